Source: an optimization exercise on an open RTL-to-GDS flow (aim: small area). Production flows keep margins and buffers that such runs may drop. At most, simulation tests tie the RTL to the original design; equivalence was not proved. Runs are listed by start time; runs that overlapped did not see each other's results, and the first one shown may already differ from the original design. Not every run is shown, and edits may drop behaviour that the tests do not exercise. Function not checked in runs 3 to 6: the RTL went through the layout flow alone. Power and IR drop assume default switching activity.

===== flow/constraint.sdc =====
create_clock -name core_clock -period 5.0 [get_ports {WEb}]
set_input_delay 1.0000 -clock core_clock [delete_from_list [all_inputs] [get_ports {WEb}]]
set_output_delay 1.0000 -clock core_clock [all_outputs]
set_load 0.01 [all_outputs]

===== flow/run.sh =====
#!/bin/bash
# synth_recipe.tcl (not shown) runs the flow's synth.tcl, then flattens the netlist and writes it again
# the make line also repeats each setting of config.mk as NAME=value (left out here)
make -C /OpenROAD-flow-scripts/flow DESIGN_CONFIG=/design/flow/config.mk WORK_HOME=/design/flow/orfs CLKGATE_MAP_FILE= SYNTH_SCRIPT=/design/flow/synth_recipe.tcl finish

===== flow/config.mk =====
export PLATFORM = sky130hd
export DESIGN_NAME = dualPortMem
export DESIGN_NICKNAME = dualPortMem
export VERILOG_FILES = /design/flow/design.v
export SDC_FILE = /design/flow/constraint.sdc
export NUM_CORES = 4
export LEC_CHECK = 0
export CAP_MARGIN = 20
export CORE_MARGIN = 2
export CORE_UTILIZATION = 40
export SLEW_MARGIN = 20

===== flow/design.v =====
package dpMemPkg;
  localparam int addrBits = 4;
  localparam int dataBits = 16;
  localparam int memDepth = 16;
  localparam int cntBits = 8;
  typedef struct packed {
    logic                valid;
    logic [addrBits-1:0] addr;
    logic [dataBits-1:0] data;
  } wrReq_t;
  typedef struct packed {
    logic                valid;
    logic [addrBits-1:0] addr;
  } rdReq_t;
  typedef struct packed {
    logic [dataBits-1:0] data;
    logic                poisoned;
  } rdRsp_t;
  typedef enum logic [1:0] {
    psIdle,
    psAccess,
    psReadWait
  } portState_t;
endpackage
`timescale 1ns/1ps
module apbMemPort (
  input  logic                             WEb,
  input  logic                             rstN,
  input  logic                             psel,
  input  logic                             penable,
  input  logic                             pwrite,
  input  logic [dpMemPkg::addrBits-1:0]    paddr,
  input  logic [dpMemPkg::dataBits-1:0]    pwdata,
  output logic [dpMemPkg::dataBits-1:0]    prdata,
  output logic                             pready,
  output logic                             pslverr,
  output dpMemPkg::wrReq_t                 wrReq,
  output dpMemPkg::rdReq_t                 rdReq,
  input  logic                             collide,
  input  dpMemPkg::rdRsp_t                 rdRsp
);
  dpMemPkg::portState_t               state;
  dpMemPkg::portState_t               stateNext;
  logic [dpMemPkg::addrBits-1:0]      setupAddr;
  logic                               rdBad;
  logic                               setupNow;
  logic                               accessNow;
  logic                               addrStable;
  logic                               inAccess;
  logic                               inReadWait;
  logic                               rdErr;
  assign setupNow   = psel && !penable;
  assign accessNow  = psel && penable;
  assign inAccess   = (state == dpMemPkg::psAccess) && accessNow;
  assign inReadWait = (state == dpMemPkg::psReadWait) && accessNow;
  assign addrStable = (paddr == setupAddr);
  always_comb
  begin
    stateNext = state;
    case (state)
      dpMemPkg::psIdle:
      begin
        if (setupNow)
        begin
          stateNext = dpMemPkg::psAccess;
        end
      end
      dpMemPkg::psAccess:
      begin
        if (!psel)
        begin
          stateNext = dpMemPkg::psIdle;
        end
        else if (penable)
        begin
          stateNext = pwrite ? dpMemPkg::psIdle : dpMemPkg::psReadWait;
        end
      end
      dpMemPkg::psReadWait:
      begin
        stateNext = dpMemPkg::psIdle;
      end
      default:
      begin
        stateNext = dpMemPkg::psIdle;
      end
    endcase
  end
  always_ff @(posedge WEb or negedge rstN)
  begin
    if (!rstN)
    begin
      state <= dpMemPkg::psIdle;
      rdBad <= 1'b0;
    end
    else
    begin
      state <= stateNext;
      if (inAccess && !pwrite)
      begin
        rdBad <= !addrStable;
      end
    end
  end
  always_ff @(posedge WEb)
  begin
    if (setupNow && (state != dpMemPkg::psReadWait))
    begin
      setupAddr <= paddr;
    end
  end
  always_comb
  begin
    wrReq.valid = inAccess && pwrite && addrStable;
    wrReq.addr  = paddr;
    wrReq.data  = pwdata;
    rdReq.valid = inAccess && !pwrite && addrStable;
    rdReq.addr  = paddr;
  end
  assign rdErr = rdBad || rdRsp.poisoned;
  assign prdata = (inReadWait && !rdErr) ? rdRsp.data : '0;
  assign pready = (inAccess && pwrite) || inReadWait;
  always_comb
  begin
    pslverr = 1'b0;
    if (inAccess && pwrite)
    begin
      pslverr = !addrStable || collide;
    end
    else if (inReadWait)
    begin
      pslverr = rdErr;
    end
  end
endmodule
`timescale 1ns/1ps
module memCore (
  input  logic                          WEb,
  input  logic                          rstN,
  input  dpMemPkg::wrReq_t              wrReqA,
  input  dpMemPkg::wrReq_t              wrReqB,
  input  dpMemPkg::rdReq_t              rdReqA,
  input  dpMemPkg::rdReq_t              rdReqB,
  output logic                          collideA,
  output logic                          collideB,
  output dpMemPkg::rdRsp_t              rdRspA,
  output dpMemPkg::rdRsp_t              rdRspB,
  output logic [dpMemPkg::cntBits-1:0]  collisionCount
);
  logic [dpMemPkg::dataBits-1:0] mem [dpMemPkg::memDepth];
  logic [dpMemPkg::memDepth-1:0] poison;
  logic                          collision;
  logic                          sameAddr;
  logic                          counterFull;
  assign sameAddr  = (wrReqA.addr == wrReqB.addr);
  assign collision = wrReqA.valid && wrReqB.valid && sameAddr;
  assign collideA = collision;
  assign collideB = collision;
  assign counterFull = (collisionCount == {dpMemPkg::cntBits{1'b1}});
  always_ff @(posedge WEb or negedge rstN)
  begin
    if (!rstN)
    begin
      for (int i = 0; i < dpMemPkg::memDepth; i++)
      begin
        mem[i] <= '0;
      end
      poison <= '0;
    end
    else if (collision)
    begin
      mem[wrReqA.addr]    <= '0;
      poison[wrReqA.addr] <= 1'b1;
    end
    else
    begin
      if (wrReqA.valid)
      begin
        mem[wrReqA.addr]    <= wrReqA.data;
        poison[wrReqA.addr] <= 1'b0;
      end
      if (wrReqB.valid)
      begin
        mem[wrReqB.addr]    <= wrReqB.data;
        poison[wrReqB.addr] <= 1'b0;
      end
    end
  end
  always_ff @(posedge WEb)
  begin
    if (rdReqA.valid)
    begin
      rdRspA.data     <= mem[rdReqA.addr];
      rdRspA.poisoned <= poison[rdReqA.addr];
    end
  end
  always_ff @(posedge WEb)
  begin
    if (rdReqB.valid)
    begin
      rdRspB.data     <= mem[rdReqB.addr];
      rdRspB.poisoned <= poison[rdReqB.addr];
    end
  end
  always_ff @(posedge WEb or negedge rstN)
  begin
    if (!rstN)
    begin
      collisionCount <= '0;
    end
    else if (collision && !counterFull)
    begin
      collisionCount <= collisionCount + 1'b1;
    end
  end
endmodule
`timescale 1ns/1ps
module dualPortMem (
  input  logic                          WEb,
  input  logic                          rstN,
  input  logic                          pselA,
  input  logic                          penableA,
  input  logic                          pwriteA,
  input  logic [dpMemPkg::addrBits-1:0] paddrA,
  input  logic [dpMemPkg::dataBits-1:0] pwdataA,
  output logic [dpMemPkg::dataBits-1:0] prdataA,
  output logic                          preadyA,
  output logic                          pslverrA,
  input  logic                          pselB,
  input  logic                          penableB,
  input  logic                          pwriteB,
  input  logic [dpMemPkg::addrBits-1:0] paddrB,
  input  logic [dpMemPkg::dataBits-1:0] pwdataB,
  output logic [dpMemPkg::dataBits-1:0] prdataB,
  output logic                          preadyB,
  output logic                          pslverrB,
  output logic [dpMemPkg::cntBits-1:0]  collisionCount
);
  dpMemPkg::wrReq_t wrReqA;
  dpMemPkg::wrReq_t wrReqB;
  dpMemPkg::rdReq_t rdReqA;
  dpMemPkg::rdReq_t rdReqB;
  dpMemPkg::rdRsp_t rdRspA;
  dpMemPkg::rdRsp_t rdRspB;
  logic             collideA;
  logic             collideB;
  apbMemPort portA (
    .WEb     (WEb),
    .rstN    (rstN),
    .psel    (pselA),
    .penable (penableA),
    .pwrite  (pwriteA),
    .paddr   (paddrA),
    .pwdata  (pwdataA),
    .prdata  (prdataA),
    .pready  (preadyA),
    .pslverr (pslverrA),
    .wrReq   (wrReqA),
    .rdReq   (rdReqA),
    .collide (collideA),
    .rdRsp   (rdRspA)
  );
  apbMemPort portB (
    .WEb     (WEb),
    .rstN    (rstN),
    .psel    (pselB),
    .penable (penableB),
    .pwrite  (pwriteB),
    .paddr   (paddrB),
    .pwdata  (pwdataB),
    .prdata  (prdataB),
    .pready  (preadyB),
    .pslverr (pslverrB),
    .wrReq   (wrReqB),
    .rdReq   (rdReqB),
    .collide (collideB),
    .rdRsp   (rdRspB)
  );
  memCore core (
    .WEb            (WEb),
    .rstN           (rstN),
    .wrReqA         (wrReqA),
    .wrReqB         (wrReqB),
    .rdReqA         (rdReqA),
    .rdReqB         (rdReqB),
    .collideA       (collideA),
    .collideB       (collideB),
    .rdRspA         (rdRspA),
    .rdRspB         (rdRspB),
    .collisionCount (collisionCount)
  );
endmodule

==> flow_summary_export.csv, run 1 <==
group,metric,value,unit
timing,worstMarginPinSlew,1.23,ns
place,place_congestion,1.03,
timing,finalSetupViolCount,0,
pwr,clkPwrFrac,49.5,%
setup_path,critPathLaunchType,"primary input",
yosys,syn-num-nets,2313,
floorplan,die-area,55000,um2
place,postPlaceCellArea,23000,um2
drt,antenna_left,0,
yosys,avgSynthCellArea,9.43,um2
floorplan,die_x,235,um
setup_path,crit_type,"primary input to output port",
yosys,ys_ff_latch,328,
global_routing,grt_usage,39.6,%
yosys,syn_inst,2253,
setup_path,cp_slowest_cell,"clkdlybuf4s50_1",
setup_path,r2r_cells,7,
drt,drt-wirelength-per-cell,37.2,um
global_routing,grt_pass1_wl,158000,um
global_routing,grt_max_degree,121,
timing,slew_headroom,17.9,%
timing,final.period_utilization,88.5,%
setup_path,worstPathCellList,"clkdlybuf4s50_1 > xnor2_1 > and4_1 > a311oi_4 > a21oi_1 > clkdlybuf4s50_1",
pwr,leakage,10.1,nW
pwr,intPower,4.98,mW
drt,drt-vias-per-instance,7.61,
final_layout,final_cell_mix,"286 x dfrtp_1, 142 x buf_4, 141 x and3_1",
global_routing,overflow,0,
setup_path,r2r-start,"portA.setupAddr[3]",
clocking,clock_sinks,328,
clocking,cts-root-buf,"clkbuf_16",
global_routing,antenna_found_initial,3,
setup_path,required,4.00,ns
setup_path,arrival,3.43,ns
clocking,tritoncts,"built",
pwr,swShare,27.5,%
place,hpwl,76700,um
pwr,share_comb_of_total_power,10.0,%
floorplan,num_io_pins,92,
timing,hold_viol,0,
drt,first_pass_iters,8,
pwr,p_sw,1.89,mW
place,portBuffers,91,
clocking,cts_hold_buf,0,
yosys,synth_edf_count,42,
pwr,max-vdd-ir-drop,0.218,mV
timing,fmax,226,MHz
timing,grt_setup_unrepaired,"false",
yosys,async_flop_share,87.2,%
drt,drcViolationCount,0,
min_path,hold_path.class,"primary input to asynchronous set/reset pin",
pwr,seq_power_share,40.5,%
drt,routed_wl,110000,um
floorplan,core.rowCount,84,
final_layout,fin_area,24600,um2
clocking,clk_pin_slew,0.06,ns
timing,finClkSkew,0.0217,ns
drt,drt_iter0_markers,4075,
yosys,synth-warning-count,3,
floorplan,die_h,235,um
final_layout,drive_above_1_share,12.8,%
final_layout,fin_nets,2297,
final_layout,syn2layout_area_growth,15.6,%
yosys,post_synth_num_cell_types,76,
floorplan,initial_core_util,40.5,%
yosys,synth.cell_area,21300,um2
status,run_status,"no timing/DRC/antenna violations",
timing,maxSlewViolCount,0,
setup_path,cp-end-kind,"output port",
floorplan,core_area,52600,um2
global_routing,grt_pass1_vias,20900,
setup_path,timing.critical_path.mode_cell,"clkdlybuf4s50_1",
clocking,cts_buffers,43,
timing,period_needed,4.43,ns
yosys,synth-seq-area-share,39.6,%
clocking,cts_setup_buffers,0,
flow_run,drv_cap,0,
clocking,clock_latency,0.58,ns
setup_path,critPathMaxFanout,10,
final_layout,layout_commonest_cell,"dfrtp_1",
yosys,yosys_most_used_dff,"dfrtp_1",
timing,tns,0,ns
drt,dr_total_vias,22500,
clocking,h-tree-depth,2,
pwr,powerDensity,280,nW/um2
setup_path,setup.worst_path.start,"paddrB[0]",
setup_path,cp_slowest_stage_delay,0.70,ns
clocking,post_cts_resized,0,
clocking,cts_max_path_buffers,3,
worst max-delay path, delay by kind of cell:
kind            cells  cell delay, ns
compound gates      2            0.38
xor+xnor            1            0.33
buf+inv             2            1.27
simple gates        1            0.44
cell type report:
type                       count  area [um2]
antenna                        3        7.51
clock buffer                  60        1220
clock inverter                19         280
fill                        4906       28000
inverter                      27         101
multi-input combinational   1595       11500
sequential                   328        8420
tap                          688         861
timing repair buffer         242        2160
sequential cells by signal, summed over array words and instances, names as in the netlist:
register             flops
portA.rdBad              1
portB.rdBad              1
portA.setupAddr          4
core.rdRspB             17
core.collisionCount      8
portB.state              2
core.rdRspA             17
core.mem               256
core.poison             16
portA.state              2
portB.setupAddr          4
power groups by stage:
stage	Combinational, mW	Clock (mW)	Sequential, mW
after detailed placement	0.650	0	2.83
after floorplan	0.309	0	2.81
after CTS	0.652	3.41	2.78
after global routing	0.699	3.52	2.78
final	0.687	3.40	2.79
after global placement	0.648	0	2.83
final timing paths:
| path | to | slack (ns) |
|---|---|---|
| worst max-delay path | pslverrB | 0.57 |
| worst min-delay path | core.mem[14][4] | 0.41 |
| worst max register to register | core.mem[12][9] | 1.64 |
| worst min register to register | portB.state[0] | 0.45 |
| max in group asynchronous | core.mem[2][10] | 3.40 |
| min in group core_clock | portB.state[0] | 0.45 |
synth_stat cells, drive strengths merged, types with 3 or more instances:
master	instances	area share [%]
a211oi	61	2.2
a21boi	46	1.6
a21oi	38	0.89
a221o	116	5.5
a221oi	34	1.4
a222oi	30	1.4
a22o	44	1.8
a22oi	51	2.1
a311oi	4	0.22
a31oi	109	3.2
a32o	20	0.94
a32oi	13	0.61
a41oi	24	0.99
and2	39	1.1
and3	141	4.1
and3b	10	0.41
and4	5	0.21
buf	87	2.4
clkbuf	216	3.8
dfrtp	286	34
edfxtp	42	5.9
ha	12	0.71
inv	26	0.46
mux2	15	0.79
mux2i	26	1.2
mux4	12	1.3
nand2	93	1.6
nand3	82	1.9
nand3b	3	0.11
nand4	39	1.2
nor2	65	1.2
nor2b	8	0.24
nor3	20	0.72
nor3b	12	0.42
nor4	92	2.7
o211a	6	0.28
o211ai	21	0.74
o21ai	145	3.4
o22ai	18	0.53
o2bb2ai	81	3.3
o31a	14	0.58
or2	3	0.088
or3	4	0.12
xnor2	11	0.45
xor2	11	0.45
through the flow:
step	util, %	setup WS [ns]	hold WS (ns)	total power [mW]	instances
floorplan	-	1.14	0.411	3.11	2253
global placement	43.8	0.642	0.427	3.48	2879
detailed placement	43.8	0.631	0.440	3.48	2879
CTS	46.7	0.625	0.448	6.84	2958
global route	46.7	0.466	0.464	7.01	2961
finish	46.7	0.573	0.406	6.87	2962
logic make-up after synthesis:
group           share of synthesized area, %
compound gates                          32.3
simple gates                            16.6
buf+inv                                 6.66
flops                                   39.6
mux                                     3.29
xor+xnor                               0.906
fa+ha+maj                              0.706
layer usage:
| metal | wire, um | share of wire (%) | up-vias | global-route usage (%) |
|---|---|---|---|---|
| li1 | - | - | 9025 | - |
| met1 | 45100 | 41 | 11300 | 56.8 |
| met2 | 44000 | 40 | 1970 | 53.8 |
| met3 | 16800 | 15 | 290 | 14.9 |
| met4 | 4310 | 3.9 | 0 | 14.3 |
| met5 | 0 | 0 | - | 0 |
==> run 2: changes to the inputs <==
==> flow/design.v (replaced) <==
package dpMemPkg;
  localparam int addrBits = 4;
  localparam int dataBits = 16;
  localparam int memDepth = 16;
  localparam int cntBits = 8;
endpackage
`timescale 1ns/1ps
module apbMemPort (
  input  logic                             WEb,
  input  logic                             rstN,
  input  logic                             psel,
  input  logic                             penable,
  input  logic                             pwrite,
  input  logic [dpMemPkg::addrBits-1:0]    paddr,
  output logic                             setupSeen,    
  output logic                             wrNow,        
  output logic                             wrAccess,     
  output logic                             addrStable,
  output logic                             rdWait,       
  output logic                             rdBad         
);
  logic [dpMemPkg::addrBits-1:0] setupAddr;
  logic                          inAccess;
  assign inAccess   = psel && penable && setupSeen;
  assign addrStable = (paddr == setupAddr);
  assign wrAccess   = inAccess && pwrite;
  assign wrNow      = wrAccess && addrStable;
  always_ff @(posedge WEb or negedge rstN)
  begin
    if (!rstN)
    begin
      rdWait <= 1'b0;
    end
    else
    begin
      rdWait <= inAccess && !pwrite;
    end
  end
  always_ff @(posedge WEb)
  begin
    setupSeen <= psel && !penable;
    setupAddr <= paddr;
    rdBad     <= !addrStable;
  end
endmodule
`timescale 1ns/1ps
module memCore (
  input  logic                          WEb,
  input  logic                          rstN,
  input  logic [dpMemPkg::addrBits-1:0] paddrA,
  input  logic [dpMemPkg::dataBits-1:0] pwdataA,
  input  logic                          pwriteA,
  input  logic                          setupSeenA,
  input  logic                          wrNowA,
  input  logic                          rdWaitA,
  input  logic                          rdBadA,
  input  logic [dpMemPkg::addrBits-1:0] paddrB,
  input  logic [dpMemPkg::dataBits-1:0] pwdataB,
  input  logic                          setupSeenB,
  input  logic                          wrNowB,
  input  logic                          rdWaitB,
  input  logic                          rdBadB,
  output logic                          collision,
  output logic [dpMemPkg::dataBits-1:0] rdDataA,
  output logic                          rdErrA,
  output logic [dpMemPkg::dataBits-1:0] rdDataB,
  output logic                          rdErrB,
  output logic [dpMemPkg::cntBits-1:0]  collisionCount
);
  logic [dpMemPkg::dataBits-1:0] mem [dpMemPkg::memDepth];
  logic [dpMemPkg::memDepth-1:0] poison;
  logic [dpMemPkg::memDepth-1:0] wrSel;
  logic [dpMemPkg::memDepth-1:0] rdSel;
  logic                          clearing;
  logic                          heldValid;
  logic [dpMemPkg::addrBits-1:0] heldAddr;
  logic [dpMemPkg::dataBits-1:0] heldData;
  logic                          wrAny;
  logic [dpMemPkg::addrBits-1:0] wrAddr;
  logic [dpMemPkg::dataBits-1:0] wrData;
  logic                          liveA;
  logic                          liveB;
  logic                          selA;
  logic [dpMemPkg::addrBits-1:0] rdAddr;
  logic [dpMemPkg::dataBits-1:0] rdWord;
  logic                          rdPoison;
  logic [dpMemPkg::dataBits-1:0] capData;
  logic                          capPoison;
  logic                          capForA;
  logic                          capForB;
  logic                          useCapA;
  logic                          useCapB;
  logic                          counterFull;
  assign collision = wrNowA && wrNowB && (paddrA == paddrB);
  always_ff @(posedge WEb or negedge rstN)
  begin
    if (!rstN)
    begin
      clearing <= 1'b1;
    end
    else
    begin
      clearing <= 1'b0;
    end
  end
  always_comb
  begin
    if (heldValid)
    begin
      wrAddr = heldAddr;
      wrData = heldData;
    end
    else if (wrNowA)
    begin
      wrAddr = paddrA;
      wrData = pwdataA;
    end
    else
    begin
      wrAddr = paddrB;
      wrData = pwdataB;
    end
  end
  assign wrAny = heldValid || wrNowA || wrNowB;
  always_ff @(posedge WEb)
  begin
    heldValid <= wrNowA && wrNowB && !collision;
    heldAddr  <= paddrB;
    heldData  <= pwdataB;
  end
  always_comb
  begin
    for (int i = 0; i < dpMemPkg::memDepth; i++)
    begin
      wrSel[i] = clearing || (wrAny && (wrAddr == i));
    end
  end
  for (genvar i = 0; i < dpMemPkg::memDepth; i++)
  begin : gWord
    always_ff @(posedge WEb)
    begin
      if (wrSel[i])
      begin
        mem[i]    <= clearing ? '0 : wrData;
        poison[i] <= !clearing && collision;
      end
    end
  end
  assign liveA = rdWaitA && !useCapA;
  assign liveB = rdWaitB && !useCapB;
  assign selA  = liveA || (!liveB && setupSeenA && !pwriteA);
  assign rdAddr = selA ? paddrA : paddrB;
  always_comb
  begin
    rdWord   = '0;
    rdPoison = 1'b0;
    for (int i = 0; i < dpMemPkg::memDepth; i++)
    begin
      rdSel[i] = (rdAddr == i);
      rdWord   = rdWord | (mem[i] & {dpMemPkg::dataBits{rdSel[i]}});
      rdPoison = rdPoison | (poison[i] & rdSel[i]);
    end
  end
  assign capForA = selA && !liveA;
  assign capForB = !selA && !liveB;
  always_ff @(posedge WEb)
  begin
    capData   <= rdWord;
    capPoison <= rdPoison;
    useCapA   <= capForA;
    useCapB   <= capForB;
  end
  assign rdErrA  = rdBadA || (useCapA ? capPoison : rdPoison);
  assign rdErrB  = rdBadB || (useCapB ? capPoison : rdPoison);
  assign rdDataA = rdErrA ? '0 : (useCapA ? capData : rdWord);
  assign rdDataB = rdErrB ? '0 : (useCapB ? capData : rdWord);
  assign counterFull = &collisionCount;
  always_ff @(posedge WEb or negedge rstN)
  begin
    if (!rstN)
    begin
      collisionCount <= '0;
    end
    else if (collision && !counterFull)
    begin
      collisionCount <= collisionCount + 1'b1;
    end
  end
endmodule
`timescale 1ns/1ps
module dualPortMem (
  input  logic                          WEb,
  input  logic                          rstN,
  input  logic                          pselA,
  input  logic                          penableA,
  input  logic                          pwriteA,
  input  logic [dpMemPkg::addrBits-1:0] paddrA,
  input  logic [dpMemPkg::dataBits-1:0] pwdataA,
  output logic [dpMemPkg::dataBits-1:0] prdataA,
  output logic                          preadyA,
  output logic                          pslverrA,
  input  logic                          pselB,
  input  logic                          penableB,
  input  logic                          pwriteB,
  input  logic [dpMemPkg::addrBits-1:0] paddrB,
  input  logic [dpMemPkg::dataBits-1:0] pwdataB,
  output logic [dpMemPkg::dataBits-1:0] prdataB,
  output logic                          preadyB,
  output logic                          pslverrB,
  output logic [dpMemPkg::cntBits-1:0]  collisionCount
);
  logic setupSeenA, wrNowA, wrAccessA, addrStableA, rdWaitA, rdBadA, rdErrA;
  logic setupSeenB, wrNowB, wrAccessB, addrStableB, rdWaitB, rdBadB, rdErrB;
  logic collision;
  apbMemPort portA (
    .WEb        (WEb),
    .rstN       (rstN),
    .psel       (pselA),
    .penable    (penableA),
    .pwrite     (pwriteA),
    .paddr      (paddrA),
    .setupSeen  (setupSeenA),
    .wrNow      (wrNowA),
    .wrAccess   (wrAccessA),
    .addrStable (addrStableA),
    .rdWait     (rdWaitA),
    .rdBad      (rdBadA)
  );
  apbMemPort portB (
    .WEb        (WEb),
    .rstN       (rstN),
    .psel       (pselB),
    .penable    (penableB),
    .pwrite     (pwriteB),
    .paddr      (paddrB),
    .setupSeen  (setupSeenB),
    .wrNow      (wrNowB),
    .wrAccess   (wrAccessB),
    .addrStable (addrStableB),
    .rdWait     (rdWaitB),
    .rdBad      (rdBadB)
  );
  memCore core (
    .WEb            (WEb),
    .rstN           (rstN),
    .paddrA         (paddrA),
    .pwdataA        (pwdataA),
    .pwriteA        (pwriteA),
    .setupSeenA     (setupSeenA),
    .wrNowA         (wrNowA),
    .rdWaitA        (rdWaitA),
    .rdBadA         (rdBadA),
    .paddrB         (paddrB),
    .pwdataB        (pwdataB),
    .setupSeenB     (setupSeenB),
    .wrNowB         (wrNowB),
    .rdWaitB        (rdWaitB),
    .rdBadB         (rdBadB),
    .collision      (collision),
    .rdDataA        (prdataA),
    .rdErrA         (rdErrA),
    .rdDataB        (prdataB),
    .rdErrB         (rdErrB),
    .collisionCount (collisionCount)
  );
  assign preadyA  = wrAccessA || rdWaitA;
  assign preadyB  = wrAccessB || rdWaitB;
  assign pslverrA = rdWaitA ? rdErrA : (!addrStableA || collision);
  assign pslverrB = rdWaitB ? rdErrB : (!addrStableB || collision);
endmodule
==> run 2 against run 1 <==
  * Fmax fell by 9.3%
  * Utilization rose by 5.3 points
  * Clock power fell by 25%
  * Clock-buffer cell count fell by 9
  * Sequential power rose by 15%
  * Synthesized area fell by 36%
  * Final cell count fell by 44%
  * Clock skew fell by 0.0076 ns
  * Wire length fell by 64%
  * Worst setup slack got worse by 0.45 ns
  * Critical path type unchanged
  * Largest cell class is now sequential cells
  * Highest routed layer unchanged
==> flow_summary_export.csv, run 2 <==
group,metric,value,unit
status,run_status,"no timing/DRC/antenna violations",
floorplan,die-area,35400,um2
drt,first_pass_iters,7,
drt,antenna_left,0,
timing,finClkSkew,0.0141,ns
clocking,cts_max_path_buffers,3,
final_layout,layout_commonest_cell,"edfxtp_1",
setup_path,r2r_setup_slack,2.05,ns
timing,hold_viol,0,
yosys,synth_top_area_cell,"edfxtp_1",
pwr,leakage,6.67,nW
timing,slew_headroom,29.7,%
pwr,seq_power_share,50.7,%
drt,drt-vias-per-instance,5.63,
global_routing,grt_util_met3,4.00,%
clocking,cts_buffers,36,
final_layout,largest_register_ffs,256,
yosys,synth.most_common_cell,"edfxtp_1",
final_layout,drive_above_1_share,20.8,%
global_routing,grtUsageMet2,35.7,%
place,portBuffers,91,
setup_path,crit_type,"primary input to output port",
floorplan,core_area,33400,um2
setup_path,r2r_end,"core.mem[4][8]",
final_layout,max_flop_register,"core.mem",
min_path,hold_path.class,"register to register",
timing,worstMarginPinSlew,1.05,ns
drt,drcViolationCount,0,
global_routing,grt_pass1_vias,8987,
setup_path,cp_slowest_stage_delay,0.63,ns
global_routing,grtUsageMet1,30.6,%
clocking,clock_sinks,331,
yosys,post_synth_num_cell_types,60,
setup_path,cp_slowest_cell,"clkdlybuf4s50_1",
yosys,synth_top_area_share,60.2,%
yosys,ys_ff_latch,331,
timing,maxSlewViolCount,0,
floorplan,die_h,188,um
pwr,powerDensity,363,nW/um2
global_routing,grt_usage,22.3,%
clocking,h-tree-depth,2,
setup_path,cp-end-kind,"output port",
pwr,clkPwrFrac,40.2,%
yosys,syn-num-nets,1021,
global_routing,antenna_found_initial,0,
final_layout,diodes,0,
drt,drt-wirelength-per-cell,23.5,um
setup_path,critPathMaxFanout,9,
yosys,synth_edf_count,272,
min_path,min_path_cells,2,
setup_path,critPathLaunchType,"primary input",
global_routing,grt_pass1_wl,58100,um
place,dp.cells,1607,
yosys,synth-seq-area-share,69.3,%
setup_path,required,4.00,ns
global_routing,overflow,0,
clocking,cts-root-buf,"clkbuf_16",
floorplan,die_x,188,um
final_layout,final.fill_count,2778,
yosys,syn_inst,972,
floorplan,core.rowCount,67,
setup_path,r2r-start,"portA.setupAddr[3]",
clocking,tritoncts,"built",
yosys,synth-warning-count,3,
final_layout,fin_cells,1673,
final_layout,fin_nets,1248,
setup_path,arrival,3.88,ns
final_layout,final_cell_mix,"272 x edfxtp_1, 135 x buf_4, 84 x a22oi_1",
yosys,async_flop_share,3.32,%
final_layout,syn2layout_area_growth,28.4,%
timing,final.period_utilization,97.6,%
global_routing,busiest_layer,"met2",
floorplan,initial_core_util,40.6,%
pwr,p_sw,1.44,mW
setup_path,timing.critical_path.mode_cell,"buf_4",
pwr,max-vdd-ir-drop,0.185,mV
yosys,yosys-top-cells-count,"272 x edfxtp_1, 84 x a22oi_1, 63 x nand2_1",
yosys,synth_area_leaders,"edfxtp_1 60%, dfxtp_1 7.1%, a22oi_1 4.6%",
setup_path,r2r_cells,8,
pwr,share_comb_of_total_power,9.1,%
yosys,synth.cell_area,13600,um2
setup_path,worstPathCellList,"clkdlybuf4s50_1 > buf_4 > and4b_1 > mux2_4 > a22o_1 > a221oi_1 > and4_1 > buf_4 > o22ai_1 > dlygate4sd2_1",
pwr,finalPower,6.32,mW
yosys,yosys_most_used_dff,"edfxtp_1",
min_path,min_to,"portB.rdWait",
floorplan,num_io_pins,92,
drt,drt_iter0_markers,787,
timing,finalSetupViolCount,0,
clocking,clock_latency,0.52,ns
yosys,avgSynthCellArea,14.0,um2
min_path,min_from,"portB.setupSeen",
clocking,clk_pin_slew,0.06,ns
place,place_congestion,0.892,
pwr,swShare,22.7,%
drt,dr_total_vias,9412,
pwr,intPower,4.88,mW
timing,period_needed,4.88,ns
timing,fmax,205,MHz
place,hpwl,25300,um
drt,routed_wl,39300,um
flow_run,drv_cap,0,
clocking,cts_hold_buf,0,
global_routing,grt_max_degree,44,
[run 2: final cells by class]
| cell class | count | area (um2) | area share, % |
|---|---|---|---|
| multi-input combinational | 565 | 3960 | 22.7 |
| tap | 448 | 561 | 3.22 |
| timing repair buffer | 246 | 2290 | 13.1 |
| clock inverter | 13 | 98.8 | 0.567 |
| sequential | 331 | 9410 | 54.0 |
| clock buffer | 51 | 1030 | 5.92 |
| inverter | 19 | 71.3 | 0.409 |
[run 2: cells by family (layout without fill, tap and decap cells)]
kind of cell	after synthesis	in the layout	synth area share (%)
mux	67	67	5.13
flops	331	331	69.3
simple gates	252	252	9.35
compound gates	225	225	12.4
other cells	1	1	0.0276
fa+ha+maj	1	1	0.0922
buf+inv	76	329	2.44
xor+xnor	19	19	1.23
[run 2: worst max-delay path: cells and delay by family]
kind | cells | cell delay [ns]
multiplexers | 1 | 0.39
AO/OA/AOI/OAI | 3 | 0.56
AND/OR/NAND/NOR | 2 | 0.56
buffers and inverters | 4 | 1.35
[run 2: power by group through the flow]
stage,logic [mW],clock network (mW),registers (mW)
detailed placement,0.573,0,3.26
CTS,0.574,2.58,3.20
finish,0.578,2.54,3.20
global route,0.616,2.68,3.22
floorplan,0.253,0,3.24
global placement,0.570,0,3.25
[run 2: repair_timing]
item | 4_1_cts | 5_1_grt
endpoints found under the setup margin | 32 | 33
cloned | 0 | 0
resized for setup | 46 | 27
pin swaps | 1 | 0
setup buffers | 2 | 0
[run 2: worst max path at each step]
stage                       end  slack [ns]      start  depth (start not counted)
floorplan           prdataA[10]        0.90    pwriteA                         10
global placement    prdataA[10]       -0.32    pwriteA                         13
detailed placement  prdataA[10]       -0.35    pwriteA                         13
CTS                  prdataA[8]        0.06    pwriteA                         14
global route        prdataA[13]       -0.01    pwriteA                         13
finish               prdataA[4]        0.12  paddrA[1]                         10
[run 2: layer usage]
| metal | vias up | wire length (um) |
|---|---|---|
| met5 | - | 0 |
| met4 | 0 | 1330 |
| met3 | 74 | 2990 |
| met2 | 365 | 18400 |
| met1 | 4721 | 16600 |
| li1 | 4252 | - |
[run 2: through the flow]
stage               utilization, %  TNS (ns)  setup slack [ns]  area [um2]  hold WS (ns)
floorplan                        -         0             0.901       13600         0.429
global placement              48.5     -5.82            -0.322       16200         0.441
detailed placement            48.5     -6.84            -0.350       16200         0.443
CTS                           51.9         0            0.0639       17400         0.450
global route                  52.1   -0.0149           -0.0142       17400         0.468
finish                        52.1         0             0.120       17400         0.447
==> run 3: changes to the inputs <==
--- a/flow/design.v
+++ b/flow/design.v
@@ -17,9 +17,9 @@
   output logic                             wrAccess,     
   output logic                             addrStable,
   output logic                             rdWait,       
-  output logic                             rdBad         
+  output logic                             rdBad,        
+  output logic [dpMemPkg::addrBits-1:0]    setupAddr     
 );
-  logic [dpMemPkg::addrBits-1:0] setupAddr;
   logic                          inAccess;
   assign inAccess   = psel && penable && setupSeen;
   assign addrStable = (paddr == setupAddr);
@@ -60,6 +60,7 @@
   input  logic                          wrNowB,
   input  logic                          rdWaitB,
   input  logic                          rdBadB,
+  input  logic [dpMemPkg::addrBits-1:0] setupAddrB,
   output logic                          collision,
   output logic [dpMemPkg::dataBits-1:0] rdDataA,
   output logic                          rdErrA,
@@ -72,9 +73,8 @@
   logic [dpMemPkg::memDepth-1:0] wrSel;
   logic [dpMemPkg::memDepth-1:0] rdSel;
   logic                          clearing;
+  logic                          bothWrite;
   logic                          heldValid;
-  logic [dpMemPkg::addrBits-1:0] heldAddr;
-  logic [dpMemPkg::dataBits-1:0] heldData;
   logic                          wrAny;
   logic [dpMemPkg::addrBits-1:0] wrAddr;
   logic [dpMemPkg::dataBits-1:0] wrData;
@@ -91,7 +91,8 @@
   logic                          useCapA;
   logic                          useCapB;
   logic                          counterFull;
-  assign collision = wrNowA && wrNowB && (paddrA == paddrB);
+  assign bothWrite = wrNowA && wrNowB;
+  assign collision = bothWrite && (paddrA == paddrB);
   always_ff @(posedge WEb or negedge rstN)
   begin
     if (!rstN)
@@ -107,8 +108,8 @@
   begin
     if (heldValid)
     begin
-      wrAddr = heldAddr;
-      wrData = heldData;
+      wrAddr = setupAddrB;
+      wrData = capData;
     end
     else if (wrNowA)
     begin
@@ -124,9 +125,7 @@
   assign wrAny = heldValid || wrNowA || wrNowB;
   always_ff @(posedge WEb)
   begin
-    heldValid <= wrNowA && wrNowB && !collision;
-    heldAddr  <= paddrB;
-    heldData  <= pwdataB;
+    heldValid <= bothWrite && !collision;
   end
   always_comb
   begin
@@ -152,11 +151,11 @@
   assign rdAddr = selA ? paddrA : paddrB;
   always_comb
   begin
-    rdWord   = '0;
+    rdWord   = bothWrite ? pwdataB : '0;
     rdPoison = 1'b0;
     for (int i = 0; i < dpMemPkg::memDepth; i++)
     begin
-      rdSel[i] = (rdAddr == i);
+      rdSel[i] = !bothWrite && (rdAddr == i);
       rdWord   = rdWord | (mem[i] & {dpMemPkg::dataBits{rdSel[i]}});
       rdPoison = rdPoison | (poison[i] & rdSel[i]);
     end
@@ -212,6 +211,7 @@
   logic setupSeenA, wrNowA, wrAccessA, addrStableA, rdWaitA, rdBadA, rdErrA;
   logic setupSeenB, wrNowB, wrAccessB, addrStableB, rdWaitB, rdBadB, rdErrB;
   logic collision;
+  logic [dpMemPkg::addrBits-1:0] setupAddrA, setupAddrB;
   apbMemPort portA (
     .WEb        (WEb),
     .rstN       (rstN),
@@ -224,7 +224,8 @@
     .wrAccess   (wrAccessA),
     .addrStable (addrStableA),
     .rdWait     (rdWaitA),
-    .rdBad      (rdBadA)
+    .rdBad      (rdBadA),
+    .setupAddr  (setupAddrA)
   );
   apbMemPort portB (
     .WEb        (WEb),
@@ -238,7 +239,8 @@
     .wrAccess   (wrAccessB),
     .addrStable (addrStableB),
     .rdWait     (rdWaitB),
-    .rdBad      (rdBadB)
+    .rdBad      (rdBadB),
+    .setupAddr  (setupAddrB)
   );
   memCore core (
     .WEb            (WEb),
@@ -256,6 +258,7 @@
     .wrNowB         (wrNowB),
     .rdWaitB        (rdWaitB),
     .rdBadB         (rdBadB),
+    .setupAddrB     (setupAddrB),
     .collision      (collision),
     .rdDataA        (prdataA),
     .rdErrA         (rdErrA),
--- a/flow/config.mk
+++ b/flow/config.mk
@@ -5,7 +5,9 @@
 export SDC_FILE = /design/flow/constraint.sdc
 export NUM_CORES = 4
 export LEC_CHECK = 0
-export CAP_MARGIN = 20
+export CAP_MARGIN = 0
 export CORE_MARGIN = 2
 export CORE_UTILIZATION = 40
-export SLEW_MARGIN = 20
+export CTS_BUF_LIST = sky130_fd_sc_hd__clkbuf_4
+export GPL_TIMING_DRIVEN = 0
+export SLEW_MARGIN = 0
==> run 3 against run 2 <==
  * Still clean on timing, DRC and antenna
  * First-iteration DRC count is 51% higher
  * Clock skew is 0.058 ns higher
  * Synthesized area is 5.7% lower
  * Critical path type unchanged
  * Critical endpoint is now prdataB[15]
==> flow_summary_export.csv, run 3 <==
group,metric,value,unit
final_layout,max_flop_register,"core.mem",
timing,finClkSkew,0.0725,ns
global_routing,grt_usage,25.8,%
timing,period_needed,4.95,ns
timing,hold-worst-slack,0.425,ns
timing,hold_viol,0,
timing,final.period_utilization,99.0,%
pwr,max-vdd-ir-drop,0.130,mV
clocking,cts_buffers,82,
drt,dr_total_vias,9197,
global_routing,grt_pass1_wl,61500,um
clocking,h-tree-depth,3,
yosys,async_flop_share,3.49,%
floorplan,die-area,33400,um2
yosys,synth_edf_count,272,
setup_path,cp_slowest_stage_delay,0.63,ns
place,dp.cells,1344,
place,place_congestion,0.818,
setup_path,cp-end-kind,"output port",
final_layout,drive_above_1_share,29.0,%
drt,drt_iter0_markers,1185,
drt,routed_wl,43100,um
yosys,post_synth_num_cell_types,60,
global_routing,grt_pass1_vias,8850,
pwr,powerDensity,364,nW/um2
final_layout,largest_registers,"core.mem (256), core.capData (16), core.poison (16)",
yosys,synth_area_leaders,"edfxtp_1 64%, a22oi_1 5.4%, dfxtp_1 5.0%",
final_layout,fin_area,16200,um2
setup_path,critical_path.top_delay_family,"simple AND/OR/NAND/NOR gates",
setup_path,critPathLaunchType,"primary input",
global_routing,antenna_found_initial,1,
final_layout,fin_nets,1130,
yosys,synth-seq-area-share,71.0,%
clocking,tritoncts,"built",
pwr,leakage,6.05,nW
setup_path,worst-path-buf-inv,6,
clocking,clk_pin_slew,0.06,ns
floorplan,num_io_pins,92,
timing,tns,0,ns
setup_path,timing.critical_path.mode_cell,"buf_6",
pwr,swShare,25.0,%
yosys,yosys-top-cells-count,"272 x edfxtp_1, 92 x a22oi_1, 60 x nor2_1",
timing,worstMarginPinSlew,1.39,ns
clocking,cts_hold_buf,0,
pwr,clkPwrFrac,38.5,%
pwr,intPower,4.43,mW
yosys,syn_inst,846,
drt,drt-wirelength-per-cell,27.8,um
setup_path,arrival,3.95,ns
pwr,seq_power_share,52.1,%
final_layout,largest_register_ffs,256,
global_routing,overflow,0,
place,hpwl,25300,um
setup_path,cp_slowest_cell,"or4_4",
yosys,synth.cell_area,12800,um2
place,portBuffers,91,
yosys,synth_top_area_cell,"edfxtp_1",
floorplan,core.rowCount,65,
clocking,clock_latency,0.72,ns
drt,antenna_left,0,
global_routing,grt_max_degree,18,
min_path,hold_path.class,"primary input to register",
flow_run,drv_cap,0,
timing,slew_headroom,7.51,%
yosys,synth-warning-count,3,
setup_path,crit_type,"primary input to output port",
clocking,clock_sinks,315,
final_layout,layout_commonest_cell,"edfxtp_1",
timing,fmax,202,MHz
setup_path,required,4.00,ns
timing,maxSlewViolCount,0,
setup_path,worstPathCellList,"dlygate4sd2_1 > nand2b_4 > o22ai_4 > buf_4 > buf_6 > mux2_4 > a22oi_2 > a21oi_1 > or4_4 > nor3_4 > buf_12 > buf_6 > a22o_1 > buf_2",
floorplan,die_h,183,um
clocking,cts-root-buf,"clkbuf_4",
final_layout,final_cell_mix,"272 x edfxtp_1, 132 x clkbuf_4, 89 x a22oi_1",
final_layout,syn2layout_area_growth,26.8,%
floorplan,core_area,31600,um2
clocking,cts_max_path_buffers,3,
yosys,synth.most_common_cell,"edfxtp_1",
final_layout,fin_cells,1549,
drt,first_pass_iters,5,
drt,drcViolationCount,0,
timing,finalSetupViolCount,0,
floorplan,die_x,183,um
yosys,ys_ff_latch,315,
place,postPlaceCellArea,14300,um2
yosys,synth_top_area_share,63.9,%
status,run_status,"no timing/DRC/antenna violations",
floorplan,initial_core_util,40.5,%
yosys,yosys_most_used_dff,"edfxtp_1",
setup_path,critPathMaxFanout,7,
pwr,p_sw,1.48,mW
drt,drt-vias-per-instance,5.94,
pwr,share_comb_of_total_power,9.3,%
yosys,avgSynthCellArea,15.1,um2
yosys,syn-num-nets,895,
run 3: changes by cell type after synthesis, moves of 9 or more:
cell and delta:
nand2_1 -34, a22o_1 +27, mux2i_1 -27, o22ai_1 -25, nand3_1 -22, inv_1 -17
dfxtp_1 -16, nand2b_1 -16, nor3_1 +9, o21bai_1 -9, xnor2_1 -9
run 3: worst register-to-register path: stages (launching register included):
cell and delay [ns]:
dfxtp_1 0.43, xnor2_4 0.16, nand4_4 0.16, buf_4 0.18, nor2_1 0.21, buf_1 0.77
mux2i_1 0.26, o21ai_0 0.17, nor3_1 0.45, a21o_1 1.07
run 3: cell type report:
type / instances / area [um2]
Buffer: 45 / 383
Tap cell: 402 / 503
Clock buffer: 126 / 946
Antenna cell: 1 / 2.50
Timing Repair Buffer: 155 / 1300
Clock inverter: 23 / 138
Inverter: 2 / 7.51
Sequential cell: 315 / 9080
Fill cell: 2667 / 15300
Multi-Input combinational cell: 480 / 3850
run 3: cells by family after synthesis:
group,Yosys count,synth area share [%]
AND/OR/NAND/NOR,185,7.74
AO/OA/AOI/OAI,237,14.2
flip-flops,315,71.0
adder cells (fa/ha/maj),1,0.0978
buffers and inverters,51,2.15
XOR/XNOR,19,1.77
multiplexers,37,2.98
other,1,0.0293
run 3: per-layer routing:
layer | track usage [%] | routed length [um] | vias to the layer above
li1 | - | - | 3952
met1 | 35.5 | 17200 | 4594
met2 | 40.9 | 19900 | 574
met3 | 6.06 | 4700 | 77
met4 | 8.58 | 1250 | 0
met5 | 0 | 0 | -
run 3: final timing paths:
path / start / endpoint / slack (ns) / cells after the start
max: pwriteA / prdataB[15] / 0.05 / 14
min: paddrA[2] / portA.setupAddr[2] / 0.42 / 1
max reg2reg: portA.setupAddr[1] / core.poison[2] / 0.71 / 9
min reg2reg: portB.setupSeen / portB.rdWait / 0.46 / 2
max in group asynchronous: rstN / core.clearing / 4.03 / 1
min in group asynchronous: rstN / portB.rdWait / 0.61 / 1
run 3: timing repair:
item / 4_1_cts / 5_1_grt
pin swaps: 30 / 17
hold endpoints to repair: 0 / 0
gates cloned: 2 / 0
setup buffers: 49 / 9
gates resized for setup: 266 / 24
setup endpoints to repair: 34 / 34
run 3: metrics by stage:
stage / setup slack, ns / total power, mW / utilization (%)
after floorplan: 0.591 / 3.36 / -
after global placement: -2.17 / 3.58 / 45.0
after detailed placement: -1.79 / 3.60 / 45.3
after CTS: 0.00224 / 5.91 / 51.1
after global routing: -0.0354 / 6.13 / 51.4
final: 0.0492 / 5.91 / 51.4
run 3: power by group through the flow:
stage               Sequential, mW  Combinational [mW]  Clock, mW
floorplan                     3.12               0.245          0
global placement              3.13               0.458          0
detailed placement            3.13               0.465          0
CTS                           3.08               0.531       2.30
global route                  3.09               0.574       2.46
finish                        3.08               0.550       2.28
==> run 4: changes to the inputs <==
==> flow/config.mk (replaced) <==
export PLATFORM = sky130hd
export DESIGN_NAME = dualPortMem
export DESIGN_NICKNAME = dualPortMem
export VERILOG_FILES = /design/flow/design.v
export SDC_FILE = /design/flow/constraint.sdc
export NUM_CORES = 4
export LEC_CHECK = 0
export CAP_MARGIN = 20
export CORE_MARGIN = 2
export CORE_UTILIZATION = 40
export GPL_TIMING_DRIVEN = 0
export SLEW_MARGIN = 20
==> run 4 against run 3 <==
  * Clock skew shrank 0.064 ns
  * Total power shrank 2.1%
  * Critical endpoint is now prdataB[7]
  * Utilization shrank 0.075 points
  * Synthesized cell count is the same
  * Clock power shrank 6%
  * Worst setup slack gained 0.024 ns
  * Clock-buffer cell count shrank 84
  * Synthesized area is the same
  * Combinational power grew 1%
  * Die area is the same
  * Cell area shrank 0.15%
==> flow_summary_export.csv, run 4 <==
group,metric,value,unit
status,run_status,"no timing/DRC/antenna violations",
setup_path,arrival,3.93,ns
yosys,syn-num-nets,895,
floorplan,core_area,31600,um2
timing,hold-worst-slack,0.475,ns
setup_path,timing.critical_path.mode_cell,"buf_12",
min_path,min_from,"portB.setupSeen",
floorplan,num_io_pins,92,
setup_path,critPathMaxFanout,5,
final_layout,largest_register_ffs,256,
final_layout,largest_registers,"core.mem (256), core.capData (16), core.poison (16)",
global_routing,overflow,0,
global_routing,grt_usage,25.3,%
floorplan,core.rowCount,65,
setup_path,cp-end-kind,"output port",
setup_path,critPathLaunchType,"primary input",
final_layout,fin_cells,1462,
global_routing,grt_max_degree,18,
yosys,synth.most_common_cell,"edfxtp_1",
yosys,synth-warning-count,3,
yosys,avgSynthCellArea,15.1,um2
timing,finClkSkew,0.00829,ns
yosys,async_flop_share,3.49,%
clocking,clk_pin_slew,0.06,ns
pwr,leakage,5.91,nW
drt,drt_iter0_markers,1257,
floorplan,initial_core_util,40.5,%
final_layout,multiInputGateArea,3890,um2
yosys,synth.cell_area,12800,um2
setup_path,required,4.00,ns
yosys,synth_top_area_cell,"edfxtp_1",
clocking,tritoncts,"built",
clocking,cts-root-buf,"clkbuf_16",
yosys,syn_inst,846,
drt,routed_wl,43000,um
setup_path,crit_type,"primary input to output port",
yosys,synth_top_area_share,63.9,%
timing,maxSlewViolCount,0,
timing,slew_headroom,17.4,%
drt,drt-vias-per-instance,6.20,
setup_path,cp_slowest_cell,"or4_4",
global_routing,antenna_found_initial,0,
timing,period_needed,4.93,ns
final_layout,regArea,9080,um2
pwr,powerDensity,357,nW/um2
clocking,cts_buffers,31,
setup_path,endpoint,"prdataB[7]",
yosys,synth_edf_count,272,
clocking,h-tree-depth,1,
global_routing,grt_pass1_vias,8513,
timing,hold_viol,0,
final_layout,diodes,0,
place,hpwl,25600,um
final_layout,final_cell_mix,"272 x edfxtp_1, 88 x a22oi_1, 60 x buf_4",
floorplan,die_h,183,um
setup_path,r2r_end,"core.mem[1][9]",
yosys,yosys_most_used_dff,"edfxtp_1",
setup_path,worstPathCellList,"clkdlybuf4s15_2 > xnor2_4 > nand4_4 > or4_4 > buf_12 > nand2_8 > a21oi_2 > or4_4 > nor3_4 > buf_12 > buf_12 > a22o_1 > buf_2",
setup_path,setup.worst_path.start,"paddrA[1]",
timing,tns,0,ns
setup_path,r2r_cells,9,
pwr,finalPower,5.79,mW
drt,dr_total_vias,9065,
flow_run,drv_cap,0,
setup_path,cp_slowest_stage_delay,0.65,ns
final_layout,max_flop_register,"core.mem",
timing,setup_slack,0.0731,ns
floorplan,die_x,183,um
timing,final.period_utilization,98.5,%
clocking,clock_latency,0.58,ns
drt,drt-wirelength-per-cell,29.4,um
place,portBuffers,91,
min_path,hold_path.class,"register to register",
timing,finalSetupViolCount,0,
pwr,max-vdd-ir-drop,0.297,mV
place,place_congestion,0.818,
yosys,synth-seq-area-share,71.0,%
timing,worstMarginPinSlew,1.24,ns
place,dp_slack,-1.57,ns
global_routing,grt_pass1_wl,60600,um
place,postPlaceCellArea,14300,um2
drt,first_pass_iters,5,
setup_path,r2r-start,"portA.setupAddr[1]",
yosys,yosys-top-cells-count,"272 x edfxtp_1, 92 x a22oi_1, 60 x nor2_1",
drt,drcViolationCount,0,
clocking,clock_sinks,315,
final_layout,syn2layout_area_growth,26.6,%
yosys,ys_ff_latch,315,
final_layout,fin_area,16200,um2
final_layout,drive_above_1_share,24.6,%
yosys,synth_area_leaders,"edfxtp_1 64%, a22oi_1 5.4%, dfxtp_1 5.0%",
place,dp.cells,1346,
setup_path,r2r_setup_slack,0.70,ns
final_layout,final_util,51.3,%
clocking,cts_hold_buf,0,
final_layout,final.fill_count,2649,
clocking,cts_max_path_buffers,3,
timing,fmax,203,MHz
final_layout,layout_commonest_cell,"edfxtp_1",
drt,antenna_left,0,
final_layout,fin_nets,1085,
yosys,post_synth_num_cell_types,60,
floorplan,die-area,33400,um2
timing,grt_setup_unrepaired,"true",
run 4: power by group:
part           internal (mW)  total, mW  leakage (nW)  switching [mW]
Clock                   1.16       2.15         0.445           0.993
Combinational          0.204      0.557          2.21           0.353
Sequential              3.02       3.08          3.25          0.0576
Total                   4.39       5.79          5.91            1.40
run 4: layer usage:
layer	wire, um	GRT usage (%)
met1	17300	35.6
met2	19600	39.9
met3	4440	4.83
met4	1580	8.00
met5	0	0
run 4: timing repair:
item | CTS | global route
setup endpoints to repair | 34 | 61
pin swaps | 26 | 20
resized for setup | 255 | 51
setup buffers | 50 | 11
gates cloned | 2 | 1
run 4: critical path, delay by kind of cell:
kind	cells	cell delay (ns)
AND/OR/NAND/NOR	5	1.62
buffers and inverters	5	0.90
XOR/XNOR	1	0.21
AO/OA/AOI/OAI	2	0.18
run 4: final cells by class:
| class | count | share of cell area (%) |
|---|---|---|
| clock buffers | 42 | 5.11 |
| inverters | 2 | 0.0464 |
| flip-flops and latches | 315 | 56.1 |
| clock inverters | 15 | 0.518 |
| well taps | 402 | 3.11 |
| multi-input cells | 480 | 24.0 |
| plain buffers | 44 | 2.38 |
| repair buffers | 162 | 8.71 |
run 4: worst min path at each step:
stage,to,slack [ns],cells past startpoint
after floorplan,portB.rdWait,0.43,2
after global placement,portB.rdWait,0.45,2
after detailed placement,portB.rdWait,0.45,2
after CTS,portB.rdWait,0.46,2
after global routing,portB.rdWait,0.50,2
final,portB.rdWait,0.48,2
run 4: kinds of logic (layout without fill, tap and decap cells):
logic type,after synthesis,in the layout,share of synthesized area (%)
flip-flops,315,315,71.0
AO/OA/AOI/OAI,237,237,14.2
AND/OR/NAND/NOR,185,185,7.74
buffers and inverters,51,265,2.15
multiplexers,37,37,2.98
XOR/XNOR,19,19,1.77
adder cells (fa/ha/maj),1,1,0.0978
other,1,1,0.0293
==> run 5: changes to the inputs <==
--- a/flow/design.v
+++ b/flow/design.v
@@ -13,6 +13,7 @@
   input  logic                             pwrite,
   input  logic [dpMemPkg::addrBits-1:0]    paddr,
   output logic                             setupSeen,    
+  output logic                             rdSetupSeen,  
   output logic                             wrNow,        
   output logic                             wrAccess,     
   output logic                             addrStable,
@@ -38,7 +39,8 @@
   end
   always_ff @(posedge WEb)
   begin
-    setupSeen <= psel && !penable;
+    setupSeen   <= psel && !penable;
+    rdSetupSeen <= psel && !penable && !pwrite;
     setupAddr <= paddr;
     rdBad     <= !addrStable;
   end
@@ -49,14 +51,13 @@
   input  logic                          rstN,
   input  logic [dpMemPkg::addrBits-1:0] paddrA,
   input  logic [dpMemPkg::dataBits-1:0] pwdataA,
-  input  logic                          pwriteA,
-  input  logic                          setupSeenA,
+  input  logic                          rdSetupSeenA,
+  input  logic [dpMemPkg::addrBits-1:0] setupAddrA,
   input  logic                          wrNowA,
   input  logic                          rdWaitA,
   input  logic                          rdBadA,
   input  logic [dpMemPkg::addrBits-1:0] paddrB,
   input  logic [dpMemPkg::dataBits-1:0] pwdataB,
-  input  logic                          setupSeenB,
   input  logic                          wrNowB,
   input  logic                          rdWaitB,
   input  logic                          rdBadB,
@@ -147,8 +148,8 @@
   end
   assign liveA = rdWaitA && !useCapA;
   assign liveB = rdWaitB && !useCapB;
-  assign selA  = liveA || (!liveB && setupSeenA && !pwriteA);
-  assign rdAddr = selA ? paddrA : paddrB;
+  assign selA  = liveA || (!liveB && rdSetupSeenA);
+  assign rdAddr = selA ? setupAddrA : setupAddrB;
   always_comb
   begin
     rdWord   = bothWrite ? pwdataB : '0;
@@ -211,6 +212,7 @@
   logic setupSeenA, wrNowA, wrAccessA, addrStableA, rdWaitA, rdBadA, rdErrA;
   logic setupSeenB, wrNowB, wrAccessB, addrStableB, rdWaitB, rdBadB, rdErrB;
   logic collision;
+  logic rdSetupSeenA, rdSetupSeenB;
   logic [dpMemPkg::addrBits-1:0] setupAddrA, setupAddrB;
   apbMemPort portA (
     .WEb        (WEb),
@@ -220,6 +222,7 @@
     .pwrite     (pwriteA),
     .paddr      (paddrA),
     .setupSeen  (setupSeenA),
+    .rdSetupSeen(rdSetupSeenA),
     .wrNow      (wrNowA),
     .wrAccess   (wrAccessA),
     .addrStable (addrStableA),
@@ -235,6 +238,7 @@
     .pwrite     (pwriteB),
     .paddr      (paddrB),
     .setupSeen  (setupSeenB),
+    .rdSetupSeen(rdSetupSeenB),
     .wrNow      (wrNowB),
     .wrAccess   (wrAccessB),
     .addrStable (addrStableB),
@@ -247,14 +251,13 @@
     .rstN           (rstN),
     .paddrA         (paddrA),
     .pwdataA        (pwdataA),
-    .pwriteA        (pwriteA),
-    .setupSeenA     (setupSeenA),
+    .rdSetupSeenA   (rdSetupSeenA),
+    .setupAddrA     (setupAddrA),
     .wrNowA         (wrNowA),
     .rdWaitA        (rdWaitA),
     .rdBadA         (rdBadA),
     .paddrB         (paddrB),
     .pwdataB        (pwdataB),
-    .setupSeenB     (setupSeenB),
     .wrNowB         (wrNowB),
     .rdWaitB        (rdWaitB),
     .rdBadB         (rdBadB),
==> flow/flow/run.sh (new file) <==
#!/bin/bash
# Own layout flow: the standard ORFS flow (standard.sh) with
#  - synthesis: the standard flow's synthesis script, with abc's combinational mapping script set to an
#    area-oriented one (flow/area.abc); flip-flops are mapped by dfflibmap before abc, unchanged
#  - port buffers: every input and output still gets a buffer, of the smallest size
#  - clock tree: larger sink clusters and no dummy loads
# The make output goes to flow_make.log here; each ORFS step keeps its own log in orfs/logs/.
set -euo pipefail
cd "$(dirname "$0")/.."
FLOWDIR=$PWD/flow
export OWN_ABC=$FLOWDIR/area.abc
bash standard.sh \
  "SYNTH_SCRIPT=$FLOWDIR/synth.tcl" \
  "BUFFER_PORTS_ARGS=-buffer_cell sky130_fd_sc_hd__buf_1" \
  "CTS_ARGS=-sink_clustering_enable -repair_clock_nets -dont_use_dummy_load -sink_clustering_size 30 -sink_clustering_max_diameter 120" \
  finish > flow_make.log 2>&1
==> flow/flow/area.abc (new file) <==
strash
dc2
dch -f
amap
topo
==> flow/flow/synth.tcl (new file) <==
# The standard synthesis script, with only the combinational mapping script of abc swapped
# for an area-oriented one; the flip-flops are mapped before abc runs and are left as they are
set ::own_abc_script $::env(OWN_ABC)
proc abc {args} {
  set i [lsearch -exact $args -script]
  if { $i >= 0 } {
    lset args [expr { $i + 1 }] $::own_abc_script
  }
  yosys abc {*}$args
}
proc synth {args} { yosys synth -nofsm -noshare {*}$args }
source $::env(SCRIPTS_DIR)/synth.tcl
# left out here: clear keep_hierarchy, flatten, clean up, hide names made inside functions, write 1_2_yosys.v
==> flow/standard.sh (new file) <==
#!/bin/bash
# synth_recipe.tcl (not shown) runs the flow's synth.tcl, then flattens the netlist and writes it again
# the make line also repeats each setting of config.mk as NAME=value (left out here)
make -C /OpenROAD-flow-scripts/flow DESIGN_CONFIG=/design/flow/config.mk WORK_HOME=/design/flow/orfs CLKGATE_MAP_FILE= SYNTH_SCRIPT=/design/flow/synth_recipe.tcl "${@:-finish}"
removed: flow/run.sh
==> run 5 against run 4 <==
  * Now fails the layout checks on negative setup slack
  * Cell area is 6.8% lower
  * Die area is 7.1% lower
  * Sequential share of layout area is 4.3 points higher
  * Clock skew is 0.037 ns higher
  * Largest cell class unchanged
  * Largest power group unchanged
==> flow_summary_export.csv, run 5 <==
group,metric,value,unit
yosys,synth_fa_ha_area_share,0.105,%
yosys,ys_ff_latch,316,
setup_path,r2r_setup_slack,0.39,ns
timing,tns,-9.97,ns
global_routing,grt_usage,25.1,%
drt,drt-vias-per-instance,6.44,
timing,grt_setup_unrepaired,"true",
setup_path,cp_slowest_stage_delay,0.57,ns
yosys,synth.most_common_cell,"edfxtp_1",
drt,antenna_left,0,
setup_path,arrival,4.39,ns
pwr,powerDensity,321,nW/um2
floorplan,die_h,176,um
timing,fmax,186,MHz
setup_path,cp_slowest_cell,"or4_4",
final_layout,final_cell_mix,"272 x edfxtp_1, 66 x a222oi_1, 55 x nand2_1",
min_path,min_to,"portA.rdWait",
final_layout,fin_nets,967,
pwr,finalPower,4.84,mW
yosys,post_synth_num_cell_types,38,
setup_path,critPathMaxFanout,10,
yosys,synthMuxAreaShare,0,%
drt,routed_wl,39200,um
yosys,synth_area_leaders,"edfxtp_1 69%, a222oi_1 5.6%, dfxtp_1 5.6%",
setup_path,required,4.00,ns
drt,first_pass_iters,6,
floorplan,die-area,31000,um2
yosys,syn_inst,725,
clocking,cts_buffers,14,
yosys,syn-num-nets,774,
floorplan,core_area,29400,um2
flow_run,drv_cap,0,
setup_path,r2r-start,"portA.setupAddr[2]",
global_routing,grt_pass1_wl,55500,um
timing,final.period_utilization,108,%
floorplan,core.rowCount,63,
global_routing,grt_pass1_vias,7863,
floorplan,initial_core_util,40.3,%
setup_path,crit_type,"primary input to output port",
yosys,yosys-top-cells-count,"272 x edfxtp_1, 66 x a222oi_1, 56 x nand2_1",
setup_path,critPathLaunchType,"primary input",
yosys,yosys_most_used_dff,"edfxtp_1",
timing,finClkSkew,0.0452,ns
global_routing,grt_max_degree,33,
status,run_status,"finished with violations",
clocking,clock_sinks,316,
drt,dr_total_vias,8416,
min_path,min_path_cells,2,
clocking,cts-root-buf,"clkbuf_16",
min_path,min_from,"portA.setupSeen",
floorplan,num_io_pins,92,
final_layout,final_util,51.3,%
timing,maxSlewViolCount,0,
yosys,synth.cell_area,11900,um2
drt,drcViolationCount,0,
place,place_congestion,0.808,
yosys,synth_comb_area_leader,"compound AO/OA/AOI/OAI gates",
place,portBuffers,91,
timing,setup_slack,-0.390,ns
pwr,max-vdd-ir-drop,0.176,mV
final_layout,largest_register_ffs,256,
clocking,clock_latency,0.51,ns
setup_path,r2r_cells,12,
clocking,tritoncts,"built",
yosys,synth_top_area_share,68.9,%
global_routing,antenna_found_initial,1,
setup_path,timing.critical_path.mode_cell,"buf_6",
min_path,hold_path.class,"register to register",
timing,slew_headroom,31.7,%
yosys,synth_edf_count,272,
final_layout,drive_above_1_share,25.4,%
global_routing,overflow,0,
final_layout,largest_registers,"core.mem (256), core.capData (16), core.poison (16)",
place,hpwl,24100,um
clocking,cts_max_path_buffers,3,
timing,worstMarginPinSlew,1.02,ns
setup_path,r2r_end,"core.mem[13][10]",
clocking,clk_pin_slew,0.12,ns
yosys,synth_compound_area_share,16.0,%
setup_path,cp-end-kind,"output port",
yosys,synth_top_area_cell,"edfxtp_1",
setup_path,worstPathCellList,"buf_6 > clkinv_4 > o22ai_2 > or4_4 > nor2_4 > nand2_4 > buf_6 > nand3_4 > buf_4 > nor3_4 > buf_8 > a221oi_1 > nand4_1 > buf_6 > a221oi_4 > buf_12 > buf_8 > o221a_1 > buf_2",
timing,period_needed,5.39,ns
final_layout,syn2layout_area_growth,27.2,%
drt,drt-wirelength-per-cell,30.0,um
floorplan,die_x,176,um
yosys,synth-seq-area-share,76.8,%
yosys,synth-simple-area-share,5.96,%
timing,finalSetupViolCount,34,
yosys,avgSynthCellArea,16.4,um2
yosys,async_flop_share,3.48,%
final_layout,max_flop_register,"core.mem",
drt,drt_iter0_markers,1117,
final_layout,layout_commonest_cell,"edfxtp_1",
timing,hold_viol,0,
pwr,leakage,5.39,nW
clocking,h-tree-depth,1,
yosys,synth_xor_area_share,0,%
status,violations,"negative setup slack",
yosys,synth-warning-count,3,
-- run 5: per-layer routing --
| metal | up-vias | GRT usage (%) | routed length, um | share of wire (%) |
|---|---|---|---|---|
| met3 | 82 | 3.96 | 3310 | 8.4 |
| met2 | 444 | 42.4 | 19500 | 50 |
| met5 | - | 0 | 0 | 0 |
| met1 | 4358 | 33.1 | 15000 | 38 |
| met4 | 0 | 8.57 | 1340 | 3.4 |
| li1 | 3532 | - | - | - |
-- run 5: metrics by stage --
stage | cells | setup slack [ns] | area, um2 | hold slack [ns]
detailed placement | 1242 | -2.30 | 13900 | 0.443
global route | 1306 | -0.483 | 15100 | 0.432
finish | 1307 | -0.390 | 15100 | 0.407
global placement | 1206 | -3.67 | 12900 | 0.433
floorplan | 725 | -0.125 | 12100 | 0.419
CTS | 1299 | -0.330 | 14800 | 0.407
-- run 5: final cells by class --
type	count	area, um2
repair buffers	175	1580
clock buffers	14	350
diodes	1	2.50
fillers	2340	14300
flip-flops and latches	316	9110
inverters	36	186
well taps	390	488
multi-input cells	375	3370
-- run 5: kinds of logic after synthesis --
kind of cell               after synthesis
and+or+nand+nor                        142
other                                    1
adders and majority gates                1
AOI/OAI and AO/OA                      229
buffers and inverters                   36
DFF                                    316
-- run 5: how the worst max path moves through the flow --
stage,cells past startpoint,end,slack (ns),from
floorplan,13,prdataA[0],-0.13,paddrA[0]
global placement,9,core.mem[5][3],-3.67,paddrA[0]
detailed placement,13,pslverrA,-2.30,core.useCapB
CTS,19,prdataA[9],-0.33,paddrA[3]
global route,19,prdataA[8],-0.48,paddrA[2]
finish,19,prdataA[9],-0.39,paddrA[2]
-- run 5: critical path, delay by kind of cell --
family                 cells  cell delay (ns)
buffers and inverters      9             1.26
AND/OR/NAND/NOR            6             1.20
AO/OA/AOI/OAI              4             0.90
-- run 5: repair_timing --
| action | 4_1_cts | 5_1_grt |
|---|---|---|
| cloned | 3 | 0 |
| hold buffers | 0 | 0 |
| pin swaps | 27 | 12 |
| setup endpoints to repair | 321 | 108 |
| setup buffers | 43 | 7 |
| endpoints found under the hold margin | 0 | 0 |
| resized for setup | 91 | 27 |
-- run 5: power by group --
group	switching, mW	internal, mW
combinational	0.353	0.194
clock	0.763	0.509
sequential	0.0483	2.98
total	1.16	3.68
==> run 6: changes to the inputs <==
==> flow/run.sh (new file) <==
#!/bin/bash
# synth_recipe.tcl (not shown) runs the flow's synth.tcl, then flattens the netlist and writes it again
# the make line also repeats each setting of config.mk as NAME=value (left out here)
make -C /OpenROAD-flow-scripts/flow DESIGN_CONFIG=/design/flow/config.mk WORK_HOME=/design/flow/orfs CLKGATE_MAP_FILE= SYNTH_SCRIPT=/design/flow/synth_recipe.tcl finish
--- a/flow/config.mk
+++ b/flow/config.mk
@@ -8,5 +8,7 @@
 export CAP_MARGIN = 20
 export CORE_MARGIN = 2
 export CORE_UTILIZATION = 40
+export CTS_CLUSTER_DIAMETER = 120
+export CTS_CLUSTER_SIZE = 30
 export GPL_TIMING_DRIVEN = 0
 export SLEW_MARGIN = 20
removed: flow/flow/run.sh
removed: flow/flow/area.abc
removed: flow/flow/synth.tcl
removed: flow/standard.sh
==> run 6 against run 5 <==
  * The layout still fails its checks (negative setup slack)
  * Hold slack better by 0.056 ns
  * Synthesized area is 18% higher
  * Wire length is 20% higher
  * Worst setup slack better by 0.36 ns
  * Utilization is 2.0 points lower
  * First-iteration DRC count is 20% higher
  * Non-clock buffer count is 31 higher
  * Total power is 6.4% higher
  * Sequential cell count stayed put
  * Die area is 17% higher
  * Synthesized cell count is 51% higher
  * Fmax is 7.1% higher
==> flow_summary_export.csv, run 6 <==
group,metric,value,unit
clocking,clock_latency,0.52,ns
yosys,synth_edf_count,272,
setup_path,crit_type,"register to output port",
final_layout,fin_cells,1696,
global_routing,overflow,0,
pwr,seq_power_share,59.7,%
setup_path,r2r_end,"core.mem[8][4]",
yosys,async_flop_share,3.48,%
yosys,synth.most_common_cell,"edfxtp_1",
yosys,synthMuxAreaShare,2.86,%
timing,maxSlewViolCount,0,
place,portBuffers,91,
clocking,clock_sinks,316,
timing,slew_headroom,21.8,%
drt,dr_total_vias,10600,
setup_path,critPathLaunchType,"register",
timing,final.period_utilization,101,%
timing,hold_viol,0,
yosys,synth_compound_area_share,9.81,%
pwr,leakage,6.40,nW
yosys,post_synth_num_cell_types,55,
yosys,syn_inst,1096,
yosys,synth_area_leaders,"edfxtp_1 58%, nand4_1 6.9%, dfxtp_1 4.7%",
drt,first_pass_iters,6,
final_layout,layout_commonest_cell,"edfxtp_1",
status,run_status,"finished with violations",
place,hpwl,31400,um
yosys,yosys-top-cells-count,"272 x edfxtp_1, 155 x nand4_1, 75 x nor2_1",
place,dp.cells,1645,
yosys,synth_fa_ha_area_share,0.0895,%
setup_path,cp_slowest_stage_delay,0.52,ns
global_routing,grt_pass1_wl,68300,um
drt,drt_iter0_markers,1338,
setup_path,r2r_cells,10,
setup_path,cp_num_cells,11,
pwr,share_comb_of_total_power,12.8,%
status,violations,"negative setup slack",
yosys,synth.cell_area,14000,um2
yosys,synth-seq-area-share,65.1,%
setup_path,cp-end-kind,"output port",
clocking,cts_max_path_buffers,3,
setup_path,setup.worst_path.start,"portA.rdWait",
setup_path,endpoint,"prdataA[4]",
timing,fmax,199,MHz
setup_path,worst-path-buf-inv,4,
yosys,synth_top_area_cell,"edfxtp_1",
setup_path,r2r_setup_slack,0.77,ns
pwr,intPower,3.83,mW
drt,drcViolationCount,0,
timing,tns,-0.0326,ns
yosys,avgSynthCellArea,12.8,um2
yosys,synth_top_area_share,58.4,%
yosys,synth-simple-area-share,16.9,%
floorplan,core_area,34500,um2
floorplan,die_x,191,um
clocking,h-tree-depth,1,
clocking,cts-root-buf,"clkbuf_16",
global_routing,antenna_found_initial,0,
timing,hold-worst-slack,0.463,ns
floorplan,initial_core_util,40.6,%
final_layout,largest_registers,"core.mem (256), core.capData (16), core.poison (16)",
pwr,max-vdd-ir-drop,0.190,mV
pwr,powerDensity,303,nW/um2
yosys,synth-warning-count,3,
floorplan,die-area,36500,um2
pwr,swShare,25.7,%
pwr,clkPwrFrac,27.4,%
yosys,syn-num-nets,1145,
yosys,ys_ff_latch,316,
timing,finClkSkew,0.0209,ns
final_layout,fin_nets,1282,
final_layout,final_util,49.3,%
final_layout,syn2layout_area_growth,21.5,%
floorplan,die_h,191,um
global_routing,grt_max_degree,32,
setup_path,critPathMaxFanout,10,
final_layout,largest_register_ffs,256,
clocking,cts_buffers,14,
global_routing,grt_usage,25.6,%
floorplan,core.rowCount,68,
final_layout,regArea,9110,um2
setup_path,required,4.00,ns
final_layout,max_flop_register,"core.mem",
clocking,tritoncts,"built",
final_layout,drive_above_1_share,16.9,%
final_layout,final.fill_count,3024,
min_path,hold_path.class,"register to register",
setup_path,worstPathCellList,"nor2b_1 > a21oi_4 > buf_8 > mux2_2 > clkbuf_2 > clkbuf_1 > nand4_1 > o2111ai_2 > nor4_4 > a211oi_1 > clkdlybuf4s50_1",
timing,period_needed,5.03,ns
floorplan,num_io_pins,92,
final_layout,multiInputGateArea,4980,um2
yosys,synth_xor_area_share,1.19,%
drt,drt-vias-per-instance,6.25,
place,place_congestion,0.863,
flow_run,drv_cap,0,
yosys,yosys_most_used_dff,"edfxtp_1",
timing,worstMarginPinSlew,1.17,ns
timing,grt_setup_unrepaired,"true",
yosys,synth_comb_area_leader,"simple AND/OR/NAND/NOR gates",
clocking,clk_pin_slew,0.11,ns
final_layout,diodes,0,
pwr,finalPower,5.15,mW
setup_path,critical_path.top_delay_family,"buffers and inverters",
timing,finalSetupViolCount,1,
global_routing,grt_pass1_vias,10100,
drt,drt-wirelength-per-cell,27.8,um
timing,setup_slack,-0.0326,ns
setup_path,cp_slowest_cell,"clkdlybuf4s50_1",
pwr,p_sw,1.33,mW
setup_path,r2r-start,"portA.setupAddr[0]",
final_layout,final_cell_mix,"272 x edfxtp_1, 155 x nand4_1, 61 x nor2_1",
drt,antenna_left,0,
setup_path,arrival,4.03,ns
drt,routed_wl,47100,um
## run 6: cell count changes after synthesis, sizes merged, moves of 21 or more
cell	before	now
nand4	17	155
clkbuf	0	64
nor2	12	76
a222oi	66	3
inv	0	56
nor2b	2	51
o2111ai	1	48
clkinv	36	0
mux2i	0	34
a211oi	1	33
o221a	32	0
o21ai	34	4
buf	0	21
nand2b	0	21
## run 6: worst reg2reg max path, cell delays in order (launching register included)
cell,delay [ns]
dfxtp_1,0.33
clkbuf_1,0.29
xnor2_1,0.15
and4_1,0.19
buf_2,0.17
inv_2,0.09
nor2_2,0.69
mux2i_1,0.18
o21ai_1,0.52
nor2b_1,0.30
a21o_1,0.94
## run 6: cell families after synthesis
family,after synthesis
AO/OA/AOI/OAI,163
AND/OR/NAND/NOR,416
XOR/XNOR,19
adder cells (fa/ha/maj),1
multiplexers,39
buffers and inverters,141
other,1
flip-flops,316
## run 6: stage by stage
stage	setup WS (ns)	cell area [um2]
after floorplan	1.05	14000
after global placement	-1.24	15500
after detailed placement	-1.18	15600
after CTS	-0.000313	16800
after global routing	-0.0817	17000
final	-0.0326	17000
## run 6: per-layer routing
layer | vias to the layer above | share of wire [%] | global-route usage, %
met5 | - | 0 | 0
met4 | 0 | 3.0 | 7.99
met3 | 112 | 10 | 4.87
met2 | 641 | 47 | 41.9
met1 | 5293 | 39 | 34.6
li1 | 4547 | - | -
## run 6: how the worst min path moves through the flow
stage	start	to	slack (ns)	cells past startpoint
finish	portB.setupSeen	portB.rdWait	0.46	2
global placement	portB.setupSeen	portB.rdWait	0.45	2
global route	portB.setupSeen	portB.rdWait	0.49	2
CTS	portB.setupSeen	portB.rdWait	0.47	2
floorplan	portB.setupSeen	portB.rdWait	0.43	2
detailed placement	portB.setupSeen	portB.rdWait	0.45	2
## run 6: cell type report
class,instances,share of cell area (%)
buffer,83,2.86
clock buffer,23,2.39
clock inverter,1,0.0957
inverter,56,1.24
multi-input combinational,639,29.3
sequential,316,53.6
tap,455,3.35
timing repair buffer,123,7.15
## run 6: what timing repair did
item | in CTS | in global routing
endpoints found under the setup margin | 34 | 21
gates resized for setup | 170 | 35
setup buffers | 21 | 6
cloned | 1 | 0
hold buffers | 0 | 0
pin swaps | 19 | 4
## run 6: power groups by stage
| stage | Clock (mW) | Sequential, mW | Combinational (mW) |
|---|---|---|---|
| global placement | 0 | 3.14 | 0.538 |
| detailed placement | 0 | 3.14 | 0.554 |
| floorplan | 0 | 3.12 | 0.290 |
| finish | 1.41 | 3.08 | 0.662 |
| CTS | 1.41 | 3.08 | 0.634 |
| global route | 1.50 | 3.09 | 0.692 |
==> run 7: changes to the inputs <==
--- a/flow/design.v
+++ b/flow/design.v
@@ -13,7 +13,8 @@
   input  logic                             pwrite,
   input  logic [dpMemPkg::addrBits-1:0]    paddr,
   output logic                             setupSeen,    
-  output logic                             rdSetupSeen,  
+  output logic                             rdSetupNow,   
+  output logic                             rdAccessNow,  
   output logic                             wrNow,        
   output logic                             wrAccess,     
   output logic                             addrStable,
@@ -26,6 +27,8 @@
   assign addrStable = (paddr == setupAddr);
   assign wrAccess   = inAccess && pwrite;
   assign wrNow      = wrAccess && addrStable;
+  assign rdSetupNow  = psel && !penable && !pwrite;
+  assign rdAccessNow = inAccess && !pwrite;
   always_ff @(posedge WEb or negedge rstN)
   begin
     if (!rstN)
@@ -34,13 +37,12 @@
     end
     else
     begin
-      rdWait <= inAccess && !pwrite;
+      rdWait <= rdAccessNow;
     end
   end
   always_ff @(posedge WEb)
   begin
-    setupSeen   <= psel && !penable;
-    rdSetupSeen <= psel && !penable && !pwrite;
+    setupSeen <= psel && !penable;
     setupAddr <= paddr;
     rdBad     <= !addrStable;
   end
@@ -51,7 +53,9 @@
   input  logic                          rstN,
   input  logic [dpMemPkg::addrBits-1:0] paddrA,
   input  logic [dpMemPkg::dataBits-1:0] pwdataA,
-  input  logic                          rdSetupSeenA,
+  input  logic                          rdSetupNowA,
+  input  logic                          rdAccessNowA,
+  input  logic                          rdAccessNowB,
   input  logic [dpMemPkg::addrBits-1:0] setupAddrA,
   input  logic                          wrNowA,
   input  logic                          rdWaitA,
@@ -82,6 +86,7 @@
   logic                          liveA;
   logic                          liveB;
   logic                          selA;
+  logic                          selANext;
   logic [dpMemPkg::addrBits-1:0] rdAddr;
   logic [dpMemPkg::dataBits-1:0] rdWord;
   logic                          rdPoison;
@@ -141,22 +146,23 @@
     begin
       if (wrSel[i])
       begin
-        mem[i]    <= clearing ? '0 : wrData;
+        mem[i]    <= (clearing || collision) ? '0 : wrData;
         poison[i] <= !clearing && collision;
       end
     end
   end
   assign liveA = rdWaitA && !useCapA;
   assign liveB = rdWaitB && !useCapB;
-  assign selA  = liveA || (!liveB && rdSetupSeenA);
+  assign selANext = (rdAccessNowA && !capForA) ||
+                    (!(rdAccessNowB && !capForB) && rdSetupNowA);
   assign rdAddr = selA ? setupAddrA : setupAddrB;
   always_comb
   begin
-    rdWord   = bothWrite ? pwdataB : '0;
+    rdWord   = '0;
     rdPoison = 1'b0;
     for (int i = 0; i < dpMemPkg::memDepth; i++)
     begin
-      rdSel[i] = !bothWrite && (rdAddr == i);
+      rdSel[i] = (rdAddr == i);
       rdWord   = rdWord | (mem[i] & {dpMemPkg::dataBits{rdSel[i]}});
       rdPoison = rdPoison | (poison[i] & rdSel[i]);
     end
@@ -165,15 +171,16 @@
   assign capForB = !selA && !liveB;
   always_ff @(posedge WEb)
   begin
-    capData   <= rdWord;
+    capData   <= bothWrite ? pwdataB : rdWord;
     capPoison <= rdPoison;
     useCapA   <= capForA;
     useCapB   <= capForB;
+    selA      <= selANext;
   end
   assign rdErrA  = rdBadA || (useCapA ? capPoison : rdPoison);
   assign rdErrB  = rdBadB || (useCapB ? capPoison : rdPoison);
-  assign rdDataA = rdErrA ? '0 : (useCapA ? capData : rdWord);
-  assign rdDataB = rdErrB ? '0 : (useCapB ? capData : rdWord);
+  assign rdDataA = rdBadA ? '0 : (useCapA ? capData : rdWord);
+  assign rdDataB = rdBadB ? '0 : (useCapB ? capData : rdWord);
   assign counterFull = &collisionCount;
   always_ff @(posedge WEb or negedge rstN)
   begin
@@ -212,7 +219,7 @@
   logic setupSeenA, wrNowA, wrAccessA, addrStableA, rdWaitA, rdBadA, rdErrA;
   logic setupSeenB, wrNowB, wrAccessB, addrStableB, rdWaitB, rdBadB, rdErrB;
   logic collision;
-  logic rdSetupSeenA, rdSetupSeenB;
+  logic rdSetupNowA, rdAccessNowA, rdSetupNowB, rdAccessNowB;
   logic [dpMemPkg::addrBits-1:0] setupAddrA, setupAddrB;
   apbMemPort portA (
     .WEb        (WEb),
@@ -222,7 +229,8 @@
     .pwrite     (pwriteA),
     .paddr      (paddrA),
     .setupSeen  (setupSeenA),
-    .rdSetupSeen(rdSetupSeenA),
+    .rdSetupNow (rdSetupNowA),
+    .rdAccessNow(rdAccessNowA),
     .wrNow      (wrNowA),
     .wrAccess   (wrAccessA),
     .addrStable (addrStableA),
@@ -238,7 +246,8 @@
     .pwrite     (pwriteB),
     .paddr      (paddrB),
     .setupSeen  (setupSeenB),
-    .rdSetupSeen(rdSetupSeenB),
+    .rdSetupNow (rdSetupNowB),
+    .rdAccessNow(rdAccessNowB),
     .wrNow      (wrNowB),
     .wrAccess   (wrAccessB),
     .addrStable (addrStableB),
@@ -251,7 +260,9 @@
     .rstN           (rstN),
     .paddrA         (paddrA),
     .pwdataA        (pwdataA),
-    .rdSetupSeenA   (rdSetupSeenA),
+    .rdSetupNowA    (rdSetupNowA),
+    .rdAccessNowA   (rdAccessNowA),
+    .rdAccessNowB   (rdAccessNowB),
     .setupAddrA     (setupAddrA),
     .wrNowA         (wrNowA),
     .rdWaitA        (rdWaitA),
==> flow/flow/run.sh (new file) <==
#!/bin/bash
# Own layout flow: the standard ORFS flow (standard.sh) with
#  - synthesis: the standard flow's synthesis script, with abc's combinational mapping script set to an
#    area-oriented one (flow/area.abc); flip-flops are mapped by dfflibmap before abc, unchanged
#  - port buffers: every input and output still gets a buffer, of the smallest size
#  - clock tree: larger sink clusters and no dummy loads
# The make output goes to flow_make.log here; each ORFS step keeps its own log in orfs/logs/.
set -euo pipefail
cd "$(dirname "$0")/.."
FLOWDIR=$PWD/flow
export OWN_ABC=$FLOWDIR/area.abc
bash standard.sh \
  "SYNTH_SCRIPT=$FLOWDIR/synth.tcl" \
  "BUFFER_PORTS_ARGS=-buffer_cell sky130_fd_sc_hd__buf_1" \
  "CTS_ARGS=-sink_clustering_enable -repair_clock_nets -dont_use_dummy_load -sink_clustering_size 24 -sink_clustering_max_diameter 100" \
  finish > flow_make.log 2>&1
==> flow/flow/area.abc (new file) <==
strash
dc2
dch -f
amap
topo
==> flow/flow/synth.tcl (new file) <==
# The standard synthesis script, with only the combinational mapping script of abc swapped
# for an area-oriented one; the flip-flops are mapped before abc runs and are left as they are
set ::own_abc_script $::env(OWN_ABC)
proc abc {args} {
  set i [lsearch -exact $args -script]
  if { $i >= 0 } {
    lset args [expr { $i + 1 }] $::own_abc_script
  }
  yosys abc {*}$args
}
proc synth {args} { yosys synth -nofsm -noshare {*}$args }
source $::env(SCRIPTS_DIR)/synth.tcl
# left out here: clear keep_hierarchy, flatten, clean up, hide names made inside functions, write 1_2_yosys.v
==> flow/standard.sh (new file) <==
#!/bin/bash
# synth_recipe.tcl (not shown) runs the flow's synth.tcl, then flattens the netlist and writes it again
# the make line also repeats each setting of config.mk as NAME=value (left out here)
make -C /OpenROAD-flow-scripts/flow DESIGN_CONFIG=/design/flow/config.mk WORK_HOME=/design/flow/orfs CLKGATE_MAP_FILE= SYNTH_SCRIPT=/design/flow/synth_recipe.tcl "${@:-finish}"
--- a/flow/config.mk
+++ b/flow/config.mk
@@ -8,7 +8,6 @@
 export CAP_MARGIN = 20
 export CORE_MARGIN = 2
 export CORE_UTILIZATION = 40
-export CTS_CLUSTER_DIAMETER = 120
-export CTS_CLUSTER_SIZE = 30
 export GPL_TIMING_DRIVEN = 0
+export SETUP_SLACK_MARGIN = 0.1
 export SLEW_MARGIN = 20
removed: flow/run.sh
==> run 7 against run 6 <==
  * Now clean on timing, DRC and antenna
  * Final cell count decreased by 19%
  * Hold slack better by 0.020 ns
  * Combinational power fell by 13%
  * Fmax grew 4.7%
  * Synthesized cell count is 30% lower
  * Clock-buffer cell count is 6 lower
  * Critical path type unchanged
  * Highest routed layer unchanged
==> flow_summary_export.csv, run 7 <==
group,metric,value,unit
status,run_status,"no timing/DRC/antenna violations",
pwr,share_comb_of_total_power,11.2,%
global_routing,grt_pass1_vias,8162,
floorplan,core.rowCount,63,
setup_path,setup.worst_path.start,"core.selA",
final_layout,max_flop_register,"core.mem",
clocking,clk_pin_slew,0.09,ns
clocking,cts_max_path_buffers,3,
pwr,p_sw,1.23,mW
final_layout,layout_commonest_cell,"edfxtp_1",
yosys,syn_inst,767,
setup_path,r2r_end,"core.mem[7][7]",
yosys,post_synth_num_cell_types,35,
timing,final.period_utilization,96.1,%
final_layout,largest_registers,"core.mem (256), core.capData (16), core.poison (16)",
floorplan,num_io_pins,92,
final_layout,diodes,0,
place,place_congestion,0.772,
place,hpwl,25400,um
setup_path,critPathMaxFanout,8,
yosys,synth_area_leaders,"edfxtp_1 68%, dfxtp_1 5.5%, a222oi_1 3.9%",
floorplan,die-area,31400,um2
timing,finalSetupViolCount,0,
place,dp.cells,1331,
timing,finClkSkew,0.0512,ns
drt,dr_total_vias,8671,
setup_path,arrival,3.81,ns
yosys,syn-num-nets,816,
setup_path,r2r_cells,13,
flow_run,drv_cap,0,
floorplan,core_area,29600,um2
final_layout,final.fill_count,2447,
yosys,ys_ff_latch,316,
yosys,synth_top_area_share,68.1,%
timing,fmax,208,MHz
clocking,clock_latency,0.51,ns
timing,maxSlewViolCount,0,
pwr,max-vdd-ir-drop,0.193,mV
clocking,tritoncts,"built",
clocking,cts-root-buf,"clkbuf_16",
drt,drcViolationCount,0,
setup_path,cp_slowest_stage_delay,0.55,ns
final_layout,drive_above_1_share,19.2,%
pwr,seq_power_share,61.9,%
drt,drt-wirelength-per-cell,27.8,um
setup_path,crit_type,"register to output port",
pwr,intPower,3.91,mW
setup_path,r2r-start,"portA.setupAddr[3]",
timing,period_needed,4.81,ns
setup_path,endpoint,"pslverrB",
clocking,cts_buffers,17,
place,dp_slack,-1.24,ns
pwr,powerDensity,348,nW/um2
yosys,synth_top_area_cell,"edfxtp_1",
clocking,h-tree-depth,1,
setup_path,r2r_setup_slack,0.56,ns
floorplan,die_h,177,um
global_routing,busiest_layer,"met2",
setup_path,critPathLaunchType,"register",
final_layout,syn2layout_area_growth,23.3,%
yosys,avgSynthCellArea,15.6,um2
yosys,yosys_most_used_dff,"edfxtp_1",
global_routing,grtUsageMet2,40.8,%
drt,antenna_left,0,
timing,worstMarginPinSlew,1.05,ns
yosys,async_flop_share,3.48,%
setup_path,cp_slowest_cell,"nor4_2",
yosys,synth.most_common_cell,"edfxtp_1",
global_routing,grt_max_degree,36,
setup_path,timing.critical_path.mode_cell,"clkinv_2",
floorplan,die_x,177,um
timing,setup_slack,0.193,ns
floorplan,initial_core_util,40.6,%
drt,first_pass_iters,7,
yosys,synth_edf_count,272,
global_routing,grt_util_met3,2.86,%
timing,slew_headroom,29.5,%
yosys,synth-seq-area-share,75.9,%
global_routing,overflow,0,
final_layout,fin_nets,1030,
final_layout,final_cell_mix,"272 x edfxtp_1, 91 x buf_1, 65 x nand2_1",
timing,grt_setup_unrepaired,"false",
global_routing,antenna_found_initial,0,
setup_path,worstPathCellList,"clkinv_2 > o22ai_4 > clkinv_2 > nor4_2 > buf_4 > buf_2 > a222oi_1 > nand3_1 > nand3b_1 > a2111oi_0 > a31oi_1 > buf_1",
clocking,clock_sinks,316,
clocking,cts_hold_buf,0,
drt,drt-vias-per-instance,6.33,
yosys,synth.cell_area,12000,um2
setup_path,cp-end-kind,"output port",
drt,drt_iter0_markers,1229,
pwr,clkPwrFrac,26.9,%
final_layout,final_util,50.0,%
place,postPlaceCellArea,14000,um2
global_routing,grtUsageMet1,31.4,%
pwr,swShare,23.9,%
min_path,hold_path.class,"register to register",
final_layout,fin_cells,1369,
final_layout,largest_register_ffs,256,
yosys,yosys-top-cells-count,"272 x edfxtp_1, 67 x nand2_1, 47 x a222oi_1",
global_routing,grt_pass1_wl,54400,um
drt,routed_wl,38100,um
pwr,leakage,4.97,nW
yosys,synth-warning-count,3,
setup_path,required,4.00,ns
global_routing,grt_usage,24.0,%
final_layout,fin_area,14800,um2
timing,hold_viol,0,
place,portBuffers,91,
-- run 7: cell types whose count changed after synthesis, sizes merged, moves of 43 or more --
cell	change
o2111ai	-48
inv	-56
nor2b	-49
clkinv	+43
clkbuf	-64
nor2	-45
a222oi	+44
nand4	-142
-- run 7: what timing repair did --
| action | CTS | global route |
|---|---|---|
| endpoints found under the setup margin | 583 | 118 |
| pin swaps | 4 | 6 |
| gates resized for setup | 27 | 6 |
| setup buffers | 9 | 12 |
-- run 7: worst min-delay path by stage --
| stage | start | to | slack [ns] | cells after the start |
|---|---|---|---|---|
| 3_5_place_dp | portA.rdWait | core.useCapA | 0.47 | 1 |
| 6_report | portB.setupSeen | portB.rdWait | 0.48 | 2 |
| 4_1_cts | portA.rdWait | core.useCapA | 0.49 | 1 |
| 5_1_grt | portB.setupSeen | portB.rdWait | 0.51 | 2 |
| 3_3_place_gp | portA.rdWait | core.useCapA | 0.47 | 1 |
| 2_1_floorplan | portB.setupSeen | portB.rdWait | 0.45 | 2 |
-- run 7: area by class of cell --
class	count	area [um2]	area share (%)
clock buffers	17	425	2.88
inverters	43	174	1.18
multi-input cells	408	3310	22.4
flip-flops and latches	316	9110	61.6
well taps	390	488	3.30
repair buffers	195	1280	8.67
-- run 7: cell families after synthesis --
group	synth area share, %
AO/OA/AOI/OAI	16.2
XOR/XNOR	0.146
adder cells (fa/ha/maj)	0.104
buffers and inverters	1.35
flip-flops	75.9
other	0.0313
AND/OR/NAND/NOR	6.33
-- run 7: power by group through the flow --
| stage | combinational, mW | clock [mW] | sequential (mW) |
|---|---|---|---|
| final | 0.576 | 1.38 | 3.18 |
| after global routing | 0.610 | 1.49 | 3.20 |
| after CTS | 0.545 | 1.40 | 3.18 |
| after detailed placement | 0.518 | 0 | 3.24 |
| after global placement | 0.427 | 0 | 3.24 |
| after floorplan | 0.256 | 0 | 3.21 |
-- run 7: through the flow --
step                      hold WS [ns]  TNS (ns)  total power [mW]
final                            0.483         0              5.14
after global routing             0.507         0              5.30
after CTS                        0.489         0              5.12
after detailed placement         0.469   -488.96              3.76
after global placement           0.473  -1863.35              3.67
after floorplan                  0.446     -8.38              3.47
-- run 7: critical path, delay by kind of cell (launching register included) --
kind / cells / cell delay, ns
buf+inv: 5 / 1.19
simple gates: 3 / 0.90
compound gates: 4 / 0.71
flops: 1 / 0.51
-- run 7: per-layer routing --
| metal | part of all wire, % | vias up | routed length [um] |
|---|---|---|---|
| met1 | 39 | 4424 | 14700 |
| met2 | 49 | 485 | 18800 |
| met3 | 8.1 | 97 | 3070 |
| met4 | 3.9 | 0 | 1490 |
| met5 | 0 | - | 0 |
| li1 | - | 3665 | - |
==> run 8: changes to the inputs <==
--- a/flow/design.v
+++ b/flow/design.v
@@ -51,18 +51,18 @@
 module memCore (
   input  logic                          WEb,
   input  logic                          rstN,
-  input  logic [dpMemPkg::addrBits-1:0] paddrA,
   input  logic [dpMemPkg::dataBits-1:0] pwdataA,
   input  logic                          rdSetupNowA,
   input  logic                          rdAccessNowA,
   input  logic                          rdAccessNowB,
   input  logic [dpMemPkg::addrBits-1:0] setupAddrA,
   input  logic                          wrNowA,
+  input  logic                          wrAccessA,
   input  logic                          rdWaitA,
   input  logic                          rdBadA,
-  input  logic [dpMemPkg::addrBits-1:0] paddrB,
   input  logic [dpMemPkg::dataBits-1:0] pwdataB,
   input  logic                          wrNowB,
+  input  logic                          wrAccessB,
   input  logic                          rdWaitB,
   input  logic                          rdBadB,
   input  logic [dpMemPkg::addrBits-1:0] setupAddrB,
@@ -79,6 +79,8 @@
   logic [dpMemPkg::memDepth-1:0] rdSel;
   logic                          clearing;
   logic                          bothWrite;
+  logic                          bothAccess;
+  logic                          sameAddr;
   logic                          heldValid;
   logic                          wrAny;
   logic [dpMemPkg::addrBits-1:0] wrAddr;
@@ -97,8 +99,10 @@
   logic                          useCapA;
   logic                          useCapB;
   logic                          counterFull;
-  assign bothWrite = wrNowA && wrNowB;
-  assign collision = bothWrite && (paddrA == paddrB);
+  assign sameAddr   = (setupAddrA == setupAddrB);
+  assign bothWrite  = wrNowA && wrNowB;
+  assign bothAccess = wrAccessA && wrAccessB;
+  assign collision  = bothWrite && sameAddr;
   always_ff @(posedge WEb or negedge rstN)
   begin
     if (!rstN)
@@ -119,12 +123,12 @@
     end
     else if (wrNowA)
     begin
-      wrAddr = paddrA;
+      wrAddr = setupAddrA;
       wrData = pwdataA;
     end
     else
     begin
-      wrAddr = paddrB;
+      wrAddr = setupAddrB;
       wrData = pwdataB;
     end
   end
@@ -171,7 +175,7 @@
   assign capForB = !selA && !liveB;
   always_ff @(posedge WEb)
   begin
-    capData   <= bothWrite ? pwdataB : rdWord;
+    capData   <= bothAccess ? pwdataB : rdWord;
     capPoison <= rdPoison;
     useCapA   <= capForA;
     useCapB   <= capForB;
@@ -258,18 +262,18 @@
   memCore core (
     .WEb            (WEb),
     .rstN           (rstN),
-    .paddrA         (paddrA),
     .pwdataA        (pwdataA),
     .rdSetupNowA    (rdSetupNowA),
     .rdAccessNowA   (rdAccessNowA),
     .rdAccessNowB   (rdAccessNowB),
     .setupAddrA     (setupAddrA),
     .wrNowA         (wrNowA),
+    .wrAccessA      (wrAccessA),
     .rdWaitA        (rdWaitA),
     .rdBadA         (rdBadA),
-    .paddrB         (paddrB),
     .pwdataB        (pwdataB),
     .wrNowB         (wrNowB),
+    .wrAccessB      (wrAccessB),
     .rdWaitB        (rdWaitB),
     .rdBadB         (rdBadB),
     .setupAddrB     (setupAddrB),
==> flow/config.mk (replaced) <==
export PLATFORM = sky130hd
export DESIGN_NAME = dualPortMem
export DESIGN_NICKNAME = dualPortMem
export VERILOG_FILES = /design/flow/design.v
export SDC_FILE = /design/flow/constraint.sdc
export NUM_CORES = 4
export LEC_CHECK = 0
export CAP_MARGIN = 0
export CORE_MARGIN = 2
export CORE_UTILIZATION = 40
export GPL_TIMING_DRIVEN = 0
export SETUP_SLACK_MARGIN = 0.2
export SLEW_MARGIN = 0
==> run 8 against run 7 <==
  * First-iteration DRC count down 0.33%
  * Register-to-register slack worse by 0.09 ns
  * Worst setup slack improved by 0.041 ns
==> flow_summary_export.csv, run 8 <==
group,metric,value,unit
status,run_status,"no timing/DRC/antenna violations",
final_layout,multiInputGateArea,3110,um2
yosys,synth-warning-count,3,
floorplan,core_area,29600,um2
floorplan,num_io_pins,92,
setup_path,arrival,3.77,ns
floorplan,core.rowCount,63,
final_layout,fin_nets,1011,
drt,routed_wl,37200,um
clocking,cts_max_path_buffers,3,
setup_path,required,4.00,ns
flow_run,drv_cap,0,
pwr,finalPower,5.16,mW
pwr,p_sw,1.25,mW
yosys,async_flop_share,3.48,%
place,postPlaceCellArea,13700,um2
setup_path,crit_type,"register to output port",
place,portBuffers,91,
final_layout,max_flop_register,"core.mem",
final_layout,syn2layout_area_growth,22.2,%
drt,dr_total_vias,8424,
global_routing,grt_pass1_wl,52900,um
floorplan,die-area,31300,um2
final_layout,layout_commonest_cell,"edfxtp_1",
drt,antenna_left,0,
setup_path,critPathMaxFanout,8,
floorplan,die_h,177,um
timing,finClkSkew,0.0499,ns
place,place_congestion,0.765,
yosys,post_synth_num_cell_types,37,
yosys,syn_inst,782,
pwr,seq_power_share,61.8,%
global_routing,overflow,0,
yosys,avgSynthCellArea,15.3,um2
timing,maxSlewViolCount,0,
clocking,clock_latency,0.51,ns
global_routing,grt_usage,23.4,%
timing,finalSetupViolCount,0,
setup_path,critPathLaunchType,"register",
floorplan,die_x,177,um
pwr,leakage,4.80,nW
setup_path,cp_slowest_cell,"dfxtp_2",
final_layout,final_util,49.4,%
yosys,synth_top_area_cell,"edfxtp_1",
global_routing,grt_max_degree,25,
timing,period_needed,4.77,ns
drt,drt-wirelength-per-cell,27.6,um
yosys,synth_edf_count,272,
floorplan,initial_core_util,40.4,%
timing,fmax,210,MHz
drt,drt-vias-per-instance,6.24,
pwr,intPower,3.91,mW
yosys,synth.cell_area,11900,um2
pwr,clkPwrFrac,27.2,%
drt,drcViolationCount,0,
yosys,synth_top_area_share,68.4,%
yosys,synth.most_common_cell,"edfxtp_1",
pwr,max-vdd-ir-drop,0.196,mV
clocking,cts_buffers,17,
final_layout,final.fill_count,2402,
clocking,h-tree-depth,1,
place,hpwl,24100,um
global_routing,antenna_found_initial,1,
pwr,powerDensity,354,nW/um2
min_path,hold_path.class,"register to register",
pwr,swShare,24.3,%
timing,hold_viol,0,
drt,drt_iter0_markers,1225,
pwr,share_comb_of_total_power,11.0,%
drt,first_pass_iters,6,
clocking,cts-root-buf,"clkbuf_16",
setup_path,worstPathCellList,"clkinv_2 > o22ai_4 > clkinv_2 > nor3_2 > buf_6 > buf_6 > a22o_1 > a2111oi_0 > and4_1 > a221oi_1 > buf_1",
setup_path,cp_slowest_stage_delay,0.49,ns
timing,final.period_utilization,95.3,%
final_layout,regArea,9110,um2
final_layout,final_cell_mix,"272 x edfxtp_1, 109 x nand2_1, 91 x buf_1",
final_layout,largest_register_ffs,256,
timing,slew_headroom,17.3,%
timing,worstMarginPinSlew,1.23,ns
timing,grt_setup_unrepaired,"true",
yosys,yosys_most_used_dff,"edfxtp_1",
yosys,ys_ff_latch,316,
yosys,yosys-top-cells-count,"272 x edfxtp_1, 110 x nand2_1, 57 x a222oi_1",
yosys,synth_area_leaders,"edfxtp_1 68%, dfxtp_1 5.5%, a222oi_1 4.8%",
final_layout,fin_area,14600,um2
final_layout,largest_registers,"core.mem (256), core.capData (16), core.poison (16)",
yosys,syn-num-nets,831,
clocking,clock_sinks,316,
global_routing,grt_pass1_vias,8072,
clocking,tritoncts,"built",
timing,tns,0,ns
setup_path,cp-end-kind,"output port",
final_layout,drive_above_1_share,14.8,%
yosys,synth-seq-area-share,76.2,%
clocking,clk_pin_slew,0.09,ns
run 8: changes by cell type after synthesis, sizes merged, moves of 8 or more:
| cell | delta |
|---|---|
| a22o | -9 |
| nor4 | -15 |
| a221oi | +19 |
| a22oi | -19 |
| clkinv | +8 |
| o22ai | -8 |
| a21oi | -15 |
| nor3 | +16 |
| nand2 | +43 |
| nor2 | -13 |
| a311oi | -15 |
| a31oi | +15 |
| o221a | -12 |
| a222oi | +10 |
run 8: routing by layer:
metal	vias up	track usage (%)	part of all wire [%]
met5	-	0	0
met1	4206	30.9	38
met2	528	39.0	48
met4	0	8.99	4.1
li1	3588	-	-
met3	102	4.02	9.7
run 8: path summary, 6_finish.rpt:
check                                   startpoint  cells past startpoint  slack, ns                      to
worst min register to register     portB.setupSeen                      2       0.48            portB.rdWait
worst max register to register  portA.setupAddr[2]                     13       0.47         core.mem[14][5]
worst max-delay path                     core.selA                     11       0.23              prdataB[6]
min in group asynchronous                     rstN                      1       0.52            portA.rdWait
worst min-delay path               portB.setupSeen                      2       0.48            portB.rdWait
max in group asynchronous                     rstN                      1       4.03  core.collisionCount[7]
run 8: worst max-delay path: cells and delay by family (launching register included):
family	cells	cell delay [ns]
DFF	1	0.49
buffers and inverters	5	1.14
AOI/OAI and AO/OA	4	0.87
and+or+nand+nor	2	0.74
run 8: area by class of cell:
| class | count | share of cell area, % |
|---|---|---|
| diodes | 1 | 0.0171 |
| clock buffers | 17 | 2.91 |
| inverters | 51 | 1.36 |
| multi-input cells | 415 | 21.3 |
| flip-flops and latches | 316 | 62.4 |
| well taps | 390 | 3.34 |
| repair buffers | 161 | 8.70 |
run 8: power by group through the flow:
stage	Clock, mW	Sequential (mW)	Combinational, mW
2_1_floorplan	0	3.22	0.254
3_3_place_gp	0	3.24	0.417
3_5_place_dp	0	3.24	0.491
4_1_cts	1.41	3.19	0.536
5_1_grt	1.50	3.21	0.603
6_report	1.41	3.19	0.567
run 8: through the flow:
step                      instances  setup WS [ns]  hold WS, ns
after floorplan                 782          0.185        0.446
after global placement         1263          -2.95        0.479
after detailed placement       1308         -0.635        0.474
after CTS                      1343          0.260        0.487
after global routing           1350         0.0833        0.522
final                          1351          0.234        0.483
run 8: cell families (layout without fill, tap and decap cells):
| logic type | Yosys count | in the layout | synth area share [%] |
|---|---|---|---|
| AOI/OAI and AO/OA | 218 | 218 | 14.8 |
| xor gates and xnor gates | 2 | 2 | 0.147 |
| adders and majority gates | 1 | 1 | 0.105 |
| buffers and inverters | 51 | 229 | 1.60 |
| DFF | 316 | 316 | 76.2 |
| other | 1 | 2 | 0.0314 |
| and+or+nand+nor | 193 | 193 | 7.15 |
run 8: timing repair:
action	in CTS	in global routing
hold buffers	0	0
endpoints found under the setup margin	137	113
pin swaps	8	3
setup buffers	18	6
gates resized for setup	35	14
==> run 9: changes to the inputs <==
==> flow/config.mk (replaced) <==
export PLATFORM = sky130hd
export DESIGN_NAME = dualPortMem
export DESIGN_NICKNAME = dualPortMem
export VERILOG_FILES = /design/flow/design.v
export SDC_FILE = /design/flow/constraint.sdc
export NUM_CORES = 4
export LEC_CHECK = 0
export CAP_MARGIN = 20
export CORE_MARGIN = 2
export CORE_UTILIZATION = 60
export GPL_TIMING_DRIVEN = 0
export PLACE_DENSITY = 0.7
export SETUP_SLACK_MARGIN = 0.2
export SLEW_MARGIN = 20
==> run 9 against run 8 <==
  * Critical endpoint is now prdataA[1]
  * Still clean
  * Highest routed layer unchanged
  * Worst setup slack gained 0.066 ns
  * Global-route usage grew 11 points
  * Combinational power increased by 1%
  * Clock power is 3% lower
  * Final cell count shrank 9.5%
  * Via count up 3.9%
  * Utilization rose by 25 points
  * Largest power group unchanged
==> flow_summary_export.csv, run 9 <==
group,metric,value,unit
yosys,post_synth_num_cell_types,37,
final_layout,fin_area,14500,um2
global_routing,antenna_found_initial,0,
floorplan,core_area,19500,um2
min_path,hold_path.class,"primary input to asynchronous set/reset pin",
pwr,powerDensity,354,nW/um2
timing,final.period_utilization,94.0,%
timing,finClkSkew,0.0491,ns
final_layout,syn2layout_area_growth,21.4,%
timing,hold_viol,0,
global_routing,overflow,0,
status,run_status,"no timing/DRC/antenna violations",
clocking,clock_sinks,316,
clocking,clk_pin_slew,0.09,ns
pwr,swShare,23.9,%
final_layout,diodes,0,
timing,period_needed,4.70,ns
drt,routed_wl,36900,um
pwr,clkPwrFrac,26.6,%
drt,antenna_left,0,
floorplan,initial_core_util,61.2,%
yosys,synth_top_area_cell,"edfxtp_1",
clocking,tritoncts,"built",
yosys,synth-warning-count,3,
clocking,cts-root-buf,"clkbuf_16",
timing,grt_setup_unrepaired,"false",
floorplan,core.rowCount,51,
final_layout,largest_register_ffs,256,
setup_path,r2r-start,"portA.setupAddr[1]",
pwr,p_sw,1.23,mW
setup_path,crit_type,"register to output port",
setup_path,setup.worst_path.start,"core.selA",
place,hpwl,24300,um
floorplan,die-area,21100,um2
clocking,h-tree-depth,1,
final_layout,fin_nets,1009,
place,postPlaceCellArea,13700,um2
final_layout,layout_commonest_cell,"edfxtp_1",
timing,maxSlewViolCount,0,
drt,dr_total_vias,8754,
yosys,syn-num-nets,831,
timing,hold-worst-slack,0.475,ns
drt,first_pass_iters,8,
place,portBuffers,91,
drt,drt_iter0_markers,1404,
yosys,synth.cell_area,11900,um2
global_routing,grt_max_degree,30,
place,place_congestion,0.831,
final_layout,final.fill_count,1197,
pwr,intPower,3.91,mW
yosys,syn_inst,782,
clocking,cts_buffers,17,
pwr,finalPower,5.14,mW
drt,drt-vias-per-instance,7.16,
yosys,synth.most_common_cell,"edfxtp_1",
final_layout,final_cell_mix,"272 x edfxtp_1, 108 x nand2_1, 91 x buf_1",
setup_path,critPathLaunchType,"register",
clocking,clock_latency,0.51,ns
pwr,share_comb_of_total_power,11.2,%
global_routing,grt_pass1_wl,53400,um
flow_run,drv_cap,0,
floorplan,die_h,145,um
yosys,synth_edf_count,272,
pwr,max-vdd-ir-drop,0.238,mV
timing,worstMarginPinSlew,1.15,ns
floorplan,num_io_pins,92,
yosys,synth_area_leaders,"edfxtp_1 68%, dfxtp_1 5.5%, a222oi_1 4.8%",
final_layout,max_flop_register,"core.mem",
setup_path,required,4.00,ns
timing,finalSetupViolCount,0,
setup_path,arrival,3.70,ns
global_routing,grt_usage,34.6,%
clocking,cts_max_path_buffers,3,
floorplan,die_x,145,um
drt,drcViolationCount,0,
final_layout,largest_registers,"core.mem (256), core.capData (16), core.poison (16)",
yosys,yosys_most_used_dff,"edfxtp_1",
setup_path,cp-end-kind,"output port",
timing,slew_headroom,23.0,%
drt,drt-wirelength-per-cell,30.2,um
yosys,ys_ff_latch,316,
yosys,synth-seq-area-share,76.2,%
pwr,seq_power_share,62.2,%
pwr,leakage,4.80,nW
yosys,yosys-top-cells-count,"272 x edfxtp_1, 110 x nand2_1, 57 x a222oi_1",
yosys,avgSynthCellArea,15.3,um2
timing,fmax,213,MHz
setup_path,critPathMaxFanout,9,
global_routing,grt_pass1_vias,8601,
yosys,async_flop_share,3.48,%
final_layout,drive_above_1_share,16.0,%
yosys,synth_top_area_share,68.4,%
-- run 9: cell counts after synthesis --
Identical to the previous run, type by type.
-- run 9: final timing paths --
| path | to | slack [ns] | cells past startpoint |
|---|---|---|---|
| worst min register to register | core.useCapB | 0.48 | 1 |
| min in group core_clock | core.useCapB | 0.48 | 1 |
| worst max-delay path | prdataA[1] | 0.30 | 12 |
| max in group asynchronous | core.collisionCount[1] | 4.03 | 1 |
| worst min-delay path | core.collisionCount[4] | 0.48 | 1 |
| worst max register to register | core.mem[6][0] | 0.44 | 13 |
-- run 9: critical path, cell delays in order, from the launching register on --
cell	delay, ns
dfxtp_4	0.44
clkinv_2	0.19
o22ai_2	0.33
clkinv_1	0.19
nand2_2	0.22
nor3_4	0.09
buf_4	0.20
buf_4	0.20
a222oi_1	0.34
clkinv_1	0.15
a2111oi_2	0.46
a221oi_1	0.17
buf_1	0.19
-- run 9: routing by layer --
layer  track usage (%)  wire, um
met2              56.2     17500
met3              7.39      5190
met5                 0         0
met1              45.7     12400
met4              15.1      1840
-- run 9: layout make-up --
cell class                      count  area [um2]  area share (%)
Clock buffer                       17         425            2.93
Tap cell                          265         332            2.29
Sequential cell                   316        9110            62.8
Multi-Input combinational cell    415        3220            22.2
Timing Repair Buffer              159        1230            8.45
Inverter                           51         195            1.35
-- run 9: power by group through the flow --
stage / logic [mW] / registers (mW) / clock network, mW
3_3_place_gp: 0.405 / 3.24 / 0
5_1_grt: 0.604 / 3.21 / 1.46
4_1_cts: 0.539 / 3.19 / 1.37
6_report: 0.574 / 3.19 / 1.37
2_1_floorplan: 0.254 / 3.22 / 0
3_5_place_dp: 0.509 / 3.25 / 0
-- run 9: cell families (layout without fill, tap and decap cells) --
kind of cell / Yosys count / after routing / synth area share (%)
flip-flops: 316 / 316 / 76.2
XOR/XNOR: 2 / 2 / 0.147
AO/OA/AOI/OAI: 218 / 218 / 14.8
buffers and inverters: 51 / 227 / 1.60
AND/OR/NAND/NOR: 193 / 193 / 7.15
other: 1 / 1 / 0.0314
adder cells (fa/ha/maj): 1 / 1 / 0.105
-- run 9: timing repair --
item / CTS / global route
setup buffers: 8 / 3
resized for setup: 25 / 16
pin swaps: 5 / 3
endpoints found under the setup margin: 176 / 150
hold buffers: 0 / 0
gates cloned: 0 / 0
-- run 9: per-stage QoR --
step / std cells / setup WS (ns) / util (%) / TNS, ns
floorplan: 782 / 0.185 / - / 0
global placement: 1138 / -3.01 / 64.7 / -647.72
detailed placement: 1195 / -0.697 / 70.1 / -78.70
CTS: 1220 / 0.224 / 73.3 / 0
global route: 1223 / 0.165 / 74.3 / 0
finish: 1223 / 0.300 / 74.3 / 0
==> run 10: changes to the inputs <==
--- a/flow/config.mk
+++ b/flow/config.mk
@@ -7,8 +7,7 @@
 export LEC_CHECK = 0
 export CAP_MARGIN = 20
 export CORE_MARGIN = 2
-export CORE_UTILIZATION = 60
+export CORE_UTILIZATION = 40
 export GPL_TIMING_DRIVEN = 0
-export PLACE_DENSITY = 0.7
 export SETUP_SLACK_MARGIN = 0.2
 export SLEW_MARGIN = 20
==> run 10 against run 9 <==
  * Critical path depth did not move
  * Fmax is 1.6% lower
  * Clock skew rose by 0.0015 ns
  * Non-clock buffer count is 3 lower
  * Worst setup slack worse by 0.076 ns
==> flow_summary_export.csv, run 10 <==
group,metric,value,unit
yosys,syn-num-nets,831,
final_layout,fin_area,14500,um2
setup_path,worstPathCellList,"clkinv_2 > o22ai_2 > or2_1 > nor3_4 > buf_4 > a22o_1 > a221oi_1 > and4_1 > nand3_1 > a2111oi_0 > a31oi_1 > buf_1",
clocking,cts_max_path_buffers,3,
timing,period_needed,4.78,ns
setup_path,critPathLaunchType,"register",
pwr,intPower,3.90,mW
final_layout,fin_cells,1346,
place,portBuffers,91,
yosys,yosys_most_used_dff,"edfxtp_1",
setup_path,crit_type,"register to output port",
yosys,post_synth_num_cell_types,37,
place,hpwl,24800,um
pwr,finalPower,5.14,mW
yosys,synth-warning-count,3,
setup_path,cp-end-kind,"output port",
timing,grt_setup_unrepaired,"true",
final_layout,final_cell_mix,"272 x edfxtp_1, 107 x nand2_1, 91 x buf_1",
global_routing,overflow,0,
floorplan,core_area,29600,um2
setup_path,critPathMaxFanout,6,
global_routing,grt_pass1_wl,52000,um
place,dp_slack,-0.456,ns
pwr,max-vdd-ir-drop,0.199,mV
pwr,seq_power_share,62.0,%
yosys,synth-simple-area-share,7.15,%
yosys,synth.cell_area,11900,um2
drt,dr_total_vias,8430,
setup_path,required,4.00,ns
yosys,synth_fa_ha_area_share,0.105,%
final_layout,largest_register_ffs,256,
flow_run,drv_cap,0,
floorplan,core.rowCount,63,
setup_path,r2r_cells,13,
status,run_status,"no timing/DRC/antenna violations",
setup_path,cp_slowest_cell,"a2111oi_0",
global_routing,grt_pass1_vias,7882,
yosys,synth_compound_area_share,14.8,%
setup_path,critical_path.top_delay_family,"compound AO/OA/AOI/OAI gates",
timing,finClkSkew,0.0505,ns
final_layout,final.fill_count,2474,
setup_path,endpoint,"pslverrA",
setup_path,setup.worst_path.start,"core.selA",
setup_path,r2r_end,"core.mem[14][4]",
pwr,clkPwrFrac,27.3,%
setup_path,r2r-start,"portA.setupAddr[2]",
final_layout,max_flop_register,"core.mem",
drt,routed_wl,36700,um
yosys,synth_xor_area_share,0.147,%
global_routing,antenna_found_initial,1,
place,place_congestion,0.765,
place,dp.cells,1321,
place,postPlaceCellArea,13800,um2
pwr,p_sw,1.24,mW
drt,drt-wirelength-per-cell,27.3,um
yosys,synthMuxAreaShare,0,%
timing,maxSlewViolCount,0,
timing,tns,0,ns
drt,drt-vias-per-instance,6.26,
setup_path,arrival,3.78,ns
yosys,syn_inst,782,
yosys,ys_ff_latch,316,
timing,fmax,209,MHz
clocking,clock_latency,0.52,ns
final_layout,fin_nets,1006,
clocking,clock_sinks,316,
yosys,synth_edf_count,272,
timing,setup_slack,0.224,ns
timing,hold_viol,0,
final_layout,drive_above_1_share,15.9,%
yosys,synth_top_area_share,68.4,%
timing,final.period_utilization,95.5,%
final_layout,layout_commonest_cell,"edfxtp_1",
yosys,synth_area_leaders,"edfxtp_1 68%, dfxtp_1 5.5%, a222oi_1 4.8%",
timing,slew_headroom,22.7,%
pwr,leakage,4.75,nW
timing,worstMarginPinSlew,1.16,ns
setup_path,cp_slowest_stage_delay,0.53,ns
clocking,cts-root-buf,"clkbuf_16",
setup_path,r2r_setup_slack,0.43,ns
yosys,async_flop_share,3.48,%
yosys,synth_comb_area_leader,"compound AO/OA/AOI/OAI gates",
clocking,tritoncts,"built",
setup_path,cp_num_cells,12,
yosys,synth-seq-area-share,76.2,%
drt,antenna_left,0,
clocking,h-tree-depth,1,
pwr,swShare,24.2,%
clocking,clk_pin_slew,0.11,ns
yosys,avgSynthCellArea,15.3,um2
final_layout,syn2layout_area_growth,21.7,%
floorplan,die-area,31300,um2
final_layout,largest_registers,"core.mem (256), core.capData (16), core.poison (16)",
timing,hold-worst-slack,0.497,ns
global_routing,grt_usage,23.1,%
floorplan,die_h,177,um
min_path,hold_path.class,"primary input to asynchronous set/reset pin",
floorplan,initial_core_util,40.4,%
timing,finalSetupViolCount,0,
global_routing,grt_max_degree,25,
drt,drcViolationCount,0,
yosys,synth.most_common_cell,"edfxtp_1",
setup_path,worst-path-buf-inv,3,
floorplan,num_io_pins,92,
floorplan,die_x,177,um
drt,first_pass_iters,5,
drt,drt_iter0_markers,1238,
pwr,share_comb_of_total_power,10.7,%
yosys,synth_top_area_cell,"edfxtp_1",
final_layout,final_util,49.2,%
clocking,cts_buffers,17,
pwr,powerDensity,353,nW/um2
yosys,yosys-top-cells-count,"272 x edfxtp_1, 110 x nand2_1, 57 x a222oi_1",
==> run 10: power by group through the flow <==
stage | Combinational, mW | Sequential (mW) | Clock, mW
global route | 0.585 | 3.21 | 1.50
CTS | 0.520 | 3.18 | 1.41
floorplan | 0.254 | 3.22 | 0
global placement | 0.417 | 3.24 | 0
finish | 0.548 | 3.19 | 1.40
detailed placement | 0.505 | 3.24 | 0
==> run 10: layer usage <==
layer | wire [um] | share of wire [%] | up-vias | global-route usage (%)
met1 | 14100 | 38 | 4332 | 30.5
li1 | - | - | 3585 | -
met3 | 3260 | 8.9 | 88 | 3.41
met2 | 18300 | 50 | 425 | 39.2
met4 | 1060 | 2.9 | 0 | 7.51
met5 | 0 | 0 | - | 0
==> run 10: layout make-up <==
cell class                      instances  area, um2  area share [%]
Multi-Input combinational cell        415       3190            21.9
Clock buffer                           17        425            2.92
Timing Repair Buffer                  156       1140            7.83
Sequential cell                       316       9110            62.6
Antenna cell                            1       2.50          0.0172
Tap cell                              390        488            3.36
Inverter                               51        195            1.34
==> run 10: what timing repair did <==
action | 4_1_cts | 5_1_grt
hold buffers | 0 | 0
setup buffers | 4 | 3
pin swaps | 3 | 4
gates resized for setup | 20 | 14
endpoints found under the setup margin | 112 | 108
==> run 10: how the worst min path moves through the flow <==
stage / end / slack, ns / depth (start not counted)
after floorplan: portB.rdWait / 0.45 / 2
after global placement: portB.rdWait / 0.48 / 2
after detailed placement: portB.rdWait / 0.48 / 2
after CTS: portB.rdWait / 0.50 / 2
after global routing: core.collisionCount[7] / 0.53 / 1
final: core.collisionCount[5] / 0.50 / 1
==> run 10: logic make-up after synthesis <==
group / Yosys count
DFF: 316
AOI/OAI and AO/OA: 218
and+or+nand+nor: 193
buffers and inverters: 51
xor gates and xnor gates: 2
adders and majority gates: 1
other: 1
==> run 10: worst register-to-register path: cells and delay by family (launching register included) <==
kind	cells	cell delay, ns
compound gates	3	1.00
flops	1	0.36
simple gates	4	1.51
buf+inv	6	1.42
==> run 11: changes to the inputs <==
==> flow/flow/area.abc (replaced) <==
strash
dc2
dch -f
amap
topo
stime -c
buffer -c
upsize -c
dnsize -c
==> run 11 against run 10 <==
  * Still clean
  * Via count is 2.6% lower
  * Sequential share of layout area hardly changed
  * Non-clock buffer count is 6 higher
  * Utilization is 1.6 points lower
  * Sequential cell count stayed put
  * Sequential power hardly changed
  * Critical path depth is 1 higher
  * Final cell count is 0.82% higher
  * Wire length is 4.4% lower
  * Hold slack worse by 0.034 ns
  * Worst setup slack better by 0.17 ns
  * Critical endpoint is now prdataA[0]
  * Largest power group unchanged
==> flow_summary_export.csv, run 11 <==
group,metric,value,unit
clocking,cts_max_path_buffers,3,
yosys,synth_top_area_share,65.7,%
clocking,clock_latency,0.50,ns
clocking,clk_pin_slew,0.10,ns
yosys,synth-simple-area-share,8.39,%
pwr,leakage,4.88,nW
floorplan,num_io_pins,92,
global_routing,overflow,0,
status,run_status,"no timing/DRC/antenna violations",
drt,dr_total_vias,8213,
timing,final.period_utilization,92.2,%
min_path,hold_path.class,"primary input to asynchronous set/reset pin",
pwr,powerDensity,353,nW/um2
timing,period_needed,4.61,ns
yosys,synth_comb_area_leader,"compound AO/OA/AOI/OAI gates",
setup_path,cp_slowest_cell,"nor3_4",
setup_path,cp_slowest_stage_delay,0.47,ns
final_layout,final_util,47.6,%
clocking,h-tree-depth,1,
yosys,synth_compound_area_share,14.9,%
place,dp_slack,0.559,ns
global_routing,grt_pass1_vias,8095,
floorplan,die-area,32500,um2
timing,maxSlewViolCount,0,
yosys,synth_area_leaders,"edfxtp_1 66%, dfxtp_1 5.3%, a222oi_1 4.6%",
final_layout,layout_commonest_cell,"edfxtp_1",
global_routing,grt_pass1_wl,52400,um
yosys,post_synth_num_cell_types,60,
drt,antenna_left,0,
timing,finalSetupViolCount,0,
pwr,max-vdd-ir-drop,0.256,mV
floorplan,die_x,180,um
timing,slew_headroom,38.3,%
setup_path,critPathMaxFanout,10,
setup_path,critPathLaunchType,"register",
final_layout,fin_area,14600,um2
yosys,yosys_most_used_dff,"edfxtp_1",
setup_path,worstPathCellList,"buf_6 > inv_4 > o22ai_1 > inv_1 > or2_1 > buf_4 > nor3_4 > clkbuf_4 > a222oi_1 > nand3_1 > nor2_1 > a221oi_1 > buf_1",
setup_path,required,4.00,ns
yosys,synth_top_area_cell,"edfxtp_1",
place,portBuffers,91,
timing,fmax,217,MHz
yosys,synth-warning-count,3,
clocking,cts-root-buf,"clkbuf_16",
place,postPlaceCellArea,13900,um2
final_layout,syn2layout_area_growth,17.1,%
yosys,synth_xor_area_share,0.141,%
yosys,synth_fa_ha_area_share,0.101,%
setup_path,critical_path.top_delay_family,"buffers and inverters",
drt,routed_wl,35100,um
yosys,syn-num-nets,868,
final_layout,largest_register_ffs,256,
global_routing,grt_max_degree,25,
clocking,cts_hold_buf,0,
floorplan,core_area,30600,um2
clocking,clock_sinks,316,
yosys,avgSynthCellArea,15.2,um2
place,hpwl,23800,um
timing,finClkSkew,0.0540,ns
final_layout,largest_registers,"core.mem (256), core.capData (16), core.poison (16)",
setup_path,worst-path-buf-inv,6,
place,place_congestion,0.866,
timing,setup_slack,0.390,ns
setup_path,cp_num_cells,13,
yosys,yosys-top-cells-count,"272 x edfxtp_1, 109 x nand2_1, 57 x a222oi_1",
setup_path,r2r_cells,11,
drt,drt-vias-per-instance,6.05,
setup_path,crit_type,"register to output port",
timing,worstMarginPinSlew,0.923,ns
timing,hold-worst-slack,0.463,ns
final_layout,fin_nets,1012,
yosys,synth.cell_area,12400,um2
floorplan,core.rowCount,64,
yosys,synthMuxAreaShare,0,%
setup_path,arrival,3.61,ns
final_layout,final_cell_mix,"272 x edfxtp_1, 109 x nand2_1, 92 x buf_1",
drt,drt_iter0_markers,1228,
floorplan,initial_core_util,40.6,%
yosys,synth_edf_count,272,
final_layout,max_flop_register,"core.mem",
clocking,cts_buffers,17,
timing,hold_viol,0,
drt,first_pass_iters,7,
floorplan,die_h,180,um
global_routing,grt_usage,21.4,%
yosys,async_flop_share,3.48,%
yosys,synth-seq-area-share,73.2,%
yosys,synth.most_common_cell,"edfxtp_1",
global_routing,antenna_found_initial,0,
timing,grt_setup_unrepaired,"false",
final_layout,drive_above_1_share,15.1,%
yosys,syn_inst,819,
drt,drcViolationCount,0,
final_layout,diodes,0,
flow_run,drv_cap,0,
drt,drt-wirelength-per-cell,25.9,um
yosys,ys_ff_latch,316,
clocking,tritoncts,"built",
setup_path,cp-end-kind,"output port",
run 11: cell count changes in the layout (fill, tap and decap cells not counted), moves of 7 or more:
cell      before  now
clkinv_1      48    2
inv_1          0   42
clkbuf_1       0   16
buf_4         34   20
nor3_2        11    1
nor3_4         6   16
buf_2          0    9
buf_6         13    6
run 11: power by group:
group	internal, mW	switching [mW]	leakage (nW)
Combinational	0.189	0.398	1.64
Sequential	3.10	0.0720	3.04
Clock	0.611	0.773	0.209
run 11: cells by family after synthesis:
group                      after synthesis
DFF                                    316
and+or+nand+nor                        193
buffers and inverters                   88
xor gates and xnor gates                 2
other                                    1
AOI/OAI and AO/OA                      218
adders and majority gates                1
run 11: area by class of cell:
cell class	instances	area, um2
fill	2648	16000
sequential	316	9100
multi-input combinational	415	3250
timing repair buffer	125	883
tap	396	495
clock buffer	17	425
inverter	51	201
buffer	37	193
run 11: repair_timing:
item | 4_1_cts | 5_1_grt
resized for setup | 2 | 5
pin swaps | 1 | 6
setup buffers | 2 | 11
setup endpoints to repair | 18 | 26
run 11: per-stage QoR:
step                TNS, ns  power, mW  std cells
global placement    -261.10       3.73       1306
finish                    0       5.14       1357
detailed placement        0       3.79       1325
global route              0       5.31       1357
floorplan                 0       3.51        819
CTS                       0       5.13       1344
run 11: final timing paths:
kind / start / endpoint / slack, ns
worst max-delay path: core.selA / prdataA[0] / 0.39
worst min-delay path: rstN / portA.rdWait / 0.46
worst max register to register: portB.setupAddr[2] / core.mem[6][11] / 1.26
worst min register to register: portB.rdWait / core.useCapB / 0.47
max in group asynchronous: rstN / core.collisionCount[1] / 4.15
min in group core_clock: portB.rdWait / core.useCapB / 0.47
run 11: layer usage:
metal  routed length [um]  vias up  part of all wire (%)  GRT usage (%)
met4                  699        0                   2.0           4.39
li1                     -     3594                     -              -
met1                14300     4209                    41           29.8
met2                17400      368                    50           36.7
met3                 2640       42                   7.5           2.16
met5                    0        -                     0              0
==> run 12: changes to the inputs <==
--- a/flow/flow/run.sh
+++ b/flow/flow/run.sh
@@ -12,5 +12,5 @@
 bash standard.sh \
   "SYNTH_SCRIPT=$FLOWDIR/synth.tcl" \
   "BUFFER_PORTS_ARGS=-buffer_cell sky130_fd_sc_hd__buf_1" \
-  "CTS_ARGS=-sink_clustering_enable -repair_clock_nets -dont_use_dummy_load -sink_clustering_size 24 -sink_clustering_max_diameter 100" \
+  "CTS_ARGS=-sink_clustering_enable -repair_clock_nets -dont_use_dummy_load -sink_clustering_size 14 -sink_clustering_max_diameter 60 -buf_list sky130_fd_sc_hd__clkbuf_8" \
   finish > flow_make.log 2>&1
==> run 12 against run 11 <==
  * Fmax fell by 1.1%
  * Final cell count up 0.88%
  * Clock power down 9%
  * First-iteration DRC count up 0.98%
  * Synthesized area unchanged
  * Sequential cell count is the same
  * Non-clock buffer count is 3 higher
  * Synthesized cell count unchanged
  * Utilization fell by 0.15 points
  * Critical path depth down 1
  * Critical endpoint is now prdataA[6]
==> flow_summary_export.csv, run 12 <==
group,metric,value,unit
setup_path,r2r-start,"portA.setupAddr[1]",
status,run_status,"no timing/DRC/antenna violations",
setup_path,setup.worst_path.start,"core.selA",
final_layout,fin_nets,1024,
final_layout,largest_registers,"core.mem (256), core.capData (16), core.poison (16)",
yosys,synth_top_area_share,65.7,%
yosys,synth_xor_area_share,0.141,%
yosys,async_flop_share,3.48,%
pwr,max-vdd-ir-drop,0.190,mV
clocking,cts-root-buf,"clkbuf_8",
yosys,synth-seq-area-share,73.2,%
yosys,post_synth_num_cell_types,60,
final_layout,final_util,47.4,%
yosys,synth_compound_area_share,14.9,%
global_routing,antenna_found_initial,0,
flow_run,drv_cap,0,
timing,grt_setup_unrepaired,"false",
final_layout,multiInputGateArea,3260,um2
drt,dr_total_vias,8255,
timing,period_needed,4.66,ns
drt,drt-vias-per-instance,6.03,
yosys,synth_area_leaders,"edfxtp_1 66%, dfxtp_1 5.3%, a222oi_1 4.6%",
final_layout,max_flop_register,"core.mem",
final_layout,diodes,0,
place,dp.cells,1325,
final_layout,regArea,9100,um2
setup_path,crit_type,"register to output port",
clocking,clk_pin_slew,0.09,ns
global_routing,grt_usage,21.6,%
timing,slew_headroom,38.9,%
pwr,leakage,4.87,nW
floorplan,core.rowCount,64,
global_routing,grt_pass1_wl,52900,um
drt,drt_iter0_markers,1240,
final_layout,layout_commonest_cell,"edfxtp_1",
yosys,synth.cell_area,12400,um2
place,postPlaceCellArea,13900,um2
setup_path,critPathMaxFanout,10,
timing,setup_slack,0.339,ns
place,dp_slack,0.559,ns
global_routing,overflow,0,
final_layout,final.fill_count,2638,
place,portBuffers,91,
timing,worstMarginPinSlew,0.914,ns
floorplan,die-area,32500,um2
clocking,cts_max_path_buffers,3,
timing,final.period_utilization,93.2,%
clocking,cts_hold_buf,0,
pwr,finalPower,5.02,mW
clocking,h-tree-depth,1,
clocking,clock_latency,0.58,ns
global_routing,grt_max_degree,17,
floorplan,initial_core_util,40.6,%
yosys,yosys-top-cells-count,"272 x edfxtp_1, 109 x nand2_1, 57 x a222oi_1",
yosys,syn_inst,819,
drt,first_pass_iters,6,
timing,fmax,215,MHz
setup_path,arrival,3.66,ns
final_layout,largest_register_ffs,256,
pwr,powerDensity,346,nW/um2
min_path,hold_path.class,"primary input to asynchronous set/reset pin",
clocking,cts_buffers,26,
yosys,synthMuxAreaShare,0,%
final_layout,final_cell_mix,"272 x edfxtp_1, 109 x nand2_1, 92 x buf_1",
yosys,synth_comb_area_leader,"compound AO/OA/AOI/OAI gates",
timing,finClkSkew,0.0383,ns
floorplan,die_x,180,um
setup_path,cp-end-kind,"output port",
final_layout,syn2layout_area_growth,16.7,%
floorplan,die_h,180,um
clocking,clock_sinks,316,
yosys,synth.most_common_cell,"edfxtp_1",
yosys,synth_edf_count,272,
place,hpwl,23800,um
floorplan,num_io_pins,92,
timing,maxSlewViolCount,0,
yosys,syn-num-nets,868,
yosys,avgSynthCellArea,15.2,um2
final_layout,drive_above_1_share,16.3,%
yosys,synth_fa_ha_area_share,0.101,%
global_routing,grt_pass1_vias,8207,
drt,drcViolationCount,0,
drt,drt-wirelength-per-cell,25.9,um
yosys,yosys_most_used_dff,"edfxtp_1",
setup_path,critPathLaunchType,"register",
clocking,tritoncts,"built",
final_layout,fin_cells,1369,
yosys,synth-simple-area-share,8.39,%
floorplan,core_area,30600,um2
yosys,synth_top_area_cell,"edfxtp_1",
place,place_congestion,0.866,
timing,finalSetupViolCount,0,
setup_path,required,4.00,ns
yosys,ys_ff_latch,316,
yosys,synth-warning-count,3,
drt,routed_wl,35500,um
final_layout,fin_area,14500,um2
timing,hold_viol,0,
drt,antenna_left,0,
==> run 12: worst paths after layout <==
kind / endpoint / slack (ns) / depth (start not counted)
worst max-delay path: prdataA[6] / 0.34 / 12
worst min-delay path: portA.rdWait / 0.42 / 1
worst max register to register: core.mem[14][2] / 1.30 / 11
worst min register to register: core.useCapB / 0.49 / 1
max in group asynchronous: core.collisionCount[2] / 4.20 / 1
min in group core_clock: core.useCapB / 0.49 / 1
==> run 12: cells by family after synthesis <==
family / Yosys count
flops: 316
compound gates: 218
simple gates: 193
buf+inv: 88
xor+xnor: 2
fa+ha+maj: 1
other cells: 1
==> run 12: through the flow <==
stage	hold WS, ns	TNS (ns)
after floorplan	0.439	0
after global placement	0.466	-261.10
after detailed placement	0.469	0
after CTS	0.423	0
after global routing	0.464	0
final	0.416	0
==> run 12: worst max-delay path, stage by stage, from the launching register on <==
cell	delay [ns]
dfxtp_1	0.33
buf_6	0.15
inv_4	0.07
o22ai_1	0.23
inv_1	0.09
or2_1	0.23
buf_4	0.17
nor3_4	0.48
clkbuf_4	0.40
a222oi_1	0.13
and4_1	0.27
a221oi_1	0.34
buf_1	0.20
==> run 12: layer usage <==
metal	track usage [%]	wire, um	vias up
li1	-	-	3621
met1	30.2	14600	4202
met2	36.7	17500	389
met3	2.22	2670	43
met4	4.81	715	0
met5	0	0	-
==> run 12: where the power goes <==
part / internal [mW] / switching (mW) / leakage [nW] / total (mW)
registers: 3.10 / 0.0731 / 3.04 / 3.17
logic: 0.191 / 0.398 / 1.65 / 0.589
clock network: 0.464 / 0.793 / 0.187 / 1.26
==> run 12: what timing repair did <==
| item | CTS | global route |
|---|---|---|
| gates resized for setup | 4 | 5 |
| setup endpoints to repair | 22 | 26 |
| setup buffers | 1 | 15 |
| pin swaps | 2 | 7 |
==> run 12: final cells by class <==
cell class / instances / area share [%]
Inverter: 51 / 1.39
Timing Repair Buffer: 128 / 6.16
Sequential cell: 316 / 62.8
Tap cell: 396 / 3.42
Multi-Input combinational cell: 415 / 22.5
Clock buffer: 26 / 2.47
Buffer: 37 / 1.33
==> run 13: changes to the inputs <==
--- a/flow/flow/run.sh
+++ b/flow/flow/run.sh
@@ -12,5 +12,5 @@
 bash standard.sh \
   "SYNTH_SCRIPT=$FLOWDIR/synth.tcl" \
   "BUFFER_PORTS_ARGS=-buffer_cell sky130_fd_sc_hd__buf_1" \
-  "CTS_ARGS=-sink_clustering_enable -repair_clock_nets -dont_use_dummy_load -sink_clustering_size 14 -sink_clustering_max_diameter 60 -buf_list sky130_fd_sc_hd__clkbuf_8" \
+  "CTS_ARGS=-sink_clustering_enable -repair_clock_nets -dont_use_dummy_load -sink_clustering_size 30 -sink_clustering_max_diameter 100" \
   finish > flow_make.log 2>&1
==> run 13 against run 12 <==
  * Non-clock buffer count shrank 1
  * Clock power is essentially flat
  * Clock skew shrank 0.0089 ns
  * Total power grew 0.19%
  * Sequential cell count is the same
  * Fmax grew 1.3%
  * Critical endpoint unchanged
==> flow_summary_export.csv, run 13 <==
group,metric,value,unit
drt,first_pass_iters,7,
final_layout,max_flop_register,"core.mem",
timing,hold_viol,0,
final_layout,final_util,47.4,%
clocking,cts_max_path_buffers,3,
final_layout,largest_register_ffs,256,
yosys,synth-seq-area-share,73.2,%
pwr,leakage,4.86,nW
timing,maxSlewViolCount,0,
timing,slew_headroom,39.8,%
timing,finClkSkew,0.0293,ns
final_layout,fin_area,14500,um2
clocking,clock_sinks,316,
final_layout,final_cell_mix,"272 x edfxtp_1, 109 x nand2_1, 92 x buf_1",
pwr,finalPower,5.03,mW
floorplan,core.rowCount,64,
global_routing,grt_pass1_wl,52200,um
yosys,async_flop_share,3.48,%
place,portBuffers,91,
final_layout,fin_nets,1011,
pwr,share_comb_of_total_power,11.8,%
yosys,ys_ff_latch,316,
yosys,synth_area_leaders,"edfxtp_1 66%, dfxtp_1 5.3%, a222oi_1 4.6%",
final_layout,drive_above_1_share,15.3,%
clocking,clock_latency,0.50,ns
floorplan,die-area,32500,um2
place,hpwl,23800,um
place,place_congestion,0.866,
global_routing,antenna_found_initial,0,
clocking,cts-root-buf,"clkbuf_16",
drt,dr_total_vias,8210,
status,run_status,"no timing/DRC/antenna violations",
floorplan,die_h,180,um
yosys,post_synth_num_cell_types,60,
setup_path,r2r_end,"core.mem[14][3]",
clocking,tritoncts,"built",
final_layout,largest_registers,"core.mem (256), core.capData (16), core.poison (16)",
yosys,synth_top_area_cell,"edfxtp_1",
timing,worstMarginPinSlew,0.900,ns
min_path,hold_path.class,"primary input to asynchronous set/reset pin",
floorplan,initial_core_util,40.6,%
yosys,avgSynthCellArea,15.2,um2
final_layout,diodes,0,
setup_path,critPathMaxFanout,10,
global_routing,grt_pass1_vias,8048,
setup_path,cp-end-kind,"output port",
drt,routed_wl,35300,um
timing,fmax,217,MHz
flow_run,drv_cap,0,
drt,dr.max_layer_used,"met4",
yosys,syn-num-nets,868,
drt,wl_met2,17600,um
setup_path,r2r-start,"portA.setupAddr[1]",
floorplan,die_x,180,um
yosys,synth-warning-count,3,
drt,drt-wirelength-per-cell,26.0,um
yosys,yosys-top-cells-count,"272 x edfxtp_1, 109 x nand2_1, 57 x a222oi_1",
final_layout,layout_commonest_cell,"edfxtp_1",
clocking,clk_pin_slew,0.11,ns
drt,antenna_left,0,
pwr,powerDensity,347,nW/um2
yosys,syn_inst,819,
global_routing,grt_usage,21.4,%
setup_path,critPathLaunchType,"register",
place,postPlaceCellArea,13900,um2
clocking,cts_buffers,14,
clocking,h-tree-depth,1,
timing,finalSetupViolCount,0,
setup_path,setup.worst_path.start,"core.selA",
drt,wl_met1,14500,um
setup_path,r2r_setup_slack,1.21,ns
global_routing,grt_max_degree,31,
pwr,max-vdd-ir-drop,0.201,mV
drt,drcViolationCount,0,
yosys,synth.cell_area,12400,um2
setup_path,arrival,3.60,ns
yosys,synth.most_common_cell,"edfxtp_1",
floorplan,core_area,30600,um2
pwr,p_sw,1.23,mW
drt,dr_wl_met3,2620,um
pwr,swShare,24.4,%
timing,grt_setup_unrepaired,"false",
pwr,intPower,3.80,mW
timing,final.period_utilization,92.0,%
setup_path,required,4.00,ns
setup_path,endpoint,"prdataA[6]",
pwr,seq_power_share,63.1,%
yosys,synth_top_area_share,65.7,%
drt,drt-vias-per-instance,6.05,
pwr,clkPwrFrac,25.1,%
drt,drt_iter0_markers,1238,
timing,period_needed,4.60,ns
global_routing,overflow,0,
setup_path,crit_type,"register to output port",
clocking,cts_hold_buf,0,
setup_path,r2r_cells,11,
yosys,yosys_most_used_dff,"edfxtp_1",
final_layout,syn2layout_area_growth,16.7,%
yosys,synth_edf_count,272,
floorplan,num_io_pins,92,
## run 13: cells by family after synthesis
kind of cell / count (synthesis) / synth area share [%]
buffers and inverters: 88 / 3.14
AND/OR/NAND/NOR: 193 / 8.39
flip-flops: 316 / 73.2
adder cells (fa/ha/maj): 1 / 0.101
AO/OA/AOI/OAI: 218 / 14.9
XOR/XNOR: 2 / 0.141
other: 1 / 0.0302
## run 13: metrics by stage
step	instances	setup TNS (ns)	hold WS (ns)	setup slack, ns
final	1356	0	0.456	0.400
after global routing	1356	0	0.506	0.212
after CTS	1341	0	0.473	0.207
after detailed placement	1325	0	0.469	0.559
after global placement	1306	-261.10	0.466	-1.63
after floorplan	819	0	0.439	0.741
## run 13: worst min path at each step
stage	from	to
2_1_floorplan	portB.rdWait	core.useCapB
3_3_place_gp	portB.rdWait	core.useCapB
3_5_place_dp	portB.rdWait	core.useCapB
4_1_cts	rstN	core.collisionCount[7]
5_1_grt	rstN	core.collisionCount[5]
6_report	rstN	core.collisionCount[7]
## run 13: repair_timing
action / 4_1_cts / 5_1_grt
gates resized for setup: 2 / 7
hold endpoints to repair: 0 / 0
setup endpoints to repair: 18 / 26
setup buffers: 2 / 14
cloned: 0 / 0
pin swaps: 1 / 6
## run 13: final cells by class
class                      instances  area (um2)
inverter                          51         201
tap                              396         495
fill                            2638       16100
timing repair buffer             127         895
buffer                            37         194
multi-input combinational        415        3260
sequential                       316        9100
clock buffer                      14         350
## run 13: power groups by stage
stage / Combinational [mW] / Sequential (mW) / Clock (mW)
2_1_floorplan: 0.303 / 3.21 / 0
3_3_place_gp: 0.497 / 3.23 / 0
3_5_place_dp: 0.560 / 3.23 / 0
4_1_cts: 0.564 / 3.17 / 1.27
5_1_grt: 0.629 / 3.19 / 1.37
6_report: 0.592 / 3.17 / 1.26
## run 13: per-layer routing
metal | GRT usage (%) | up-vias
li1 | - | 3604
met1 | 29.9 | 4197
met2 | 36.7 | 372
met3 | 2.12 | 37
met4 | 3.90 | 0
met5 | 0 | -
## run 13: worst max-delay path, cell delays in order (launching register included)
cell,delay (ns)
dfxtp_1,0.34
buf_6,0.15
inv_4,0.07
o22ai_1,0.24
inv_1,0.10
or2_1,0.23
buf_4,0.17
nor3_4,0.41
buf_2,0.42
a222oi_1,0.17
and4_1,0.28
a221oi_1,0.32
buf_1,0.20
==> run 14: changes to the inputs <==
--- a/flow/config.mk
+++ b/flow/config.mk
@@ -6,8 +6,11 @@
 export NUM_CORES = 4
 export LEC_CHECK = 0
 export CAP_MARGIN = 20
+export CELL_PAD_IN_SITES_DETAIL_PLACEMENT = 0
+export CELL_PAD_IN_SITES_GLOBAL_PLACEMENT = 0
 export CORE_MARGIN = 2
 export CORE_UTILIZATION = 40
+export GPL_ROUTABILITY_DRIVEN = 0
 export GPL_TIMING_DRIVEN = 0
 export SETUP_SLACK_MARGIN = 0.2
 export SLEW_MARGIN = 20
==> run 14 against run 13 <==
  * Critical path depth is the same
  * Global-route usage is the same
  * Clock skew is the same
  * Sequential cell count is the same
  * Highest routed layer unchanged
==> flow_summary_export.csv, run 14 <==
group,metric,value,unit
place,portBuffers,91,
drt,drt-wirelength-per-cell,26.0,um
drt,drcViolationCount,0,
floorplan,core_area,30600,um2
final_layout,multiInputGateArea,3260,um2
place,dp_slack,0.559,ns
place,postPlaceCellArea,13900,um2
yosys,syn_inst,819,
setup_path,r2r-start,"portA.setupAddr[1]",
timing,final.period_utilization,92.0,%
final_layout,largest_registers,"core.mem (256), core.capData (16), core.poison (16)",
floorplan,die-area,32500,um2
setup_path,required,4.00,ns
drt,antenna_left,0,
global_routing,antenna_found_initial,0,
final_layout,fin_area,14500,um2
pwr,leakage,4.86,nW
yosys,synth-warning-count,3,
clocking,cts_hold_buf,0,
clocking,h-tree-depth,1,
setup_path,r2r_end,"core.mem[14][3]",
clocking,clk_pin_slew,0.11,ns
final_layout,diodes,0,
yosys,synth.most_common_cell,"edfxtp_1",
setup_path,r2r_setup_slack,1.21,ns
clocking,cts_max_path_buffers,3,
yosys,synth_area_leaders,"edfxtp_1 66%, dfxtp_1 5.3%, a222oi_1 4.6%",
setup_path,cp-end-kind,"output port",
setup_path,r2r_cells,11,
final_layout,fin_nets,1011,
min_path,hold_path.class,"primary input to asynchronous set/reset pin",
timing,period_needed,4.60,ns
floorplan,die_h,180,um
setup_path,worstPathCellList,"buf_6 > inv_4 > o22ai_1 > inv_1 > or2_1 > buf_4 > nor3_4 > buf_2 > a222oi_1 > and4_1 > a221oi_1 > buf_1",
final_layout,syn2layout_area_growth,16.7,%
yosys,synth-seq-area-share,73.2,%
timing,maxSlewViolCount,0,
pwr,share_comb_of_total_power,11.8,%
pwr,clkPwrFrac,25.1,%
final_layout,regArea,9100,um2
setup_path,cp_slowest_stage_delay,0.42,ns
yosys,avgSynthCellArea,15.2,um2
final_layout,final.fill_count,2638,
yosys,synth.cell_area,12400,um2
yosys,yosys_most_used_dff,"edfxtp_1",
yosys,async_flop_share,3.48,%
yosys,syn-num-nets,868,
final_layout,final_cell_mix,"272 x edfxtp_1, 109 x nand2_1, 92 x buf_1",
final_layout,drive_above_1_share,15.3,%
floorplan,initial_core_util,40.6,%
clocking,clock_latency,0.50,ns
drt,routed_wl,35300,um
pwr,seq_power_share,63.1,%
clocking,tritoncts,"built",
global_routing,grt_pass1_vias,8048,
global_routing,overflow,0,
timing,grt_setup_unrepaired,"false",
final_layout,largest_register_ffs,256,
setup_path,critPathLaunchType,"register",
pwr,intPower,3.80,mW
floorplan,die_x,180,um
status,run_status,"no timing/DRC/antenna violations",
clocking,clock_sinks,316,
final_layout,layout_commonest_cell,"edfxtp_1",
timing,slew_headroom,39.8,%
final_layout,final_util,47.4,%
timing,setup_slack,0.400,ns
timing,fmax,217,MHz
pwr,max-vdd-ir-drop,0.201,mV
setup_path,arrival,3.60,ns
yosys,yosys-top-cells-count,"272 x edfxtp_1, 109 x nand2_1, 57 x a222oi_1",
setup_path,setup.worst_path.start,"core.selA",
yosys,synth_top_area_cell,"edfxtp_1",
drt,drt-vias-per-instance,6.05,
global_routing,grt_usage,21.4,%
setup_path,crit_type,"register to output port",
setup_path,cp_slowest_cell,"buf_2",
global_routing,grt_pass1_wl,52200,um
flow_run,drv_cap,0,
floorplan,core.rowCount,64,
setup_path,endpoint,"prdataA[6]",
setup_path,critPathMaxFanout,10,
yosys,synth_top_area_share,65.7,%
clocking,cts-root-buf,"clkbuf_16",
drt,dr_total_vias,8210,
drt,first_pass_iters,7,
pwr,p_sw,1.23,mW
drt,drt_iter0_markers,1238,
clocking,cts_buffers,14,
place,hpwl,23800,um
timing,worstMarginPinSlew,0.900,ns
timing,hold_viol,0,
yosys,ys_ff_latch,316,
pwr,finalPower,5.03,mW
timing,finalSetupViolCount,0,
timing,finClkSkew,0.0293,ns
final_layout,max_flop_register,"core.mem",
yosys,synth_edf_count,272,
pwr,swShare,24.4,%
yosys,post_synth_num_cell_types,60,
pwr,powerDensity,347,nW/um2
global_routing,grt_max_degree,31,
floorplan,num_io_pins,92,
## run 14: cell counts after synthesis
Identical to the previous run, type by type.
## run 14: how the worst min path moves through the flow
stage / startpoint / end / slack (ns)
final: rstN / core.collisionCount[7] / 0.46
after global routing: rstN / core.collisionCount[5] / 0.51
after CTS: rstN / core.collisionCount[7] / 0.47
after detailed placement: portB.rdWait / core.useCapB / 0.47
after global placement: portB.rdWait / core.useCapB / 0.47
after floorplan: portB.rdWait / core.useCapB / 0.44
## run 14: timing repair
| item | CTS | global route |
|---|---|---|
| endpoints found under the setup margin | 18 | 26 |
| setup buffers | 2 | 14 |
| cloned | 0 | 0 |
| pin swaps | 1 | 6 |
| endpoints found under the hold margin | 0 | 0 |
| resized for setup | 2 | 7 |
## run 14: logic make-up (layout without fill, tap and decap cells)
family / count (synthesis) / count (layout) / synth area share, %
compound gates: 218 / 218 / 14.9
xor+xnor: 2 / 2 / 0.141
fa+ha+maj: 1 / 1 / 0.101
buf+inv: 88 / 229 / 3.14
flops: 316 / 316 / 73.2
other cells: 1 / 1 / 0.0302
simple gates: 193 / 193 / 8.39
## run 14: cell type report
class / count / share of cell area (%)
clock buffers: 14 / 2.42
well taps: 396 / 3.42
flip-flops and latches: 316 / 62.8
plain buffers: 37 / 1.34
inverters: 51 / 1.39
multi-input cells: 415 / 22.5
repair buffers: 127 / 6.17
## run 14: critical path: cells and delay by family, from the launching register on
kind	cells	cell delay, ns
compound gates	3	0.73
buf+inv	6	1.11
flops	1	0.34
simple gates	3	0.92
## run 14: through the flow
stage	TNS [ns]	cells	hold WS, ns
finish	0	1356	0.456
global route	0	1356	0.506
CTS	0	1341	0.473
detailed placement	0	1325	0.469
global placement	-261.10	1306	0.466
floorplan	0	819	0.439
## run 14: routing by layer
layer  vias up  GRT usage, %  part of all wire, %
met5         -             0                    0
met1      4197          29.9                   41
met4         0          3.90                  1.7
met2       372          36.7                   50
met3        37          2.12                  7.4
li1       3604             -                    -
## run 14: power by group through the flow
stage | Combinational, mW | Sequential [mW] | Clock [mW]
finish | 0.592 | 3.17 | 1.26
global route | 0.629 | 3.19 | 1.37
CTS | 0.564 | 3.17 | 1.27
detailed placement | 0.560 | 3.23 | 0
global placement | 0.497 | 3.23 | 0
floorplan | 0.303 | 3.21 | 0
==> run 15: changes to the inputs <==
==> flow/config.mk (replaced) <==
export PLATFORM = sky130hd
export DESIGN_NAME = dualPortMem
export DESIGN_NICKNAME = dualPortMem
export VERILOG_FILES = /design/flow/design.v
export SDC_FILE = /design/flow/constraint.sdc
export NUM_CORES = 4
export LEC_CHECK = 0
export CAP_MARGIN = 20
export CORE_MARGIN = 2
export CORE_UTILIZATION = 40
export GPL_TIMING_DRIVEN = 0
export PLACE_DENSITY = 0.75
export SETUP_SLACK_MARGIN = 0.2
export SLEW_MARGIN = 20
==> run 15 against run 14 <==
  * Sequential power barely moved
  * Clock power barely moved
  * Register-to-register slack got worse by 0.09 ns
  * Critical path type unchanged
==> flow_summary_export.csv, run 15 <==
group,metric,value,unit
setup_path,crit_type,"register to output port",
setup_path,critPathLaunchType,"register",
timing,slew_headroom,27.9,%
yosys,yosys_most_used_dff,"edfxtp_1",
pwr,intPower,3.80,mW
timing,final.period_utilization,93.1,%
timing,period_needed,4.66,ns
timing,hold_viol,0,
final_layout,final_cell_mix,"272 x edfxtp_1, 109 x nand2_1, 92 x buf_1",
global_routing,grt_pass1_vias,8469,
place,place_congestion,0.876,
global_routing,grt_max_degree,31,
clocking,clk_pin_slew,0.11,ns
clocking,clock_latency,0.50,ns
place,portBuffers,91,
timing,worstMarginPinSlew,1.08,ns
drt,antenna_left,0,
setup_path,arrival,3.66,ns
timing,hold-worst-slack,0.479,ns
setup_path,required,4.00,ns
final_layout,final.fill_count,2590,
drt,wl_met2,17200,um
clocking,cts_buffers,14,
clocking,tritoncts,"built",
drt,dr_total_vias,8435,
min_path,hold_path.class,"primary input to asynchronous set/reset pin",
status,run_status,"no timing/DRC/antenna violations",
drt,dr_wl_met3,3460,um
final_layout,largest_register_ffs,256,
final_layout,syn2layout_area_growth,16.6,%
yosys,synth_top_area_cell,"edfxtp_1",
setup_path,critPathMaxFanout,7,
yosys,synth.most_common_cell,"edfxtp_1",
yosys,ys_ff_latch,316,
global_routing,antenna_found_initial,0,
setup_path,timing.critical_path.mode_cell,"buf_4",
final_layout,multiInputGateArea,3250,um2
timing,setup_slack,0.343,ns
yosys,syn_inst,819,
timing,finalSetupViolCount,0,
final_layout,largest_registers,"core.mem (256), core.capData (16), core.poison (16)",
timing,fmax,215,MHz
pwr,share_comb_of_total_power,11.7,%
place,dp_slack,0.497,ns
yosys,synth-seq-area-share,73.2,%
yosys,async_flop_share,3.48,%
floorplan,initial_core_util,40.6,%
yosys,yosys-top-cells-count,"272 x edfxtp_1, 109 x nand2_1, 57 x a222oi_1",
clocking,cts_hold_buf,0,
drt,routed_wl,34800,um
setup_path,cp-end-kind,"output port",
pwr,clkPwrFrac,24.9,%
drt,drt_iter0_markers,1306,
global_routing,grt_usage,21.0,%
pwr,powerDensity,345,nW/um2
pwr,p_sw,1.21,mW
timing,finClkSkew,0.0392,ns
clocking,clock_sinks,316,
floorplan,die-area,32500,um2
setup_path,r2r_setup_slack,1.12,ns
drt,wl_met1,12700,um
final_layout,layout_commonest_cell,"edfxtp_1",
floorplan,num_io_pins,92,
pwr,leakage,4.87,nW
pwr,swShare,24.1,%
clocking,h-tree-depth,1,
floorplan,die_h,180,um
final_layout,diodes,0,
final_layout,fin_nets,1014,
setup_path,cp_slowest_stage_delay,0.69,ns
yosys,synth_top_area_share,65.7,%
clocking,cts_max_path_buffers,3,
final_layout,drive_above_1_share,15.4,%
drt,drt-vias-per-instance,6.21,
drt,drt-wirelength-per-cell,25.6,um
final_layout,max_flop_register,"core.mem",
floorplan,core_area,30600,um2
floorplan,die_x,180,um
global_routing,overflow,0,
global_routing,grt_pass1_wl,51800,um
clocking,cts-root-buf,"clkbuf_16",
pwr,max-vdd-ir-drop,0.198,mV
flow_run,drv_cap,0,
yosys,synth.cell_area,12400,um2
drt,drcViolationCount,0,
yosys,avgSynthCellArea,15.2,um2
timing,grt_setup_unrepaired,"true",
yosys,synth_area_leaders,"edfxtp_1 66%, dfxtp_1 5.3%, a222oi_1 4.6%",
yosys,syn-num-nets,868,
yosys,synth_edf_count,272,
drt,dr.max_layer_used,"met4",
yosys,post_synth_num_cell_types,60,
timing,maxSlewViolCount,0,
setup_path,cp_slowest_cell,"a2111oi_2",
floorplan,core.rowCount,64,
yosys,synth-warning-count,3,
pwr,seq_power_share,63.5,%
place,hpwl,23400,um
setup_path,worstPathCellList,"buf_6 > inv_4 > o22ai_2 > or2_1 > buf_4 > nor3_4 > buf_12 > buf_4 > a222oi_1 > o2111ai_1 > a2111oi_2 > a221oi_1 > buf_1",
final_layout,regArea,9100,um2
drt,first_pass_iters,9,
run 15: layout make-up:
type | count | area share (%)
Sequential cell | 316 | 62.8
Multi-Input combinational cell | 415 | 22.4
Timing Repair Buffer | 130 | 6.24
Tap cell | 396 | 3.42
Clock buffer | 14 | 2.42
Inverter | 51 | 1.39
Buffer | 37 | 1.34
run 15: final timing paths:
kind                                    start                      to  depth (start not counted)
max                                 core.selA              prdataB[9]                         13
min                                      rstN  core.collisionCount[2]                          1
max reg2reg                portA.setupAddr[2]        core.mem[10][12]                         12
min reg2reg                      portA.rdWait            core.useCapA                          1
max in group asynchronous                rstN  core.collisionCount[6]                          1
min in group core_clock          portA.rdWait            core.useCapA                          1
run 15: routing by layer:
layer  GRT usage [%]  vias to the layer above
met3            3.07                       95
met5               0                        -
met4            8.65                        0
met2            35.7                      582
met1            27.2                     4162
li1                -                     3596
run 15: repair_timing:
action,CTS,global route
setup buffers,6,15
resized for setup,2,5
pin swaps,2,6
setup endpoints to repair,14,20
run 15: kinds of logic (layout without fill, tap and decap cells):
family          Yosys count  count (layout)  share of synthesized area, %
compound gates          218             218                          14.9
xor+xnor                  2               2                         0.141
fa+ha+maj                 1               1                         0.101
buf+inv                  88             232                          3.14
flops                   316             316                          73.2
other cells               1               1                        0.0302
simple gates            193             193                          8.39
run 15: power by group through the flow:
stage	clock network [mW]	registers (mW)	logic (mW)
2_1_floorplan	0	3.21	0.303
3_3_place_gp	0	3.23	0.479
3_5_place_dp	0	3.23	0.553
4_1_cts	1.24	3.17	0.564
5_1_grt	1.32	3.20	0.622
6_report	1.24	3.18	0.584
run 15: stage by stage:
step | total power [mW] | instance area (um2) | utilization [%] | TNS [ns] | instances
floorplan | 3.51 | 12400 | - | 0 | 819
global placement | 3.71 | 13300 | 43.4 | -190.38 | 1306
detailed placement | 3.79 | 13900 | 45.4 | 0 | 1324
CTS | 4.98 | 14300 | 46.8 | 0 | 1344
global route | 5.14 | 14500 | 47.4 | 0 | 1359
finish | 5.01 | 14500 | 47.4 | 0 | 1359
run 15: worst max-delay path, delay by kind of cell, from the launching register on:
kind / cells / cell delay, ns
AND/OR/NAND/NOR: 2 / 0.21
AO/OA/AOI/OAI: 5 / 1.73
buffers and inverters: 6 / 0.85
flip-flops: 1 / 0.34
==> run 16: changes to the inputs <==
--- a/flow/config.mk
+++ b/flow/config.mk
@@ -9,6 +9,6 @@
 export CORE_MARGIN = 2
 export CORE_UTILIZATION = 40
 export GPL_TIMING_DRIVEN = 0
-export PLACE_DENSITY = 0.75
+export PLACE_DENSITY = 0.65
 export SETUP_SLACK_MARGIN = 0.2
 export SLEW_MARGIN = 20
==> run 16 against run 15 <==
  * Clock-buffer cell count is the same
  * Cell area shrank 0.29%
  * Sequential power is essentially flat
  * Synthesized cell count is the same
==> flow_summary_export.csv, run 16 <==
group,metric,value,unit
final_layout,final_cell_mix,"272 x edfxtp_1, 109 x nand2_1, 92 x buf_1",
final_layout,fin_nets,1007,
final_layout,layout_commonest_cell,"edfxtp_1",
global_routing,overflow,0,
clocking,h-tree-depth,1,
min_path,hold_path.class,"primary input to asynchronous set/reset pin",
setup_path,cp-end-kind,"output port",
setup_path,r2r-start,"portB.setupAddr[1]",
yosys,synth.cell_area,12400,um2
yosys,avgSynthCellArea,15.2,um2
setup_path,critPathMaxFanout,6,
final_layout,drive_above_1_share,15.0,%
flow_run,drv_cap,0,
timing,grt_setup_unrepaired,"false",
yosys,synth_edf_count,272,
setup_path,required,4.00,ns
timing,maxSlewViolCount,0,
drt,routed_wl,34800,um
global_routing,grtUsageMet1,29.4,%
final_layout,diodes,0,
floorplan,die_h,180,um
timing,final.period_utilization,93.1,%
pwr,p_sw,1.22,mW
clocking,clk_pin_slew,0.11,ns
yosys,async_flop_share,3.48,%
global_routing,grt_pass1_vias,7870,
setup_path,r2r_cells,9,
clocking,cts_buffers,14,
pwr,finalPower,5.02,mW
drt,drt_iter0_markers,1220,
place,place_congestion,0.900,
pwr,powerDensity,347,nW/um2
yosys,synth_area_leaders,"edfxtp_1 66%, dfxtp_1 5.3%, a222oi_1 4.6%",
place,dp_slack,0.536,ns
clocking,clock_sinks,316,
setup_path,crit_type,"register to output port",
yosys,synth.most_common_cell,"edfxtp_1",
final_layout,fin_cells,1352,
yosys,yosys_most_used_dff,"edfxtp_1",
drt,drcViolationCount,0,
yosys,synth-warning-count,3,
global_routing,grt_max_degree,31,
yosys,post_synth_num_cell_types,60,
pwr,clkPwrFrac,25.1,%
floorplan,num_io_pins,92,
yosys,yosys-top-cells-count,"272 x edfxtp_1, 109 x nand2_1, 57 x a222oi_1",
floorplan,initial_core_util,40.6,%
pwr,leakage,4.83,nW
timing,slew_headroom,35.1,%
timing,setup_slack,0.346,ns
timing,period_needed,4.65,ns
yosys,synth-seq-area-share,73.2,%
setup_path,r2r_end,"core.mem[9][9]",
yosys,synth_top_area_share,65.7,%
place,hpwl,23400,um
drt,first_pass_iters,6,
timing,worstMarginPinSlew,0.969,ns
final_layout,syn2layout_area_growth,16.3,%
final_layout,largest_register_ffs,256,
global_routing,grt_util_met3,2.53,%
final_layout,largest_registers,"core.mem (256), core.capData (16), core.poison (16)",
timing,hold_viol,0,
place,portBuffers,91,
timing,tns,0,ns
place,dp.cells,1324,
timing,finClkSkew,0.0405,ns
global_routing,antenna_found_initial,0,
timing,fmax,215,MHz
floorplan,core_area,30600,um2
global_routing,busiest_layer,"met2",
drt,drt-vias-per-instance,6.06,
clocking,clock_latency,0.51,ns
final_layout,final_util,47.3,%
yosys,synth_top_area_cell,"edfxtp_1",
clocking,tritoncts,"built",
global_routing,grtUsageMet2,34.9,%
drt,antenna_left,0,
global_routing,grt_pass1_wl,51200,um
setup_path,critPathLaunchType,"register",
status,run_status,"no timing/DRC/antenna violations",
pwr,swShare,24.3,%
clocking,cts_max_path_buffers,3,
pwr,share_comb_of_total_power,11.7,%
floorplan,die_x,180,um
yosys,ys_ff_latch,316,
pwr,max-vdd-ir-drop,0.259,mV
floorplan,core.rowCount,64,
pwr,intPower,3.80,mW
setup_path,r2r_setup_slack,1.20,ns
yosys,syn_inst,819,
final_layout,max_flop_register,"core.mem",
floorplan,die-area,32500,um2
global_routing,grt_usage,21.1,%
yosys,syn-num-nets,868,
clocking,cts_hold_buf,0,
clocking,cts-root-buf,"clkbuf_16",
drt,drt-wirelength-per-cell,25.8,um
timing,finalSetupViolCount,0,
setup_path,arrival,3.65,ns
drt,dr_total_vias,8197,
pwr,seq_power_share,63.2,%
-- run 16: changes by cell type in the layout (fill, tap and decap cells not counted) --
cell,change
a31oi_1,-1
a31oi_2,+1
buf_12,+1
buf_16,-1
buf_2,-1
buf_4,-7
buf_6,+1
nor3_1,-1
nor3_2,+1
-- run 16: cells by family after synthesis --
logic type / count (synthesis) / share of synthesized area (%)
flip-flops: 316 / 73.2
AO/OA/AOI/OAI: 218 / 14.9
AND/OR/NAND/NOR: 193 / 8.39
buffers and inverters: 88 / 3.14
XOR/XNOR: 2 / 0.141
adder cells (fa/ha/maj): 1 / 0.101
other: 1 / 0.0302
-- run 16: power by group through the flow --
stage	combinational, mW	sequential [mW]	clock [mW]
2_1_floorplan	0.303	3.21	0
4_1_cts	0.556	3.17	1.27
3_5_place_dp	0.552	3.23	0
3_3_place_gp	0.488	3.23	0
5_1_grt	0.621	3.19	1.36
6_report	0.585	3.17	1.26
-- run 16: how the worst max path moves through the flow --
stage,startpoint,end,slack (ns),cells past startpoint
finish,core.selA,prdataA[9],0.35,12
detailed placement,core.selA,prdataA[6],0.54,10
floorplan,paddrA[3],core.mem[0][0],0.74,9
global route,core.selA,prdataB[9],0.22,12
global placement,paddrA[3],core.mem[1][7],-1.47,10
CTS,core.selA,prdataA[10],0.19,10
-- run 16: layer usage --
metal  up-vias  share of wire (%)
met5         -                  0
met4         0                3.2
met3        60                7.6
met2       393                 48
met1      4165                 41
li1       3579                  -
-- run 16: repair_timing --
| item | CTS | global route |
|---|---|---|
| endpoints found under the hold margin | 0 | 0 |
| setup buffers | 0 | 14 |
| pin swaps | 0 | 6 |
| setup endpoints to repair | 20 | 31 |
| gates resized for setup | 3 | 7 |
-- run 16: cell type report --
type                            count  area, um2
Buffer                             37        196
Clock buffer                       14        350
Fill cell                        2651      16100
Inverter                           51        201
Multi-Input combinational cell    415       3260
Sequential cell                   316       9100
Tap cell                          396        495
Timing Repair Buffer              123        848
-- run 16: metrics by stage --
step / instance area [um2] / hold slack [ns]
after floorplan: 12400 / 0.439
after global placement: 13300 / 0.465
after detailed placement: 13900 / 0.476
after CTS: 14300 / 0.479
after global routing: 14500 / 0.505
final: 14500 / 0.459
-- run 16: worst max-delay path, cell delays in order (launching register included) --
cell and delay [ns]:
dfxtp_1 0.34, buf_6 0.15, inv_4 0.07, o22ai_1 0.24
inv_1 0.10, nand2_2 0.20, nor3_4 0.08, buf_4 0.18
a222oi_1 0.36, o2111ai_1 0.23, a2111oi_2 0.79, a221oi_1 0.23
buf_1 0.17
==> run 17: changes to the inputs <==
==> flow/flow/area.abc (replaced) <==
strash
dc2
dch -f
amap
topo
--- a/flow/config.mk
+++ b/flow/config.mk
@@ -9,6 +9,6 @@
 export CORE_MARGIN = 2
 export CORE_UTILIZATION = 40
 export GPL_TIMING_DRIVEN = 0
-export PLACE_DENSITY = 0.65
+export PLACE_DENSITY = 0.9
 export SETUP_SLACK_MARGIN = 0.2
 export SLEW_MARGIN = 20
==> run 17 against run 16 <==
  * Critical path depth down 1
  * Sequential power about the same
  * Utilization up 1.2 points
  * Cell area down 0.99%
  * Synthesized area down 3.9%
  * Total power down 0.56%
  * Worst setup slack worse by 0.067 ns
  * Synthesized cell count down 4.5%
  * Clock-buffer cell count unchanged
  * Highest routed layer is now met5
  * Hold slack better by 0.027 ns
  * Critical path type unchanged
==> flow_summary_export.csv, run 17 <==
group,metric,value,unit
final_layout,fin_nets,996,
final_layout,largest_register_ffs,256,
clocking,clk_pin_slew,0.11,ns
clocking,cts_hold_buf,0,
min_path,hold_path.class,"primary input to asynchronous set/reset pin",
drt,antenna_left,0,
yosys,synth_edf_count,272,
final_layout,layout_commonest_cell,"edfxtp_1",
clocking,h-tree-depth,1,
setup_path,arrival,3.72,ns
global_routing,grt_pass1_wl,53700,um
flow_run,drv_cap,0,
global_routing,grt_usage,23.5,%
yosys,async_flop_share,3.48,%
drt,dr_total_vias,8774,
timing,finClkSkew,0.0524,ns
floorplan,core_area,29600,um2
place,place_congestion,0.830,
drt,wl_met2,18200,um
timing,maxSlewViolCount,0,
timing,grt_setup_unrepaired,"false",
final_layout,final_cell_mix,"272 x edfxtp_1, 108 x nand2_1, 91 x buf_1",
drt,drt-wirelength-per-cell,28.0,um
clocking,cts-root-buf,"clkbuf_16",
drt,drt-vias-per-instance,6.57,
final_layout,syn2layout_area_growth,19.8,%
place,dp_slack,-0.527,ns
floorplan,num_io_pins,92,
drt,first_pass_iters,7,
place,hpwl,24100,um
floorplan,die-area,31300,um2
timing,hold-worst-slack,0.487,ns
final_layout,diodes,0,
floorplan,core.rowCount,63,
yosys,synth_top_area_share,68.4,%
yosys,synth-warning-count,3,
setup_path,critPathMaxFanout,8,
status,run_status,"no timing/DRC/antenna violations",
timing,fmax,212,MHz
floorplan,die_h,177,um
setup_path,cp-end-kind,"output port",
yosys,yosys_most_used_dff,"edfxtp_1",
yosys,post_synth_num_cell_types,37,
clocking,tritoncts,"built",
timing,slew_headroom,24.6,%
timing,setup_slack,0.280,ns
yosys,avgSynthCellArea,15.3,um2
yosys,synth_top_area_cell,"edfxtp_1",
yosys,synth.most_common_cell,"edfxtp_1",
timing,finalSetupViolCount,0,
global_routing,grt_pass1_vias,8677,
place,portBuffers,91,
setup_path,critical_path.top_delay_family,"compound AO/OA/AOI/OAI gates",
yosys,syn_inst,782,
drt,routed_wl,37300,um
clocking,clock_sinks,316,
clocking,cts_max_path_buffers,3,
setup_path,cp_slowest_stage_delay,0.45,ns
drt,dr_wl_met3,4700,um
pwr,max-vdd-ir-drop,0.289,mV
timing,worstMarginPinSlew,1.13,ns
setup_path,worstPathCellList,"clkinv_2 > o22ai_2 > or2_4 > nor3_2 > buf_4 > a222oi_1 > clkinv_1 > a2111oi_1 > nand4_1 > o221a_1 > buf_1",
global_routing,antenna_found_initial,2,
global_routing,grt_max_degree,31,
final_layout,largest_registers,"core.mem (256), core.capData (16), core.poison (16)",
pwr,finalPower,4.99,mW
setup_path,worst-path-buf-inv,4,
setup_path,r2r_setup_slack,0.58,ns
yosys,ys_ff_latch,316,
drt,drcViolationCount,0,
floorplan,die_x,177,um
pwr,powerDensity,348,nW/um2
setup_path,crit_type,"register to output port",
drt,drt_iter0_markers,1451,
final_layout,max_flop_register,"core.mem",
yosys,synth_area_leaders,"edfxtp_1 68%, dfxtp_1 5.5%, a222oi_1 4.8%",
pwr,leakage,4.63,nW
yosys,synth-seq-area-share,76.2,%
floorplan,initial_core_util,40.4,%
yosys,yosys-top-cells-count,"272 x edfxtp_1, 110 x nand2_1, 57 x a222oi_1",
global_routing,overflow,0,
setup_path,required,4.00,ns
setup_path,cp_slowest_cell,"dfxtp_4",
timing,period_needed,4.72,ns
final_layout,final.fill_count,2339,
timing,hold_viol,0,
final_layout,drive_above_1_share,15.4,%
clocking,clock_latency,0.50,ns
setup_path,critPathLaunchType,"register",
yosys,syn-num-nets,831,
drt,dr.max_layer_used,"met5",
drt,wl_met1,11900,um
yosys,synth.cell_area,11900,um2
timing,final.period_utilization,94.4,%
clocking,cts_buffers,14,
run 17: path summary, 6_finish.rpt:
path | cells after the start | from | end
max in group asynchronous | 1 | rstN | core.collisionCount[5]
max reg2reg | 13 | portA.setupAddr[3] | core.mem[6][12]
min | 1 | rstN | portB.rdWait
min in group core_clock | 1 | core.collisionCount[4] | core.collisionCount[4]
max | 11 | core.selA | prdataB[2]
min reg2reg | 1 | core.collisionCount[4] | core.collisionCount[4]
run 17: stage by stage:
step	cell area, um2	utilization [%]	TNS (ns)	cells
2_1_floorplan	12000	-	0	782
5_1_grt	14300	48.4	0	1335
4_1_cts	14100	47.9	0	1335
6_report	14300	48.4	0	1335
3_3_place_gp	12800	43.3	-544.28	1263
3_5_place_dp	13500	45.8	-52.16	1308
run 17: final cells by class:
class	instances	area [um2]	area share (%)
Sequential cell	316	9110	63.6
Multi-Input combinational cell	415	3210	22.5
Timing Repair Buffer	149	957	6.69
Tap cell	390	488	3.41
Clock buffer	14	350	2.45
Inverter	51	195	1.36
run 17: worst register-to-register path, cell delays in order, from the launching register on:
cell	delay (ns)
dfxtp_1	0.36
clkinv_1	0.18
nand2_1	0.12
o21ai_0	0.10
nor4_1	0.44
clkinv_1	0.28
nor3_4	0.28
buf_8	0.20
clkinv_1	0.18
o22ai_2	0.40
clkinv_1	0.30
or3_1	0.57
o21ai_4	0.47
buf_8	0.24
run 17: layer usage:
layer  track usage, %  vias to the layer above
li1                 -                     3557
met5                0                        -
met2             39.7                      825
met3             5.58                      191
met1             26.7                     4197
met4             15.0                        4
run 17: cell families (layout without fill, tap and decap cells):
family	after synthesis	count (layout)	share of synthesized area [%]
AO/OA/AOI/OAI	218	218	14.8
other	1	1	0.0314
AND/OR/NAND/NOR	193	193	7.15
adder cells (fa/ha/maj)	1	1	0.105
XOR/XNOR	2	2	0.147
flip-flops	316	316	76.2
buffers and inverters	51	214	1.60
run 17: timing repair:
action	4_1_cts	5_1_grt
pin swaps	8	1
setup buffers	13	0
setup endpoints to repair	129	74
resized for setup	27	15
run 17: power breakdown:
part	switching [mW]	leakage (nW)	total, mW	internal [mW]
Combinational	0.371	1.43	0.546	0.175
Sequential	0.104	3.04	3.20	3.10
Clock	0.729	0.173	1.24	0.509
==> run 18: changes to the inputs <==
==> flow/flow/area.abc (replaced) <==
strash
dc2
dch -f
amap
topo
stime -c
buffer -c
upsize -c
dnsize -c
--- a/flow/config.mk
+++ b/flow/config.mk
@@ -9,6 +9,6 @@
 export CORE_MARGIN = 2
 export CORE_UTILIZATION = 40
 export GPL_TIMING_DRIVEN = 0
-export PLACE_DENSITY = 0.9
+export PLACE_DENSITY = 0.95
 export SETUP_SLACK_MARGIN = 0.2
 export SLEW_MARGIN = 20
==> run 18 against run 17 <==
  * Sequential power hardly changed
  * Sequential share of layout area up 0.060 points
  * Final cell count is 0.75% higher
  * Hold slack worse by 0.016 ns
  * Synthesized area up 4.0%
  * Via count increased by 2.6%
  * Largest power group unchanged
==> flow_summary_export.csv, run 18 <==
group,metric,value,unit
drt,drt-wirelength-per-cell,27.1,um
pwr,intPower,3.79,mW
yosys,async_flop_share,3.48,%
clocking,cts-root-buf,"clkbuf_16",
timing,maxSlewViolCount,0,
timing,period_needed,4.67,ns
yosys,yosys-top-cells-count,"272 x edfxtp_1, 109 x nand2_1, 57 x a222oi_1",
setup_path,r2r-start,"portA.setupAddr[3]",
setup_path,cp_slowest_cell,"buf_2",
min_path,hold_path.class,"primary input to asynchronous set/reset pin",
setup_path,cp-end-kind,"output port",
floorplan,num_io_pins,92,
pwr,max-vdd-ir-drop,0.325,mV
drt,drt-vias-per-instance,6.69,
clocking,clk_pin_slew,0.11,ns
clocking,cts_max_path_buffers,3,
yosys,synth_top_area_share,65.7,%
yosys,synth-seq-area-share,73.2,%
pwr,p_sw,1.24,mW
floorplan,die_h,180,um
yosys,avgSynthCellArea,15.2,um2
yosys,yosys_most_used_dff,"edfxtp_1",
clocking,tritoncts,"built",
floorplan,die_x,180,um
timing,slew_headroom,28.5,%
final_layout,max_flop_register,"core.mem",
final_layout,diodes,0,
global_routing,grt_max_degree,31,
setup_path,arrival,3.67,ns
yosys,synth.most_common_cell,"edfxtp_1",
floorplan,initial_core_util,40.6,%
final_layout,largest_register_ffs,256,
clocking,cts_buffers,14,
pwr,share_comb_of_total_power,11.6,%
yosys,synth_area_leaders,"edfxtp_1 66%, dfxtp_1 5.3%, a222oi_1 4.6%",
global_routing,grt_pass1_vias,8697,
yosys,ys_ff_latch,316,
timing,finalSetupViolCount,0,
global_routing,grt_pass1_wl,52900,um
global_routing,antenna_found_initial,0,
final_layout,largest_registers,"core.mem (256), core.capData (16), core.poison (16)",
pwr,swShare,24.7,%
status,run_status,"no timing/DRC/antenna violations",
final_layout,syn2layout_area_growth,15.0,%
setup_path,crit_type,"register to output port",
drt,first_pass_iters,9,
setup_path,r2r_setup_slack,0.77,ns
clocking,cts_hold_buf,0,
setup_path,cp_slowest_stage_delay,0.42,ns
global_routing,grt_usage,21.2,%
clocking,h-tree-depth,1,
pwr,powerDensity,352,nW/um2
flow_run,drv_cap,0,
final_layout,layout_commonest_cell,"edfxtp_1",
pwr,finalPower,5.03,mW
final_layout,fin_nets,1000,
final_layout,drive_above_1_share,14.0,%
floorplan,core_area,30600,um2
place,place_congestion,0.910,
drt,drt_iter0_markers,1682,
setup_path,worstPathCellList,"buf_6 > inv_4 > o22ai_1 > inv_1 > or2_1 > buf_4 > nor3_4 > buf_2 > a222oi_1 > nand3_1 > nor2_1 > a221oi_1 > buf_1",
clocking,clock_sinks,316,
final_layout,fin_area,14300,um2
drt,drcViolationCount,0,
setup_path,critPathLaunchType,"register",
yosys,synth_top_area_cell,"edfxtp_1",
floorplan,core.rowCount,64,
pwr,leakage,4.76,nW
clocking,clock_latency,0.50,ns
yosys,post_synth_num_cell_types,60,
timing,worstMarginPinSlew,1.07,ns
drt,dr_total_vias,8999,
yosys,syn-num-nets,868,
place,portBuffers,91,
yosys,syn_inst,819,
timing,final.period_utilization,93.4,%
timing,hold-worst-slack,0.471,ns
drt,routed_wl,36400,um
final_layout,final_cell_mix,"272 x edfxtp_1, 109 x nand2_1, 92 x buf_1",
place,hpwl,23400,um
yosys,synth.cell_area,12400,um2
floorplan,die-area,32500,um2
pwr,seq_power_share,63.5,%
timing,grt_setup_unrepaired,"false",
timing,finClkSkew,0.0457,ns
timing,hold_viol,0,
pwr,clkPwrFrac,25.0,%
yosys,synth_edf_count,272,
setup_path,setup.worst_path.start,"core.selA",
global_routing,overflow,0,
place,postPlaceCellArea,13700,um2
drt,antenna_left,0,
setup_path,required,4.00,ns
setup_path,critPathMaxFanout,10,
yosys,synth-warning-count,3,
timing,fmax,214,MHz
[run 18: cell count changes in the layout (fill, tap and decap cells not counted), moves of 6 or more]
| cell | delta |
|---|---|
| buf_8 | -6 |
| inv_1 | +42 |
| buf_4 | -15 |
| buf_6 | -6 |
| buf_2 | +10 |
| clkbuf_1 | +16 |
| buf_16 | +6 |
| clkinv_1 | -45 |
[run 18: logic make-up (layout without fill, tap and decap cells)]
logic type / Yosys count / in the layout / synth area share, %
compound gates: 218 / 218 / 14.9
xor+xnor: 2 / 2 / 0.141
fa+ha+maj: 1 / 1 / 0.101
flops: 316 / 316 / 73.2
buf+inv: 88 / 218 / 3.14
other cells: 1 / 1 / 0.0302
simple gates: 193 / 193 / 8.39
[run 18: final timing paths]
path / depth (start not counted) / to
hold reg to reg: 1 / core.useCapB
max in group asynchronous: 1 / core.collisionCount[5]
setup / recovery: 13 / prdataB[0]
min in group core_clock: 1 / core.useCapB
setup reg to reg: 11 / core.mem[15][14]
hold / removal: 1 / portA.rdWait
[run 18: power by group through the flow]
stage	Clock, mW	Sequential (mW)	Combinational (mW)
CTS	1.24	3.18	0.540
floorplan	0	3.21	0.303
finish	1.25	3.19	0.581
detailed placement	0	3.24	0.534
global placement	0	3.23	0.464
global route	1.32	3.20	0.603
[run 18: critical path: cells and delay by family (launching register included)]
kind | cells | cell delay (ns)
simple gates | 4 | 0.87
flops | 1 | 0.34
buf+inv | 6 | 1.14
compound gates | 3 | 0.81
[run 18: what timing repair did]
| action | CTS | global route |
|---|---|---|
| pin swaps | 0 | 3 |
| setup buffers | 0 | 12 |
| setup endpoints to repair | 8 | 23 |
| cloned | 0 | 0 |
| gates resized for setup | 2 | 2 |
[run 18: area by class of cell]
cell class                      instances  area, um2
Multi-Input combinational cell        415       3230
Fill cell                            2472      16300
Sequential cell                       316       9100
Clock buffer                           14        350
Inverter                               51        201
Buffer                                 37        190
Timing Repair Buffer                  116        721
Tap cell                              396        495
[run 18: routing by layer]
metal / wire length (um) / GRT usage (%)
met5: 0 / 0
met4: 2600 / 11.1
met3: 4890 / 3.94
met2: 17100 / 34.9
met1: 11800 / 26.6
[run 18: stage by stage]
step | cells | setup TNS [ns] | setup slack, ns | utilization [%]
6_report | 1345 | 0 | 0.330 | 46.7
4_1_cts | 1332 | 0 | 0.202 | 46.1
3_5_place_dp | 1318 | 0 | 0.387 | 44.9
3_3_place_gp | 1306 | -184.55 | -1.26 | 43.4
5_1_grt | 1345 | 0 | 0.206 | 46.7
2_1_floorplan | 819 | 0 | 0.741 | -
==> run 19: changes to the inputs <==
--- a/flow/config.mk
+++ b/flow/config.mk
@@ -9,6 +9,6 @@
 export CORE_MARGIN = 2
 export CORE_UTILIZATION = 40
 export GPL_TIMING_DRIVEN = 0
-export PLACE_DENSITY = 0.95
+export PLACE_DENSITY = 0.9
 export SETUP_SLACK_MARGIN = 0.2
 export SLEW_MARGIN = 20
==> run 19 against run 18 <==
  * Still clean on timing, DRC and antenna
  * Clock power is essentially flat
  * Utilization is essentially flat
  * Total power shrank 0.27%
  * Clock-buffer cell count is the same
  * Synthesized cell count is the same
  * Non-clock buffer count is the same
  * Largest power group unchanged
==> flow_summary_export.csv, run 19 <==
group,metric,value,unit
status,run_status,"no timing/DRC/antenna violations",
place,place_congestion,0.888,
floorplan,num_io_pins,92,
yosys,syn-num-nets,868,
yosys,synth_area_leaders,"edfxtp_1 66%, dfxtp_1 5.3%, a222oi_1 4.6%",
pwr,powerDensity,351,nW/um2
timing,tns,0,ns
setup_path,critPathLaunchType,"register",
yosys,syn_inst,819,
yosys,synthMuxAreaShare,0,%
pwr,p_sw,1.23,mW
clocking,cts_hold_buf,0,
pwr,seq_power_share,63.6,%
timing,hold_viol,0,
setup_path,crit_type,"register to output port",
setup_path,cp_slowest_cell,"a222oi_1",
final_layout,diodes,0,
yosys,synth_comb_area_leader,"compound AO/OA/AOI/OAI gates",
global_routing,grt_pass1_vias,8680,
final_layout,largest_registers,"core.mem (256), core.capData (16), core.poison (16)",
final_layout,final.fill_count,2515,
floorplan,initial_core_util,40.6,%
drt,routed_wl,35600,um
global_routing,overflow,0,
pwr,share_comb_of_total_power,11.5,%
drt,drt_iter0_markers,1586,
setup_path,critPathMaxFanout,10,
yosys,synth-simple-area-share,8.39,%
global_routing,grt_usage,20.9,%
yosys,post_synth_num_cell_types,60,
yosys,async_flop_share,3.48,%
clocking,clock_sinks,316,
setup_path,cp-end-kind,"output port",
drt,drcViolationCount,0,
yosys,synth.most_common_cell,"edfxtp_1",
yosys,synth-warning-count,3,
timing,grt_setup_unrepaired,"false",
final_layout,final_cell_mix,"272 x edfxtp_1, 109 x nand2_1, 92 x buf_1",
min_path,hold_path.class,"primary input to asynchronous set/reset pin",
timing,finClkSkew,0.0447,ns
clocking,clock_latency,0.52,ns
drt,drt-wirelength-per-cell,26.5,um
clocking,cts_buffers,14,
timing,maxSlewViolCount,0,
pwr,finalPower,5.01,mW
yosys,synth_edf_count,272,
setup_path,r2r-start,"portA.setupAddr[2]",
setup_path,cp_num_cells,12,
setup_path,r2r_end,"core.mem[15][14]",
yosys,yosys_most_used_dff,"edfxtp_1",
setup_path,r2r_cells,11,
timing,finalSetupViolCount,0,
flow_run,drv_cap,0,
pwr,swShare,24.5,%
drt,drt-vias-per-instance,6.54,
yosys,synth_compound_area_share,14.9,%
final_layout,syn2layout_area_growth,15.0,%
floorplan,die_h,180,um
setup_path,required,4.00,ns
drt,first_pass_iters,7,
place,portBuffers,91,
clocking,tritoncts,"built",
global_routing,antenna_found_initial,0,
clocking,h-tree-depth,1,
floorplan,core_area,30600,um2
floorplan,core.rowCount,64,
yosys,synth-seq-area-share,73.2,%
drt,dr_total_vias,8799,
timing,fmax,212,MHz
clocking,clk_pin_slew,0.10,ns
timing,worstMarginPinSlew,1.01,ns
yosys,synth.cell_area,12400,um2
final_layout,max_flop_register,"core.mem",
setup_path,cp_slowest_stage_delay,0.44,ns
pwr,clkPwrFrac,24.8,%
place,hpwl,23200,um
final_layout,fin_nets,1000,
clocking,cts_max_path_buffers,3,
yosys,synth_top_area_cell,"edfxtp_1",
final_layout,drive_above_1_share,14.3,%
timing,slew_headroom,32.4,%
timing,period_needed,4.73,ns
pwr,leakage,4.76,nW
floorplan,die-area,32500,um2
clocking,cts-root-buf,"clkbuf_16",
final_layout,layout_commonest_cell,"edfxtp_1",
yosys,synth_fa_ha_area_share,0.101,%
drt,antenna_left,0,
yosys,ys_ff_latch,316,
setup_path,worst-path-buf-inv,5,
final_layout,largest_register_ffs,256,
setup_path,arrival,3.73,ns
setup_path,r2r_setup_slack,0.89,ns
timing,final.period_utilization,94.5,%
yosys,yosys-top-cells-count,"272 x edfxtp_1, 109 x nand2_1, 57 x a222oi_1",
global_routing,grt_max_degree,31,
yosys,avgSynthCellArea,15.2,um2
pwr,intPower,3.79,mW
pwr,max-vdd-ir-drop,0.204,mV
global_routing,grt_pass1_wl,51700,um
floorplan,die_x,180,um
yosys,synth_top_area_share,65.7,%
yosys,synth_xor_area_share,0.141,%
setup_path,critical_path.top_delay_family,"compound AO/OA/AOI/OAI gates",
setup_path,worstPathCellList,"buf_6 > inv_4 > o22ai_1 > inv_1 > nand2_2 > nor3_4 > buf_2 > a222oi_1 > o2111ai_1 > a211o_1 > o221a_1 > buf_1",
## run 19: changes by cell type in the layout (fill, tap and decap cells not counted)
cell	before	now
buf_4	18	21
buf_6	6	3
buf_8	1	4
a2111oi_2	6	4
a2111oi_4	0	2
buf_16	7	5
a31oi_1	3	2
a31oi_2	14	15
buf_12	2	1
clkbuf_1	16	15
clkbuf_2	1	2
nor3_1	6	5
nor3_4	15	16
## run 19: logic make-up (layout without fill, tap and decap cells)
group           after synthesis  in the layout
compound gates              218            218
xor+xnor                      2              2
flops                       316            316
other cells                   1              1
simple gates                193            193
buf+inv                      88            218
fa+ha+maj                     1              1
## run 19: what timing repair did
action                                  in CTS  in global routing
setup buffers                                2                 12
hold endpoints to repair                     0                  0
resized for setup                            3                  4
cloned                                       0                  0
endpoints found under the setup margin      15                 27
pin swaps                                    1                  4
## run 19: metrics by stage
| step | cell area [um2] | instances | utilization (%) | hold slack [ns] | worst slack [ns] |
|---|---|---|---|---|---|
| after detailed placement | 13700 | 1317 | 44.9 | 0.490 | 0.356 |
| after floorplan | 12400 | 819 | - | 0.439 | 0.741 |
| final | 14300 | 1345 | 46.7 | 0.441 | 0.273 |
| after global placement | 13300 | 1306 | 43.4 | 0.459 | -1.38 |
| after CTS | 14100 | 1333 | 46.1 | 0.449 | 0.218 |
| after global routing | 14300 | 1345 | 46.7 | 0.498 | 0.192 |
## run 19: final cells by class
class,instances,area [um2],share of cell area (%)
sequential,316,9100,63.7
multi-input combinational,415,3270,22.9
timing repair buffer,116,679,4.75
tap,396,495,3.47
clock buffer,14,350,2.45
inverter,51,201,1.41
buffer,37,191,1.34
## run 19: worst max-delay path by stage
stage | endpoint | from | slack, ns
floorplan | core.mem[0][0] | paddrA[3] | 0.74
global placement | core.mem[4][7] | paddrA[3] | -1.38
detailed placement | core.mem[15][7] | paddrA[3] | 0.36
CTS | prdataB[0] | core.selA | 0.22
global route | prdataA[0] | core.selA | 0.19
finish | prdataA[14] | core.selA | 0.27
## run 19: metal layers
metal	GRT usage [%]	wire length (um)	up-vias	share of wire, %
li1	-	-	3565	-
met1	25.9	11300	4176	32
met2	34.9	17100	847	48
met3	3.13	4760	211	13
met4	11.8	2500	0	7.0
met5	0	0	-	0
## run 19: worst reg2reg max path, stage by stage, from the launching register on
cell,delay (ns)
dfxtp_1,0.35
inv_1,0.10
nand2_1,0.07
o21ai_0,0.09
nor4_2,0.43
inv_2,0.10
nor3_2,0.26
inv_1,0.15
o22ai_1,0.65
inv_2,0.19
or3_1,0.56
o21ai_4,0.77
## run 19: power by group through the flow
stage / sequential (mW) / combinational (mW) / clock (mW)
after CTS: 3.18 / 0.536 / 1.24
after global routing: 3.20 / 0.602 / 1.33
after global placement: 3.23 / 0.467 / 0
final: 3.19 / 0.578 / 1.24
after floorplan: 3.21 / 0.303 / 0
after detailed placement: 3.24 / 0.529 / 0
==> run 20: changes to the inputs <==
--- a/flow/design.v
+++ b/flow/design.v
@@ -12,7 +12,6 @@
   input  logic                             penable,
   input  logic                             pwrite,
   input  logic [dpMemPkg::addrBits-1:0]    paddr,
-  output logic                             setupSeen,    
   output logic                             rdSetupNow,   
   output logic                             rdAccessNow,  
   output logic                             wrNow,        
@@ -23,7 +22,7 @@
   output logic [dpMemPkg::addrBits-1:0]    setupAddr     
 );
   logic                          inAccess;
-  assign inAccess   = psel && penable && setupSeen;
+  assign inAccess   = psel && penable && !rdWait;
   assign addrStable = (paddr == setupAddr);
   assign wrAccess   = inAccess && pwrite;
   assign wrNow      = wrAccess && addrStable;
@@ -42,7 +41,6 @@
   end
   always_ff @(posedge WEb)
   begin
-    setupSeen <= psel && !penable;
     setupAddr <= paddr;
     rdBad     <= !addrStable;
   end
@@ -98,6 +96,7 @@
   logic                          capForB;
   logic                          useCapA;
   logic                          useCapB;
+  logic                          capOfA;
   logic                          counterFull;
   assign sameAddr   = (setupAddrA == setupAddrB);
   assign bothWrite  = wrNowA && wrNowB;
@@ -155,6 +154,8 @@
       end
     end
   end
+  assign useCapA = capOfA;
+  assign useCapB = !capOfA;
   assign liveA = rdWaitA && !useCapA;
   assign liveB = rdWaitB && !useCapB;
   assign selANext = (rdAccessNowA && !capForA) ||
@@ -177,8 +178,7 @@
   begin
     capData   <= bothAccess ? pwdataB : rdWord;
     capPoison <= rdPoison;
-    useCapA   <= capForA;
-    useCapB   <= capForB;
+    capOfA    <= selA;
     selA      <= selANext;
   end
   assign rdErrA  = rdBadA || (useCapA ? capPoison : rdPoison);
@@ -220,8 +220,8 @@
   output logic                          pslverrB,
   output logic [dpMemPkg::cntBits-1:0]  collisionCount
 );
-  logic setupSeenA, wrNowA, wrAccessA, addrStableA, rdWaitA, rdBadA, rdErrA;
-  logic setupSeenB, wrNowB, wrAccessB, addrStableB, rdWaitB, rdBadB, rdErrB;
+  logic wrNowA, wrAccessA, addrStableA, rdWaitA, rdBadA, rdErrA;
+  logic wrNowB, wrAccessB, addrStableB, rdWaitB, rdBadB, rdErrB;
   logic collision;
   logic rdSetupNowA, rdAccessNowA, rdSetupNowB, rdAccessNowB;
   logic [dpMemPkg::addrBits-1:0] setupAddrA, setupAddrB;
@@ -232,7 +232,6 @@
     .penable    (penableA),
     .pwrite     (pwriteA),
     .paddr      (paddrA),
-    .setupSeen  (setupSeenA),
     .rdSetupNow (rdSetupNowA),
     .rdAccessNow(rdAccessNowA),
     .wrNow      (wrNowA),
@@ -249,7 +248,6 @@
     .penable    (penableB),
     .pwrite     (pwriteB),
     .paddr      (paddrB),
-    .setupSeen  (setupSeenB),
     .rdSetupNow (rdSetupNowB),
     .rdAccessNow(rdAccessNowB),
     .wrNow      (wrNowB),
==> run 20 against run 19 <==
  * Clock skew down 0.020 ns
  * Non-clock buffer count up 7
  * First-iteration DRC count up 28%
  * Wire length up 11%
  * Cell area about the same
  * Utilization up 0.34 points
  * Global-route usage up 3.3 points
  * Clock power about the same
  * Critical endpoint is now prdataB[11]
  * Largest cell class unchanged
  * Highest routed layer unchanged
==> flow_summary_export.csv, run 20 <==
group,metric,value,unit
status,run_status,"no timing/DRC/antenna violations",
timing,finalSetupViolCount,0,
setup_path,arrival,3.75,ns
timing,period_needed,4.75,ns
final_layout,syn2layout_area_growth,16.7,%
yosys,synth-warning-count,3,
yosys,synth_area_leaders,"edfxtp_1 67%, dfxtp_1 4.9%, a222oi_1 4.2%",
pwr,seq_power_share,62.5,%
pwr,finalPower,5.08,mW
timing,hold-worst-slack,0.395,ns
timing,final.period_utilization,95.1,%
yosys,synth.most_common_cell,"edfxtp_1",
place,hpwl,25600,um
final_layout,largest_register_ffs,256,
floorplan,die_x,179,um
pwr,clkPwrFrac,24.6,%
clocking,clock_latency,0.51,ns
pwr,p_sw,1.30,mW
pwr,max-vdd-ir-drop,0.194,mV
yosys,async_flop_share,3.51,%
setup_path,critPathMaxFanout,10,
pwr,intPower,3.79,mW
timing,grt_setup_unrepaired,"true",
clocking,cts_hold_buf,0,
place,place_congestion,0.892,
pwr,powerDensity,356,nW/um2
global_routing,grt_max_degree,31,
flow_run,drv_cap,0,
final_layout,largest_registers,"core.mem (256), core.capData (16), core.poison (16)",
final_layout,fin_nets,1009,
drt,first_pass_iters,9,
yosys,syn-num-nets,871,
drt,drcViolationCount,0,
drt,drt-vias-per-instance,6.74,
clocking,tritoncts,"built",
floorplan,initial_core_util,40.3,%
pwr,share_comb_of_total_power,12.9,%
final_layout,layout_commonest_cell,"edfxtp_1",
final_layout,final_util,47.1,%
drt,antenna_left,0,
yosys,ys_ff_latch,313,
drt,dr_total_vias,9128,
yosys,yosys_most_used_dff,"edfxtp_1",
clocking,clk_pin_slew,0.10,ns
clocking,clock_sinks,313,
timing,finClkSkew,0.0246,ns
floorplan,die-area,32000,um2
drt,drt-wirelength-per-cell,29.2,um
clocking,h-tree-depth,1,
clocking,cts_buffers,14,
global_routing,grt_usage,24.1,%
yosys,syn_inst,822,
global_routing,overflow,0,
global_routing,antenna_found_initial,0,
timing,fmax,210,MHz
drt,drt_iter0_markers,2023,
floorplan,die_h,179,um
global_routing,grt_pass1_wl,55900,um
setup_path,cp-end-kind,"output port",
timing,slew_headroom,23.6,%
yosys,synth_top_area_share,66.7,%
pwr,swShare,25.5,%
place,portBuffers,91,
drt,routed_wl,39500,um
yosys,synth_edf_count,272,
yosys,yosys-top-cells-count,"272 x edfxtp_1, 114 x nand2_1, 51 x a222oi_1",
yosys,synth_top_area_cell,"edfxtp_1",
final_layout,max_flop_register,"core.mem",
floorplan,num_io_pins,92,
timing,maxSlewViolCount,0,
timing,worstMarginPinSlew,1.15,ns
yosys,post_synth_num_cell_types,54,
setup_path,critPathLaunchType,"register",
floorplan,core.rowCount,64,
setup_path,crit_type,"register to output port",
yosys,synth-seq-area-share,73.9,%
yosys,synth.cell_area,12200,um2
final_layout,drive_above_1_share,14.0,%
setup_path,required,4.00,ns
clocking,cts-root-buf,"clkbuf_16",
yosys,avgSynthCellArea,14.9,um2
clocking,cts_max_path_buffers,3,
min_path,hold_path.class,"register to register",
pwr,leakage,4.76,nW
timing,hold_viol,0,
global_routing,grt_pass1_vias,8819,
floorplan,core_area,30300,um2
final_layout,diodes,0,
final_layout,final_cell_mix,"272 x edfxtp_1, 114 x nand2_1, 93 x buf_1",
-- run 20: final cells by class --
class	count	area (um2)
timing repair buffer	122	808
multi-input combinational	425	3220
clock buffer	14	350
fill	2453	16100
sequential	313	9040
tap	396	495
buffer	38	193
inverter	46	180
-- run 20: power by group through the flow --
| stage | logic [mW] | registers [mW] | clock network, mW |
|---|---|---|---|
| 2_1_floorplan | 0.315 | 3.20 | 0 |
| 3_3_place_gp | 0.497 | 3.22 | 0 |
| 3_5_place_dp | 0.576 | 3.23 | 0 |
| 4_1_cts | 0.596 | 3.17 | 1.23 |
| 5_1_grt | 0.677 | 3.19 | 1.32 |
| 6_report | 0.654 | 3.18 | 1.25 |
-- run 20: worst paths after layout --
kind / startpoint / to / slack, ns / depth (start not counted)
max: core.selA / prdataB[11] / 0.25 / 12
min: core.selA / core.capOfA / 0.39 / 0
max reg2reg: portB.setupAddr[3] / core.mem[12][15] / 1.09 / 10
min reg2reg: core.selA / core.capOfA / 0.39 / 0
max in group asynchronous: rstN / portA.rdWait / 4.15 / 1
min in group asynchronous: rstN / core.collisionCount[6] / 0.45 / 1
-- run 20: cell families (layout without fill, tap and decap cells) --
| group | count (synthesis) | count (layout) | synth area share [%] |
|---|---|---|---|
| simple gates | 200 | 200 | 8.14 |
| fa+ha+maj | 1 | 1 | 0.102 |
| compound gates | 222 | 222 | 14.8 |
| other cells | 1 | 1 | 0.0306 |
| buf+inv | 84 | 220 | 3.00 |
| flops | 313 | 313 | 73.9 |
| xor+xnor | 1 | 1 | 0.0716 |
-- run 20: layer usage --
| metal | vias to the layer above | global-route usage [%] | part of all wire (%) |
|---|---|---|---|
| li1 | 3584 | - | - |
| met1 | 4349 | 30.0 | 31 |
| met2 | 951 | 36.9 | 44 |
| met3 | 244 | 9.20 | 18 |
| met4 | 0 | 12.0 | 6.7 |
| met5 | - | 0 | 0 |
-- run 20: what timing repair did --
| item | CTS | global route |
|---|---|---|
| cloned | 0 | 0 |
| setup buffers | 4 | 7 |
| pin swaps | 2 | 2 |
| gates resized for setup | 14 | 8 |
| setup endpoints to repair | 26 | 32 |
-- run 20: per-stage QoR --
stage	setup WS, ns	setup TNS (ns)	cell area [um2]	cells
floorplan	0.708	0	12200	822
global placement	-1.33	-291.81	13100	1309
CTS	0.181	0	14100	1346
global route	0.188	0	14300	1354
finish	0.245	0	14300	1354
detailed placement	0.363	0	13600	1328
-- run 20: critical path, stage by stage (launching register included) --
cell and delay (ns):
dfxtp_1 0.35, buf_6 0.15, inv_4 0.07, o22ai_2 0.23
inv_1 0.09, or2_1 0.24, buf_2 0.20, nor3_4 0.55
buf_4 0.35, a22oi_1 0.12, and4b_1 0.28, a221oi_1 0.40
buf_1 0.20
==> run 21: changes to the inputs <==
==> flow/flow/area.abc (replaced) <==
strash
dc2
dch -f
amap
topo
==> run 21 against run 20 <==
  * Combinational power shrank 5.7%
  * Via count barely moved
  * Sequential cell count did not move
  * Synthesized cell count down 4.6%
  * Global-route usage down 0.28 points
  * Sequential power barely moved
  * Die area shrank 3.1%
  * Clock power about the same
==> flow_summary_export.csv, run 21 <==
group,metric,value,unit
place,place_congestion,0.835,
drt,wl_met2,18800,um
timing,setup_slack,0.235,ns
yosys,yosys_most_used_dff,"edfxtp_1",
yosys,synth_top_area_cell,"edfxtp_1",
clocking,clock_latency,0.50,ns
yosys,avgSynthCellArea,15.1,um2
global_routing,overflow,0,
clocking,cts_max_path_buffers,3,
yosys,yosys-top-cells-count,"272 x edfxtp_1, 114 x nand2_1, 51 x a222oi_1",
final_layout,final.fill_count,2217,
pwr,powerDensity,353,nW/um2
yosys,synth.cell_area,11900,um2
global_routing,grt_pass1_wl,54900,um
timing,final.period_utilization,95.3,%
drt,drt-vias-per-instance,6.81,
drt,drt-wirelength-per-cell,28.8,um
timing,worstMarginPinSlew,1.21,ns
setup_path,r2r_end,"core.mem[15][6]",
flow_run,drv_cap,0,
timing,hold-worst-slack,0.481,ns
final_layout,final_cell_mix,"272 x edfxtp_1, 112 x nand2_1, 91 x buf_1",
global_routing,antenna_found_initial,0,
min_path,min_path_cells,0,
final_layout,fin_nets,1003,
floorplan,die_h,176,um
clocking,clock_sinks,313,
setup_path,critPathLaunchType,"register",
drt,dr_total_vias,9134,
clocking,cts_hold_buf,0,
drt,dr.max_layer_used,"met4",
drt,drcViolationCount,0,
floorplan,core.rowCount,63,
place,portBuffers,91,
final_layout,largest_register_ffs,256,
clocking,cts_buffers,14,
setup_path,endpoint,"prdataA[11]",
yosys,synth_top_area_share,68.9,%
floorplan,initial_core_util,40.3,%
final_layout,syn2layout_area_growth,20.9,%
drt,drt_iter0_markers,1539,
yosys,synth_edf_count,272,
place,dp_slack,-0.596,ns
yosys,synthMuxAreaShare,0,%
clocking,tritoncts,"built",
floorplan,die_x,176,um
timing,finalSetupViolCount,0,
yosys,synth_comb_area_leader,"compound AO/OA/AOI/OAI gates",
timing,maxSlewViolCount,0,
timing,slew_headroom,19.5,%
yosys,synth_fa_ha_area_share,0.106,%
pwr,leakage,4.66,nW
floorplan,num_io_pins,92,
setup_path,r2r_setup_slack,0.34,ns
final_layout,max_flop_register,"core.mem",
setup_path,setup.worst_path.start,"core.selA",
timing,finClkSkew,0.0401,ns
yosys,syn_inst,784,
clocking,cts-root-buf,"clkbuf_16",
place,hpwl,24100,um
yosys,ys_ff_latch,313,
drt,antenna_left,0,
yosys,synth-warning-count,3,
yosys,post_synth_num_cell_types,36,
min_path,hold_path.class,"register to register",
setup_path,r2r_cells,13,
pwr,max-vdd-ir-drop,0.226,mV
global_routing,grt_max_degree,37,
setup_path,crit_type,"register to output port",
timing,hold_viol,0,
final_layout,diodes,0,
drt,routed_wl,38700,um
final_layout,final_util,48.7,%
yosys,synth-seq-area-share,76.3,%
timing,grt_setup_unrepaired,"false",
floorplan,die-area,31000,um2
yosys,synth_area_leaders,"edfxtp_1 69%, dfxtp_1 5.1%, a222oi_1 4.3%",
yosys,synth.most_common_cell,"edfxtp_1",
status,run_status,"no timing/DRC/antenna violations",
final_layout,largest_registers,"core.mem (256), core.capData (16), core.poison (16)",
drt,wl_met1,11300,um
setup_path,arrival,3.77,ns
setup_path,required,4.00,ns
yosys,synth_xor_area_share,0.0739,%
yosys,syn-num-nets,833,
timing,fmax,210,MHz
final_layout,drive_above_1_share,15.7,%
setup_path,cp-end-kind,"output port",
global_routing,grt_usage,23.9,%
yosys,synth-simple-area-share,7.46,%
timing,period_needed,4.77,ns
place,dp.cells,1312,
global_routing,grt_pass1_vias,8864,
setup_path,critPathMaxFanout,8,
clocking,h-tree-depth,1,
yosys,synth_compound_area_share,14.6,%
floorplan,core_area,29400,um2
drt,first_pass_iters,9,
clocking,clk_pin_slew,0.11,ns
yosys,async_flop_share,3.51,%
final_layout,fin_cells,1342,
final_layout,layout_commonest_cell,"edfxtp_1",
drt,dr_wl_met3,5620,um
setup_path,r2r-start,"portA.setupAddr[2]",
run 21: cells by family after synthesis:
group	count (synthesis)
adder cells (fa/ha/maj)	1
AO/OA/AOI/OAI	222
flip-flops	313
other	1
XOR/XNOR	1
AND/OR/NAND/NOR	200
buffers and inverters	46
run 21: routing by layer:
metal,GRT usage (%),up-vias
li1,-,3573
met3,5.51,264
met2,40.7,995
met1,27.2,4302
met5,0,-
met4,15.0,0
run 21: worst max-delay path: stages (launching register included):
cell	delay, ns
dfxtp_4	0.48
clkinvlp_4	0.24
o22ai_4	0.27
clkinv_2	0.26
nor3_4	0.31
buf_4	0.26
buf_4	0.25
nand2_1	0.09
nand2_1	0.07
a21oi_1	0.05
nand2_1	0.09
and4b_1	0.26
a221oi_1	0.39
buf_1	0.24
run 21: layout make-up:
class                   count  area, um2  area share, %
flip-flops and latches    313       9050           63.2
multi-input cells         425       3160           22.0
clock buffers              14        350           2.44
repair buffers            154       1100           7.68
well taps                 390        488           3.41
inverters                  46        183           1.27
run 21: worst min-delay path by stage:
stage                    from  slack (ns)           to
floorplan           core.selA        0.40  core.capOfA
global placement    core.selA        0.45  core.capOfA
detailed placement  core.selA        0.46  core.capOfA
CTS                 core.selA        0.47  core.capOfA
global route        core.selA        0.48  core.capOfA
finish              core.selA        0.48  core.capOfA
run 21: metrics by stage:
stage	total power [mW]	cell area, um2	setup TNS [ns]
3_3_place_gp	3.65	12700	-552.59
4_1_cts	4.97	14100	0
3_5_place_dp	3.77	13500	-85.04
6_report	5.05	14300	0
2_1_floorplan	3.48	11900	0
5_1_grt	5.14	14300	0
run 21: timing repair:
item / in CTS / in global routing
setup buffers: 10 / 5
endpoints found under the setup margin: 194 / 181
pin swaps: 8 / 4
gates resized for setup: 24 / 14
run 21: power by group:
| group | internal, mW | switching [mW] | total (mW) |
|---|---|---|---|
| logic | 0.194 | 0.423 | 0.617 |
| registers | 3.09 | 0.113 | 3.20 |
| clock network | 0.508 | 0.727 | 1.24 |
| total | 3.79 | 1.26 | 5.05 |

## re-timing with driven ports
Ports are ideal in the flow. The routed layouts listed here were re-timed in OpenROAD. Step 1 (the two cells are an assumption about what drives the block):
set clk [get_ports {WEb}]
set_driving_cell -lib_cell sky130_fd_sc_hd__clkbuf_16 $clk
set_driving_cell -lib_cell sky130_fd_sc_hd__buf_2 [delete_from_list [all_inputs] $clk]
Step 2 times the ports against the registers' clock, not the clock port: input delays grow and output delays shrink by t, the midpoint of the rising clock arrivals with the driver on. Slacks: no drivers / after step 1 / after step 2; pairs: no drivers / after step 1.
run | t, ns | setup slack, ns | clock arrival spread, ns | worst data-port slew with drivers (ns) | cell pins on the clock port's net
run 1 | 0.636 | 0.573 / 0.551 / 0.495 | 0.027 / 0.026 | 0.07 | 1
run 2 | 0.564 | 0.120 / 0.098 / 0.098 | 0.015 / 0.014 | 0.04 | 1
run 3 | 0.735 | 0.049 / 0.024 / -0.191 | 0.076 / 0.076 | 0.04 | 1
run 4 | 0.625 | 0.073 / 0.043 / -0.391 | 0.012 / 0.011 | 0.04 | 1
run 5 | 0.542 | -0.390 / -0.421 / -0.421 | 0.046 / 0.046 | 0.06 | 1
run 6 | 0.564 | -0.033 / -0.082 / 0.022 | 0.023 / 0.023 | 0.05 | 1
run 7 | 0.534 | 0.193 / 0.142 / -0.242 | 0.058 / 0.058 | 0.05 | 1
run 8 | 0.537 | 0.234 / 0.185 / -0.066 | 0.053 / 0.053 | 0.07 | 1
run 9 | 0.538 | 0.300 / 0.250 / -0.119 | 0.049 / 0.049 | 0.04 | 1
run 10 | 0.547 | 0.224 / 0.170 / -0.096 | 0.052 / 0.052 | 0.07 | 1
run 11 | 0.522 | 0.390 / 0.340 / 0.601 | 0.055 / 0.055 | 0.04 | 1
run 12 | 0.607 | 0.339 / 0.290 / 0.568 | 0.050 / 0.050 | 0.04 | 1
run 13 | 0.536 | 0.400 / 0.351 / 0.525 | 0.031 / 0.031 | 0.04 | 1
run 14 | 0.536 | 0.400 / 0.351 / 0.525 | 0.031 / 0.031 | 0.04 | 1
run 15 | 0.530 | 0.343 / 0.296 / 0.454 | 0.040 / 0.039 | 0.04 | 1
run 16 | 0.536 | 0.346 / 0.299 / 0.525 | 0.041 / 0.041 | 0.04 | 1
run 17 | 0.526 | 0.280 / 0.229 / 0.026 | 0.052 / 0.053 | 0.06 | 1
run 18 | 0.528 | 0.330 / 0.282 / 0.080 | 0.058 / 0.058 | 0.05 | 1
run 19 | 0.538 | 0.273 / 0.233 / 0.222 | 0.045 / 0.045 | 0.05 | 1
run 20 | 0.536 | 0.245 / 0.207 / 0.410 | 0.031 / 0.031 | 0.05 | 1
run 21 | 0.526 | 0.235 / 0.191 / -0.133 | 0.044 / 0.044 | 0.06 | 1
Met with ideal ports but missed after step 2: setup timing in 7 of these runs. For run 4, which loses most, drivers alone change the setup slack by -0.030 ns; drivers and shift together by -0.464 ns.
